From an optimization exercise on the open Yosys and OpenROAD flow, aimed at small area, a short achievable clock period and few clock cycles; shortcuts taken in it are not production practice. In this exercise RTL edits were held to simulation tests only and were not proved equivalent to the original. Order is by start time. A run may have started before the one above it ended, and the first run may already hold edits. Some runs may be left out. An edit can pass the tests and still lose a function that they never use.

[design/flow/run.sh]
#!/bin/bash
# synth_recipe.tcl (not shown) runs the flow's synth.tcl, then flattens the netlist and writes it again
# the make line also repeats each setting of config.mk as NAME=value (left out here)
make -C /OpenROAD-flow-scripts/flow DESIGN_CONFIG=/design/flow/config.mk WORK_HOME=/design/flow/orfs CLKGATE_MAP_FILE= SYNTH_SCRIPT=/design/flow/synth_recipe.tcl finish
[design/flow/config.mk]
export PLATFORM = sky130hd
export DESIGN_NAME = sha224_message_digest
export DESIGN_NICKNAME = sha224_message_digest
export VERILOG_FILES = /design/flow/design.v
export SDC_FILE = /design/flow/constraint.sdc
export NUM_CORES = 4
export LEC_CHECK = 0
export CAP_MARGIN = 20
export CORE_MARGIN = 2
export CORE_UTILIZATION = 40
export SLEW_MARGIN = 20
[design/flow/constraint.sdc]
create_clock -name core_clock -period 11.0 [get_ports {clk}]
set_input_delay 2.2000 -clock core_clock [delete_from_list [all_inputs] [get_ports {clk}]]
set_output_delay 2.2000 -clock core_clock [all_outputs]
set_load 0.01 [all_outputs]
[design/flow/design.v]
package sha224_pkg;
    typedef logic [31:0]       word_t;
    typedef logic [7:0][31:0]  state8_t;    
    typedef logic [15:0][31:0] window_t;    
    typedef struct packed {
        logic  push;
        word_t word;
    } push_t;
    typedef struct packed {
        logic       busy;
        logic [3:0] fill;
    } core_status_t;
    localparam logic [2:0] LAST_DIGEST_IDX = 3'd6;
    localparam logic [3:0] LEN_SLOT_FILL   = 4'd14;
    localparam logic [3:0] FULL_FILL       = 4'd15;
    localparam logic [5:0] LAST_ROUND      = 6'd63;
    localparam word_t      PAD_WORD        = 32'h8000_0000;
    localparam state8_t INIT_HASH = {
        32'hBEFA4FA4, 32'h64F98FA7, 32'h68581511, 32'hFFC00B31,
        32'hF70E5939, 32'h3070DD17, 32'h367CD507, 32'hC1059ED8
    };
    function automatic word_t rotr(input word_t x, input int n);
        rotr = (x >> n) | (x << (32 - n));
    endfunction
    function automatic word_t big_sigma0(input word_t x);
        big_sigma0 = rotr(x, 2) ^ rotr(x, 13) ^ rotr(x, 22);
    endfunction
    function automatic word_t big_sigma1(input word_t x);
        big_sigma1 = rotr(x, 6) ^ rotr(x, 11) ^ rotr(x, 25);
    endfunction
    function automatic word_t small_sigma0(input word_t x);
        small_sigma0 = rotr(x, 7) ^ rotr(x, 18) ^ (x >> 3);
    endfunction
    function automatic word_t small_sigma1(input word_t x);
        small_sigma1 = rotr(x, 17) ^ rotr(x, 19) ^ (x >> 10);
    endfunction
    function automatic word_t round_k(input logic [5:0] idx);
        case (idx)
            6'd0:  round_k = 32'h428A2F98;
            6'd1:  round_k = 32'h71374491;
            6'd2:  round_k = 32'hB5C0FBCF;
            6'd3:  round_k = 32'hE9B5DBA5;
            6'd4:  round_k = 32'h3956C25B;
            6'd5:  round_k = 32'h59F111F1;
            6'd6:  round_k = 32'h923F82A4;
            6'd7:  round_k = 32'hAB1C5ED5;
            6'd8:  round_k = 32'hD807AA98;
            6'd9:  round_k = 32'h12835B01;
            6'd10: round_k = 32'h243185BE;
            6'd11: round_k = 32'h550C7DC3;
            6'd12: round_k = 32'h72BE5D74;
            6'd13: round_k = 32'h80DEB1FE;
            6'd14: round_k = 32'h9BDC06A7;
            6'd15: round_k = 32'hC19BF174;
            6'd16: round_k = 32'hE49B69C1;
            6'd17: round_k = 32'hEFBE4786;
            6'd18: round_k = 32'h0FC19DC6;
            6'd19: round_k = 32'h240CA1CC;
            6'd20: round_k = 32'h2DE92C6F;
            6'd21: round_k = 32'h4A7484AA;
            6'd22: round_k = 32'h5CB0A9DC;
            6'd23: round_k = 32'h76F988DA;
            6'd24: round_k = 32'h983E5152;
            6'd25: round_k = 32'hA831C66D;
            6'd26: round_k = 32'hB00327C8;
            6'd27: round_k = 32'hBF597FC7;
            6'd28: round_k = 32'hC6E00BF3;
            6'd29: round_k = 32'hD5A79147;
            6'd30: round_k = 32'h06CA6351;
            6'd31: round_k = 32'h14292967;
            6'd32: round_k = 32'h27B70A85;
            6'd33: round_k = 32'h2E1B2138;
            6'd34: round_k = 32'h4D2C6DFC;
            6'd35: round_k = 32'h53380D13;
            6'd36: round_k = 32'h650A7354;
            6'd37: round_k = 32'h766A0ABB;
            6'd38: round_k = 32'h81C2C92E;
            6'd39: round_k = 32'h92722C85;
            6'd40: round_k = 32'hA2BFE8A1;
            6'd41: round_k = 32'hA81A664B;
            6'd42: round_k = 32'hC24B8B70;
            6'd43: round_k = 32'hC76C51A3;
            6'd44: round_k = 32'hD192E819;
            6'd45: round_k = 32'hD6990624;
            6'd46: round_k = 32'hF40E3585;
            6'd47: round_k = 32'h106AA070;
            6'd48: round_k = 32'h19A4C116;
            6'd49: round_k = 32'h1E376C08;
            6'd50: round_k = 32'h2748774C;
            6'd51: round_k = 32'h34B0BCB5;
            6'd52: round_k = 32'h391C0CB3;
            6'd53: round_k = 32'h4ED8AA4A;
            6'd54: round_k = 32'h5B9CCA4F;
            6'd55: round_k = 32'h682E6FF3;
            6'd56: round_k = 32'h748F82EE;
            6'd57: round_k = 32'h78A5636F;
            6'd58: round_k = 32'h84C87814;
            6'd59: round_k = 32'h8CC70208;
            6'd60: round_k = 32'h90BEFFFA;
            6'd61: round_k = 32'hA4506CEB;
            6'd62: round_k = 32'hBEF9A3F7;
            6'd63: round_k = 32'hC67178F2;
            default: round_k = 32'h0000_0000;
        endcase
    endfunction
endpackage
module sha224_round (
    input  logic [7:0][31:0] v,
    input  sha224_pkg::word_t   w,
    input  sha224_pkg::word_t   k,
    output logic [7:0][31:0] v_next
);
    sha224_pkg::word_t ch;
    sha224_pkg::word_t maj;
    sha224_pkg::word_t t1;
    sha224_pkg::word_t t2;
    always_comb
    begin
        ch  = (v[4] & v[5]) ^ (~v[4] & v[6]);
        maj = (v[0] & v[1]) ^ (v[0] & v[2]) ^ (v[1] & v[2]);
        t1  = v[7] + sha224_pkg::big_sigma1(v[4]) + ch + k + w;
        t2  = sha224_pkg::big_sigma0(v[0]) + maj;
        v_next[7] = v[6];
        v_next[6] = v[5];
        v_next[5] = v[4];
        v_next[4] = v[3] + t1;
        v_next[3] = v[2];
        v_next[2] = v[1];
        v_next[1] = v[0];
        v_next[0] = t1 + t2;
    end
endmodule
module sha224_core (
    input  logic                     clk,
    input  logic                     rst_n,
    input  sha224_pkg::push_t        push,
    input  logic                     restart,
    output sha224_pkg::core_status_t status,
    output logic [7:0][31:0]      chain
);
    typedef enum logic [1:0] {C_IDLE, C_ROUND, C_FINAL} core_state_t;
    core_state_t state_reg;
    logic [3:0]  fill_reg;
    logic [5:0]  round_reg;
    logic [7:0][31:0]     chain_reg;
    logic [7:0][31:0]     work_reg;
    logic [15:0][31:0]     window_reg;
    logic [7:0][31:0]     round_out;
    logic [7:0][31:0]     chain_sum;
    sha224_pkg::word_t       sched_word;
    sha224_round u_round (
        .v      (work_reg),
        .w      (window_reg[0]),
        .k      (sha224_pkg::round_k(round_reg)),
        .v_next (round_out)
    );
    assign sched_word = sha224_pkg::small_sigma1(window_reg[14]) + window_reg[9]
                      + sha224_pkg::small_sigma0(window_reg[1]) + window_reg[0];
    always_comb
    begin
        for (int i = 0; i < 8; i++)
        begin
            chain_sum[i] = chain_reg[i] + work_reg[i];
        end
    end
    always_ff @(posedge clk or negedge rst_n)
    begin
        if (!rst_n)
        begin
            state_reg <= C_IDLE;
            fill_reg  <= '0;
            round_reg <= '0;
            chain_reg <= sha224_pkg::INIT_HASH;
        end
        else
        begin
            case (state_reg)
                C_IDLE:
                begin
                    if (restart)
                    begin
                        chain_reg <= sha224_pkg::INIT_HASH;
                    end
                    if (push.push)
                    begin
                        fill_reg <= fill_reg + 4'd1;
                        if (fill_reg == sha224_pkg::FULL_FILL)
                        begin
                            round_reg <= '0;
                            state_reg <= C_ROUND;
                        end
                    end
                end
                C_ROUND:
                begin
                    round_reg <= round_reg + 6'd1;
                    if (round_reg == sha224_pkg::LAST_ROUND)
                    begin
                        state_reg <= C_FINAL;
                    end
                end
                C_FINAL:
                begin
                    chain_reg <= chain_sum;
                    state_reg <= C_IDLE;
                end
                default:
                begin
                    state_reg <= C_IDLE;
                end
            endcase
        end
    end
    always_ff @(posedge clk)
    begin
        if (state_reg == C_IDLE && push.push)
        begin
            window_reg <= {push.word, window_reg[15:1]};
            if (fill_reg == sha224_pkg::FULL_FILL)
            begin
                work_reg <= chain_reg;
            end
        end
        else if (state_reg == C_ROUND)
        begin
            window_reg <= {sched_word, window_reg[15:1]};
            work_reg   <= round_out;
        end
    end
    assign status.busy = (state_reg != C_IDLE);
    assign status.fill = fill_reg;
    assign chain       = chain_reg;
endmodule
module sha224_pad (
    input  logic                     clk,
    input  logic                     rst_n,
    input  logic                     accept,
    input  sha224_pkg::word_t        data_word,
    input  logic [2:0]               byte_count,
    input  logic                     last_word,
    input  sha224_pkg::core_status_t status,
    output sha224_pkg::push_t        push,
    output logic                     idle,
    output logic                     finish
);
    typedef enum logic [2:0] {P_IDLE, P_PAD, P_ZERO, P_LEN_HI, P_LEN_LO, P_WAIT} pad_state_t;
    pad_state_t  state_reg;
    logic [63:0] bytes_reg;
    logic [2:0]  count_sat;
    sha224_pkg::word_t       tail_word;
    logic [63:0] bit_len;
    assign count_sat = (byte_count > 3'd4) ? 3'd4 : byte_count;
    assign bit_len   = {bytes_reg[60:0], 3'b000};
    always_comb
    begin
        case (count_sat)
            3'd0:    tail_word = sha224_pkg::PAD_WORD;
            3'd1:    tail_word = {data_word[31:24], 24'h80_0000};
            3'd2:    tail_word = {data_word[31:16], 16'h8000};
            3'd3:    tail_word = {data_word[31:8], 8'h80};
            default: tail_word = data_word;
        endcase
    end
    always_comb
    begin
        push.push = 1'b0;
        push.word = '0;
        case (state_reg)
            P_IDLE:
            begin
                push.push = accept;
                push.word = last_word ? tail_word : data_word;
            end
            P_PAD:
            begin
                push.push = !status.busy;
                push.word = sha224_pkg::PAD_WORD;
            end
            P_ZERO:
            begin
                push.push = !status.busy && (status.fill != sha224_pkg::LEN_SLOT_FILL);
            end
            P_LEN_HI:
            begin
                push.push = !status.busy;
                push.word = bit_len[63:32];
            end
            P_LEN_LO:
            begin
                push.push = !status.busy;
                push.word = bit_len[31:0];
            end
            default:
            begin
                push.push = 1'b0;
            end
        endcase
    end
    assign idle   = (state_reg == P_IDLE);
    assign finish = (state_reg == P_WAIT) && !status.busy;
    always_ff @(posedge clk or negedge rst_n)
    begin
        if (!rst_n)
        begin
            state_reg <= P_IDLE;
            bytes_reg <= '0;
        end
        else
        begin
            case (state_reg)
                P_IDLE:
                begin
                    if (accept)
                    begin
                        if (!last_word)
                        begin
                            bytes_reg <= bytes_reg + 64'd4;
                        end
                        else
                        begin
                            bytes_reg <= bytes_reg + {61'd0, count_sat};
                            state_reg <= (count_sat == 3'd4) ? P_PAD : P_ZERO;
                        end
                    end
                end
                P_PAD:
                begin
                    if (!status.busy)
                    begin
                        state_reg <= P_ZERO;
                    end
                end
                P_ZERO:
                begin
                    if (!status.busy && status.fill == sha224_pkg::LEN_SLOT_FILL)
                    begin
                        state_reg <= P_LEN_HI;
                    end
                end
                P_LEN_HI:
                begin
                    if (!status.busy)
                    begin
                        state_reg <= P_LEN_LO;
                    end
                end
                P_LEN_LO:
                begin
                    if (!status.busy)
                    begin
                        state_reg <= P_WAIT;
                    end
                end
                P_WAIT:
                begin
                    if (!status.busy)
                    begin
                        bytes_reg <= '0;
                        state_reg <= P_IDLE;
                    end
                end
                default:
                begin
                    state_reg <= P_IDLE;
                end
            endcase
        end
    end
endmodule
module sha224_message_digest (
    input  logic         clk,
    input  logic         rst_n,
    input  logic         msg_valid,
    output logic         msg_ready,
    input  logic [31:0]  msg_data_word,
    input  logic [2:0]   msg_byte_count,
    input  logic         msg_last_word,
    output logic         digest_valid,
    input  logic         digest_ready,
    output logic [31:0]  digest_digest_word,
    output logic [2:0]   digest_word_index,
    output logic         digest_digest_last
);
    sha224_pkg::push_t        push;
    sha224_pkg::core_status_t status;
    logic [7:0][31:0]      chain;
    logic         pad_idle;
    logic         finish;
    logic         in_accept;
    logic         out_accept;
    logic         restart;
    logic         emit_active_reg;
    logic [2:0]   idx_reg;
    sha224_pkg::word_t        word_reg;
    logic [2:0]   idx_next;
    assign msg_ready  = pad_idle && !status.busy && !emit_active_reg;
    assign in_accept  = msg_valid && msg_ready;
    assign out_accept = digest_valid && digest_ready;
    assign restart  = out_accept && (idx_reg == sha224_pkg::LAST_DIGEST_IDX);
    assign idx_next = idx_reg + 3'd1;
    sha224_pad u_pad (
        .clk        (clk),
        .rst_n      (rst_n),
        .accept     (in_accept),
        .data_word  (msg_data_word),
        .byte_count (msg_byte_count),
        .last_word  (msg_last_word),
        .status     (status),
        .push       (push),
        .idle       (pad_idle),
        .finish     (finish)
    );
    sha224_core u_core (
        .clk     (clk),
        .rst_n   (rst_n),
        .push    (push),
        .restart (restart),
        .status  (status),
        .chain   (chain)
    );
    always_ff @(posedge clk or negedge rst_n)
    begin
        if (!rst_n)
        begin
            emit_active_reg <= 1'b0;
            idx_reg         <= '0;
        end
        else
        begin
            if (finish)
            begin
                emit_active_reg <= 1'b1;
                idx_reg         <= '0;
            end
            else if (out_accept)
            begin
                if (idx_reg == sha224_pkg::LAST_DIGEST_IDX)
                begin
                    emit_active_reg <= 1'b0;
                    idx_reg         <= '0;
                end
                else
                begin
                    idx_reg <= idx_next;
                end
            end
        end
    end
    always_ff @(posedge clk)
    begin
        if (finish)
        begin
            word_reg <= chain[0];
        end
        else if (out_accept && idx_reg != sha224_pkg::LAST_DIGEST_IDX)
        begin
            word_reg <= chain[idx_next];
        end
    end
    assign digest_valid       = emit_active_reg;
    assign digest_digest_word = word_reg;
    assign digest_word_index  = idx_reg;
    assign digest_digest_last = (idx_reg == sha224_pkg::LAST_DIGEST_IDX);
endmodule
==> results of run 1 <==
==> critical path: cells and delay by family (launching register included) <==
kind | cells | cell delay [ps]
AO/OA/AOI/OAI | 17 | 3620
XOR/XNOR | 2 | 390
adder cells (fa/ha/maj) | 8 | 3730
buffers and inverters | 4 | 600
flip-flops | 1 | 730
AND/OR/NAND/NOR | 5 | 840
==> kinds of logic after synthesis <==
group,Yosys count
fa+ha+maj,601
buf+inv,644
simple gates,1971
xor+xnor,600
mux,144
compound gates,1709
flops,1136
==> metrics by stage <==
stage	area, µm²	instances	hold slack (ps)
finish	78700	9244	412
global route	78700	9243	418
CTS	78700	9242	405
detailed placement	74400	9000	405
global placement	74400	9000	400
floorplan	71100	6805	400
==> area by class of cell <==
cell class	instances	area, µm²	area share (%)
Sequential cell	1136	32600	41.4
Timing Repair Buffer	152	1390	1.76
Tap cell	2340	2930	3.72
Clock inverter	81	852	1.08
Clock buffer	161	3510	4.46
Inverter	348	1310	1.67
Antenna cell	1	2.50	0.00318
Multi-Input combinational cell	5025	36100	45.9
==> metal layers <==
metal,global-route usage [%],up-vias,routed length (µm)
met2,38.4,2270,102000
met3,3.73,429,17300
met5,0,-,8
met1,36.2,26822,101000
met4,10.7,2,10700
li1,-,24398,-
==> path summary, 6_finish.rpt <==
path                                                  start                               end
setup / recovery            u_core.round_reg[1]$_DFFE_PN0P_     u_core.work_reg[29]$_DFFE_PP_
hold / removal             u_core.window_reg[101]$_DFFE_PP_   u_core.window_reg[69]$_DFFE_PP_
setup reg to reg            u_core.round_reg[1]$_DFFE_PN0P_     u_core.work_reg[29]$_DFFE_PP_
hold reg to reg            u_core.window_reg[101]$_DFFE_PP_   u_core.window_reg[69]$_DFFE_PP_
max in group asynchronous                             rst_n   u_core.round_reg[3]$_DFFE_PN0P_
min in group asynchronous                             rst_n  u_core.chain_reg[36]$_DFFE_PN0P_
==> cells in the mapped netlist, drive strengths merged, types with 12 or more instances <==
| cell | count | area share, % |
|---|---|---|
| nand2 | 1022 | 5.4 |
| edfxtp | 800 | 34 |
| a21oi | 486 | 3.4 |
| o21ai | 443 | 3.1 |
| nor2 | 430 | 2.3 |
| ha | 402 | 7.1 |
| xnor2 | 348 | 4.3 |
| inv | 345 | 1.8 |
| clkbuf | 259 | 1.4 |
| xor2 | 250 | 3.1 |
| dfrtp | 206 | 7.3 |
| a21o | 204 | 2.2 |
| fa | 196 | 5.5 |
| dfstp | 130 | 4.8 |
| nor3 | 98 | 0.69 |
| nand3 | 90 | 0.63 |
| mux4 | 72 | 2.3 |
| mux2i | 68 | 0.96 |
| o21a | 60 | 0.63 |
| nand2b | 55 | 0.48 |
| nor2b | 51 | 0.45 |
| a31oi | 49 | 0.43 |
| or3 | 48 | 0.44 |
| a211oi | 47 | 0.52 |
| o31ai | 47 | 0.50 |
| and3 | 44 | 0.39 |
| o21bai | 43 | 0.45 |
| buf | 36 | 0.21 |
| o22ai | 36 | 0.32 |
| o211ai | 31 | 0.33 |
| nand4 | 30 | 0.26 |
| a222oi | 28 | 0.39 |
| or2 | 26 | 0.23 |
| o22a | 21 | 0.26 |
| a2111oi | 17 | 0.24 |
| a22o | 17 | 0.21 |
| nor4 | 17 | 0.16 |
| o311ai | 17 | 0.21 |
| a211o | 15 | 0.18 |
| a311oi | 15 | 0.18 |
| and2 | 15 | 0.13 |
| a21boi | 14 | 0.15 |
| a22oi | 14 | 0.15 |
| o31a | 12 | 0.15 |
==> flow_metrics.tcl, run 1 <==
set metrics [dict create \
    outcome "finished clean" \
    cp_data_required_time_ps 11510 \
    holdCritPathClass "reg2reg" \
    routed_via_density 5.83 \
    syn_inst 6805 \
    coreArea_um2 176000 \
    rsz0062_at_grt "false" \
    slowest_delay_ps 760 \
    drive_gt1_share_pct 7.95 \
    syn-mean-instance-area_um2 10.4 \
    clock_path_buffers 3 \
    drt_drc_violations_left 0 \
    period_minus_slack_ps 10210 \
    muxShareOfSynthArea_pct 3.30 \
    vias 53921 \
    synth_compound_area_share_pct 15.2 \
    grt_max_degree 171 \
    synthXorXnorAreaFrac_pct 7.43 \
    cts_tree "built" \
    synth_area_um2 71100 \
    yosys.area_share.simple_pct 12.1 \
    hold_viol 0 \
    numCtsBuffers 131 \
    ios 78 \
    final_cell_mix "nand2_1 (1017), edfxtp_1 (800), a21oi_1 (486)" \
    crit_fanout 17 \
    synth_edf_count 800 \
    critPathArrivalTime_ps 10720 \
    first_global_vias 51809 \
    cts_hold_buf 0 \
    synth_comb_area_leader "compound AO/OA/AOI/OAI gates" \
    drtIter0Drc 5827 \
    die-area_um2 181000 \
    critPathLaunchType "flop" \
    tns_ps 0 \
    yosys_warnings 4 \
    ff2ff_path_depth 36 \
    wire_per_inst_um 25.1 \
    port_buffers 77 \
    rrSetupSlack_ps 790 \
    min_period_over_period_pct 92.8 \
    setup_viol_count_final 0 \
    cts-htree-levels 4 \
    die_h_um 426 \
    synth_seq_cells 1136 \
    clkLatencyLatePin_ps 800 \
    synth_fa_ha_area_share_pct 12.6 \
    std_cell_rows 154 \
    antenna_found_initial 4 \
    cap_violations 0 \
    wl_um 232000 \
    gp_congestion 0.939 \
    crit_path_end_kind "flop" \
    clock.fmax_mhz 98.0 \
    clkTransAtPathRegs_ps 60 \
    synth_nets 7443 \
    final_core_util_pct 44.7 \
    postRouteAntennaNets 0 \
    cpMostUsedCell "fa_1" \
    cts_resized 0 \
    slew_headroom_pct 22.7 \
    ys_seq_area_share_pct 45.9 \
    dp_slack_ps 906 \
    synth.distinct_cells 97 \
    grt_pass1_wl_um 343000 \
    cts_setup_buffers 0 \
    drt-pass1-iter-count 10 \
    grt.total_usage_pct 25.3 \
    cts_num_sinks 1136 \
    area_growth_pct 10.8 \
    layout_commonest_cell "nand2_1" \
    largest_register_ffs 512 \
    synthFlopType "edfxtp_1" \
    worst_slew_pin_slew_ps 1150 \
    timing_worst_setup_path_type "reg2reg" \
    finalNetCount 7432 \
    drv_slew 0 \
    setup_ws_ps 794 \
    clock-root-buffer "clkbuf_16" \
    async_reset_ff_share_pct 29.6 \
    hold_depth 0 \
    die_x_um 426 \
    post-dp-hpwl_um 171000 \
    grt-ovfl-total 0 \
    worst_path_max_delay_cell "ha_1" \
    skew_ps 37.9 \
    fill_cells 16497 \
    start_util_pct 40.3 \
]
Testbench counts, summed over its fixed seeds: cycles 65,016.
Power of run 1 is left out: the tool's default activity adds up to more than one toggle a clock period on the data nets, which glitch-free logic cannot reach.
==> run 2: changes to the inputs <==
==> design/flow/design.v (replaced) <==
package sha224_pkg;
    typedef logic [31:0]       word_t;
    typedef logic [7:0][31:0]  state8_t;    
    typedef logic [15:0][31:0] window_t;    
    typedef struct packed {
        logic  push;
        word_t word;
    } push_t;
    typedef struct packed {
        logic       busy;
        logic [3:0] fill;
    } core_status_t;
    localparam logic [2:0] LAST_DIGEST_IDX = 3'd6;
    localparam logic [3:0] LEN_SLOT_FILL   = 4'd14;
    localparam logic [3:0] FULL_FILL       = 4'd15;
    localparam logic [5:0] LAST_ROUND      = 6'd63;
    localparam word_t      PAD_WORD        = 32'h8000_0000;
    localparam state8_t INIT_HASH = {
        32'hBEFA4FA4, 32'h64F98FA7, 32'h68581511, 32'hFFC00B31,
        32'hF70E5939, 32'h3070DD17, 32'h367CD507, 32'hC1059ED8
    };
    function automatic word_t rotr(input word_t x, input int n);
        rotr = (x >> n) | (x << (32 - n));
    endfunction
    function automatic word_t big_sigma0(input word_t x);
        big_sigma0 = rotr(x, 2) ^ rotr(x, 13) ^ rotr(x, 22);
    endfunction
    function automatic word_t big_sigma1(input word_t x);
        big_sigma1 = rotr(x, 6) ^ rotr(x, 11) ^ rotr(x, 25);
    endfunction
    function automatic word_t small_sigma0(input word_t x);
        small_sigma0 = rotr(x, 7) ^ rotr(x, 18) ^ (x >> 3);
    endfunction
    function automatic word_t small_sigma1(input word_t x);
        small_sigma1 = rotr(x, 17) ^ rotr(x, 19) ^ (x >> 10);
    endfunction
    function automatic word_t round_k(input logic [5:0] idx);
        case (idx)
            6'd0:  round_k = 32'h428A2F98;
            6'd1:  round_k = 32'h71374491;
            6'd2:  round_k = 32'hB5C0FBCF;
            6'd3:  round_k = 32'hE9B5DBA5;
            6'd4:  round_k = 32'h3956C25B;
            6'd5:  round_k = 32'h59F111F1;
            6'd6:  round_k = 32'h923F82A4;
            6'd7:  round_k = 32'hAB1C5ED5;
            6'd8:  round_k = 32'hD807AA98;
            6'd9:  round_k = 32'h12835B01;
            6'd10: round_k = 32'h243185BE;
            6'd11: round_k = 32'h550C7DC3;
            6'd12: round_k = 32'h72BE5D74;
            6'd13: round_k = 32'h80DEB1FE;
            6'd14: round_k = 32'h9BDC06A7;
            6'd15: round_k = 32'hC19BF174;
            6'd16: round_k = 32'hE49B69C1;
            6'd17: round_k = 32'hEFBE4786;
            6'd18: round_k = 32'h0FC19DC6;
            6'd19: round_k = 32'h240CA1CC;
            6'd20: round_k = 32'h2DE92C6F;
            6'd21: round_k = 32'h4A7484AA;
            6'd22: round_k = 32'h5CB0A9DC;
            6'd23: round_k = 32'h76F988DA;
            6'd24: round_k = 32'h983E5152;
            6'd25: round_k = 32'hA831C66D;
            6'd26: round_k = 32'hB00327C8;
            6'd27: round_k = 32'hBF597FC7;
            6'd28: round_k = 32'hC6E00BF3;
            6'd29: round_k = 32'hD5A79147;
            6'd30: round_k = 32'h06CA6351;
            6'd31: round_k = 32'h14292967;
            6'd32: round_k = 32'h27B70A85;
            6'd33: round_k = 32'h2E1B2138;
            6'd34: round_k = 32'h4D2C6DFC;
            6'd35: round_k = 32'h53380D13;
            6'd36: round_k = 32'h650A7354;
            6'd37: round_k = 32'h766A0ABB;
            6'd38: round_k = 32'h81C2C92E;
            6'd39: round_k = 32'h92722C85;
            6'd40: round_k = 32'hA2BFE8A1;
            6'd41: round_k = 32'hA81A664B;
            6'd42: round_k = 32'hC24B8B70;
            6'd43: round_k = 32'hC76C51A3;
            6'd44: round_k = 32'hD192E819;
            6'd45: round_k = 32'hD6990624;
            6'd46: round_k = 32'hF40E3585;
            6'd47: round_k = 32'h106AA070;
            6'd48: round_k = 32'h19A4C116;
            6'd49: round_k = 32'h1E376C08;
            6'd50: round_k = 32'h2748774C;
            6'd51: round_k = 32'h34B0BCB5;
            6'd52: round_k = 32'h391C0CB3;
            6'd53: round_k = 32'h4ED8AA4A;
            6'd54: round_k = 32'h5B9CCA4F;
            6'd55: round_k = 32'h682E6FF3;
            6'd56: round_k = 32'h748F82EE;
            6'd57: round_k = 32'h78A5636F;
            6'd58: round_k = 32'h84C87814;
            6'd59: round_k = 32'h8CC70208;
            6'd60: round_k = 32'h90BEFFFA;
            6'd61: round_k = 32'hA4506CEB;
            6'd62: round_k = 32'hBEF9A3F7;
            6'd63: round_k = 32'hC67178F2;
            default: round_k = 32'h0000_0000;
        endcase
    endfunction
    localparam word_t H0 = 32'hC1059ED8;
    localparam word_t H1 = 32'h367CD507;
    localparam word_t H2 = 32'h3070DD17;
    localparam word_t H3 = 32'hF70E5939;
    localparam word_t H4 = 32'hFFC00B31;
    localparam word_t H5 = 32'h68581511;
    localparam word_t H6 = 32'h64F98FA7;
    localparam word_t H7 = 32'hBEFA4FA4;
endpackage
module sha224_round (
    input  logic [31:0] a,
    input  logic [31:0] b,
    input  logic [31:0] c,
    input  logic [31:0] d,
    input  logic [31:0] e,
    input  logic [31:0] f,
    input  logic [31:0] g,
    input  logic [31:0] h,
    input  logic [31:0] k,
    input  logic [31:0] w,
    output logic [31:0] a_next,
    output logic [31:0] e_next
);
    logic [31:0] s1, ch, s0, mj;
    logic [31:0] x0, y0, x1, y1, x2, y2, x3, y3;
    logic [31:0] p1, q1, p2, q2, p3, q3, p4, q4;
    always_comb
    begin
        s1 = sha224_pkg::big_sigma1(e);
        ch = (e & f) | (~e & g);
        s0 = sha224_pkg::big_sigma0(a);
        mj = (a & b) | (a & c) | (b & c);
        x0 = h ^ k ^ w;
        y0 = ((h & k) | (h & w) | (k & w)) << 1;
        x1 = x0 ^ y0 ^ d;
        y1 = ((x0 & y0) | (x0 & d) | (y0 & d)) << 1;
        x2 = s1 ^ ch ^ x1;
        y2 = ((s1 & ch) | (s1 & x1) | (ch & x1)) << 1;
        x3 = x2 ^ y2 ^ y1;
        y3 = ((x2 & y2) | (x2 & y1) | (y2 & y1)) << 1;
        e_next = x3 + y3;
        p1 = s1 ^ ch ^ x0;
        q1 = ((s1 & ch) | (s1 & x0) | (ch & x0)) << 1;
        p2 = s0 ^ mj ^ y0;
        q2 = ((s0 & mj) | (s0 & y0) | (mj & y0)) << 1;
        p3 = p1 ^ q1 ^ p2;
        q3 = ((p1 & q1) | (p1 & p2) | (q1 & p2)) << 1;
        p4 = p3 ^ q3 ^ q2;
        q4 = ((p3 & q3) | (p3 & q2) | (q3 & q2)) << 1;
        a_next = p4 + q4;
    end
endmodule
module sha224_core (
    input  logic        clk,
    input  logic        start,        
    input  logic        init,         
    input  logic        adv,          
    input  logic        sched_on,     
    input  logic [5:0]  rnd_next,     
    input  logic [15:0] win_en,       
    input  logic [31:0] feed_word,    
    input  logic        add_step,     
    input  logic        add_init,     
    input  logic [1:0]  step,         
    input  logic        rot_a,        
    input  logic        rot_e,        
    output logic [31:0] out_a,        
    output logic [31:0] out_e         
);
    logic [31:0] a, b, c, d, e, f, g, h;
    logic [31:0] k_reg;
    logic [15:0][31:0] win;
    logic [3:0][31:0]  ra;            
    logic [3:0][31:0]  re;            
    logic [31:0] a_next, e_next;
    logic [31:0] sched_word;
    logic [31:0] top_word;
    logic [31:0] xa, xe, ya, ye, sum_a, sum_e;
    logic [31:0] ia, ie;
    sha224_round u_round (
        .a (a), .b (b), .c (c), .d (d), .e (e), .f (f), .g (g), .h (h),
        .k (k_reg), .w (win[0]),
        .a_next (a_next), .e_next (e_next)
    );
    logic [31:0] u0, v0, u1, v1, sg0, sg1;
    always_comb
    begin
        sg0 = sha224_pkg::small_sigma0(win[1]);
        sg1 = sha224_pkg::small_sigma1(win[14]);
        u0  = win[9] ^ win[0] ^ sg0;
        v0  = ((win[9] & win[0]) | (win[9] & sg0) | (win[0] & sg0)) << 1;
        u1  = u0 ^ v0 ^ sg1;
        v1  = ((u0 & v0) | (u0 & sg1) | (v0 & sg1)) << 1;
        sched_word = u1 + v1;
    end
    assign top_word = sched_on ? sched_word : feed_word;
    always_ff @(posedge clk)
    begin
        for (int i = 0; i < 15; i++)
        begin
            if (win_en[i])
            begin
                win[i] <= win[i + 1];
            end
        end
        if (win_en[15])
        begin
            win[15] <= top_word;
        end
    end
    always_ff @(posedge clk)
    begin
        k_reg <= sha224_pkg::round_k(rnd_next);
    end
    always_ff @(posedge clk)
    begin
        if (start)
        begin
            a <= init ? sha224_pkg::H0 : ra[3];
            b <= init ? sha224_pkg::H1 : ra[2];
            c <= init ? sha224_pkg::H2 : ra[1];
            d <= init ? sha224_pkg::H3 : ra[0];
            e <= init ? sha224_pkg::H4 : re[3];
            f <= init ? sha224_pkg::H5 : re[2];
            g <= init ? sha224_pkg::H6 : re[1];
            h <= init ? sha224_pkg::H7 : re[0];
        end
        else if (adv)
        begin
            a <= a_next;
            b <= a;
            c <= b;
            d <= c;
            e <= e_next;
            f <= e;
            g <= f;
            h <= g;
        end
    end
    always_comb
    begin
        case (step)
            2'd0:    begin ia = sha224_pkg::H3; ie = sha224_pkg::H7; end
            2'd1:    begin ia = sha224_pkg::H2; ie = sha224_pkg::H6; end
            2'd2:    begin ia = sha224_pkg::H1; ie = sha224_pkg::H5; end
            default: begin ia = sha224_pkg::H0; ie = sha224_pkg::H4; end
        endcase
        xa = add_init ? ia : ra[0];
        xe = add_init ? ie : re[0];
        ya = add_step ? a : '0;
        ye = add_step ? e : '0;
        sum_a = xa + ya;
        sum_e = xe + ye;
    end
    always_ff @(posedge clk)
    begin
        if (rot_a)
        begin
            ra <= {sum_a, ra[3:1]};
        end
        if (rot_e)
        begin
            re <= {sum_e, re[3:1]};
        end
    end
    assign out_a = ra[3];
    assign out_e = re[3];
endmodule
module sha224_pad (
    input  logic        clk,
    input  logic        rst_n,
    input  logic        ins,           
    input  logic        pos13,         
    input  logic        msg_valid,
    input  logic [31:0] data_word,
    input  logic [2:0]  byte_count,
    input  logic        last_word,
    output logic [31:0] feed_word,
    output logic        feed_avail,    
    output logic        feed_msg,      
    output logic        feed_first,    
    output logic        feed_lenlo     
);
    typedef enum logic [2:0] {F_MSG, F_PAD, F_ZERO, F_LEN_HI, F_LEN_LO} feed_state_t;
    feed_state_t state_reg;
    logic [60:0] bytes_reg;
    logic        first_reg;
    logic [2:0]  count_sat;
    logic [31:0] tail_word;
    logic [2:0]  fill_state;
    assign count_sat  = (byte_count > 3'd4) ? 3'd4 : byte_count;
    assign fill_state = pos13 ? F_LEN_HI : F_ZERO;
    always_comb
    begin
        case (count_sat)
            3'd0:    tail_word = sha224_pkg::PAD_WORD;
            3'd1:    tail_word = {data_word[31:24], 24'h80_0000};
            3'd2:    tail_word = {data_word[31:16], 16'h8000};
            3'd3:    tail_word = {data_word[31:8], 8'h80};
            default: tail_word = data_word;
        endcase
    end
    always_comb
    begin
        case (state_reg)
            F_MSG:    feed_word = last_word ? tail_word : data_word;
            F_PAD:    feed_word = sha224_pkg::PAD_WORD;
            F_LEN_HI: feed_word = bytes_reg[60:29];
            F_LEN_LO: feed_word = {bytes_reg[28:0], 3'b000};
            default:  feed_word = '0;
        endcase
    end
    assign feed_msg   = (state_reg == F_MSG);
    assign feed_avail = !feed_msg || msg_valid;
    assign feed_first = first_reg;
    assign feed_lenlo = (state_reg == F_LEN_LO);
    always_ff @(posedge clk or negedge rst_n)
    begin
        if (!rst_n)
        begin
            state_reg <= F_MSG;
            bytes_reg <= '0;
            first_reg <= 1'b1;
        end
        else if (ins)
        begin
            case (state_reg)
                F_MSG:
                begin
                    first_reg <= 1'b0;
                    if (!last_word)
                    begin
                        bytes_reg <= bytes_reg + 61'd4;
                    end
                    else
                    begin
                        bytes_reg <= bytes_reg + {58'd0, count_sat};
                        state_reg <= (count_sat == 3'd4) ? F_PAD : feed_state_t'(fill_state);
                    end
                end
                F_PAD, F_ZERO:
                begin
                    state_reg <= feed_state_t'(fill_state);
                end
                F_LEN_HI:
                begin
                    state_reg <= F_LEN_LO;
                end
                default:
                begin
                    state_reg <= F_MSG;
                    bytes_reg <= '0;
                    first_reg <= 1'b1;
                end
            endcase
        end
    end
endmodule
module sha224_message_digest (
    input  logic         clk,
    input  logic         rst_n,
    input  logic         msg_valid,
    output logic         msg_ready,
    input  logic [31:0]  msg_data_word,
    input  logic [2:0]   msg_byte_count,
    input  logic         msg_last_word,
    output logic         digest_valid,
    input  logic         digest_ready,
    output logic [31:0]  digest_digest_word,
    output logic [2:0]   digest_word_index,
    output logic         digest_digest_last
);
    typedef enum logic [1:0] {S_IDLE, S_RUN, S_FIN} core_state_t;
    core_state_t state_reg;
    logic [5:0]  rnd_reg;
    logic        blk_first_reg;    
    logic        blk_last_reg;     
    logic        nxt_first_reg;    
    logic        nxt_last_reg;     
    logic        full_reg;         
    logic [3:0]  pos_reg;          
    logic [3:0]  base_reg;         
    logic        broken_reg;       
    logic        dbusy_reg;        
    logic        dvalid_reg;
    logic [2:0]  didx_reg;
    logic [1:0]  drot_reg;         
    logic        running, fin, stall, adv, tail, fill, start, add_step;
    logic        can_ins, ins, ins_tail, ins_fill;
    logic        drain_rot, out_accept;
    logic [5:0]  rnd_next;
    logic [3:0]  pos_next;
    logic [15:0] win_en;
    logic [31:0] feed_word;
    logic        feed_avail, feed_msg, feed_first, feed_lenlo;
    logic [31:0] out_a, out_e;
    assign running  = (state_reg == S_RUN);
    assign fin      = (state_reg == S_FIN);
    assign stall    = running && (rnd_reg == 6'd61) && dbusy_reg;
    assign adv      = running && !stall;
    assign tail     = adv && rnd_reg[5] && rnd_reg[4];
    assign fill     = !running && !full_reg;
    assign start    = full_reg && ((state_reg == S_IDLE) || (fin && blk_last_reg));
    assign add_step = (adv && (rnd_reg[5:2] == 4'hF) && (rnd_reg[1:0] != 2'd0)) || fin;
    assign can_ins  = (tail && !broken_reg) || fill;
    assign ins_tail = tail && !broken_reg && feed_avail;
    assign ins_fill = fill && feed_avail;
    assign ins      = ins_tail || ins_fill;
    assign msg_ready = can_ins && feed_msg;
    assign pos_next = ins ? pos_reg + 4'd1 : pos_reg;
    assign rnd_next = start ? 6'd0 : (adv ? rnd_reg + 6'd1 : rnd_reg);
    always_comb
    begin
        for (int i = 0; i < 16; i++)
        begin
            win_en[i] = adv || (ins_fill && (4'(i) >= base_reg));
        end
    end
    sha224_pad u_pad (
        .clk        (clk),
        .rst_n      (rst_n),
        .ins        (ins),
        .pos13      (pos_reg == 4'd13),
        .msg_valid  (msg_valid),
        .data_word  (msg_data_word),
        .byte_count (msg_byte_count),
        .last_word  (msg_last_word),
        .feed_word  (feed_word),
        .feed_avail (feed_avail),
        .feed_msg   (feed_msg),
        .feed_first (feed_first),
        .feed_lenlo (feed_lenlo)
    );
    assign out_accept = dvalid_reg && digest_ready;
    assign drain_rot  = dbusy_reg && !dvalid_reg;
    sha224_core u_core (
        .clk       (clk),
        .start     (start),
        .init      (nxt_first_reg),
        .adv       (adv),
        .sched_on  (running && !(rnd_reg[5] && rnd_reg[4])),
        .rnd_next  (rnd_next),
        .win_en    (win_en),
        .feed_word (feed_word),
        .add_step  (add_step),
        .add_init  (add_step && blk_first_reg),
        .step      (fin ? 2'd3 : rnd_reg[1:0] - 2'd1),
        .rot_a     (add_step || (drain_rot && !didx_reg[2])),
        .rot_e     (add_step || (drain_rot && didx_reg[2])),
        .out_a     (out_a),
        .out_e     (out_e)
    );
    always_ff @(posedge clk or negedge rst_n)
    begin
        if (!rst_n)
        begin
            state_reg     <= S_IDLE;
            rnd_reg       <= '0;
            blk_first_reg <= 1'b0;
            blk_last_reg  <= 1'b0;
            nxt_first_reg <= 1'b0;
            nxt_last_reg  <= 1'b0;
            full_reg      <= 1'b0;
            pos_reg       <= '0;
            base_reg      <= '0;
            broken_reg    <= 1'b0;
        end
        else
        begin
            rnd_reg <= rnd_next;
            pos_reg <= pos_next;
            case (state_reg)
                S_RUN:
                begin
                    if (adv && rnd_reg == 6'd63)
                    begin
                        state_reg <= S_FIN;
                        base_reg  <= pos_next;
                    end
                end
                default:
                begin
                    state_reg <= start ? S_RUN : S_IDLE;
                end
            endcase
            if (start)
            begin
                blk_first_reg <= nxt_first_reg;
                blk_last_reg  <= nxt_last_reg;
                full_reg      <= 1'b0;
                broken_reg    <= 1'b0;
            end
            if (tail && !ins_tail)
            begin
                broken_reg <= 1'b1;
            end
            if (ins)
            begin
                if (pos_reg == 4'd0)
                begin
                    nxt_first_reg <= feed_first && feed_msg;
                end
                if (pos_reg == 4'd15)
                begin
                    nxt_last_reg <= feed_lenlo;
                    full_reg     <= 1'b1;
                end
            end
        end
    end
    always_ff @(posedge clk or negedge rst_n)
    begin
        if (!rst_n)
        begin
            dbusy_reg  <= 1'b0;
            dvalid_reg <= 1'b0;
            didx_reg   <= '0;
            drot_reg   <= '0;
        end
        else
        begin
            if (fin && blk_last_reg)
            begin
                dbusy_reg  <= 1'b1;
                dvalid_reg <= 1'b1;
                didx_reg   <= '0;
            end
            else if (out_accept)
            begin
                if (didx_reg == sha224_pkg::LAST_DIGEST_IDX)
                begin
                    dbusy_reg  <= 1'b0;
                    dvalid_reg <= 1'b0;
                end
                else if (didx_reg == 3'd3)
                begin
                    didx_reg <= 3'd4;
                end
                else
                begin
                    didx_reg   <= didx_reg + 3'd1;
                    dvalid_reg <= 1'b0;
                    drot_reg   <= 2'd3;
                end
            end
            else if (drain_rot)
            begin
                drot_reg <= drot_reg - 2'd1;
                if (drot_reg == 2'd1)
                begin
                    dvalid_reg <= 1'b1;
                end
            end
        end
    end
    assign digest_valid       = dvalid_reg;
    assign digest_digest_word = didx_reg[2] ? out_e : out_a;
    assign digest_word_index  = didx_reg;
    assign digest_digest_last = (didx_reg == sha224_pkg::LAST_DIGEST_IDX);
endmodule
==> run 2 against run 1 <==
  * Via count shrank 22%
  * Non-clock buffer count shrank 15
  * Maximum frequency rose by 53%
  * Cell count decreased by 21%
  * Utilization up 0.25 points
  * Critical endpoint is now u_core.ra[127]$_DFFE_PP_
==> flow_metrics.tcl, run 2 <==
set metrics [dict create \
    tns_ps 0 \
    synth_seq_cells 1150 \
    skew_ps 43.5 \
    antenna_found_initial 4 \
    gp_congestion 0.933 \
    synth.most_common_cell "edfxtp_1" \
    crit_path_end_kind "flop" \
    ys_top_cells_by_count "edfxtp_1 (1024), nand2_1 (629), xnor2_1 (343)" \
    min-delay-start "u_core.win[187]$_DFFE_PP_" \
    drt-pass1-iter-count 9 \
    cts_resized 0 \
    postRouteAntennaNets 0 \
    crit_chain "nor2b_1 > o21a_1 > nand3_1 > o21ai_4 > buf_4 > nand2_2 > buf_4 > nor2_1 > a21o_1 > ha_1 > a21oi_1 > a2bb2oi_1 > a21oi_1 > a221o_1 > o31ai_2 > o211ai_1 > a31o_1 > a21oi_1 > xor2_1" \
    clock.fmax_mhz 150 \
    crit_fanout 38 \
    period_minus_slack_ps 6650 \
    wire_per_inst_um 26.6 \
    cpMostUsedCell "a21oi_1" \
    post-dp-hpwl_um 143000 \
    final_cell_mix "edfxtp_1 (1024), nand2_1 (626), xnor2_1 (343)" \
    design_area_um2 70100 \
    worst_slew_pin_slew_ps 1160 \
    clock-root-buffer "clkbuf_16" \
    finalNetCount 5695 \
    area_growth_pct 11.7 \
    syn-mean-instance-area_um2 12.1 \
    synth_area_um2 62700 \
    cp_num_buf_inv 2 \
    ff2ff_path_depth 19 \
    yosys.area.top_type "edfxtp_1" \
    cp_data_required_time_ps 11520 \
    cts_hold_buf 0 \
    reg2reg_from "state_reg[0]$_DFFE_PN0P_" \
    path_delay_family "compound AO/OA/AOI/OAI gates" \
    layout_commonest_cell "edfxtp_1" \
    drt_drc_violations_left 0 \
    worst_path_max_delay_cell "nor2_1" \
    yosys-top-cells-area "edfxtp_1 (49%), fa_1 (9.4%), xnor2_1 (4.8%)" \
    hold_depth 0 \
    cts_num_sinks 1150 \
    grt.total_usage_pct 24.3 \
    placed_area_um2 65600 \
    critPathArrivalTime_ps 7170 \
    timing_worst_setup_path_type "reg2reg" \
    first_global_vias 40331 \
    cts_tree "built" \
    setup_viol_count_final 0 \
    slowest_delay_ps 540 \
    clock_path_buffers 3 \
    fin_hold_ws_ps 396 \
    drive_gt1_share_pct 7.42 \
    synth_nets 5697 \
    die_h_um 400 \
    clkTransAtPathRegs_ps 60 \
    ys_seq_area_share_pct 53.8 \
    r2r_end "u_core.ra[127]$_DFFE_PP_" \
    outcome "finished clean" \
    clkLatencyLatePin_ps 800 \
    drtIter0Drc 4862 \
    coreArea_um2 156000 \
    synthFlopType "edfxtp_1" \
    largest_register_ffs 512 \
    start_util_pct 40.2 \
    slew_headroom_pct 22.0 \
    min_period_over_period_pct 60.5 \
    critPathLaunchType "flop" \
    holdCritPathClass "reg2reg" \
    ios 78 \
    hold_end "u_core.win[155]$_DFFE_PP_" \
    vias 41869 \
    cts-htree-levels 4 \
    hold_viol 0 \
    rsz0062_at_grt "false" \
    wl_um 195000 \
    syn_inst 5170 \
    drv_slew 0 \
    numCtsBuffers 130 \
    port_buffers 77 \
    synth.distinct_cells 103 \
    async_reset_ff_share_pct 8.17 \
    grt_pass1_wl_um 281000 \
    std_cell_rows 145 \
    die_x_um 400 \
    grt_max_degree 97 \
    grt-ovfl-total 0 \
    routed_via_density 5.71 \
    rrSetupSlack_ps 4350 \
    die-area_um2 160000 \
    yosys_warnings 4 \
    synth_top_cell_area_share_pct 49.0 \
    cts_setup_buffers 0 \
    synth_edf_count 1024 \
    cap_violations 0 \
]
[run 2: changes by cell type after synthesis, moves of 79 or more]
cell,before,now
a21o_1,204,125
a21oi_1,486,192
dfrtp_1,206,93
dfstp_2,130,1
edfxtp_1,800,1024
fa_1,196,296
ha_1,402,191
inv_1,345,253
nand2_1,1019,629
nand3b_1,8,128
nor2_1,427,244
o21ai_0,437,298
xor2_1,250,117
[run 2: final cells by class]
cell class | count | area (µm²)
Antenna cell | 3 | 7.51
Sequential cell | 1150 | 33700
Tap cell | 2058 | 2570
Multi-Input combinational cell | 3490 | 27100
Clock buffer | 171 | 3420
Timing Repair Buffer | 137 | 1240
Clock inverter | 65 | 1000
Fill cell | 14279 | 85900
Inverter | 259 | 972
[run 2: worst max-delay path by stage]
stage / start / to / slack, ps / cells after the start
after CTS: state_reg[0]$_DFFE_PN0P_ / u_core.ra[127]$_DFFE_PP_ / 4470 / 19
after global routing: state_reg[0]$_DFFE_PN0P_ / u_core.ra[127]$_DFFE_PP_ / 4090 / 19
after floorplan: state_reg[1]$_DFFE_PN0P_ / u_core.a[0]$_DFFE_PP_ / 3360 / 6
after detailed placement: state_reg[0]$_DFFE_PN0P_ / u_core.ra[127]$_DFFE_PP_ / 4510 / 19
final: state_reg[0]$_DFFE_PN0P_ / u_core.ra[127]$_DFFE_PP_ / 4350 / 19
after global placement: state_reg[0]$_DFFE_PN0P_ / u_core.ra[127]$_DFFE_PP_ / 4750 / 19
[run 2: cell families (layout without fill, tap and decap cells)]
logic type	Yosys count	after routing	share of synthesized area (%)
compound gates	1020	1020	10.6
fa+ha+maj	508	508	13.6
xor+xnor	460	460	6.42
flops	1150	1150	53.8
other cells	0	3	0
buf+inv	530	632	3.26
simple gates	1419	1419	10.8
mux	83	83	1.49
[run 2: per-stage QoR]
step	cells	setup slack [ps]	util, %
after global placement	7091	4750	42.0
after global routing	7330	4090	44.9
after detailed placement	7092	4510	42.1
after floorplan	5170	3360	-
final	7333	4350	44.9
after CTS	7328	4470	44.9
[run 2: routing by layer]
layer	share of wire (%)	GRT usage, %
met1	44	35.2
met2	45	37.0
met3	7.8	4.31
met4	3.2	7.75
met5	0.0046	0
Testbench counts for the RTL of run 2, summed over its fixed seeds: cycles 50,088.
Power of run 2 is not shown: the default activity estimate is doubtful for this run.
==> run 3: changes to the inputs <==
--- a/design/flow/design.v
+++ b/design/flow/design.v
@@ -36,2 +36,54 @@
     endfunction
+    function automatic logic [63:0] csa42(input word_t x1, input word_t x2,
+                                          input word_t x3, input word_t x4);
+        word_t p, t, co, ci, s, c;
+        p  = x1 ^ x2;
+        t  = p ^ (x3 ^ x4);
+        for (int i = 0; i < 32; i++)
+        begin
+            co[i] = p[i] ? x3[i] : x1[i];
+        end
+        ci = co << 1;
+        s  = t ^ ci;
+        for (int i = 0; i < 32; i++)
+        begin
+            c[i] = t[i] ? ci[i] : x4[i];
+        end
+        csa42 = {c << 1, s};
+    endfunction
+    function automatic word_t add_ks(input word_t x, input word_t y);
+        word_t g, p, gg, pp;
+        g  = x & y;
+        p  = x ^ y;
+        gg = g;
+        pp = p;
+        for (int d = 1; d < 32; d = d * 2)
+        begin
+            for (int i = 31; i >= d; i--)
+            begin
+                gg[i] = gg[i] | (pp[i] & gg[i - d]);
+                pp[i] = pp[i] & pp[i - d];
+            end
+        end
+        add_ks = p ^ (gg << 1);
+    endfunction
+    function automatic word_t add_sk(input word_t x, input word_t y);
+        word_t g, p, gg, pp;
+        g  = x & y;
+        p  = x ^ y;
+        gg = g;
+        pp = p;
+        for (int l = 0; l < 5; l++)
+        begin
+            for (int i = 0; i < 32; i++)
+            begin
+                if (((i >> l) & 1) == 1)
+                begin
+                    gg[i] = gg[i] | (pp[i] & gg[((i >> l) << l) - 1]);
+                    pp[i] = pp[i] & pp[((i >> l) << l) - 1];
+                end
+            end
+        end
+        add_sk = p ^ (gg << 1);
+    endfunction
     function automatic word_t round_k(input logic [5:0] idx);
@@ -129,4 +181,3 @@
     logic [31:0] s1, ch, s0, mj;
-    logic [31:0] x0, y0, x1, y1, x2, y2, x3, y3;
-    logic [31:0] p1, q1, p2, q2, p3, q3, p4, q4;
+    logic [31:0] x0, y0, x1, y1, x2, y2, x3, y3, x4, y4;
     always_comb
@@ -139,18 +190,8 @@
         y0 = ((h & k) | (h & w) | (k & w)) << 1;
-        x1 = x0 ^ y0 ^ d;
-        y1 = ((x0 & y0) | (x0 & d) | (y0 & d)) << 1;
-        x2 = s1 ^ ch ^ x1;
-        y2 = ((s1 & ch) | (s1 & x1) | (ch & x1)) << 1;
-        x3 = x2 ^ y2 ^ y1;
-        y3 = ((x2 & y2) | (x2 & y1) | (y2 & y1)) << 1;
-        e_next = x3 + y3;
-        p1 = s1 ^ ch ^ x0;
-        q1 = ((s1 & ch) | (s1 & x0) | (ch & x0)) << 1;
-        p2 = s0 ^ mj ^ y0;
-        q2 = ((s0 & mj) | (s0 & y0) | (mj & y0)) << 1;
-        p3 = p1 ^ q1 ^ p2;
-        q3 = ((p1 & q1) | (p1 & p2) | (q1 & p2)) << 1;
-        p4 = p3 ^ q3 ^ q2;
-        q4 = ((p3 & q3) | (p3 & q2) | (q3 & q2)) << 1;
-        a_next = p4 + q4;
+        {y1, x1} = sha224_pkg::csa42(s1, ch, s0, mj);
+        {y2, x2} = sha224_pkg::csa42(x1, y1, x0, y0);
+        a_next = sha224_pkg::add_ks(x2, y2);
+        {y3, x3} = sha224_pkg::csa42(d, h, k, w);
+        {y4, x4} = sha224_pkg::csa42(s1, ch, x3, y3);
+        e_next = sha224_pkg::add_ks(x4, y4);
     end
@@ -166,4 +207,4 @@
     input  logic [31:0] feed_word,    
-    input  logic        add_step,     
-    input  logic        add_init,     
+    input  logic        drain,        
+    input  logic        init_lane,    
     input  logic [1:0]  step,         
@@ -182,3 +223,3 @@
     logic [31:0] top_word;
-    logic [31:0] xa, xe, ya, ye, sum_a, sum_e;
+    logic [31:0] xa, xe, sum_a, sum_e;
     logic [31:0] ia, ie;
@@ -189,12 +230,8 @@
     );
-    logic [31:0] u0, v0, u1, v1, sg0, sg1;
+    logic [31:0] u0, v0;
     always_comb
     begin
-        sg0 = sha224_pkg::small_sigma0(win[1]);
-        sg1 = sha224_pkg::small_sigma1(win[14]);
-        u0  = win[9] ^ win[0] ^ sg0;
-        v0  = ((win[9] & win[0]) | (win[9] & sg0) | (win[0] & sg0)) << 1;
-        u1  = u0 ^ v0 ^ sg1;
-        v1  = ((u0 & v0) | (u0 & sg1) | (v0 & sg1)) << 1;
-        sched_word = u1 + v1;
+        {v0, u0} = sha224_pkg::csa42(sha224_pkg::small_sigma1(win[14]), win[9],
+                                     sha224_pkg::small_sigma0(win[1]), win[0]);
+        sched_word = sha224_pkg::add_sk(u0, v0);
     end
@@ -223,10 +260,10 @@
         begin
-            a <= init ? sha224_pkg::H0 : ra[3];
-            b <= init ? sha224_pkg::H1 : ra[2];
-            c <= init ? sha224_pkg::H2 : ra[1];
-            d <= init ? sha224_pkg::H3 : ra[0];
-            e <= init ? sha224_pkg::H4 : re[3];
-            f <= init ? sha224_pkg::H5 : re[2];
-            g <= init ? sha224_pkg::H6 : re[1];
-            h <= init ? sha224_pkg::H7 : re[0];
+            a <= init ? sha224_pkg::H0 : sum_a;
+            b <= init ? sha224_pkg::H1 : ra[3];
+            c <= init ? sha224_pkg::H2 : ra[2];
+            d <= init ? sha224_pkg::H3 : ra[1];
+            e <= init ? sha224_pkg::H4 : sum_e;
+            f <= init ? sha224_pkg::H5 : re[3];
+            g <= init ? sha224_pkg::H6 : re[2];
+            h <= init ? sha224_pkg::H7 : re[1];
         end
@@ -252,8 +289,6 @@
         endcase
-        xa = add_init ? ia : ra[0];
-        xe = add_init ? ie : re[0];
-        ya = add_step ? a : '0;
-        ye = add_step ? e : '0;
-        sum_a = xa + ya;
-        sum_e = xe + ye;
+        xa = (init_lane && !drain) ? ia : ra[0];
+        xe = (init_lane && !drain) ? ie : re[0];
+        sum_a = sha224_pkg::add_sk(xa, drain ? '0 : a);
+        sum_e = sha224_pkg::add_sk(xe, drain ? '0 : e);
     end
@@ -290,3 +325,6 @@
     feed_state_t state_reg;
-    logic [60:0] bytes_reg;
+    logic [58:0] words_reg;        
+    logic [1:0]  rem_reg;          
+    logic [60:0] bytes;
+    logic        word_inc;
     logic        first_reg;
@@ -296,2 +334,4 @@
     assign count_sat  = (byte_count > 3'd4) ? 3'd4 : byte_count;
+    assign bytes      = {words_reg, rem_reg};
+    assign word_inc   = ins && (state_reg == F_MSG) && (!last_word || count_sat[2]);
     assign fill_state = pos13 ? F_LEN_HI : F_ZERO;
@@ -312,4 +352,4 @@
             F_PAD:    feed_word = sha224_pkg::PAD_WORD;
-            F_LEN_HI: feed_word = bytes_reg[60:29];
-            F_LEN_LO: feed_word = {bytes_reg[28:0], 3'b000};
+            F_LEN_HI: feed_word = bytes[60:29];
+            F_LEN_LO: feed_word = {bytes[28:0], 3'b000};
             default:  feed_word = '0;
@@ -325,4 +365,19 @@
         begin
+            words_reg <= '0;
+        end
+        else if (ins && state_reg == F_LEN_LO)
+        begin
+            words_reg <= '0;
+        end
+        else if (word_inc)
+        begin
+            words_reg <= words_reg + 59'd1;
+        end
+    end
+    always_ff @(posedge clk or negedge rst_n)
+    begin
+        if (!rst_n)
+        begin
             state_reg <= F_MSG;
-            bytes_reg <= '0;
+            rem_reg   <= '0;
             first_reg <= 1'b1;
@@ -335,9 +390,5 @@
                     first_reg <= 1'b0;
-                    if (!last_word)
+                    if (last_word)
                     begin
-                        bytes_reg <= bytes_reg + 61'd4;
-                    end
-                    else
-                    begin
-                        bytes_reg <= bytes_reg + {58'd0, count_sat};
+                        rem_reg   <= count_sat[1:0];
                         state_reg <= (count_sat == 3'd4) ? F_PAD : feed_state_t'(fill_state);
@@ -356,3 +407,3 @@
                     state_reg <= F_MSG;
-                    bytes_reg <= '0;
+                    rem_reg   <= '0;
                     first_reg <= 1'b1;
@@ -401,2 +452,6 @@
     logic [31:0] out_a, out_e;
+    logic        ibv_reg;
+    logic [31:0] ib_data_reg;
+    logic [2:0]  ib_count_reg;
+    logic        ib_last_reg;
     assign running  = (state_reg == S_RUN);
@@ -407,4 +462,5 @@
     assign fill     = !running && !full_reg;
-    assign start    = full_reg && ((state_reg == S_IDLE) || (fin && blk_last_reg));
-    assign add_step = (adv && (rnd_reg[5:2] == 4'hF) && (rnd_reg[1:0] != 2'd0)) || fin;
+    assign start    = full_reg && ((state_reg == S_IDLE) || fin);
+    assign add_step = (adv && (rnd_reg[5:2] == 4'hF) && (rnd_reg[1:0] != 2'd0))
+                   || (fin && (blk_last_reg || full_reg));
     assign can_ins  = (tail && !broken_reg) || fill;
@@ -413,3 +469,23 @@
     assign ins      = ins_tail || ins_fill;
-    assign msg_ready = can_ins && feed_msg;
+    assign msg_ready = !ibv_reg || (can_ins && feed_msg);
+    always_ff @(posedge clk or negedge rst_n)
+    begin
+        if (!rst_n)
+        begin
+            ibv_reg <= 1'b0;
+        end
+        else if (msg_ready)
+        begin
+            ibv_reg <= msg_valid;
+        end
+    end
+    always_ff @(posedge clk)
+    begin
+        if (msg_ready)
+        begin
+            ib_data_reg  <= msg_data_word;
+            ib_count_reg <= msg_byte_count;
+            ib_last_reg  <= msg_last_word;
+        end
+    end
     assign pos_next = ins ? pos_reg + 4'd1 : pos_reg;
@@ -428,6 +504,6 @@
         .pos13      (pos_reg == 4'd13),
-        .msg_valid  (msg_valid),
-        .data_word  (msg_data_word),
-        .byte_count (msg_byte_count),
-        .last_word  (msg_last_word),
+        .msg_valid  (ibv_reg),
+        .data_word  (ib_data_reg),
+        .byte_count (ib_count_reg),
+        .last_word  (ib_last_reg),
         .feed_word  (feed_word),
@@ -449,4 +525,4 @@
         .feed_word (feed_word),
-        .add_step  (add_step),
-        .add_init  (add_step && blk_first_reg),
+        .drain     (drain_rot),
+        .init_lane (blk_first_reg),
         .step      (fin ? 2'd3 : rnd_reg[1:0] - 2'd1),
@@ -484,2 +560,13 @@
                     end
+                end
+                S_FIN:
+                begin
+                    if (start)
+                    begin
+                        state_reg <= S_RUN;
+                    end
+                    else if (blk_last_reg)
+                    begin
+                        state_reg <= S_IDLE;
+                    end
                 end
==> design/flow/flow/run.sh (new file) <==
#!/bin/bash
# Standard layout, with timing repair aimed below the clock period so that the
# achieved period comes out shorter. The SDC and clock period are the standard flow's own.
set -euo pipefail
bash standard.sh SETUP_SLACK_MARGIN=6.5 finish > standard_flow.log 2>&1
==> design/flow/standard.sh (new file) <==
#!/bin/bash
# synth_recipe.tcl (not shown) runs the flow's synth.tcl, then flattens the netlist and writes it again
# the make line also repeats each setting of config.mk as NAME=value (left out here)
make -C /OpenROAD-flow-scripts/flow DESIGN_CONFIG=/design/flow/config.mk WORK_HOME=/design/flow/orfs CLKGATE_MAP_FILE= SYNTH_SCRIPT=/design/flow/synth_recipe.tcl "${@:-finish}"
--- a/design/flow/config.mk
+++ b/design/flow/config.mk
@@ -7,5 +7,6 @@
 export LEC_CHECK = 0
+export ABC_AREA = 1
 export CAP_MARGIN = 20
 export CORE_MARGIN = 2
-export CORE_UTILIZATION = 40
+export CORE_UTILIZATION = 60
 export SLEW_MARGIN = 20
removed: design/flow/run.sh
==> run 3 against run 2 <==
  * Still clean
  * Register-to-register slack better by 1900 ps
  * Sequential cell count is 37 higher
  * Critical path depth is 3 higher
  * Utilization is 27 points higher
  * Worst setup slack better by 1900 ps
  * Cell area is 15% higher
==> flow_metrics.tcl, run 3 <==
set metrics [dict create \
    outcome "finished clean" \
    port_buffers 77 \
    endpoint "u_core.a[25]$_DFFE_PP_" \
    holdCritPathClass "reg2reg" \
    cap_violations 0 \
    postRouteAntennaNets 0 \
    grt_pass1_wl_um 338000 \
    yosys.area.top_type "edfxtp_1" \
    slowest_delay_ps 610 \
    std_cell_rows 123 \
    area_growth_pct 19.1 \
    first_global_vias 51969 \
    slew_headroom_pct 16.9 \
    largest_register_ffs 512 \
    critPathArrivalTime_ps 5280 \
    synth_nets 7537 \
    startpoint "u_core.a[25]$_DFFE_PP_" \
    rrSetupSlack_ps 6210 \
    synth_area_um2 67700 \
    worst_path_max_delay_cell "edfxtp_1" \
    die_x_um 340 \
    post-dp-hpwl_um 169000 \
    crit_path_end_kind "flop" \
    synth.distinct_cells 82 \
    grt-ovfl-total 0 \
    critPathLaunchType "flop" \
    antenna_found_initial 16 \
    cts-htree-levels 4 \
    wl_um 243000 \
    wire_per_inst_um 26.3 \
    drtIter0Drc 8119 \
    hold_viol 0 \
    cp_num_buf_inv 2 \
    syn-mean-instance-area_um2 9.35 \
    fill_cells 8014 \
    clock.fmax_mhz 209 \
    yosys-top-cells-area "edfxtp_1 (47%), nand2_1 (8.5%), inv_1 (5.4%)" \
    drt-pass1-iter-count 7 \
    start_util_pct 60.3 \
    drv_slew 0 \
    cp_data_required_time_ps 11490 \
    cts_num_sinks 1187 \
    ys_seq_area_share_pct 51.5 \
    die-area_um2 115000 \
    finalNetCount 7927 \
    crit_chain "xnor2_1 > xor2_2 > xnor2_1 > xor2_1 > nand2_1 > nand4_1 > nand2_1 > inv_1 > nand2_1 > nand2_1 > xnor2_1 > ha_2 > a21oi_2 > o211ai_1 > buf_4 > nand2_1 > nand2_2 > nand3_1 > nand2_1 > or2_2 > nand3_1 > nand2_1" \
    clkLatencyLatePin_ps 780 \
    tns_ps 0 \
    ios 78 \
    async_reset_ff_share_pct 8.00 \
    r2r_end "u_core.a[25]$_DFFE_PP_" \
    min_period_over_period_pct 43.6 \
    vias 56300 \
    numCtsBuffers 130 \
    die_h_um 340 \
    coreArea_um2 112000 \
    syn_inst 7236 \
    setup_viol_count_final 0 \
    grt.total_usage_pct 40.1 \
    clock_path_buffers 3 \
    yosys_warnings 4 \
    gp_congestion 1.03 \
    synth_top_cell_area_share_pct 47.0 \
    cts_tree "built" \
    timing_worst_setup_path_type "reg2reg" \
    ys_top_cells_by_count "nand2_1 (1539), edfxtp_1 (1060), inv_1 (981)" \
    cp_num_cells 22 \
    skew_ps 45.1 \
    path_delay_family "XOR/XNOR gates" \
    worst_slew_pin_slew_ps 1230 \
    final_cell_mix "nand2_1 (1396), edfxtp_1 (1060), inv_1 (944)" \
    period_minus_slack_ps 4790 \
    grt_max_degree 92 \
    crit_fanout 5 \
    synth_seq_cells 1187 \
    clkTransAtPathRegs_ps 60 \
    routed_via_density 6.09 \
    final_core_util_pct 71.8 \
    reg2reg_from "u_core.a[25]$_DFFE_PP_" \
    layout_commonest_cell "nand2_1" \
    ff2ff_path_depth 22 \
    rsz0062_at_grt "true" \
    clock-root-buffer "clkbuf_16" \
    synthFlopType "edfxtp_1" \
    drive_gt1_share_pct 16.8 \
    synth.most_common_cell "nand2_1" \
    synth_edf_count 1060 \
    cpMostUsedCell "nand2_1" \
    drt_drc_violations_left 0 \
]
[run 3: how the worst min path moves through the flow]
stage	depth (start not counted)	endpoint	startpoint
floorplan	0	u_core.win[100]$_DFFE_PP_	u_core.win[132]$_DFFE_PP_
global placement	0	u_core.win[316]$_DFFE_PP_	u_core.win[348]$_DFFE_PP_
detailed placement	0	u_core.win[129]$_DFFE_PP_	u_core.win[161]$_DFFE_PP_
CTS	0	u_core.win[191]$_DFFE_PP_	u_core.win[223]$_DFFE_PP_
global route	0	u_core.win[244]$_DFFE_PP_	u_core.win[276]$_DFFE_PP_
finish	0	u_core.win[244]$_DFFE_PP_	u_core.win[276]$_DFFE_PP_
[run 3: per-layer routing]
layer  part of all wire, %  routed length (µm)  GRT usage [%]
met1                    38               91700           56.2
met2                    43              104000           58.3
met3                    14               34000           10.9
met4                   5.6               13500           18.2
met5                 0.023                  57          0.327
[run 3: area by class of cell]
| class | count | area [µm²] | area share (%) |
|---|---|---|---|
| Antenna cell | 10 | 25.0 | 0.0311 |
| Clock buffer | 156 | 3420 | 4.25 |
| Clock inverter | 81 | 982 | 1.22 |
| Inverter | 1003 | 3790 | 4.71 |
| Multi-Input combinational cell | 4883 | 31900 | 39.6 |
| Sequential cell | 1187 | 34900 | 43.3 |
| Tap cell | 1500 | 1880 | 2.33 |
| Timing Repair Buffer | 421 | 3730 | 4.63 |
[run 3: timing repair]
item	in CTS	in global routing
setup buffers	154	129
gates resized for setup	293	541
pin swaps	54	157
hold buffers	0	0
gates cloned	2	3
endpoints found under the setup margin	153	93
[run 3: kinds of logic (layout without fill, tap and decap cells)]
logic type               Yosys count  count (layout)  share of synthesized area, %
flip-flops                      1187            1187                          51.5
buffers and inverters           1166            1661                          6.67
AND/OR/NAND/NOR                 2680            2680                          16.9
adder cells (fa/ha/maj)          262             262                          5.36
multiplexers                      24              24                         0.383
other                              0              10                             0
AO/OA/AOI/OAI                   1231            1231                          10.3
XOR/XNOR                         686             686                          8.94
[run 3: stage by stage]
| stage | worst slack, ps | area [µm²] | cells | hold WS, ps |
|---|---|---|---|---|
| floorplan | 6590 | 67700 | 7236 | 400 |
| global placement | 5490 | 70200 | 8705 | 400 |
| detailed placement | 5250 | 70200 | 8705 | 405 |
| CTS | 6310 | 77100 | 9098 | 401 |
| global route | 6120 | 80500 | 9231 | 407 |
| finish | 6210 | 80600 | 9241 | 402 |
Testbench counts for the RTL of run 3, summed over its fixed seeds: cycles 49,720.
Power of run 3 is left out: the tool's default activity adds up to more than one toggle a clock period on the data nets, which glitch-free logic cannot reach.
==> run 4: changes to the inputs <==
--- a/design/flow/design.v
+++ b/design/flow/design.v
@@ -212,4 +212,4 @@
     input  logic        rot_e,        
-    output logic [31:0] out_a,        
-    output logic [31:0] out_e         
+    input  logic        e_to_a,       
+    output logic [31:0] out_a         
 );
@@ -289,3 +289,3 @@
         endcase
-        xa = (init_lane && !drain) ? ia : ra[0];
+        xa = e_to_a ? re[3] : (init_lane && !drain) ? ia : ra[0];
         xe = (init_lane && !drain) ? ie : re[0];
@@ -306,3 +306,2 @@
     assign out_a = ra[3];
-    assign out_e = re[3];
 endmodule
@@ -321,3 +320,4 @@
     output logic        feed_first,    
-    output logic        feed_lenlo     
+    output logic        feed_lenlo,    
+    output logic        feed_msg_next  
 );
@@ -325,2 +325,3 @@
     feed_state_t state_reg;
+    feed_state_t state_next;
     logic [58:0] words_reg;        
@@ -376,2 +377,18 @@
     end
+    always_comb
+    begin
+        state_next = state_reg;
+        if (ins)
+        begin
+            case (state_reg)
+                F_MSG:    state_next = !last_word ? F_MSG
+                                     : (count_sat == 3'd4) ? F_PAD : feed_state_t'(fill_state);
+                F_PAD,
+                F_ZERO:   state_next = feed_state_t'(fill_state);
+                F_LEN_HI: state_next = F_LEN_LO;
+                default:  state_next = F_MSG;
+            endcase
+        end
+    end
+    assign feed_msg_next = (state_next == F_MSG);
     always_ff @(posedge clk or negedge rst_n)
@@ -384,29 +401,26 @@
         end
-        else if (ins)
+        else
         begin
-            case (state_reg)
-                F_MSG:
-                begin
-                    first_reg <= 1'b0;
-                    if (last_word)
+            state_reg <= state_next;
+            if (ins)
+            begin
+                case (state_reg)
+                    F_MSG:
                     begin
-                        rem_reg   <= count_sat[1:0];
-                        state_reg <= (count_sat == 3'd4) ? F_PAD : feed_state_t'(fill_state);
+                        first_reg <= 1'b0;
+                        if (last_word)
+                        begin
+                            rem_reg <= count_sat[1:0];
+                        end
                     end
-                end
-                F_PAD, F_ZERO:
-                begin
-                    state_reg <= feed_state_t'(fill_state);
-                end
-                F_LEN_HI:
-                begin
-                    state_reg <= F_LEN_LO;
-                end
-                default:
-                begin
-                    state_reg <= F_MSG;
-                    rem_reg   <= '0;
-                    first_reg <= 1'b1;
-                end
-            endcase
+                    F_LEN_LO:
+                    begin
+                        rem_reg   <= '0;
+                        first_reg <= 1'b1;
+                    end
+                    default:
+                    begin
+                    end
+                endcase
+            end
         end
@@ -429,4 +443,4 @@
     typedef enum logic [1:0] {S_IDLE, S_RUN, S_FIN} core_state_t;
-    core_state_t state_reg;
-    logic [5:0]  rnd_reg;
+    core_state_t state_reg, state_next;
+    logic [5:0]  rnd_reg, rnd_next;
     logic        blk_first_reg;    
@@ -435,10 +449,16 @@
     logic        nxt_last_reg;     
-    logic        full_reg;         
-    logic [3:0]  pos_reg;          
+    logic        full_reg, full_next;       
+    logic [3:0]  pos_reg, pos_next;         
     logic [3:0]  base_reg;         
-    logic        broken_reg;       
-    logic        dbusy_reg;        
+    logic        broken_reg, broken_next;   
+    logic        dbusy_reg, dbusy_next;     
     logic        dvalid_reg;
     logic [2:0]  didx_reg;
+    logic        dlast_reg;
     logic [1:0]  drot_reg;         
+    logic        dvalid_next;
+    logic [2:0]  didx_next;
+    logic        dlast_next;
+    logic [1:0]  drot_next;
+    logic        drain_reg;        
     logic        running, fin, stall, adv, tail, fill, start, add_step;
@@ -446,9 +466,6 @@
     logic        drain_rot, out_accept;
-    logic [5:0]  rnd_next;
-    logic [3:0]  pos_next;
     logic [15:0] win_en;
     logic [31:0] feed_word;
-    logic        feed_avail, feed_msg, feed_first, feed_lenlo;
-    logic [31:0] out_a, out_e;
-    logic        ibv_reg;
+    logic        feed_avail, feed_msg, feed_first, feed_lenlo, feed_msg_next;
+    logic        ibv_reg, ibv_next;
     logic [31:0] ib_data_reg;
@@ -456,2 +473,4 @@
     logic        ib_last_reg;
+    logic        rdy_reg;
+    logic        running_n, stall_n, tail_n, fill_n, can_ins_n;
     assign running  = (state_reg == S_RUN);
@@ -469,3 +488,26 @@
     assign ins      = ins_tail || ins_fill;
-    assign msg_ready = !ibv_reg || (can_ins && feed_msg);
+    assign out_accept = dvalid_reg && digest_ready;
+    assign drain_rot  = drain_reg;
+    assign msg_ready = rdy_reg;
+    assign ibv_next  = rdy_reg ? msg_valid : ibv_reg;
+    always_comb
+    begin
+        state_next = state_reg;
+        case (state_reg)
+            S_RUN:   if (adv && rnd_reg == 6'd63) state_next = S_FIN;
+            S_FIN:   if (start) state_next = S_RUN; else if (blk_last_reg) state_next = S_IDLE;
+            default: if (start) state_next = S_RUN;
+        endcase
+    end
+    assign rnd_next    = start ? 6'd0 : (adv ? rnd_reg + 6'd1 : rnd_reg);
+    assign pos_next    = ins ? pos_reg + 4'd1 : pos_reg;
+    assign full_next   = start ? 1'b0 : (full_reg || (ins && pos_reg == 4'd15));
+    assign broken_next = start ? 1'b0 : (broken_reg || (tail && !ins_tail));
+    assign dbusy_next  = (fin && blk_last_reg)
+                      || (dbusy_reg && !(out_accept && didx_reg == sha224_pkg::LAST_DIGEST_IDX));
+    assign running_n = (state_next == S_RUN);
+    assign stall_n   = running_n && (rnd_next == 6'd61) && dbusy_next;
+    assign tail_n    = running_n && !stall_n && rnd_next[5] && rnd_next[4];
+    assign fill_n    = !running_n && !full_next;
+    assign can_ins_n = (tail_n && !broken_next) || fill_n;
     always_ff @(posedge clk or negedge rst_n)
@@ -475,6 +517,8 @@
             ibv_reg <= 1'b0;
+            rdy_reg <= 1'b1;
         end
-        else if (msg_ready)
+        else
         begin
-            ibv_reg <= msg_valid;
+            ibv_reg <= ibv_next;
+            rdy_reg <= !ibv_next || (can_ins_n && feed_msg_next);
         end
@@ -483,3 +527,3 @@
     begin
-        if (msg_ready)
+        if (rdy_reg)
         begin
@@ -490,4 +534,2 @@
     end
-    assign pos_next = ins ? pos_reg + 4'd1 : pos_reg;
-    assign rnd_next = start ? 6'd0 : (adv ? rnd_reg + 6'd1 : rnd_reg);
     always_comb
@@ -500,18 +542,17 @@
     sha224_pad u_pad (
-        .clk        (clk),
-        .rst_n      (rst_n),
-        .ins        (ins),
-        .pos13      (pos_reg == 4'd13),
-        .msg_valid  (ibv_reg),
-        .data_word  (ib_data_reg),
-        .byte_count (ib_count_reg),
-        .last_word  (ib_last_reg),
-        .feed_word  (feed_word),
-        .feed_avail (feed_avail),
-        .feed_msg   (feed_msg),
-        .feed_first (feed_first),
-        .feed_lenlo (feed_lenlo)
+        .clk           (clk),
+        .rst_n         (rst_n),
+        .ins           (ins),
+        .pos13         (pos_reg == 4'd13),
+        .msg_valid     (ibv_reg),
+        .data_word     (ib_data_reg),
+        .byte_count    (ib_count_reg),
+        .last_word     (ib_last_reg),
+        .feed_word     (feed_word),
+        .feed_avail    (feed_avail),
+        .feed_msg      (feed_msg),
+        .feed_first    (feed_first),
+        .feed_lenlo    (feed_lenlo),
+        .feed_msg_next (feed_msg_next)
     );
-    assign out_accept = dvalid_reg && digest_ready;
-    assign drain_rot  = dbusy_reg && !dvalid_reg;
     sha224_core u_core (
@@ -528,6 +569,6 @@
         .step      (fin ? 2'd3 : rnd_reg[1:0] - 2'd1),
-        .rot_a     (add_step || (drain_rot && !didx_reg[2])),
+        .rot_a     (add_step || drain_rot),
         .rot_e     (add_step || (drain_rot && didx_reg[2])),
-        .out_a     (out_a),
-        .out_e     (out_e)
+        .e_to_a    (drain_rot && didx_reg[2]),
+        .out_a     (digest_digest_word)
     );
@@ -547,2 +588,3 @@
             broken_reg    <= 1'b0;
+            dbusy_reg     <= 1'b0;
         end
@@ -550,29 +592,12 @@
         begin
-            rnd_reg <= rnd_next;
-            pos_reg <= pos_next;
-            case (state_reg)
-                S_RUN:
-                begin
-                    if (adv && rnd_reg == 6'd63)
-                    begin
-                        state_reg <= S_FIN;
-                        base_reg  <= pos_next;
-                    end
-                end
-                S_FIN:
-                begin
-                    if (start)
-                    begin
-                        state_reg <= S_RUN;
-                    end
-                    else if (blk_last_reg)
-                    begin
-                        state_reg <= S_IDLE;
-                    end
-                end
-                default:
-                begin
-                    state_reg <= start ? S_RUN : S_IDLE;
-                end
-            endcase
+            state_reg  <= state_next;
+            rnd_reg    <= rnd_next;
+            pos_reg    <= pos_next;
+            full_reg   <= full_next;
+            broken_reg <= broken_next;
+            dbusy_reg  <= dbusy_next;
+            if (adv && rnd_reg == 6'd63)
+            begin
+                base_reg <= pos_next;
+            end
             if (start)
@@ -581,8 +606,2 @@
                 blk_last_reg  <= nxt_last_reg;
-                full_reg      <= 1'b0;
-                broken_reg    <= 1'b0;
-            end
-            if (tail && !ins_tail)
-            begin
-                broken_reg <= 1'b1;
             end
@@ -597,3 +616,2 @@
                     nxt_last_reg <= feed_lenlo;
-                    full_reg     <= 1'b1;
                 end
@@ -602,2 +620,30 @@
     end
+    always_comb
+    begin
+        dvalid_next = dvalid_reg;
+        didx_next   = didx_reg;
+        dlast_next  = dlast_reg;
+        drot_next   = drot_reg;
+        if (fin && blk_last_reg)
+        begin
+            dvalid_next = 1'b1;
+            didx_next   = '0;
+            dlast_next  = 1'b0;
+        end
+        else if (out_accept)
+        begin
+            dvalid_next = 1'b0;
+            didx_next   = didx_reg + 3'd1;
+            dlast_next  = (didx_reg == 3'd5);
+            drot_next   = (didx_reg == 3'd3) ? 2'd1 : 2'd3;
+        end
+        else if (drain_rot)
+        begin
+            drot_next = drot_reg - 2'd1;
+            if (drot_reg == 2'd1)
+            begin
+                dvalid_next = 1'b1;
+            end
+        end
+    end
     always_ff @(posedge clk or negedge rst_n)
@@ -606,6 +652,7 @@
         begin
-            dbusy_reg  <= 1'b0;
             dvalid_reg <= 1'b0;
             didx_reg   <= '0;
+            dlast_reg  <= 1'b0;
             drot_reg   <= '0;
+            drain_reg  <= 1'b0;
         end
@@ -613,34 +660,7 @@
         begin
-            if (fin && blk_last_reg)
-            begin
-                dbusy_reg  <= 1'b1;
-                dvalid_reg <= 1'b1;
-                didx_reg   <= '0;
-            end
-            else if (out_accept)
-            begin
-                if (didx_reg == sha224_pkg::LAST_DIGEST_IDX)
-                begin
-                    dbusy_reg  <= 1'b0;
-                    dvalid_reg <= 1'b0;
-                end
-                else if (didx_reg == 3'd3)
-                begin
-                    didx_reg <= 3'd4;
-                end
-                else
-                begin
-                    didx_reg   <= didx_reg + 3'd1;
-                    dvalid_reg <= 1'b0;
-                    drot_reg   <= 2'd3;
-                end
-            end
-            else if (drain_rot)
-            begin
-                drot_reg <= drot_reg - 2'd1;
-                if (drot_reg == 2'd1)
-                begin
-                    dvalid_reg <= 1'b1;
-                end
-            end
+            dvalid_reg <= dvalid_next;
+            didx_reg   <= didx_next;
+            dlast_reg  <= dlast_next;
+            drot_reg   <= drot_next;
+            drain_reg  <= dbusy_next && !dvalid_next;
         end
@@ -648,5 +668,4 @@
     assign digest_valid       = dvalid_reg;
-    assign digest_digest_word = didx_reg[2] ? out_e : out_a;
     assign digest_word_index  = didx_reg;
-    assign digest_digest_last = (didx_reg == sha224_pkg::LAST_DIGEST_IDX);
+    assign digest_digest_last = dlast_reg;
 endmodule
==> run 4 against run 3 <==
  * Still clean on timing, DRC and antenna
  * Synthesized cell count is 0.30% higher
  * Via count increased by 4.8%
  * Count of clock-buffer cells in the layout is 19 lower
  * Maximum frequency is 13% lower
  * Worst setup slack worse by 730 ps
  * Non-clock buffer count up 42
  * Clock skew up 59 ps
  * Critical endpoint is now u_core.win[510]$_DFFE_PP_
  * Highest routed layer unchanged
==> flow_metrics.tcl, run 4 <==
set metrics [dict create \
    timing_worst_setup_path_type "reg2reg" \
    crit_path_end_kind "flop" \
    largest_register_ffs 512 \
    ys_top_cells_by_count "nand2_1 (1508), edfxtp_1 (1060), inv_1 (946)" \
    drtIter0Drc 9569 \
    rsz0062_at_grt "true" \
    syn_inst 7258 \
    period_minus_slack_ps 5530 \
    antenna_found_initial 23 \
    clkTransAtPathRegs_ps 70 \
    slew_headroom_pct 20.7 \
    port_buffers 77 \
    die-area_um2 117000 \
    ios 78 \
    grt.total_usage_pct 43.0 \
    die_h_um 341 \
    synth_nets 7563 \
    grt-ovfl-total 0 \
    cts_num_sinks 1190 \
    synth_edf_count 1060 \
    setup_viol_count_final 0 \
    holdCritPathClass "reg2reg" \
    skew_ps 105 \
    fill_cells 7746 \
    tns_ps 0 \
    routed_via_density 6.36 \
    synthFlopType "edfxtp_1" \
    critPathArrivalTime_ps 6080 \
    critPathLaunchType "flop" \
    cts-htree-levels 3 \
    cp_data_required_time_ps 11550 \
    grt_pass1_wl_um 362000 \
    syn-mean-instance-area_um2 9.41 \
    outcome "finished clean" \
    synth_top_cell_area_share_pct 46.6 \
    ys_seq_area_share_pct 51.1 \
    clock-root-buffer "clkbuf_16" \
    cts_hold_buf 0 \
    gp_congestion 1.04 \
    endpoint "u_core.win[510]$_DFFE_PP_" \
    vias 58987 \
    synth.distinct_cells 78 \
    final_cell_mix "nand2_1 (1394), edfxtp_1 (1060), inv_1 (911)" \
    min_period_over_period_pct 50.3 \
    layout_commonest_cell "nand2_1" \
    hold_viol 0 \
    std_cell_rows 123 \
    drive_gt1_share_pct 18.1 \
    finalNetCount 7959 \
    yosys.area.top_type "edfxtp_1" \
    clkLatencyLatePin_ps 790 \
    ff2ff_path_depth 19 \
    drt-pass1-iter-count 12 \
    yosys-top-cells-area "edfxtp_1 (47%), nand2_1 (8.3%), xor2_1 (5.3%)" \
    wire_per_inst_um 28.9 \
    cap_violations 0 \
    first_global_vias 54111 \
    rrSetupSlack_ps 5470 \
    synth_area_um2 68300 \
    crit_fanout 7 \
    yosys_warnings 4 \
    async_reset_ff_share_pct 8.24 \
    synth_seq_cells 1190 \
    postRouteAntennaNets 0 \
    die_x_um 341 \
    drv_slew 0 \
    numCtsBuffers 121 \
    drt_drc_violations_left 0 \
    area_growth_pct 19.6 \
    start_util_pct 60.6 \
    cts_tree "built" \
    worst_slew_pin_slew_ps 1180 \
    grt_max_degree 162 \
    clock.fmax_mhz 181 \
    reg2reg_from "u_core.win[450]$_DFFE_PP_" \
    r2r_end "u_core.win[510]$_DFFE_PP_" \
    post-dp-hpwl_um 184000 \
    wl_um 268000 \
    coreArea_um2 113000 \
    clock_path_buffers 3 \
    synth.most_common_cell "nand2_1" \
    startpoint "u_core.win[450]$_DFFE_PP_" \
]
## run 4: cell types whose count changed after synthesis, sizes merged, moves of 6 or more
| cell | before | now |
|---|---|---|
| a21oi | 398 | 412 |
| a22oi | 26 | 17 |
| buf | 69 | 100 |
| inv | 1001 | 986 |
| nand2 | 1580 | 1569 |
| nand3 | 343 | 371 |
| nand4 | 38 | 55 |
| nor2 | 504 | 482 |
| nor3 | 67 | 83 |
| o211ai | 23 | 29 |
| o21ai | 528 | 466 |
| o21bai | 18 | 12 |
| or2 | 92 | 105 |
| xor2 | 417 | 426 |
## run 4: per-layer routing
layer	global-route usage (%)	vias up	wire length (µm)
li1	-	25002	-
met1	58.4	27989	96000
met2	60.7	4768	109000
met3	12.8	1214	39600
met4	26.6	14	23100
met5	0	-	149
## run 4: per-stage QoR
| step | instances | area (µm²) | setup WS, ps | hold WS [ps] | utilization [%] |
|---|---|---|---|---|---|
| after floorplan | 7258 | 68300 | 6270 | 400 | - |
| after global placement | 8697 | 70600 | 5410 | 400 | 62.7 |
| after detailed placement | 8699 | 70600 | 5200 | 405 | 62.7 |
| after CTS | 9114 | 78100 | 6460 | 328 | 69.3 |
| after global routing | 9261 | 81700 | 5770 | 333 | 72.5 |
| final | 9272 | 81700 | 5470 | 318 | 72.5 |
## run 4: how the worst min path moves through the flow
stage | startpoint | endpoint | cells after the start
after global placement | u_core.win[342]$_DFFE_PP_ | u_core.win[310]$_DFFE_PP_ | 0
after CTS | u_core.win[362]$_DFFE_PP_ | u_core.win[330]$_DFFE_PP_ | 0
after detailed placement | u_core.win[160]$_DFFE_PP_ | u_core.win[128]$_DFFE_PP_ | 0
after floorplan | u_core.win[132]$_DFFE_PP_ | u_core.win[100]$_DFFE_PP_ | 0
final | u_core.win[362]$_DFFE_PP_ | u_core.win[330]$_DFFE_PP_ | 0
after global routing | u_core.win[362]$_DFFE_PP_ | u_core.win[330]$_DFFE_PP_ | 0
## run 4: cell type report
cell class,instances,area [µm²],share of cell area (%)
Multi-Input combinational cell,4887,32600,39.8
Tap cell,1500,1880,2.30
Clock buffer,137,3130,3.83
Timing Repair Buffer,463,4150,5.07
Sequential cell,1190,34900,42.8
Inverter,990,3760,4.60
Antenna cell,11,27.5,0.0337
Clock inverter,93,1270,1.56
Timing Repair inverter,1,5.00,0.00613
## run 4: worst max-delay path, cell delays in order, from the launching register on
cell and delay (ps):
edfxtp_1 530, xnor2_1 280, xor2_1 410, inv_1 120
or2_2 300, nand2_1 110, xor2_1 380, nor2_1 160
a21oi_1 390, ha_1 270, a21oi_1 120, o21ai_0 850
a21oi_1 260, o21ai_0 240, a21o_1 180, a21oi_4 80
inv_2 140, nand2_1 120, a21oi_4 260, o21bai_4 170
## run 4: logic make-up after synthesis
family,Yosys count,synth area share (%)
and+or+nand+nor,2719,17.1
adders and majority gates,267,5.40
muxes,22,0.346
AOI/OAI and AO/OA,1184,9.86
xor gates and xnor gates,694,9.29
buffers and inverters,1182,6.90
DFF,1190,51.1
## run 4: repair_timing
item	in CTS	in global routing
cloned	1	2
setup buffers	184	140
gates resized for setup	326	464
pin swaps	85	179
endpoints found under the setup margin	137	94
Testbench counts for the RTL of run 4, summed over its fixed seeds: cycles 49,728.
Power of run 4 is left out for the same reason.
==> run 5: changes to the inputs <==
--- a/design/flow/design.v
+++ b/design/flow/design.v
@@ -474,2 +474,3 @@
     logic        rdy_reg;
+    logic        take;
     logic        running_n, stall_n, tail_n, fill_n, can_ins_n;
@@ -490,4 +491,5 @@
     assign drain_rot  = drain_reg;
+    assign take      = !ibv_reg || (can_ins && feed_msg);
     assign msg_ready = rdy_reg;
-    assign ibv_next  = rdy_reg ? msg_valid : ibv_reg;
+    assign ibv_next  = take ? msg_valid : ibv_reg;
     always_comb
@@ -527,3 +529,3 @@
     begin
-        if (rdy_reg)
+        if (take)
         begin
--- a/design/flow/config.mk
+++ b/design/flow/config.mk
@@ -11,2 +11,3 @@
 export CORE_UTILIZATION = 60
+export CTS_BUF_LIST = sky130_fd_sc_hd__clkbuf_8
 export SLEW_MARGIN = 20
==> run 5 against run 4 <==
  * Synthesized cell count hardly changed
  * Worst hold slack better by 65 ps
  * Synthesized area barely moved
  * Sequential cell count stayed put
  * Utilization down 0.32 points
  * Maximum frequency increased by 19%
  * Register-to-register slack better by 880 ps
  * Global-route usage down 1.6 points
  * Cell count rose by 1.4%
  * Count of clock-buffer cells in the layout rose by 64
  * Cell area down 0.44%
  * Routed wire length shrank 6.6%
  * Highest routed layer unchanged
==> flow_metrics.tcl, run 5 <==
set metrics [dict create \
    rrSetupSlack_ps 6350 \
    grt_max_degree 126 \
    cts-htree-levels 4 \
    cts_num_sinks 1190 \
    coreArea_um2 113000 \
    yosys-top-cells-area "edfxtp_1 (47%), nand2_1 (8.3%), xor2_1 (5.4%)" \
    clkTransAtPathRegs_ps 70 \
    start_util_pct 60.6 \
    ios 78 \
    layout_commonest_cell "nand2_1" \
    holdCritPathClass "reg2reg" \
    synth.distinct_cells 80 \
    synth_nets 7564 \
    setup_viol_count_final 0 \
    cp_num_cells 24 \
    finalNetCount 8037 \
    port_buffers 77 \
    synth.most_common_cell "nand2_1" \
    area_growth_pct 19.1 \
    vias 57745 \
    skew_ps 71.4 \
    r2r_end "u_core.a[31]$_DFFE_PP_" \
    drv_slew 0 \
    ff2ff_path_depth 24 \
    syn-mean-instance-area_um2 9.41 \
    die_x_um 341 \
    crit_fanout 5 \
    drt-pass1-iter-count 9 \
    rsz0062_at_grt "true" \
    antenna_found_initial 10 \
    path_delay_family "simple AND/OR/NAND/NOR gates" \
    clock-root-buffer "clkbuf_8" \
    period_minus_slack_ps 4650 \
    async_reset_ff_share_pct 8.24 \
    cp_data_required_time_ps 11690 \
    fill_cells 8125 \
    largest_register_ffs 512 \
    synthFlopType "edfxtp_1" \
    grt.total_usage_pct 41.4 \
    critPathLaunchType "flop" \
    cap_violations 0 \
    hold_depth 0 \
    cpMostUsedCell "nand2_1" \
    clkLatencyLatePin_ps 970 \
    wl_um 250000 \
    synth_area_um2 68300 \
    min-delay-start "u_core.win[441]$_DFFE_PP_" \
    drive_gt1_share_pct 19.2 \
    outcome "finished clean" \
    synth_seq_cells 1190 \
    reg2reg_from "u_core.e[23]$_DFFE_PP_" \
    slowest_delay_ps 580 \
    drtIter0Drc 8268 \
    tns_ps 0 \
    routed_via_density 6.14 \
    synth_edf_count 1060 \
    grt_pass1_wl_um 348000 \
    crit_path_end_kind "flop" \
    hold_end "u_core.win[409]$_DFFE_PP_" \
    std_cell_rows 123 \
    die_h_um 341 \
    yosys.area.top_type "edfxtp_1" \
    gp_congestion 1.08 \
    clock.fmax_mhz 215 \
    cp_num_buf_inv 5 \
    syn_inst 7259 \
    hold_viol 0 \
    numCtsBuffers 194 \
    worst_slew_pin_slew_ps 1260 \
    critPathArrivalTime_ps 5340 \
    crit_chain "buf_4 > inv_1 > nand3_1 > nand2_1 > nand2_1 > nand2_1 > nand2_1 > nand3_1 > nand2_1 > nand2_1 > nand2_1 > nand2_1 > nand2_1 > xor2_1 > ha_1 > inv_1 > nor3_4 > a221oi_2 > o211ai_1 > buf_4 > inv_1 > nand3_1 > nand3_1 > nand2_1" \
    design_area_um2 81300 \
    first_global_vias 52735 \
    synth_top_cell_area_share_pct 46.6 \
    die-area_um2 117000 \
    ys_top_cells_by_count "nand2_1 (1517), edfxtp_1 (1060), inv_1 (961)" \
    final_cell_mix "nand2_1 (1359), edfxtp_1 (1060), inv_1 (974)" \
    postRouteAntennaNets 0 \
    slew_headroom_pct 15.2 \
    worst_path_max_delay_cell "edfxtp_1" \
    timing_worst_setup_path_type "reg2reg" \
    min_period_over_period_pct 42.3 \
    drt_drc_violations_left 0 \
    clock_path_buffers 3 \
    grt-ovfl-total 0 \
    placed_area_um2 70600 \
    ys_seq_area_share_pct 51.1 \
    wire_per_inst_um 26.6 \
    post-dp-hpwl_um 180000 \
    cts_tree "built" \
    yosys_warnings 4 \
]
-- run 5: worst register-to-register path, cell delays in order, from the launching register on --
cell and delay (ps):
edfxtp_1 580, buf_4 230, inv_1 330, nand3_1 290, nand2_1 160, nand2_1 100
nand2_1 140, nand2_1 110, nand3_1 90, nand2_1 50, nand2_1 160, nand2_1 100
nand2_1 90, nand2_1 70, xor2_1 450, ha_1 400, inv_1 140, nor3_4 70
a221oi_2 260, o211ai_1 130, buf_4 190, inv_1 60, nand3_1 70, nand3_1 70
nand2_1 60
-- run 5: metrics by stage --
stage / setup WS, ps / cells / hold WS [ps] / utilization (%)
floorplan: 6510 / 7259 / 400 / -
global placement: 3650 / 8703 / 400 / 62.7
detailed placement: 4500 / 8704 / 405 / 62.7
CTS: 6440 / 9246 / 385 / 68.9
global route: 6250 / 9394 / 388 / 72.2
finish: 6350 / 9399 / 383 / 72.2
-- run 5: worst max-delay path by stage --
stage / start / endpoint
global route: u_core.e[12]$_DFFE_PP_ / u_core.a[26]$_DFFE_PP_
floorplan: state_reg[1]$_DFF_PN0_ / u_core.win[0]$_DFFE_PP_
detailed placement: drain_reg$_DFF_PN0_ / u_core.e[22]$_DFFE_PP_
CTS: u_core.win[4]$_DFFE_PP_ / u_core.e[25]$_DFFE_PP_
finish: u_core.e[23]$_DFFE_PP_ / u_core.a[31]$_DFFE_PP_
global placement: drain_reg$_DFF_PN0_ / u_core.e[22]$_DFFE_PP_
-- run 5: cell type report --
type | instances | area [µm²] | area share, %
Clock buffer | 201 | 2770 | 3.40
Timing Repair Buffer | 467 | 4060 | 4.99
Inverter | 993 | 3780 | 4.65
Clock inverter | 156 | 1080 | 1.33
Multi-Input combinational cell | 4886 | 32800 | 40.4
Tap cell | 1500 | 1880 | 2.31
Sequential cell | 1190 | 34900 | 42.9
Antenna cell | 6 | 15.0 | 0.0185
-- run 5: repair_timing --
| action | in CTS | in global routing |
|---|---|---|
| setup buffers | 183 | 146 |
| pin swaps | 81 | 200 |
| setup endpoints to repair | 139 | 84 |
| resized for setup | 341 | 541 |
| hold buffers | 0 | 0 |
| gates cloned | 2 | 0 |
| hold endpoints to repair | 0 | 0 |
-- run 5: kinds of logic (layout without fill, tap and decap cells) --
family                   count (synthesis)  count (layout)  synth area share, %
multiplexers                            24              24                0.377
adder cells (fa/ha/maj)                267             267                 5.40
buffers and inverters                 1184            1817                 6.89
XOR/XNOR                               699             699                 9.23
AND/OR/NAND/NOR                       2704            2705                 17.1
AO/OA/AOI/OAI                         1191            1191                 9.90
other                                    0               6                    0
flip-flops                            1190            1190                 51.1
-- run 5: routing by layer --
layer  share of wire (%)  vias to the layer above  global-route usage [%]
met5               0.020                        -                       0
met1                  38                    27794                    58.8
met4                 6.4                        4                    21.2
li1                    -                    25188                       -
met2                  41                     3998                    58.5
met3                  14                      761                    11.2
Testbench counts for the RTL of run 5, summed over its fixed seeds: cycles 49,728.
Power of run 5 is left out for the same reason.
==> run 6: changes to the inputs <==
--- a/design/flow/config.mk
+++ b/design/flow/config.mk
@@ -8,3 +8,3 @@
 export ABC_AREA = 1
-export CAP_MARGIN = 20
+export CAP_MARGIN = 40
 export CORE_MARGIN = 2
@@ -12,2 +12,2 @@
 export CTS_BUF_LIST = sky130_fd_sc_hd__clkbuf_8
-export SLEW_MARGIN = 20
+export SLEW_MARGIN = 50
==> run 6 against run 5 <==
  * Worst hold slack worse by 28 ps
  * Utilization down 0.36 points
  * Worst setup slack better by 46 ps
  * Still clean on timing, DRC and antenna
==> flow_metrics.tcl, run 6 <==
set metrics [dict create \
    outcome "finished clean" \
    holdCritPathClass "reg2reg" \
    min_period_over_period_pct 41.9 \
    synth_top_cell_area_share_pct 46.6 \
    syn-mean-instance-area_um2 9.41 \
    finalNetCount 8014 \
    design_area_um2 80900 \
    ios 78 \
    hold_end "u_core.win[381]$_DFFE_PP_" \
    cts_hold_buf 0 \
    ys_top_cells_by_count "nand2_1 (1517), edfxtp_1 (1060), inv_1 (961)" \
    timing_worst_setup_path_type "reg2reg" \
    wire_per_inst_um 26.6 \
    post-dp-hpwl_um 180000 \
    synth_nets 7564 \
    critPathArrivalTime_ps 5320 \
    synth_area_um2 68300 \
    placed_area_um2 70900 \
    cts_tree "built" \
    hold_viol 0 \
    vias 57448 \
    multi_input_area_um2 32500 \
    cts_num_sinks 1190 \
    cp_data_required_time_ps 11710 \
    fill_cells 8060 \
    grt.total_usage_pct 41.6 \
    setup_viol_count_final 0 \
    r2r_end "u_core.a[16]$_DFFE_PP_" \
    synth.most_common_cell "nand2_1" \
    crit_fanout 4 \
    cts-htree-levels 4 \
    gp_congestion 1.08 \
    drt_drc_violations_left 0 \
    drtIter0Drc 8470 \
    tns_ps 0 \
    hold_depth 0 \
    die_h_um 341 \
    antenna_found_initial 22 \
    setup_ws_ps 6390 \
    port_buffers 77 \
    area_growth_pct 18.5 \
    drive_gt1_share_pct 17.9 \
    clock_path_buffers 3 \
    period_minus_slack_ps 4610 \
    syn_inst 7259 \
    routed_via_density 6.12 \
    drt-pass1-iter-count 7 \
    numCtsBuffers 195 \
    layout_commonest_cell "nand2_1" \
    reg2reg_from "u_core.e[12]$_DFFE_PP_" \
    regArea_um2 34900 \
    grt_max_degree 126 \
    grt-ovfl-total 0 \
    cap_violations 0 \
    skew_ps 106 \
    ff2ff_path_depth 29 \
    dp_slack_ps 4990 \
    yosys-top-cells-area "edfxtp_1 (47%), nand2_1 (8.3%), xor2_1 (5.4%)" \
    slowest_delay_ps 510 \
    ys_seq_area_share_pct 51.1 \
    die-area_um2 117000 \
    postRouteAntennaNets 0 \
    start_util_pct 60.6 \
    first_global_vias 53117 \
    final_cell_mix "nand2_1 (1404), edfxtp_1 (1060), inv_1 (986)" \
    worst_slew_pin_slew_ps 860 \
    yosys_warnings 4 \
    rrSetupSlack_ps 6390 \
    clkLatencyLatePin_ps 1010 \
    async_reset_ff_share_pct 8.24 \
    coreArea_um2 113000 \
    worst_path_max_delay_cell "edfxtp_1" \
    clock-root-buffer "clkbuf_8" \
    synth.distinct_cells 80 \
    grt_pass1_wl_um 350000 \
    min-delay-start "u_core.win[413]$_DFFE_PP_" \
    clock.fmax_mhz 217 \
    clkTransAtPathRegs_ps 70 \
    rsz0062_at_grt "true" \
    critPathLaunchType "flop" \
    slew_headroom_pct 42.1 \
    std_cell_rows 123 \
    wl_um 250000 \
    largest_register_ffs 512 \
    yosys.area.top_type "edfxtp_1" \
    synth_seq_cells 1190 \
    die_x_um 341 \
    drv_slew 0 \
    crit_path_end_kind "flop" \
    synthFlopType "edfxtp_1" \
    synth_edf_count 1060 \
]
==> run 6: cell counts after synthesis <==
Identical to the previous run, type by type.
==> run 6: area by class of cell <==
cell class / count / area share (%)
sequential: 1190 / 43.2
multi-input combinational: 4886 / 40.1
timing repair buffer: 443 / 4.88
inverter: 993 / 4.67
clock buffer: 207 / 3.52
tap: 1500 / 2.32
clock inverter: 154 / 1.30
antenna: 9 / 0.0278
==> run 6: per-stage QoR <==
step	hold WS [ps]	instances	utilization, %
floorplan	400	7259	-
global placement	400	8703	62.7
detailed placement	405	8712	62.9
CTS	361	9242	69.0
global route	373	9377	71.8
finish	355	9382	71.8
==> run 6: worst max path at each step <==
stage                            from                 endpoint  slack, ps  cells after the start
5_1_grt        u_core.e[21]$_DFFE_PP_   u_core.a[31]$_DFFE_PP_       6140                     29
3_3_place_gp      drain_reg$_DFF_PN0_   u_core.e[22]$_DFFE_PP_       3650                     21
3_5_place_dp      drain_reg$_DFF_PN0_   u_core.e[22]$_DFFE_PP_       4990                     21
2_1_floorplan  state_reg[1]$_DFF_PN0_  u_core.win[0]$_DFFE_PP_       6510                     11
6_report       u_core.e[12]$_DFFE_PP_   u_core.a[16]$_DFFE_PP_       6390                     29
4_1_cts        u_core.e[12]$_DFFE_PP_   u_core.a[24]$_DFFE_PP_       6450                     33
==> run 6: cell families after synthesis <==
family,count (synthesis),synth area share [%]
and+or+nand+nor,2704,17.1
AOI/OAI and AO/OA,1191,9.90
DFF,1190,51.1
buffers and inverters,1184,6.89
xor gates and xnor gates,699,9.23
adders and majority gates,267,5.40
muxes,24,0.377
==> run 6: per-layer routing <==
layer	track usage (%)	wire length, µm	up-vias
met5	0	153	-
li1	-	-	25154
met3	12.0	34300	684
met1	58.4	96400	27698
met4	20.8	14500	22
met2	59.2	105000	3890
==> run 6: timing repair <==
| item | in CTS | in global routing |
|---|---|---|
| pin swaps | 79 | 151 |
| resized for setup | 320 | 412 |
| setup endpoints to repair | 130 | 94 |
| endpoints found under the hold margin | 0 | 0 |
| setup buffers | 167 | 127 |
| cloned | 2 | 0 |
==> run 6: worst max-delay path: cells and delay by family (launching register included) <==
family          cells  cell delay (ps)
compound gates      4              570
xor+xnor            3              860
fa+ha+maj           2              520
buf+inv             5              490
flops               1              510
simple gates       15             1380
Power of run 6 is left out for the same reason.
==> run 7: changes to the inputs <==
--- a/design/flow/design.v
+++ b/design/flow/design.v
@@ -469,8 +469,3 @@
     logic        feed_avail, feed_msg, feed_first, feed_lenlo, feed_msg_next;
-    logic        ibv_reg, ibv_next;
-    logic [31:0] ib_data_reg;
-    logic [2:0]  ib_count_reg;
-    logic        ib_last_reg;
-    logic        rdy_reg;
-    logic        take;
+    logic        rdy_reg;          
     logic        running_n, stall_n, tail_n, fill_n, can_ins_n;
@@ -491,5 +486,3 @@
     assign drain_rot  = drain_reg;
-    assign take      = !ibv_reg || (can_ins && feed_msg);
     assign msg_ready = rdy_reg;
-    assign ibv_next  = take ? msg_valid : ibv_reg;
     always_comb
@@ -518,3 +511,2 @@
         begin
-            ibv_reg <= 1'b0;
             rdy_reg <= 1'b1;
@@ -523,13 +515,3 @@
         begin
-            ibv_reg <= ibv_next;
-            rdy_reg <= !ibv_next || (can_ins_n && feed_msg_next);
-        end
-    end
-    always_ff @(posedge clk)
-    begin
-        if (take)
-        begin
-            ib_data_reg  <= msg_data_word;
-            ib_count_reg <= msg_byte_count;
-            ib_last_reg  <= msg_last_word;
+            rdy_reg <= can_ins_n && feed_msg_next;
         end
@@ -548,6 +530,6 @@
         .pos13         (pos_reg == 4'd13),
-        .msg_valid     (ibv_reg),
-        .data_word     (ib_data_reg),
-        .byte_count    (ib_count_reg),
-        .last_word     (ib_last_reg),
+        .msg_valid     (msg_valid),
+        .data_word     (msg_data_word),
+        .byte_count    (msg_byte_count),
+        .last_word     (msg_last_word),
         .feed_word     (feed_word),
==> run 7 against run 6 <==
  * Still clean
  * Synthesized area is 2.3% lower
  * First-iteration DRC count down 10%
  * Sequential cell count down 37
  * Cell area fell by 3.6%
  * Non-clock buffer count is 58 lower
  * Global-route usage shrank 1.7 points
  * Synthesized cell count shrank 1.4%
  * Worst hold slack better by 20 ps
  * Die area is 2.2% lower
==> flow_metrics.tcl, run 7 <==
set metrics [dict create \
    clock.fmax_mhz 194 \
    clock_path_buffers 3 \
    worst_slew_pin_slew_ps 1210 \
    numCtsBuffers 191 \
    clkLatencyLatePin_ps 950 \
    die-area_um2 114000 \
    cts_tree "built" \
    synth_seq_cells 1153 \
    ios 78 \
    wire_per_inst_um 25.3 \
    setup_viol_count_final 0 \
    synth.distinct_cells 79 \
    worst_path_max_delay_cell "o21ai_0" \
    clkTransAtPathRegs_ps 70 \
    outcome "finished clean" \
    largest_register_ffs 512 \
    drt_drc_violations_left 0 \
    synth_nets 7459 \
    rsz0062_at_grt "true" \
    period_minus_slack_ps 5160 \
    synth_top_cell_area_share_pct 46.1 \
    die_x_um 338 \
    slowest_delay_ps 920 \
    critPathLaunchType "flop" \
    tns_ps 0 \
    path_delay_family "compound AO/OA/AOI/OAI gates" \
    wl_um 233000 \
    postRouteAntennaNets 0 \
    crit_fanout 6 \
    gp_congestion 1.05 \
    timing_worst_setup_path_type "reg2reg" \
    holdCritPathClass "reg2reg" \
    yosys-top-cells-area "edfxtp_1 (46%), nand2_1 (8.6%), inv_1 (5.2%)" \
    yosys_warnings 4 \
    routed_via_density 6.02 \
    cp_num_buf_inv 6 \
    layout_commonest_cell "nand2_1" \
    hold_viol 0 \
    grt_pass1_wl_um 329000 \
    first_global_vias 50586 \
    cts-htree-levels 4 \
    synth_edf_count 1024 \
    area_growth_pct 16.9 \
    syn_inst 7154 \
    grt_max_degree 86 \
    cts_hold_buf 0 \
    synth_area_um2 66800 \
    grt-ovfl-total 0 \
    final_cell_mix "nand2_1 (1437), edfxtp_1 (1024), inv_1 (954)" \
    synthFlopType "edfxtp_1" \
    drive_gt1_share_pct 15.5 \
    ys_seq_area_share_pct 50.7 \
    critPathArrivalTime_ps 5790 \
    final_core_util_pct 70.6 \
    post-dp-hpwl_um 171000 \
    dp_slack_ps 5230 \
    std_cell_rows 122 \
    drv_slew 0 \
    syn-mean-instance-area_um2 9.33 \
    vias 55413 \
    ys_top_cells_by_count "nand2_1 (1527), edfxtp_1 (1024), inv_1 (929)" \
    min_period_over_period_pct 46.9 \
    yosys.area.top_type "edfxtp_1" \
    coreArea_um2 111000 \
    die_h_um 338 \
    async_reset_ff_share_pct 8.41 \
    finalNetCount 7848 \
    clock-root-buffer "clkbuf_8" \
    skew_ps 82.9 \
    port_buffers 77 \
    crit_path_end_kind "flop" \
    cap_violations 0 \
    cpMostUsedCell "nand2_1" \
    antenna_found_initial 17 \
    cts_num_sinks 1153 \
    start_util_pct 60.4 \
    slew_headroom_pct 18.8 \
    fin_hold_ws_ps 376 \
    grt.total_usage_pct 39.9 \
    crit_chain "clkinvlp_4 > buf_4 > o21ai_0 > o21ai_0 > xnor2_1 > xor2_1 > nand2_1 > nand2_1 > nand2_2 > buf_4 > o21ai_2 > nand3_1 > nand2_1 > inv_1 > ha_2 > a21oi_2 > inv_1 > a31oi_1 > nand2_4 > nand2_2 > o211ai_1 > buf_4 > o21ai_0 > nand2_1" \
    cp_data_required_time_ps 11640 \
    synth.most_common_cell "nand2_1" \
    drtIter0Drc 7584 \
    setup_ws_ps 5840 \
    drt-pass1-iter-count 8 \
]
## run 7: final cells by class
class | count | area (µm²)
antenna | 6 | 15.0
inverter | 942 | 3580
timing repair buffer | 385 | 3630
clock inverter | 158 | 1200
tap | 1488 | 1860
clock buffer | 198 | 2730
multi-input combinational | 4870 | 31200
fill | 8338 | 32500
sequential | 1153 | 33800
## run 7: cell families after synthesis
logic type | after synthesis | synth area share (%)
simple gates | 2698 | 17.2
compound gates | 1200 | 10.3
mux | 25 | 0.401
flops | 1153 | 50.7
buf+inv | 1133 | 6.84
xor+xnor | 679 | 9.14
fa+ha+maj | 266 | 5.51
## run 7: metal layers
layer  routed length [µm]  GRT usage [%]  vias to the layer above
met5                   84              0                        -
met4                14700           21.2                       12
met3                31600           11.0                      693
met2                95100           56.3                     3628
met1                91300           56.1                    26333
li1                     -              -                    24747
## run 7: final timing paths
check                                                from                        endpoint  slack, ps  cells past startpoint
max in group asynchronous                           rst_n            pos_reg[3]$_DFF_PN0_       8700                      2
worst min-delay path            u_core.win[422]$_DFFE_PP_       u_core.win[390]$_DFFE_PP_        380                      0
worst max register to register      u_core.a[9]$_DFFE_PP_          u_core.a[17]$_DFFE_PP_       5840                     24
min in group asynchronous                           rst_n  u_pad.words_reg[5]$_DFFE_PN0P_       1270                      1
worst min register to register  u_core.win[422]$_DFFE_PP_       u_core.win[390]$_DFFE_PP_        380                      0
worst max-delay path                u_core.a[9]$_DFFE_PP_          u_core.a[17]$_DFFE_PP_       5840                     24
## run 7: timing repair
action	4_1_cts	5_1_grt
gates cloned	2	2
setup buffers	150	82
endpoints found under the setup margin	127	94
pin swaps	70	108
hold endpoints to repair	0	0
gates resized for setup	257	306
## run 7: through the flow
step	instance area [µm²]	instances
6_report	78000	9200
4_1_cts	75800	9105
2_1_floorplan	66900	7154
3_3_place_gp	68900	8571
3_5_place_dp	69400	8597
5_1_grt	78000	9195
Testbench counts for the RTL of run 7, summed over its fixed seeds: cycles 49,720.
Power of run 7 is not shown: the default activity estimate is doubtful for this run.
==> run 8: changes to the inputs <==
--- a/design/flow/design.v
+++ b/design/flow/design.v
@@ -469,3 +469,8 @@
     logic        feed_avail, feed_msg, feed_first, feed_lenlo, feed_msg_next;
-    logic        rdy_reg;          
+    logic        ibv_reg, ibv_next;
+    logic [31:0] ib_data_reg;
+    logic [2:0]  ib_count_reg;
+    logic        ib_last_reg;
+    logic        rdy_reg;
+    logic        take;
     logic        running_n, stall_n, tail_n, fill_n, can_ins_n;
@@ -486,3 +491,5 @@
     assign drain_rot  = drain_reg;
+    assign take      = !ibv_reg || (can_ins && feed_msg);
     assign msg_ready = rdy_reg;
+    assign ibv_next  = take ? msg_valid : ibv_reg;
     always_comb
@@ -511,2 +518,3 @@
         begin
+            ibv_reg <= 1'b0;
             rdy_reg <= 1'b1;
@@ -515,3 +523,13 @@
         begin
-            rdy_reg <= can_ins_n && feed_msg_next;
+            ibv_reg <= ibv_next;
+            rdy_reg <= !ibv_next || (can_ins_n && feed_msg_next);
+        end
+    end
+    always_ff @(posedge clk)
+    begin
+        if (take)
+        begin
+            ib_data_reg  <= msg_data_word;
+            ib_count_reg <= msg_byte_count;
+            ib_last_reg  <= msg_last_word;
         end
@@ -530,6 +548,6 @@
         .pos13         (pos_reg == 4'd13),
-        .msg_valid     (msg_valid),
-        .data_word     (msg_data_word),
-        .byte_count    (msg_byte_count),
-        .last_word     (msg_last_word),
+        .msg_valid     (ibv_reg),
+        .data_word     (ib_data_reg),
+        .byte_count    (ib_count_reg),
+        .last_word     (ib_last_reg),
         .feed_word     (feed_word),
--- a/design/flow/config.mk
+++ b/design/flow/config.mk
@@ -10,3 +10,3 @@
 export CORE_MARGIN = 2
-export CORE_UTILIZATION = 60
+export CORE_UTILIZATION = 50
 export CTS_BUF_LIST = sky130_fd_sc_hd__clkbuf_8
==> run 8 against run 7 <==
  * Synthesized cell count rose by 1.5%
  * Utilization fell by 10 points
  * Sequential share of layout area fell by 0.49 points
  * Largest cell class unchanged
==> flow_metrics.tcl, run 8 <==
set metrics [dict create \
    outcome "finished clean" \
    drt-pass1-iter-count 6 \
    rsz0062_at_grt "true" \
    cts-htree-levels 4 \
    die-area_um2 140000 \
    postRouteAntennaNets 0 \
    coreArea_um2 135000 \
    gp_congestion 1.03 \
    synth_area_um2 68300 \
    die_x_um 374 \
    port_buffers 77 \
    finalNetCount 8023 \
    slowest_delay_ps 520 \
    grt.total_usage_pct 34.7 \
    final_cell_mix "nand2_1 (1369), edfxtp_1 (1060), inv_1 (993)" \
    synth.distinct_cells 80 \
    crit_fanout 5 \
    worst_slew_pin_slew_ps 851 \
    wl_um 249000 \
    syn-mean-instance-area_um2 9.41 \
    routed_via_density 5.78 \
    grt_max_degree 109 \
    start_util_pct 50.4 \
    area_growth_pct 19.4 \
    drive_gt1_share_pct 18.5 \
    synth_nets 7564 \
    design_area_um2 81500 \
    critPathLaunchType "flop" \
    ys_top_cells_by_count "nand2_1 (1517), edfxtp_1 (1060), inv_1 (961)" \
    numCtsBuffers 200 \
    cts_num_sinks 1190 \
    clock-root-buffer "clkbuf_8" \
    cp_data_required_time_ps 11700 \
    syn_inst 7259 \
    path_delay_family "simple AND/OR/NAND/NOR gates" \
    clock.fmax_mhz 219 \
    drtIter0Drc 6976 \
    min_period_over_period_pct 41.5 \
    ios 78 \
    timing_worst_setup_path_type "reg2reg" \
    vias 55946 \
    synth_top_cell_area_share_pct 46.6 \
    crit_path_end_kind "flop" \
    synth_edf_count 1060 \
    cp_num_buf_inv 5 \
    drv_slew 0 \
    clkTransAtPathRegs_ps 60 \
    wire_per_inst_um 25.8 \
    grt-ovfl-total 0 \
    holdCritPathClass "reg2reg" \
    layout_commonest_cell "nand2_1" \
    ys_seq_area_share_pct 51.1 \
    cpMostUsedCell "nand2_1" \
    fill_cells 11606 \
    hold_viol 0 \
    setup_viol_count_final 0 \
    yosys-top-cells-area "edfxtp_1 (47%), nand2_1 (8.3%), xor2_1 (5.4%)" \
    grt_pass1_wl_um 351000 \
    cts_tree "built" \
    tns_ps 0 \
    period_minus_slack_ps 4560 \
    yosys.area.top_type "edfxtp_1" \
    worst_path_max_delay_cell "edfxtp_1" \
    placed_area_um2 71300 \
    async_reset_ff_share_pct 8.24 \
    antenna_found_initial 29 \
    skew_ps 75.4 \
    std_cell_rows 135 \
    synth.most_common_cell "nand2_1" \
    first_global_vias 51339 \
    largest_register_ffs 512 \
    cap_violations 0 \
    critPathArrivalTime_ps 5270 \
    die_h_um 374 \
    synth_seq_cells 1190 \
    clkLatencyLatePin_ps 960 \
    post-dp-hpwl_um 184000 \
    drt_drc_violations_left 0 \
    synthFlopType "edfxtp_1" \
    yosys_warnings 4 \
    clock_path_buffers 3 \
    slew_headroom_pct 43.3 \
]
## run 8: worst paths after layout
kind | start | endpoint | slack (ps) | cells after the start
worst max-delay path | u_core.e[18]$_DFFE_PP_ | u_core.a[26]$_DFFE_PP_ | 6440 | 31
worst min-delay path | u_core.win[440]$_DFFE_PP_ | u_core.win[408]$_DFFE_PP_ | 350 | 0
worst max register to register | u_core.e[18]$_DFFE_PP_ | u_core.a[26]$_DFFE_PP_ | 6440 | 31
worst min register to register | u_core.win[440]$_DFFE_PP_ | u_core.win[408]$_DFFE_PP_ | 350 | 0
max in group asynchronous | rst_n | drain_reg$_DFF_PN0_ | 8780 | 2
min in group asynchronous | rst_n | u_pad.words_reg[1]$_DFFE_PN0P_ | 1240 | 1
## run 8: cell type report
cell class,instances,area [µm²],area share [%]
multi-input combinational,4885,32400,39.8
timing repair buffer,448,4020,4.93
clock inverter,163,1120,1.38
antenna,10,25.0,0.0307
clock buffer,214,2950,3.61
tap,1781,2230,2.73
inverter,993,3800,4.66
sequential,1190,34900,42.9
## run 8: cells by family (layout without fill, tap and decap cells)
| logic type | after synthesis | in the layout | share of synthesized area [%] |
|---|---|---|---|
| AOI/OAI and AO/OA | 1191 | 1191 | 9.90 |
| xor gates and xnor gates | 699 | 699 | 9.23 |
| adders and majority gates | 267 | 267 | 5.40 |
| buffers and inverters | 1184 | 1818 | 6.89 |
| DFF | 1190 | 1190 | 51.1 |
| muxes | 24 | 24 | 0.377 |
| other | 0 | 10 | 0 |
| and+or+nand+nor | 2704 | 2704 | 17.1 |
## run 8: worst register-to-register path: cells and delay by family, from the launching register on
kind / cells / cell delay, ps
AOI/OAI and AO/OA: 4 / 560
buffers and inverters: 5 / 380
adders and majority gates: 1 / 320
xor gates and xnor gates: 3 / 870
DFF: 1 / 520
and+or+nand+nor: 18 / 1690
## run 8: per-layer routing
| layer | routed length [µm] | global-route usage, % |
|---|---|---|
| met1 | 104000 | 50.3 |
| met4 | 10700 | 12.4 |
| met3 | 29800 | 8.75 |
| met5 | 170 | 0 |
| met2 | 105000 | 50.5 |
## run 8: per-stage QoR
step	instances	utilization [%]	hold WS, ps	setup slack, ps
detailed placement	8985	52.6	405	4920
finish	9684	60.2	351	6440
global route	9677	60.2	367	6270
CTS	9543	57.7	350	6440
global placement	8977	52.4	400	4300
floorplan	7259	-	400	6510
## run 8: repair_timing
| item | in CTS | in global routing |
|---|---|---|
| hold buffers | 0 | 0 |
| pin swaps | 75 | 176 |
| endpoints found under the setup margin | 209 | 111 |
| setup buffers | 180 | 129 |
| gates resized for setup | 290 | 487 |
| gates cloned | 1 | 0 |
| hold endpoints to repair | 0 | 0 |
Testbench counts for the RTL of run 8, summed over its fixed seeds: cycles 49,728.
Power of run 8 is left out: the tool's default activity adds up to more than one toggle a clock period on the data nets, which glitch-free logic cannot reach.
==> run 9: changes to the inputs <==
--- a/design/flow/config.mk
+++ b/design/flow/config.mk
@@ -8,6 +8,6 @@
 export ABC_AREA = 1
-export CAP_MARGIN = 40
+export CAP_MARGIN = 60
 export CORE_MARGIN = 2
-export CORE_UTILIZATION = 50
+export CORE_UTILIZATION = 60
 export CTS_BUF_LIST = sky130_fd_sc_hd__clkbuf_8
-export SLEW_MARGIN = 50
+export SLEW_MARGIN = 70
==> run 9 against run 8 <==
  * Still clean
  * First-iteration DRC count rose by 19%
  * Register-to-register slack got worse by 90 ps
  * Die area decreased by 16%
  * Sequential share of layout area fell by 0.79 points
  * Clock skew increased by 29 ps
  * Utilization grew 14 points
  * Via count rose by 4.2%
  * Synthesized cell count did not move
  * Critical path depth shrank 11
  * Worst setup slack lost 89 ps
==> flow_metrics.tcl, run 9 <==
set metrics [dict create \
    outcome "finished clean" \
    antenna_found_initial 16 \
    grt-ovfl-total 0 \
    drt_drc_violations_left 0 \
    syn-mean-instance-area_um2 9.41 \
    ys_seq_area_share_pct 51.1 \
    clock.fmax_mhz 215 \
    synth_edf_count 1060 \
    cap_violations 0 \
    drive_gt1_share_pct 21.0 \
    ys_top_cells_by_count "nand2_1 (1517), edfxtp_1 (1060), inv_1 (961)" \
    yosys-top-cells-area "edfxtp_1 (47%), nand2_1 (8.3%), xor2_1 (5.4%)" \
    setup_viol_count_final 0 \
    skew_ps 104 \
    cts-htree-levels 4 \
    cp_data_required_time_ps 11640 \
    die_h_um 341 \
    hold_viol 0 \
    die_x_um 341 \
    post-dp-hpwl_um 185000 \
    grt.total_usage_pct 41.5 \
    slew_headroom_pct 62.7 \
    yosys_warnings 4 \
    grt_pass1_wl_um 351000 \
    wire_per_inst_um 26.7 \
    synthFlopType "edfxtp_1" \
    slowest_delay_ps 500 \
    final_cell_mix "nand2_1 (1376), edfxtp_1 (1060), inv_1 (954)" \
    holdCritPathClass "reg2reg" \
    async_reset_ff_share_pct 8.24 \
    layout_commonest_cell "nand2_1" \
    synth_top_cell_area_share_pct 46.6 \
    crit_fanout 4 \
    synth_area_um2 68300 \
    cpMostUsedCell "a21oi_1" \
    clkLatencyLatePin_ps 1000 \
    routed_via_density 6.16 \
    port_buffers 77 \
    crit_path_end_kind "flop" \
    drt-pass1-iter-count 9 \
    syn_inst 7259 \
    clkTransAtPathRegs_ps 70 \
    vias 58292 \
    cts_tree "built" \
    wl_um 252000 \
    numCtsBuffers 192 \
    area_growth_pct 21.6 \
    drtIter0Drc 8335 \
    cts_num_sinks 1190 \
    min_period_over_period_pct 42.3 \
    die-area_um2 117000 \
    fill_cells 7854 \
    first_global_vias 53262 \
    tns_ps 0 \
    worst_path_max_delay_cell "edfxtp_1" \
    finalNetCount 8097 \
    synth.distinct_cells 80 \
    gp_congestion 1.08 \
    crit_chain "buf_4 > xnor2_1 > xor2_2 > inv_1 > or2_2 > nand2_1 > xor2_1 > a21oi_1 > ha_1 > a21oi_1 > inv_1 > a21oi_1 > o21ai_0 > a21o_1 > a21oi_4 > inv_2 > nand3_1 > nand3_1 > nand3_2 > o21ai_0" \
    ios 78 \
    period_minus_slack_ps 4650 \
    postRouteAntennaNets 0 \
    clock_path_buffers 3 \
    rsz0062_at_grt "true" \
    largest_register_ffs 512 \
    critPathLaunchType "flop" \
    synth_seq_cells 1190 \
    yosys.area.top_type "edfxtp_1" \
    grt_max_degree 71 \
    synth_nets 7564 \
    synth.most_common_cell "nand2_1" \
    drv_slew 0 \
    timing_worst_setup_path_type "reg2reg" \
    std_cell_rows 123 \
    critPathArrivalTime_ps 5290 \
    coreArea_um2 113000 \
    clock-root-buffer "clkbuf_8" \
    start_util_pct 60.6 \
    worst_slew_pin_slew_ps 553 \
]
-- run 9: repair_timing --
item,CTS,global route
gates cloned,2,0
setup buffers,140,158
hold buffers,0,0
endpoints found under the setup margin,106,85
gates resized for setup,261,526
pin swaps,76,211
-- run 9: layout make-up --
class                      instances  area (µm²)  area share [%]
clock buffer                     204        2810            3.38
clock inverter                   153        1050            1.26
sequential                      1190       34900            42.1
inverter                         993        3790            4.57
antenna                            8        20.0          0.0241
timing repair buffer             528        4910            5.91
multi-input combinational       4887       33700            40.5
tap                             1500        1880            2.26
-- run 9: layer usage --
layer / routed length [µm] / GRT usage, %
met4: 15900 / 21.1
met5: 64 / 0
met3: 35400 / 11.8
met2: 105000 / 59.1
met1: 95500 / 58.2
-- run 9: final timing paths --
kind	startpoint	end	slack [ps]	cells past startpoint
max	u_core.win[452]$_DFFE_PP_	u_core.win[511]$_DFFE_PP_	6350	20
min	u_core.win[511]$_DFFE_PP_	u_core.win[479]$_DFFE_PP_	380	0
max reg2reg	u_core.win[452]$_DFFE_PP_	u_core.win[511]$_DFFE_PP_	6350	20
min reg2reg	u_core.win[511]$_DFFE_PP_	u_core.win[479]$_DFFE_PP_	380	0
max in group asynchronous	rst_n	base_reg[1]$_DFFE_PN0P_	9060	3
min in group asynchronous	rst_n	rnd_reg[4]$_DFF_PN0_	1130	1
-- run 9: through the flow --
| stage | setup slack [ps] | utilization, % | instance area (µm²) | hold slack (ps) | std cells |
|---|---|---|---|---|---|
| finish | 6350 | 73.7 | 83000 | 378 | 9463 |
| global placement | 3650 | 62.7 | 70600 | 400 | 8703 |
| floorplan | 6510 | - | 68300 | 400 | 7259 |
| detailed placement | 4980 | 64.6 | 72800 | 405 | 8787 |
| CTS | 6410 | 70.1 | 79000 | 374 | 9286 |
| global route | 6240 | 73.7 | 83000 | 383 | 9456 |
-- run 9: kinds of logic after synthesis --
kind of cell	after synthesis	synth area share [%]
xor+xnor	699	9.23
mux	24	0.377
compound gates	1191	9.90
fa+ha+maj	267	5.40
buf+inv	1184	6.89
flops	1190	51.1
simple gates	2704	17.1
-- run 9: critical path: cells and delay by family, from the launching register on --
| kind | cells | cell delay [ps] |
|---|---|---|
| AO/OA/AOI/OAI | 7 | 1400 |
| XOR/XNOR | 3 | 900 |
| AND/OR/NAND/NOR | 5 | 710 |
| buffers and inverters | 4 | 550 |
| flip-flops | 1 | 500 |
| adder cells (fa/ha/maj) | 1 | 260 |
Power of run 9 is left out for the same reason.
==> run 10: changes to the inputs <==
--- a/design/flow/design.v
+++ b/design/flow/design.v
@@ -469,8 +469,3 @@
     logic        feed_avail, feed_msg, feed_first, feed_lenlo, feed_msg_next;
-    logic        ibv_reg, ibv_next;
-    logic [31:0] ib_data_reg;
-    logic [2:0]  ib_count_reg;
-    logic        ib_last_reg;
-    logic        rdy_reg;
-    logic        take;
+    logic        rdy_reg;          
     logic        running_n, stall_n, tail_n, fill_n, can_ins_n;
@@ -491,5 +486,3 @@
     assign drain_rot  = drain_reg;
-    assign take      = !ibv_reg || (can_ins && feed_msg);
     assign msg_ready = rdy_reg;
-    assign ibv_next  = take ? msg_valid : ibv_reg;
     always_comb
@@ -518,3 +511,2 @@
         begin
-            ibv_reg <= 1'b0;
             rdy_reg <= 1'b1;
@@ -523,13 +515,3 @@
         begin
-            ibv_reg <= ibv_next;
-            rdy_reg <= !ibv_next || (can_ins_n && feed_msg_next);
-        end
-    end
-    always_ff @(posedge clk)
-    begin
-        if (take)
-        begin
-            ib_data_reg  <= msg_data_word;
-            ib_count_reg <= msg_byte_count;
-            ib_last_reg  <= msg_last_word;
+            rdy_reg <= can_ins_n && feed_msg_next;
         end
@@ -548,6 +530,6 @@
         .pos13         (pos_reg == 4'd13),
-        .msg_valid     (ibv_reg),
-        .data_word     (ib_data_reg),
-        .byte_count    (ib_count_reg),
-        .last_word     (ib_last_reg),
+        .msg_valid     (msg_valid),
+        .data_word     (msg_data_word),
+        .byte_count    (msg_byte_count),
+        .last_word     (msg_last_word),
         .feed_word     (feed_word),
--- a/design/flow/config.mk
+++ b/design/flow/config.mk
@@ -8,6 +8,6 @@
 export ABC_AREA = 1
-export CAP_MARGIN = 60
+export CAP_MARGIN = 40
 export CORE_MARGIN = 2
-export CORE_UTILIZATION = 60
+export CORE_UTILIZATION = 50
 export CTS_BUF_LIST = sky130_fd_sc_hd__clkbuf_8
-export SLEW_MARGIN = 70
+export SLEW_MARGIN = 50
==> run 10 against run 9 <==
  * Utilization is 14 points lower
  * Count of clock-buffer cells in the layout up 3
  * Maximum frequency down 2.3%
  * Synthesized area down 2.3%
  * Highest routed layer unchanged
  * Worst setup slack worse by 110 ps
  * Register-to-register slack worse by 110 ps
  * Synthesized cell count down 1.4%
  * Via count is 6.8% lower
  * Routed wire length fell by 4.2%
  * Critical path depth grew 6
  * Die area grew 17%
  * Sequential share of layout area grew 0.55 points
==> flow_metrics.tcl, run 10 <==
set metrics [dict create \
    critPathArrivalTime_ps 5440 \
    largest_register_ffs 512 \
    grt-ovfl-total 0 \
    tns_ps 0 \
    final_cell_mix "nand2_1 (1441), edfxtp_1 (1024), inv_1 (953)" \
    muxShareOfSynthArea_pct 0.401 \
    drv_slew 0 \
    wl_um 242000 \
    ys_top_cells_by_count "nand2_1 (1527), edfxtp_1 (1024), inv_1 (929)" \
    yosys_warnings 4 \
    clkLatencyLatePin_ps 960 \
    grt_pass1_wl_um 342000 \
    crit_path_end_kind "flop" \
    port_buffers 77 \
    coreArea_um2 133000 \
    synth_seq_cells 1153 \
    clock_path_buffers 3 \
    rsz0062_at_grt "true" \
    fin_hold_ws_ps 393 \
    clkTransAtPathRegs_ps 70 \
    drtIter0Drc 6082 \
    synth_compound_area_share_pct 10.3 \
    timing_worst_setup_path_type "reg2reg" \
    yosys.area.top_type "edfxtp_1" \
    drive_gt1_share_pct 16.8 \
    rrSetupSlack_ps 6240 \
    postRouteAntennaNets 0 \
    die-area_um2 136000 \
    die_h_um 369 \
    cts_tree "built" \
    yosys.area_share.simple_pct 17.2 \
    cap_violations 0 \
    fill_cells 11415 \
    crit_fanout 3 \
    grt.total_usage_pct 34.8 \
    synth.distinct_cells 79 \
    synth_area_um2 66800 \
    synth.most_common_cell "nand2_1" \
    r2r_end "u_core.a[30]$_DFFE_PP_" \
    async_reset_ff_share_pct 8.41 \
    post-dp-hpwl_um 180000 \
    skew_ps 77.6 \
    die_x_um 369 \
    finalNetCount 7913 \
    cts-htree-levels 4 \
    grt_max_degree 107 \
    cts_num_sinks 1153 \
    numCtsBuffers 193 \
    ys_seq_area_share_pct 50.7 \
    synthXorXnorAreaFrac_pct 9.14 \
    slew_headroom_pct 45.7 \
    gp_congestion 0.994 \
    final_core_util_pct 59.7 \
    vias 54339 \
    synth_comb_area_leader "simple AND/OR/NAND/NOR gates" \
    synth_edf_count 1024 \
    critPathLaunchType "flop" \
    finalNonFillerCells 9544 \
    cts_hold_buf 0 \
    area_growth_pct 18.9 \
    drt-pass1-iter-count 6 \
    worst_slew_pin_slew_ps 809 \
    syn_inst 7154 \
    syn-mean-instance-area_um2 9.33 \
    layout_commonest_cell "nand2_1" \
    setup_viol_count_final 0 \
    startpoint "u_core.a[3]$_DFFE_PP_" \
    std_cell_rows 134 \
    yosys-top-cells-area "edfxtp_1 (46%), nand2_1 (8.6%), inv_1 (5.2%)" \
    place_inst 8883 \
    clock-root-buffer "clkbuf_8" \
    period_minus_slack_ps 4760 \
    synth_nets 7459 \
    hold_viol 0 \
    first_global_vias 50242 \
    synth_top_cell_area_share_pct 46.1 \
    endpoint "u_core.a[30]$_DFFE_PP_" \
    start_util_pct 50.2 \
    routed_via_density 5.69 \
    clock.fmax_mhz 210 \
    ff2ff_path_depth 26 \
    drt_drc_violations_left 0 \
    reg2reg_from "u_core.a[3]$_DFFE_PP_" \
    synth_fa_ha_area_share_pct 5.51 \
    ios 78 \
    cp_data_required_time_ps 11680 \
    wire_per_inst_um 25.3 \
    synthFlopType "edfxtp_1" \
    min_period_over_period_pct 43.3 \
    outcome "finished clean" \
    holdCritPathClass "reg2reg" \
    antenna_found_initial 14 \
]
-- run 10: cell count changes after synthesis, sizes merged, moves of 13 or more --
cell	previous run	this run
nand3	402	389
inv	990	939
xor2	428	407
nand4	36	50
nor3	73	57
edfxtp	1060	1024
-- run 10: layout make-up --
type / instances / area (µm²) / share of cell area, %
Sequential cell: 1153 / 33800 / 42.6
Tap cell: 1768 / 2210 / 2.79
Multi-Input combinational cell: 4869 / 31600 / 39.8
Timing Repair Buffer: 449 / 4190 / 5.27
Inverter: 942 / 3580 / 4.51
Clock inverter: 152 / 1130 / 1.42
Antenna cell: 4 / 10.0 / 0.0126
Clock buffer: 207 / 2850 / 3.59
-- run 10: critical path, stage by stage (launching register included) --
cell and delay (ps):
edfxtp_1 560, xnor2_2 220, xor2_2 160, buf_4 170, xnor2_2 190, xor2_1 210, nand2_2 100, nand3b_1 240
nand2_4 110, xor2_1 160, o21ai_1 120, inv_1 90, ha_4 180, fa_2 390, nand2_2 90, nand3_2 60
o21a_1 140, nand2_2 80, nand2_4 70, buf_6 130, nand4_1 60, o211ai_1 80, buf_4 180, nand4_1 140
o2111ai_2 190, o21ai_2 280, nand2_1 100
-- run 10: kinds of logic (layout without fill, tap and decap cells) --
group | after synthesis | in the layout
simple gates | 2698 | 2699
compound gates | 1200 | 1200
flops | 1153 | 1153
buf+inv | 1133 | 1750
xor+xnor | 679 | 679
fa+ha+maj | 266 | 266
mux | 25 | 25
other cells | 0 | 4
-- run 10: through the flow --
stage	worst slack [ps]	area (µm²)
floorplan	5960	66900
global placement	4890	69300
detailed placement	4940	69900
CTS	6380	77200
global route	6100	79400
finish	6240	79400
-- run 10: worst min-delay path by stage --
stage                     slack, ps  cells past startpoint                 startpoint                        end
after floorplan                 400                      0  u_core.win[132]$_DFFE_PP_  u_core.win[100]$_DFFE_PP_
after global placement          400                      0  u_core.win[334]$_DFFE_PP_  u_core.win[302]$_DFFE_PP_
after detailed placement        400                      0  u_core.win[166]$_DFFE_PP_  u_core.win[134]$_DFFE_PP_
after CTS                       390                      0    u_core.re[85]$_DFFE_PP_    u_core.re[53]$_DFFE_PP_
after global routing            390                      0  u_core.win[335]$_DFFE_PP_  u_core.win[303]$_DFFE_PP_
final                           390                      0  u_core.win[495]$_DFFE_PP_  u_core.win[463]$_DFFE_PP_
-- run 10: timing repair --
action	CTS	global route
resized for setup	343	293
pin swaps	84	102
endpoints found under the setup margin	122	104
setup buffers	196	97
gates cloned	1	2
-- run 10: layer usage --
metal  routed length, µm  part of all wire (%)  global-route usage, %  vias up
met1              105000                    43                   51.3    26433
met4               11300                   4.7                   14.8        4
met3               23400                   9.7                   6.66      422
met2              102000                    42                   49.8     2610
li1                    -                     -                      -    24870
met5                  31                 0.013                      0        -
Testbench counts for the RTL of run 10, summed over its fixed seeds: cycles 49,720.
Power of run 10 is not shown: the default activity estimate is doubtful for this run.
==> run 11: changes to the inputs <==
--- a/design/flow/design.v
+++ b/design/flow/design.v
@@ -469,3 +469,8 @@
     logic        feed_avail, feed_msg, feed_first, feed_lenlo, feed_msg_next;
-    logic        rdy_reg;          
+    logic        ibv_reg, ibv_next;
+    logic [31:0] ib_data_reg;
+    logic [2:0]  ib_count_reg;
+    logic        ib_last_reg;
+    logic        rdy_reg;
+    logic        take;
     logic        running_n, stall_n, tail_n, fill_n, can_ins_n;
@@ -486,3 +491,5 @@
     assign drain_rot  = drain_reg;
+    assign take      = !ibv_reg || (can_ins && feed_msg);
     assign msg_ready = rdy_reg;
+    assign ibv_next  = take ? msg_valid : ibv_reg;
     always_comb
@@ -511,2 +518,3 @@
         begin
+            ibv_reg <= 1'b0;
             rdy_reg <= 1'b1;
@@ -515,3 +523,13 @@
         begin
-            rdy_reg <= can_ins_n && feed_msg_next;
+            ibv_reg <= ibv_next;
+            rdy_reg <= !ibv_next || (can_ins_n && feed_msg_next);
+        end
+    end
+    always_ff @(posedge clk)
+    begin
+        if (take)
+        begin
+            ib_data_reg  <= msg_data_word;
+            ib_count_reg <= msg_byte_count;
+            ib_last_reg  <= msg_last_word;
         end
@@ -530,6 +548,6 @@
         .pos13         (pos_reg == 4'd13),
-        .msg_valid     (msg_valid),
-        .data_word     (msg_data_word),
-        .byte_count    (msg_byte_count),
-        .last_word     (msg_last_word),
+        .msg_valid     (ibv_reg),
+        .data_word     (ib_data_reg),
+        .byte_count    (ib_count_reg),
+        .last_word     (ib_last_reg),
         .feed_word     (feed_word),
--- a/design/flow/config.mk
+++ b/design/flow/config.mk
@@ -10,3 +10,3 @@
 export CORE_MARGIN = 2
-export CORE_UTILIZATION = 50
+export CORE_UTILIZATION = 45
 export CTS_BUF_LIST = sky130_fd_sc_hd__clkbuf_8
==> run 11 against run 10 <==
  * Synthesized cell count increased by 1.5%
  * Via count increased by 1.8%
  * Non-clock buffer count increased by 21
  * Cell count increased by 4.2%
  * Global-route usage decreased by 3.4 points
  * Critical path type unchanged
  * Critical endpoint is now u_core.e[28]$_DFFE_PP_
  * Largest cell class unchanged
==> flow_metrics.tcl, run 11 <==
set metrics [dict create \
    outcome "finished clean" \
    holdCritPathClass "reg2reg" \
    syn-mean-instance-area_um2 9.41 \
    ys_seq_area_share_pct 51.1 \
    hold_depth 0 \
    drt_drc_violations_left 0 \
    die-area_um2 155000 \
    gp_congestion 0.986 \
    tns_ps 0 \
    synth_nets 7564 \
    cts_num_sinks 1190 \
    area_growth_pct 20.3 \
    reg2reg_from "u_core.e[1]$_DFFE_PP_" \
    drtIter0Drc 6372 \
    start_util_pct 45.4 \
    endpoint "u_core.e[28]$_DFFE_PP_" \
    drv_slew 0 \
    cts-htree-levels 4 \
    postRouteAntennaNets 0 \
    yosys_warnings 4 \
    layout_commonest_cell "nand2_1" \
    critPathLaunchType "flop" \
    fin_hold_ws_ps 367 \
    crit_path_end_kind "flop" \
    post-dp-hpwl_um 186000 \
    cts_hold_buf 0 \
    finalNetCount 8052 \
    synth_top_cell_area_share_pct 46.6 \
    synth_seq_cells 1190 \
    ios 78 \
    dp_slack_ps 4950 \
    clock-root-buffer "clkbuf_8" \
    std_cell_rows 142 \
    synthFlopType "edfxtp_1" \
    fill_cells 13487 \
    clock.fmax_mhz 222 \
    synth.most_common_cell "nand2_1" \
    critPathArrivalTime_ps 5180 \
    period_minus_slack_ps 4510 \
    synth.distinct_cells 80 \
    cts_tree "built" \
    grt_pass1_wl_um 353000 \
    wire_per_inst_um 25.4 \
    grt_max_degree 109 \
    port_buffers 77 \
    slowest_delay_ps 430 \
    wl_um 253000 \
    setup_ws_ps 6490 \
    largest_register_ffs 512 \
    antenna_found_initial 13 \
    die_x_um 394 \
    cap_violations 0 \
    final_cell_mix "nand2_1 (1361), edfxtp_1 (1060), inv_1 (989)" \
    min_period_over_period_pct 41.0 \
    first_global_vias 50959 \
    skew_ps 93.3 \
    synth_edf_count 1060 \
    drt-pass1-iter-count 6 \
    drive_gt1_share_pct 18.8 \
    coreArea_um2 150000 \
    worst_path_max_delay_cell "edfxtp_1" \
    yosys-top-cells-area "edfxtp_1 (47%), nand2_1 (8.3%), xor2_1 (5.4%)" \
    crit_chain "buf_12 > buf_4 > xnor2_4 > xor2_4 > inv_1 > nand2_2 > nand2_4 > xor2_1 > or2_2 > nand2_1 > xnor2_1 > inv_1 > ha_1 > nand2_1 > inv_1 > a21oi_1 > inv_1 > a221oi_4 > o211ai_1 > or2_2 > nand3_1 > nand3_1" \
    ff2ff_path_depth 22 \
    cpMostUsedCell "inv_1" \
    grt-ovfl-total 0 \
    startpoint "u_core.e[1]$_DFFE_PP_" \
    clkTransAtPathRegs_ps 70 \
    syn_inst 7259 \
    routed_via_density 5.57 \
    async_reset_ff_share_pct 8.24 \
    vias 55341 \
    setup_viol_count_final 0 \
    r2r_end "u_core.e[28]$_DFFE_PP_" \
    synth_area_um2 68300 \
    clock_path_buffers 3 \
    placed_area_um2 71500 \
    rsz0062_at_grt "true" \
    slew_headroom_pct 46.6 \
    rrSetupSlack_ps 6490 \
    crit_fanout 5 \
    grt.total_usage_pct 31.4 \
    ys_top_cells_by_count "nand2_1 (1517), edfxtp_1 (1060), inv_1 (961)" \
    timing_worst_setup_path_type "reg2reg" \
    design_area_um2 82200 \
    hold_viol 0 \
    yosys.area.top_type "edfxtp_1" \
    clkLatencyLatePin_ps 970 \
    numCtsBuffers 205 \
    die_h_um 394 \
    cp_data_required_time_ps 11680 \
    worst_slew_pin_slew_ps 793 \
]
## run 11: cell count changes in the layout (fill, tap and decap cells not counted), moves of 15 or more
cell	delta
nand2_1	-80
nand2_2	+44
buf_4	+38
edfxtp_1	+36
inv_1	+36
xor2_2	+31
xnor2_1	-28
nand2_4	+24
clkbuf_8	+20
inv_2	+20
xnor2_2	+16
xor2_4	-15
## run 11: worst min-delay path by stage
stage	start	to	slack [ps]
after floorplan	u_core.win[132]$_DFFE_PP_	u_core.win[100]$_DFFE_PP_	400
after global placement	u_core.win[195]$_DFFE_PP_	u_core.win[163]$_DFFE_PP_	400
after detailed placement	u_core.win[142]$_DFFE_PP_	u_core.win[110]$_DFFE_PP_	400
after CTS	u_core.win[345]$_DFFE_PP_	u_core.win[313]$_DFFE_PP_	360
after global routing	u_core.win[508]$_DFFE_PP_	u_core.win[476]$_DFFE_PP_	360
final	u_core.win[341]$_DFFE_PP_	u_core.win[309]$_DFFE_PP_	370
## run 11: critical path: cells and delay by family, from the launching register on
| family | cells | cell delay, ps |
|---|---|---|
| adder cells (fa/ha/maj) | 1 | 360 |
| buffers and inverters | 6 | 650 |
| XOR/XNOR | 4 | 790 |
| AO/OA/AOI/OAI | 3 | 780 |
| AND/OR/NAND/NOR | 8 | 1190 |
| flip-flops | 1 | 430 |
## run 11: per-stage QoR
| stage | cells | utilization [%] |
|---|---|---|
| final | 9941 | 54.7 |
| after detailed placement | 9225 | 47.6 |
| after CTS | 9743 | 51.9 |
| after global routing | 9939 | 54.7 |
| after global placement | 9223 | 47.4 |
| after floorplan | 7259 | - |
## run 11: logic make-up after synthesis
group,after synthesis,synth area share (%)
buffers and inverters,1184,6.89
AND/OR/NAND/NOR,2704,17.1
AO/OA/AOI/OAI,1191,9.90
flip-flops,1190,51.1
XOR/XNOR,699,9.23
adder cells (fa/ha/maj),267,5.40
multiplexers,24,0.377
## run 11: final cells by class
type | instances | area (µm²) | area share (%)
well taps | 2016 | 2520 | 3.07
inverters | 993 | 3790 | 4.61
flip-flops and latches | 1190 | 34900 | 42.5
clock inverters | 154 | 1210 | 1.47
multi-input cells | 4887 | 32400 | 39.4
repair buffers | 470 | 4230 | 5.15
diodes | 3 | 7.51 | 0.00914
clock buffers | 228 | 3140 | 3.82
## run 11: what timing repair did
action / in CTS / in global routing
setup buffers: 134 / 190
resized for setup: 234 / 547
gates cloned: 2 / 2
endpoints found under the setup margin: 116 / 94
pin swaps: 46 / 155
## run 11: layer usage
layer / vias up / global-route usage (%) / share of wire [%]
li1: 25243 / - / -
met1: 27142 / 45.1 / 43
met2: 2549 / 47.6 / 44
met3: 405 / 6.01 / 9.8
met4: 2 / 10.3 / 3.7
met5: - / 0 / 0.0051
Testbench counts for the RTL of run 11, summed over its fixed seeds: cycles 49,728.
Power of run 11 is left out: the tool's default activity adds up to more than one toggle a clock period on the data nets, which glitch-free logic cannot reach.
==> run 12: changes to the inputs <==
--- a/design/flow/design.v
+++ b/design/flow/design.v
@@ -469,8 +469,3 @@
     logic        feed_avail, feed_msg, feed_first, feed_lenlo, feed_msg_next;
-    logic        ibv_reg, ibv_next;
-    logic [31:0] ib_data_reg;
-    logic [2:0]  ib_count_reg;
-    logic        ib_last_reg;
-    logic        rdy_reg;
-    logic        take;
+    logic        rdy_reg;          
     logic        running_n, stall_n, tail_n, fill_n, can_ins_n;
@@ -491,5 +486,3 @@
     assign drain_rot  = drain_reg;
-    assign take      = !ibv_reg || (can_ins && feed_msg);
     assign msg_ready = rdy_reg;
-    assign ibv_next  = take ? msg_valid : ibv_reg;
     always_comb
@@ -518,3 +511,2 @@
         begin
-            ibv_reg <= 1'b0;
             rdy_reg <= 1'b1;
@@ -523,13 +515,3 @@
         begin
-            ibv_reg <= ibv_next;
-            rdy_reg <= !ibv_next || (can_ins_n && feed_msg_next);
-        end
-    end
-    always_ff @(posedge clk)
-    begin
-        if (take)
-        begin
-            ib_data_reg  <= msg_data_word;
-            ib_count_reg <= msg_byte_count;
-            ib_last_reg  <= msg_last_word;
+            rdy_reg <= can_ins_n && feed_msg_next;
         end
@@ -548,6 +530,6 @@
         .pos13         (pos_reg == 4'd13),
-        .msg_valid     (ibv_reg),
-        .data_word     (ib_data_reg),
-        .byte_count    (ib_count_reg),
-        .last_word     (ib_last_reg),
+        .msg_valid     (msg_valid),
+        .data_word     (msg_data_word),
+        .byte_count    (msg_byte_count),
+        .last_word     (msg_last_word),
         .feed_word     (feed_word),
==> run 12 against run 11 <==
  * Still clean
  * Sequential cell count decreased by 37
  * Register-to-register slack got worse by 280 ps
  * Worst setup slack lost 280 ps
  * Largest cell class unchanged
==> flow_metrics.tcl, run 12 <==
set metrics [dict create \
    syn_inst 7154 \
    rrSetupSlack_ps 6210 \
    drtIter0Drc 6221 \
    synth_edf_count 1024 \
    die_x_um 389 \
    clock.fmax_mhz 209 \
    std_cell_rows 141 \
    wl_um 248000 \
    placed_area_um2 70200 \
    drt_drc_violations_left 0 \
    numCtsBuffers 194 \
    ys_seq_area_share_pct 50.7 \
    area_growth_pct 19.6 \
    first_global_vias 50761 \
    yosys.area.top_type "edfxtp_1" \
    finalNetCount 7886 \
    synth_seq_cells 1153 \
    clock-root-buffer "clkbuf_8" \
    startpoint "u_core.e[13]$_DFFE_PP_" \
    cp_data_required_time_ps 11700 \
    min_period_over_period_pct 43.5 \
    port_buffers 77 \
    start_util_pct 45.3 \
    cts-htree-levels 4 \
    syn-mean-instance-area_um2 9.33 \
    tns_ps 0 \
    drv_slew 0 \
    cts_tree "built" \
    final_cell_mix "nand2_1 (1411), edfxtp_1 (1024), inv_1 (939)" \
    grt_use_met2_pct 47.1 \
    synth_area_um2 66800 \
    coreArea_um2 147000 \
    worst_path_max_delay_cell "edfxtp_1" \
    slowest_delay_ps 540 \
    synth.most_common_cell "nand2_1" \
    grt.busiest_layer "met2" \
    holdCritPathClass "reg2reg" \
    grt-ovfl-total 0 \
    grt_max_degree 76 \
    die-area_um2 151000 \
    design_area_um2 79800 \
    layout_commonest_cell "nand2_1" \
    synth.distinct_cells 79 \
    met1_usage_pct 45.6 \
    cts_hold_buf 0 \
    drive_gt1_share_pct 17.4 \
    antenna_found_initial 25 \
    yosys-top-cells-area "edfxtp_1 (46%), nand2_1 (8.6%), inv_1 (5.2%)" \
    post-dp-hpwl_um 183000 \
    vias 54692 \
    r2r_end "u_core.a[30]$_DFFE_PP_" \
    drt-pass1-iter-count 6 \
    cts_num_sinks 1153 \
    period_minus_slack_ps 4790 \
    setup_viol_count_final 0 \
    largest_register_ffs 512 \
    skew_ps 110 \
    hold_depth 0 \
    crit_fanout 4 \
    wire_per_inst_um 25.7 \
    critPathArrivalTime_ps 5480 \
    gp_congestion 1.01 \
    cpMostUsedCell "nand2_1" \
    fin_hold_ws_ps 382 \
    outcome "finished clean" \
    clkLatencyLatePin_ps 980 \
    rsz0062_at_grt "true" \
    endpoint "u_core.a[30]$_DFFE_PP_" \
    postRouteAntennaNets 0 \
    ys_top_cells_by_count "nand2_1 (1527), edfxtp_1 (1024), inv_1 (929)" \
    slew_headroom_pct 42.3 \
    clkTransAtPathRegs_ps 70 \
    hold_viol 0 \
    gr-usage-met3_pct 6.62 \
    routed_via_density 5.66 \
    cap_violations 0 \
    ff2ff_path_depth 28 \
    grt.total_usage_pct 31.9 \
    yosys_warnings 4 \
    worst_slew_pin_slew_ps 857 \
    synth_nets 7459 \
    die_h_um 389 \
    timing_worst_setup_path_type "reg2reg" \
    ios 78 \
    critPathLaunchType "flop" \
    grt_pass1_wl_um 349000 \
    async_reset_ff_share_pct 8.41 \
    synth_top_cell_area_share_pct 46.1 \
    reg2reg_from "u_core.e[13]$_DFFE_PP_" \
    crit_path_end_kind "flop" \
    synthFlopType "edfxtp_1" \
    clock_path_buffers 3 \
]
-- run 12: cell count changes after synthesis, sizes merged, moves of 9 or more --
cell / change
xor2: -21
nand2: +9
edfxtp: -36
nand3: -13
inv: -51
nor2: +11
nand4: +14
or2: -9
nor3: -16
-- run 12: repair_timing --
action	in CTS	in global routing
setup buffers	141	116
pin swaps	75	173
gates cloned	4	0
endpoints found under the setup margin	118	96
gates resized for setup	282	425
-- run 12: layout make-up --
type                       count  area, µm²
antenna                        2       5.00
clock buffer                 200       2750
clock inverter               152       1380
fill                       13213      67700
inverter                     942       3580
multi-input combinational   4871      32000
sequential                  1153      33800
tap                         1930       2410
timing repair buffer         419       3900
-- run 12: cells by family (layout without fill, tap and decap cells) --
logic type                 after synthesis  in the layout  synth area share [%]
AOI/OAI and AO/OA                     1200           1200                  10.3
xor gates and xnor gates               679            679                  9.14
adders and majority gates              266            266                  5.51
buffers and inverters                 1133           1713                  6.84
DFF                                   1153           1153                  50.7
muxes                                   25             25                 0.401
other                                    0              2                     0
and+or+nand+nor                       2698           2701                  17.2
-- run 12: per-layer routing --
metal  part of all wire (%)  routed length (µm)  up-vias
met4                    4.6               11300        2
met2                     43              107000     2646
met1                     43              106000    26788
met5                 0.0048                  12        -
met3                    9.9               24500      466
li1                       -                   -    24790
-- run 12: through the flow --
step / util (%) / std cells / setup WS, ps
floorplan: - / 7154 / 5960
global placement: 47.2 / 9024 / 5030
detailed placement: 47.6 / 9053 / 5110
CTS: 52.1 / 9550 / 6340
global route: 54.1 / 9669 / 6070
finish: 54.1 / 9669 / 6210
-- run 12: how the worst min path moves through the flow --
stage / startpoint / endpoint / slack (ps)
5_1_grt: u_core.win[505]$_DFFE_PP_ / u_core.win[473]$_DFFE_PP_ / 380
3_5_place_dp: u_core.win[148]$_DFFE_PP_ / u_core.win[116]$_DFFE_PP_ / 400
6_report: u_core.win[488]$_DFFE_PP_ / u_core.win[456]$_DFFE_PP_ / 380
3_3_place_gp: u_core.win[149]$_DFFE_PP_ / u_core.win[117]$_DFFE_PP_ / 400
4_1_cts: u_core.win[488]$_DFFE_PP_ / u_core.win[456]$_DFFE_PP_ / 370
2_1_floorplan: u_core.win[132]$_DFFE_PP_ / u_core.win[100]$_DFFE_PP_ / 400
-- run 12: critical path, delay by kind of cell, from the launching register on --
family          cells  cell delay [ps]
simple gates       14             1380
xor+xnor            4             1010
compound gates      5              850
flops               1              540
buf+inv             3              380
fa+ha+maj           2              350
Testbench counts for the RTL of run 12, summed over its fixed seeds: cycles 49,720.
Power of run 12 is not shown: the default activity estimate is doubtful for this run.
==> run 13: changes to the inputs <==
--- a/design/flow/design.v
+++ b/design/flow/design.v
@@ -469,3 +469,8 @@
     logic        feed_avail, feed_msg, feed_first, feed_lenlo, feed_msg_next;
-    logic        rdy_reg;          
+    logic        ibv_reg, ibv_next;
+    logic [31:0] ib_data_reg;
+    logic [2:0]  ib_count_reg;
+    logic        ib_last_reg;
+    logic        rdy_reg;
+    logic        take;
     logic        running_n, stall_n, tail_n, fill_n, can_ins_n;
@@ -486,3 +491,5 @@
     assign drain_rot  = drain_reg;
+    assign take      = !ibv_reg || (can_ins && feed_msg);
     assign msg_ready = rdy_reg;
+    assign ibv_next  = take ? msg_valid : ibv_reg;
     always_comb
@@ -511,2 +518,3 @@
         begin
+            ibv_reg <= 1'b0;
             rdy_reg <= 1'b1;
@@ -515,3 +523,13 @@
         begin
-            rdy_reg <= can_ins_n && feed_msg_next;
+            ibv_reg <= ibv_next;
+            rdy_reg <= !ibv_next || (can_ins_n && feed_msg_next);
+        end
+    end
+    always_ff @(posedge clk)
+    begin
+        if (take)
+        begin
+            ib_data_reg  <= msg_data_word;
+            ib_count_reg <= msg_byte_count;
+            ib_last_reg  <= msg_last_word;
         end
@@ -530,6 +548,6 @@
         .pos13         (pos_reg == 4'd13),
-        .msg_valid     (msg_valid),
-        .data_word     (msg_data_word),
-        .byte_count    (msg_byte_count),
-        .last_word     (msg_last_word),
+        .msg_valid     (ibv_reg),
+        .data_word     (ib_data_reg),
+        .byte_count    (ib_count_reg),
+        .last_word     (ib_last_reg),
         .feed_word     (feed_word),
--- a/design/flow/config.mk
+++ b/design/flow/config.mk
@@ -10,3 +10,3 @@
 export CORE_MARGIN = 2
-export CORE_UTILIZATION = 45
+export CORE_UTILIZATION = 40
 export CTS_BUF_LIST = sky130_fd_sc_hd__clkbuf_8
==> run 13 against run 12 <==
  * Via count up 1.0%
  * Register-to-register slack improved by 210 ps
  * Routed wire length up 1.3%
  * Count of clock-buffer cells in the layout grew 9
  * Sequential share of layout area increased by 0.36 points
  * Maximum frequency up 4.7%
  * First-iteration DRC count grew 5.2%
  * Global-route usage shrank 4.0 points
  * Still clean
  * Cell area grew 2.4%
  * Synthesized area increased by 2.3%
==> flow_metrics.tcl, run 13 <==
set metrics [dict create \
    port_buffers 77 \
    postRouteAntennaNets 0 \
    yosys_warnings 4 \
    synth_edf_count 1060 \
    cts-htree-levels 4 \
    cp_data_required_time_ps 11770 \
    hold_viol 0 \
    regArea_um2 34900 \
    cpMostUsedCell "nand2_1" \
    ios 78 \
    area_growth_pct 19.6 \
    synth_top_cell_area_share_pct 46.6 \
    syn-mean-instance-area_um2 9.41 \
    final_cell_mix "nand2_1 (1409), edfxtp_1 (1060), inv_1 (990)" \
    wl_um 251000 \
    fin_hold_ws_ps 412 \
    crit_fanout 7 \
    worst_path_max_delay_cell "edfxtp_1" \
    clkLatencyLatePin_ps 1020 \
    slowest_delay_ps 560 \
    numCtsBuffers 202 \
    cts_num_sinks 1190 \
    fill_cells 15580 \
    cap_violations 0 \
    synthFlopType "edfxtp_1" \
    holdCritPathClass "reg2reg" \
    grt-ovfl-total 0 \
    grt_pass1_wl_um 352000 \
    synth_area_um2 68300 \
    cts_tree "built" \
    clock.fmax_mhz 219 \
    antenna_found_initial 19 \
    post-dp-hpwl_um 184000 \
    grt.total_usage_pct 27.9 \
    drt_drc_violations_left 0 \
    finalNonFillerCells 10115 \
    die-area_um2 174000 \
    rsz0062_at_grt "true" \
    place_inst 9429 \
    coreArea_um2 169000 \
    multi_input_area_um2 32000 \
    first_global_vias 52006 \
    min_period_over_period_pct 41.6 \
    routed_via_density 5.46 \
    synth_nets 7564 \
    clock_path_buffers 3 \
    drv_slew 0 \
    gp_congestion 1.01 \
    yosys.area.top_type "edfxtp_1" \
    die_h_um 417 \
    syn_inst 7259 \
    synth.most_common_cell "nand2_1" \
    layout_commonest_cell "nand2_1" \
    start_util_pct 40.3 \
    ys_top_cells_by_count "nand2_1 (1517), edfxtp_1 (1060), inv_1 (961)" \
    slew_headroom_pct 45.6 \
    grt_max_degree 74 \
    yosys-top-cells-area "edfxtp_1 (47%), nand2_1 (8.3%), xor2_1 (5.4%)" \
    drt-pass1-iter-count 6 \
    setup_viol_count_final 0 \
    finalNetCount 8025 \
    crit_path_end_kind "flop" \
    std_cell_rows 151 \
    drtIter0Drc 6547 \
    ys_seq_area_share_pct 51.1 \
    outcome "finished clean" \
    clock-root-buffer "clkbuf_8" \
    largest_register_ffs 512 \
    vias 55252 \
    synth_seq_cells 1190 \
    die_x_um 417 \
    drive_gt1_share_pct 17.6 \
    async_reset_ff_share_pct 8.24 \
    period_minus_slack_ps 4570 \
    skew_ps 82.8 \
    clkTransAtPathRegs_ps 70 \
    synth.distinct_cells 80 \
    critPathLaunchType "flop" \
    critPathArrivalTime_ps 5340 \
    timing_worst_setup_path_type "reg2reg" \
    worst_slew_pin_slew_ps 807 \
    tns_ps 0 \
    wire_per_inst_um 24.8 \
]
## run 13: changes by cell type after synthesis, moves of 14 or more
cell and delta:
nand4_1 -14, edfxtp_1 +36, o21ai_0 -17, xor2_1 +26, or2_0 +14, inv_2 +19, inv_1 +32, o21ai_1 +20
buf_4 -14
## run 13: worst max-delay path: cells and delay by family (launching register included)
kind / cells / cell delay, ps
flops: 1 / 560
simple gates: 17 / 1910
fa+ha+maj: 1 / 390
xor+xnor: 2 / 440
compound gates: 2 / 290
buf+inv: 5 / 720
## run 13: layer usage
| layer | vias up | share of wire (%) | track usage (%) |
|---|---|---|---|
| met5 | - | 0.026 | 0 |
| met1 | 27080 | 42 | 38.0 |
| met2 | 2543 | 44 | 42.1 |
| li1 | 25161 | - | - |
| met4 | 10 | 5.3 | 13.6 |
| met3 | 458 | 9.2 | 6.11 |
## run 13: timing repair
item                                    4_1_cts  5_1_grt
gates cloned                                  0        3
gates resized for setup                     313      365
setup buffers                               200      101
pin swaps                                    80      153
hold buffers                                  0        0
endpoints found under the setup margin      154       99
## run 13: area by class of cell
cell class / instances / area share [%]
tap: 2218 / 3.40
clock buffer: 209 / 3.52
clock inverter: 165 / 1.68
antenna: 7 / 0.0214
sequential: 1190 / 42.7
timing repair buffer: 446 / 4.82
multi-input combinational: 4887 / 39.2
inverter: 993 / 4.62
## run 13: path summary, 6_finish.rpt
path	slack, ps	startpoint	endpoint	depth (start not counted)
setup reg to reg	6430	u_core.e[14]$_DFFE_PP_	u_core.a[31]$_DFFE_PP_	27
hold reg to reg	410	u_core.win[177]$_DFFE_PP_	u_core.win[145]$_DFFE_PP_	0
min in group asynchronous	1170	rst_n	didx_reg[1]$_DFFE_PN0P_	1
hold / removal	410	u_core.win[177]$_DFFE_PP_	u_core.win[145]$_DFFE_PP_	0
max in group asynchronous	8740	rst_n	blk_last_reg$_DFFE_PN0N_	2
setup / recovery	6430	u_core.e[14]$_DFFE_PP_	u_core.a[31]$_DFFE_PP_	27
## run 13: kinds of logic (layout without fill, tap and decap cells)
family,Yosys count,after routing,synth area share (%)
flops,1190,1190,51.1
other cells,0,7,0
compound gates,1191,1191,9.90
simple gates,2704,2706,17.1
mux,24,24,0.377
xor+xnor,699,699,9.23
fa+ha+maj,267,267,5.40
buf+inv,1184,1813,6.89
## run 13: through the flow
step                      util (%)  setup WS (ps)  area, µm²
final                         48.2           6430      81700
after global routing          48.2           6280      81700
after CTS                     46.7           6440      79100
after detailed placement      42.4           4940      71800
after global placement        42.2           4780      71500
after floorplan                  -           6510      68300
Testbench counts for the RTL of run 13, summed over its fixed seeds: cycles 49,728.
Power of run 13 is left out: the tool's default activity adds up to more than one toggle a clock period on the data nets, which glitch-free logic cannot reach.

==> what the ideal ports hide <==
How much do the figures lean on ideal ports? The routed layouts below were timed once more, with nothing changed but the port constraints.
Step 1 sets driving cells, clkbuf_16 on the clock port and buf_2 on the other inputs (assumed; they add their load-dependent delay and slew).
Step 2 times the ports against the registers' clock, not the clock port: input delays grow and output delays shrink by t, the midpoint of the rising clock arrivals with the driver on.
Slacks: no drivers / after step 1 / after step 2; pairs: no drivers / after step 1.
| run | t (ns) | setup WS [ns] | worst setup path after step 2 |
|---|---|---|---|
| run 1 | 0.873 | 0.794 / 0.794 / 0.794 | register to register |
| run 2 | 0.851 | 4.349 / 4.349 / 4.349 | register to register |
| run 3 | 0.841 | 6.206 / 6.206 / 6.206 | register to register |
| run 4 | 0.816 | 5.471 / 5.471 / 5.471 | register to register |
| run 5 | 1.014 | 6.348 / 6.348 / 6.348 | register to register |
| run 6 | 1.035 | 6.394 / 6.394 / 6.394 | register to register |
| run 7 | 0.981 | 5.844 / 5.844 / 5.766 | input to register |
| run 8 | 1.000 | 6.436 / 6.433 / 6.436 | register to register |
| run 9 | 1.017 | 6.347 / 6.347 / 6.347 | register to register |
| run 10 | 0.997 | 6.238 / 6.238 / 5.811 | input to register |
| run 11 | 0.999 | 6.491 / 6.491 / 6.491 | register to register |
| run 12 | 1.002 | 6.214 / 6.214 / 5.832 | input to register |
| run 13 | 1.050 | 6.429 / 6.429 / 6.429 | register to register |
After both steps setup and hold are still met in every run listed. The setup slack of run 10, which loses most, moves by 0.000 ns with the drivers and by -0.427 ns with both steps.
